What follows belongs to an exercise in optimizing a design on an open flow for small area and a short achievable clock period; a production flow would make more cautious choices. Where RTL was checked, it was by simulation tests only, not by an equivalence proof against the original. The runs stand in the order in which they began. Some may have run side by side, so a run need not build on the results above it, and the first need not be the original design. Some runs may be left out. An edit can pass the tests and still lose a function that they never use. The RTL of runs 5 to 8, 15 to 18, 24, 25 and 29 was laid out without a check of its function. In runs 12 to 34 the design's own scripts or RTL, not TritonCTS, make the clock network. No driver is modelled on the clock port, so clock power and skew are understated where the tree is cut down; a real chip needs a root buffer or a tree. Power is estimated from default activity; no workload was simulated.

**design/flow/design.v**
```verilog
`default_nettype none
package videoPkg;
    typedef logic [12-1:0] pixelT;
    typedef logic [11-1:0] coordT;
endpackage
`default_nettype wire
`default_nettype none
package kernelPkg;
    localparam int SUM_WIDTH = 16;
    localparam int COEFF_WIDTH = 3;
    typedef logic signed [SUM_WIDTH-1:0] sumT;
    typedef logic signed [COEFF_WIDTH-1:0] coeffT;
endpackage
`default_nettype wire
`default_nettype none
module pixelIntake (
    input  logic            iCLK,
    input  logic            iRST,
    input  videoPkg::pixelT iPixel,
    input  logic            iValid,
    input  videoPkg::coordT iX,
    input  videoPkg::coordT iY,
    output videoPkg::pixelT oPixel,
    output logic            oValid,
    output logic            oWindowFull
);
    localparam videoPkg::coordT REACH = videoPkg::coordT'(3 - 1);
    logic windowFull;
    assign windowFull = (iX >= REACH) && (iY >= REACH);
    always_ff @(posedge iCLK or negedge iRST) begin
        if (!iRST) begin
            oValid      <= 1'b0;
            oWindowFull <= 1'b0;
        end else begin
            oValid      <= iValid;
            oWindowFull <= windowFull;
        end
    end
    always_ff @(posedge iCLK) begin
        if (iValid) begin
            oPixel <= iPixel;
        end
    end
endmodule
`default_nettype wire
`default_nettype none
module rowWindow (
    input  logic            iCLK,
    input  logic            iRST,
    input  videoPkg::pixelT iPixel,
    input  logic            iValid,
    output videoPkg::pixelT oTapOld,
    output videoPkg::pixelT oTapMid,
    output videoPkg::pixelT oTapNew,
    output videoPkg::pixelT oNextRow
);
    localparam int PTR_WIDTH = $clog2(16);
    localparam logic [PTR_WIDTH-1:0] LAST = PTR_WIDTH'(16 - 1);
    videoPkg::pixelT lineMem [16];
    logic [PTR_WIDTH-1:0] ptr;
    always_ff @(posedge iCLK) begin
        if (iValid) begin
            oTapOld <= oTapMid;
            oTapMid <= oTapNew;
            oTapNew <= iPixel;
        end
    end
    assign oNextRow = lineMem[ptr];
    always_ff @(posedge iCLK) begin
        if (iValid) begin
            lineMem[ptr] <= iPixel;
        end
    end
    always_ff @(posedge iCLK or negedge iRST) begin
        if (!iRST) begin
            ptr <= '0;
        end else if (iValid) begin
            ptr <= (ptr == LAST) ? '0 : ptr + 1'b1;
        end
    end
endmodule
`default_nettype wire
`default_nettype none
module sobelKernel (
    input  logic            iCLK,
    input  logic            iRST,
    input  logic            iValid,
    input  logic            iWindowFull,
    input  logic            iVertical,
    input  videoPkg::pixelT iTop0,
    input  videoPkg::pixelT iTop1,
    input  videoPkg::pixelT iTop2,
    input  videoPkg::pixelT iMid0,
    input  videoPkg::pixelT iMid1,
    input  videoPkg::pixelT iMid2,
    input  videoPkg::pixelT iBot0,
    input  videoPkg::pixelT iBot1,
    input  videoPkg::pixelT iBot2,
    output videoPkg::pixelT oEdge,
    output logic            oValid
);
    localparam int TAPS = 9;
    localparam kernelPkg::sumT PIX_MAX = kernelPkg::sumT'((1 << 12) - 1);
    videoPkg::pixelT tap   [TAPS];
    kernelPkg::coeffT coeff [TAPS];
    kernelPkg::sumT   sum;
    kernelPkg::sumT   mag;
    videoPkg::pixelT satVal;
    videoPkg::pixelT edgeNext;
    logic validD;
    logic fullD;
    assign tap[0] = iTop0;
    assign tap[1] = iTop1;
    assign tap[2] = iTop2;
    assign tap[3] = iMid0;
    assign tap[4] = iMid1;
    assign tap[5] = iMid2;
    assign tap[6] = iBot0;
    assign tap[7] = iBot1;
    assign tap[8] = iBot2;
    always_comb begin
        if (iVertical) begin
            coeff[0] = -3'sd1;
            coeff[1] = 3'sd0;
            coeff[2] = 3'sd1;
            coeff[3] = -3'sd2;
            coeff[4] = 3'sd0;
            coeff[5] = 3'sd2;
            coeff[6] = -3'sd1;
            coeff[7] = 3'sd0;
            coeff[8] = 3'sd1;
        end else begin
            coeff[0] = -3'sd1;
            coeff[1] = -3'sd2;
            coeff[2] = -3'sd1;
            coeff[3] = 3'sd0;
            coeff[4] = 3'sd0;
            coeff[5] = 3'sd0;
            coeff[6] = 3'sd1;
            coeff[7] = 3'sd2;
            coeff[8] = 3'sd1;
        end
    end
    always_comb begin
        sum = '0;
        for (int i = 0; i < TAPS; i++) begin
            sum = sum + kernelPkg::sumT'(coeff[i]) * kernelPkg::sumT'({1'b0, tap[i]});
        end
    end
    assign mag      = sum[kernelPkg::SUM_WIDTH-1] ? -sum : sum;
    assign satVal   = (mag > PIX_MAX) ? '1 : videoPkg::pixelT'(mag);
    assign edgeNext = fullD ? satVal : '0;
    always_ff @(posedge iCLK or negedge iRST) begin
        if (!iRST) begin
            validD <= 1'b0;
            fullD  <= 1'b0;
            oValid <= 1'b0;
            oEdge  <= '0;
        end else begin
            validD <= iValid;
            if (iValid) begin
                fullD <= iWindowFull;
            end
            oValid <= validD;
            if (validD) begin
                oEdge <= edgeNext;
            end
        end
    end
endmodule
`default_nettype wire
`default_nettype none
module edgeDetector (
    input  logic            iCLK,
    input  logic            iRST,
    input  videoPkg::pixelT iPixel,
    input  logic            iValid,
    input  videoPkg::coordT iX,
    input  videoPkg::coordT iY,
    input  logic            iVertical,
    output videoPkg::pixelT oEdge,
    output logic            oValid
);
    localparam int TOP = 3 - 1;
    localparam int MID = TOP - 1;
    localparam int BOT = 0;
    videoPkg::pixelT rowChain [3+1];
    videoPkg::pixelT tapOld [3];
    videoPkg::pixelT tapMid [3];
    videoPkg::pixelT tapNew [3];
    logic intakeValid;
    logic windowFull;
    pixelIntake uIntake (
        .iCLK        (iCLK),
        .iRST        (iRST),
        .iPixel      (iPixel),
        .iValid      (iValid),
        .iX          (iX),
        .iY          (iY),
        .oPixel      (rowChain[0]),
        .oValid      (intakeValid),
        .oWindowFull (windowFull)
    );
    for (genvar k = 0; k < 3; k++) begin : gRow
        rowWindow uRow (
            .iCLK     (iCLK),
            .iRST     (iRST),
            .iPixel   (rowChain[k]),
            .iValid   (intakeValid),
            .oTapOld  (tapOld[k]),
            .oTapMid  (tapMid[k]),
            .oTapNew  (tapNew[k]),
            .oNextRow (rowChain[k+1])
        );
    end
    sobelKernel uKernel (
        .iCLK        (iCLK),
        .iRST        (iRST),
        .iValid      (intakeValid),
        .iWindowFull (windowFull),
        .iVertical   (iVertical),
        .iTop0       (tapOld[TOP]),
        .iTop1       (tapMid[TOP]),
        .iTop2       (tapNew[TOP]),
        .iMid0       (tapOld[MID]),
        .iMid1       (tapMid[MID]),
        .iMid2       (tapNew[MID]),
        .iBot0       (tapOld[BOT]),
        .iBot1       (tapMid[BOT]),
        .iBot2       (tapNew[BOT]),
        .oEdge       (oEdge),
        .oValid      (oValid)
    );
endmodule
`default_nettype wire
```
**design/flow/run.sh**
```bash
#!/bin/bash
# synth_recipe.tcl (not shown) runs the flow's synth.tcl, then flattens the netlist and writes it again
# the make line also repeats each setting of config.mk as NAME=value (left out here)
make -C /OpenROAD-flow-scripts/flow DESIGN_CONFIG=/design/flow/config.mk WORK_HOME=/design/flow/orfs CLKGATE_MAP_FILE= SYNTH_SCRIPT=/design/flow/synth_recipe.tcl finish
```
**design/flow/config.mk**
```make
export PLATFORM = sky130hd
export DESIGN_NAME = edgeDetector
export DESIGN_NICKNAME = edgeDetector
export VERILOG_FILES = /design/flow/design.v
export SDC_FILE = /design/flow/constraint.sdc
export NUM_CORES = 4
export LEC_CHECK = 0
export CAP_MARGIN = 20
export CORE_MARGIN = 2
export CORE_UTILIZATION = 40
export SLEW_MARGIN = 20
```
**design/flow/constraint.sdc**
```tcl
create_clock -name core_clock -period 9.0 [get_ports {iCLK}]
set_input_delay 1.8000 -clock core_clock [delete_from_list [all_inputs] [get_ports {iCLK}]]
set_output_delay 1.8000 -clock core_clock [all_outputs]
set_load 0.01 [all_outputs]
```
==> results of run 1 <==
## per-layer routing
layer  part of all wire [%]  vias to the layer above  GRT usage (%)
met2                     50                      217           27.7
li1                       -                     5637              -
met5                      0                        -              0
met3                    3.6                       76           2.21
met4                    2.1                        0           4.51
met1                     44                     6572           21.7
## state kept, by name, indices dropped and copies added, names as in the netlist
| signal | flops |
|---|---|
| uIntake.oPixel | 12 |
| gRow.uRow.lineMem | 384 |
| gRow.uRow.oTapMid | 36 |
| uKernel.fullD | 1 |
| uKernel.validD | 1 |
| gRow.uRow.oTapNew | 36 |
| gRow.uRow.oTapOld | 36 |
| uKernel.oEdge | 12 |
| uIntake.oValid | 1 |
| uIntake.oWindowFull | 1 |
| uKernel.oValid | 1 |
| gRow.uRow.ptr | 8 |
## through the flow
stage	util [%]	area, um2	setup slack [ns]	hold WS (ns)	instances
4_1_cts	46.0	29200	1.17	0.416	2471
5_1_grt	46.1	29200	0.785	0.428	2473
6_report	46.1	29200	1.15	0.417	2473
3_5_place_dp	43.1	27300	0.557	0.405	2368
3_3_place_gp	43.1	27300	0.592	0.400	2368
2_1_floorplan	-	25700	0.665	0.400	1509
## synth_stat cells (3+ instances only)
cell type	count
edfxtp_1	504
inv_1	208
fa_1	139
mux4_2	120
nor2_1	87
ha_1	79
clkbuf_1	36
and2_1	35
nand2_1	35
nor2b_1	29
dfrtp_1	25
xnor2_1	23
buf_1	18
nor3_1	17
a21oi_1	12
o21ai_0	10
o221ai_2	10
nand2b_1	9
xor2_1	9
mux2_2	8
nor4_1	7
nor3b_1	5
a31oi_1	4
nand3_1	4
o211ai_1	4
o21ai_1	4
or2_2	4
buf_2	3
nand4_1	3
xnor2_2	3
## worst max-delay path by stage
stage,startpoint,endpoint,slack [ns],depth (start not counted)
floorplan,iVertical,uKernel.oEdge[10],0.67,24
CTS,iVertical,uKernel.oEdge[11],1.17,20
finish,iVertical,uKernel.oEdge[11],1.15,20
detailed placement,iVertical,uKernel.oEdge[11],0.56,21
global placement,iVertical,uKernel.oEdge[11],0.59,23
global route,iVertical,uKernel.oEdge[11],0.78,23
## worst max-delay path, cell delays in order
cell and delay [ns]:
buf_2 0.20, buf_4 0.36, mux2_2 0.39, ha_1 0.27
inv_1 0.05, fa_1 0.52, inv_1 0.05, fa_1 0.49
fa_1 0.54, fa_1 0.54, fa_1 0.53, ha_1 0.43
a211o_2 0.38, o2111a_1 0.27, o21ai_1 0.18, o211ai_1 0.16
o311ai_1 0.34, o41a_1 0.26, nand4_2 0.37, o221ai_1 0.19
## layout make-up
class / instances / area [um2] / share of cell area (%)
clock inverters: 33 / 370 / 1.27
well taps: 846 / 1060 / 3.62
clock buffers: 70 / 1520 / 5.21
repair buffers: 76 / 733 / 2.51
multi-input cells: 710 / 8960 / 30.7
flip-flops and latches: 529 / 15800 / 54.0
inverters: 209 / 785 / 2.69
## logic make-up (layout without fill, tap and decap cells)
family	count (synthesis)	after routing	share of synthesized area, %
mux	128	128	10.9
buf+inv	270	388	4.07
simple gates	251	251	5.03
flops	529	529	61.3
fa+ha+maj	218	218	14.7
xor+xnor	38	38	1.56
compound gates	75	75	2.56
==> impl_metrics.toml, run 1 <==
[status]
outcome = "complete, no violations"

[clocking]
path_clk_slew_ns = 0.06
cts_tree = "built"
ctsHoldBuffers = 0
cts_buffer_depth = 3
cts.sinks = 529
clock-root-buffer = "clkbuf_16"
post_cts_buffers = 0
cts_resized = 0
numCtsBuffers = 55
htreeDepth = 2
clk_latency_ns = 0.66

[sta]
worstMarginPinSlew_ns = 1.15
fin_crit_sh_pct = 87.3
maxSlewHeadroom_pct = 23.7
fin_setup_tns_ns = 0
setup_violations = 0
min_period_ns = 7.85
hold_viol = 0
maxSlewViolCount = 0
clock_skew_ns = 0.0716
fmaxAchievable_mhz = 127
rsz0062_at_grt = "false"

[floorplanning]
num_rows = 92
die_height_um = 258
io_pins = 51
fp.dieArea_um2 = 66400
core-area_um2 = 63300
die_x_um = 258
initial_utilization_pct = 40.6

[worst_setup_path]
crit_fanout = 33
critPathRequiredTime_ns = 9.50
ff2ff_path_depth = 25
crit_arrival_ns = 8.35
critical_path.endpoint_type = "register"
worstReg2RegStart = "gRow[2].uRow.oTapOld[0]"
critPathKind = "input port to register"
reg2reg_setup_slack_ns = 1.71
r2r_end = "uKernel.oEdge[11]"
crit_path_start_kind = "input port"

[global_route]
grt_usage_pct = 16.2
grt_pass1_wl_um = 81100
overflow = 0
grt_max_degree = 55
antenna_found_initial = 0
first_global_vias = 13539

[hold_path]
min_from = "gRow[1].uRow.oTapMid[0]"
min_path_type = "register to register"
whs_endpoint = "gRow[1].uRow.oTapOld[0]"
holdPathStages = 0

[logic_synthesis]
netlist.top_cell.by_area = "edfxtp_1"
postSynthNetCount = 1765
ys_seq_elements = 529
yosysTopAreaCellShare_pct = 58.8
synth_ff_type = "edfxtp_1"
post_synth_num_cell_types = 75
syn_area_per_cell_um2 = 17.0
synthTopCellsByArea = "edfxtp_1 (59%), fa_1 (11%), mux4_2 (11%)"
ys_seq_area_share_pct = 61.3
syn-cell-area_um2 = 25700
syn_inst = 1509
yosysWarnings = 10
async_flop_share_pct = 4.73
synth_edf_count = 504

[final_layout]
drive_gt1_share_pct = 18.5
nFillCells = 5502
n_antenna_cell = 0
layout_common_cells = "edfxtp_1 (504), inv_1 (208), fa_1 (139), mux4_2 (120), nor2_1 (82)"
final_common_cell = "edfxtp_1"
area_growth_pct = 13.5
fin_nets = 1837

[route]
viasPerCell = 5.06
ant_nets = 0
dr_total_vias = 12502
drt_wl_total_um = 51700
avgRoutedWirePerCell_um = 20.9
drt_iter0_drc = 841
first_pass_iters = 5
drc = 0

[place]
dp_hpwl_um = 34200
port_buffers = 48
gp_congestion = 0.805

[job]
cap_violations = 0
Power of run 1 is not shown: default switching activity piles up to over one toggle a cycle in this logic, so the estimate is an artifact.
==> run 2: changes to the inputs <==
==> design/flow/design.v (replaced) <==
`default_nettype none
package videoPkg;
    typedef logic [12-1:0] pixelT;
    typedef logic [11-1:0] coordT;
endpackage
`default_nettype wire
`default_nettype none
package kernelPkg;
    localparam int SUM_WIDTH = 16;
    localparam int COEFF_WIDTH = 3;
    typedef logic signed [SUM_WIDTH-1:0] sumT;
    typedef logic signed [COEFF_WIDTH-1:0] coeffT;
endpackage
`default_nettype wire
`default_nettype none
module pixelIntake (
    input  logic            iCLK,
    input  logic            iRST,
    input  videoPkg::pixelT iPixel,
    input  logic            iValid,
    input  videoPkg::coordT iX,
    input  videoPkg::coordT iY,
    output videoPkg::pixelT oPixel,
    output logic            oValid,
    output logic            oWindowFull
);
    localparam videoPkg::coordT REACH = videoPkg::coordT'(3 - 1);
    always_ff @(posedge iCLK or negedge iRST) begin
        if (!iRST) begin
            oValid <= 1'b0;
        end else begin
            oValid <= iValid;
        end
    end
    always_ff @(posedge iCLK) begin
        oPixel      <= iPixel;
        oWindowFull <= (iX >= REACH) && (iY >= REACH);
    end
endmodule
`default_nettype wire
`default_nettype none
module rowWindow (
    input  logic            iCLK,
    input  logic            iPixel_valid,
    input  videoPkg::pixelT iPixel,
    output logic [2*16+2:1][12-1:0] oTap
);
    localparam int DEPTH = 2 * 16 + 2;
    logic [DEPTH:1][12-1:0] chain;
    always_ff @(posedge iCLK) begin
        if (iPixel_valid) begin
            chain[1] <= iPixel;
            for (int k = 2; k <= DEPTH; k++) begin
                chain[k] <= chain[k-1];
            end
        end
    end
    assign oTap = chain;
endmodule
`default_nettype wire
`default_nettype none
module sobelKernel (
    input  logic            iCLK,
    input  logic            iRST,
    input  logic            iValid,
    input  logic            iWindowFull,
    input  logic            iVertical,
    input  videoPkg::pixelT iPlus0,
    input  videoPkg::pixelT iMinus0,
    input  videoPkg::pixelT iPlus1,
    input  videoPkg::pixelT iMinus1,
    input  videoPkg::pixelT iPlus2,
    input  videoPkg::pixelT iMinus2,
    output videoPkg::pixelT oEdge,
    output logic            oValid
);
    localparam int DW = 12 + 1;
    localparam int GW = 12 + 3;
    logic signed [DW-1:0] d0, d1, d2;
    logic signed [GW-1:0] g;
    logic                 v1, v2;
    logic                 f1, f2;
    logic signed [GW-1:0] mag;
    videoPkg::pixelT      satVal;
    always_ff @(posedge iCLK or negedge iRST) begin
        if (!iRST) begin
            v1     <= 1'b0;
            v2     <= 1'b0;
            oValid <= 1'b0;
        end else begin
            v1     <= iValid;
            v2     <= v1;
            oValid <= v2;
        end
    end
    assign mag    = g[GW-1] ? -g : g;
    assign satVal = (mag > GW'(4095)) ? '1 : videoPkg::pixelT'(mag);
    always_ff @(posedge iCLK) begin
        d0    <= {1'b0, iPlus0} - {1'b0, iMinus0};
        d1    <= {1'b0, iPlus1} - {1'b0, iMinus1};
        d2    <= {1'b0, iPlus2} - {1'b0, iMinus2};
        f1    <= iWindowFull;
        g     <= GW'(d0) + (GW'(d1) <<< 1) + GW'(d2);
        f2    <= f1;
        oEdge <= f2 ? satVal : '0;
    end
endmodule
`default_nettype wire
`default_nettype none
module edgeDetector (
    input  logic            iCLK,
    input  logic            iRST,
    input  videoPkg::pixelT iPixel,
    input  logic            iValid,
    input  videoPkg::coordT iX,
    input  videoPkg::coordT iY,
    input  logic            iVertical,
    output videoPkg::pixelT oEdge,
    output logic            oValid
);
    localparam int W = 16;
    videoPkg::pixelT pix;
    logic            pixValid;
    logic            windowFull;
    logic            vertical;
    logic [2*W+2:1][12-1:0] tap;
    pixelIntake uIntake (
        .iCLK        (iCLK),
        .iRST        (iRST),
        .iPixel      (iPixel),
        .iValid      (iValid),
        .iX          (iX),
        .iY          (iY),
        .oPixel      (pix),
        .oValid      (pixValid),
        .oWindowFull (windowFull)
    );
    always_ff @(posedge iCLK) begin
        vertical <= iVertical;
    end
    rowWindow uHist (
        .iCLK         (iCLK),
        .iPixel_valid (pixValid),
        .iPixel       (pix),
        .oTap         (tap)
    );
    sobelKernel uKernel (
        .iCLK        (iCLK),
        .iRST        (iRST),
        .iValid      (pixValid),
        .iWindowFull (windowFull),
        .iVertical   (vertical),
        .iPlus0      (vertical ? tap[2*W]   : tap[2]),
        .iMinus0     (tap[2*W+2]),
        .iPlus1      (vertical ? tap[W]     : tap[1]),
        .iMinus1     (vertical ? tap[W+2]   : tap[2*W+1]),
        .iPlus2      (pix),
        .iMinus2     (vertical ? tap[2]     : tap[2*W]),
        .oEdge       (oEdge),
        .oValid      (oValid)
    );
endmodule
`default_nettype wire
==> impl_metrics.toml, run 2 <==
[worst_setup_path]
critical_path.endpoint_type = "register"
crit_fanout = 48
critPathRequiredTime_ns = 9.42
slowest_stage = "buf_4"
ff2ff_path_depth = 9
crit_path_start_kind = "register"
critPathTopFamily = "compound AO/OA/AOI/OAI gates"
crit_cells = 9
worstPathCellList = "buf_4, mux2_2, ha_1, a21o_1, a21oi_1, nand4b_1, a311oi_1, o21bai_1, xor2_1"
max_stage_delay_ns = 0.57
crit_arrival_ns = 3.68
crit_buf_inv = 1
critPathKind = "register to register"

[logic_synthesis]
post_synth_num_cell_types = 53
syn_inst = 914
synth_edf_count = 408
syn-cell-area_um2 = 17400
netlist.top_cell.by_area = "edfxtp_1"
async_flop_share_pct = 0.810
synth_ff_type = "edfxtp_1"
yosysMostFrequentCell = "edfxtp_1"
ys_seq_area_share_pct = 80.4
synthTopCellsByArea = "edfxtp_1 (70%), dfxtp_1 (9.4%), ha_1 (3.7%)"
yosys-top-cells-count = "edfxtp_1 (408), dfxtp_1 (82), ha_1 (51), inv_1 (30), a21oi_1 (29)"
syn_area_per_cell_um2 = 19.0
postSynthNetCount = 1020
yosysWarnings = 4
yosysTopAreaCellShare_pct = 70.4
ys_seq_elements = 494

[global_route]
first_global_vias = 7557
antenna_found_initial = 0
grt_max_degree = 205
grt_pass1_wl_um = 40100
grt_usage_pct = 11.4
overflow = 0

[pwr]
total_power_mw = 5.69
clkPwrFrac_pct = 32.4
power_density_nw_per_um2 = 283
seqPwrFrac_pct = 50.1
p_int_mw = 4.24
p_sw_share_pct = 25.4
vdd_drop_max_mv = 0.154
p_leak_nw = 7.23
p_sw_mw = 1.44
p_comb_share_pct = 17.5

[floorplanning]
die_height_um = 213
num_rows = 76
io_pins = 51
initial_utilization_pct = 40.5
core-area_um2 = 43000
fp.dieArea_um2 = 45200
die_x_um = 213

[route]
avgRoutedWirePerCell_um = 15.7
drt_iter0_drc = 624
met1_length_um = 13100
dr_total_vias = 7637
highest-signal-layer = "met4"
dr_wl_met2_um = 10700
drt_wl_total_um = 25500
wl_met3_um = 1170
ant_nets = 0
drc = 0
viasPerCell = 4.70
first_pass_iters = 6

[clocking]
cts_resized = 0
clock-root-buffer = "clkbuf_16"
cts.sinks = 494
path_clk_slew_ns = 0.06
cts_buffer_depth = 3
numCtsBuffers = 47
ctsHoldBuffers = 0
cts_tree = "built"
htreeDepth = 2
clk_latency_ns = 0.54
post_cts_buffers = 0

[place]
place_ws_ns = 5.74
dp_hpwl_um = 15500
place_area_um2 = 18600
gp_congestion = 0.791
port_buffers = 48

[sta]
worstMarginPinSlew_ns = 1.21
fin_ws_ns = 5.75
maxSlewHeadroom_pct = 19.6
fmaxAchievable_mhz = 308
maxSlewViolCount = 0
clock_skew_ns = 0.0147
hold_viol = 0
rsz0062_at_grt = "false"
min_period_ns = 3.25
fin_crit_sh_pct = 36.1
fin_setup_tns_ns = 0
setup_violations = 0

[final_layout]
largest_register = "uHist.chain"
largest_register_ffs = 408
finish.instance_area_um2 = 20100
drive_gt1_share_pct = 10.2
n_antenna_cell = 0
layout_common_cells = "edfxtp_1 (408), dfxtp_1 (81), ha_1 (51), clkdlybuf4s50_1 (48), clkbuf_16 (47)"
fin_util_pct = 46.7
final_common_cell = "edfxtp_1"
area_growth_pct = 15.3
top_regs = "uHist.chain x408, uKernel.g x15"
fin_nets = 1110

[hold_path]
min_path_type = "register to register"
holdPathStages = 0

[job]
cap_violations = 0

[status]
outcome = "complete, no violations"
-- run 2: changes by cell type after synthesis, moves of 27 or more --
cell      delta
mux2i_1     +27
dfxtp_1     +82
and2_1      -35
clkbuf_1    -28
inv_1      -178
mux4_2     -120
ha_1        -28
edfxtp_1    -96
fa_1       -122
nor2_1      -66
-- run 2: worst register-to-register path, stage by stage (launching register included) --
cell	delay, ns
dfxtp_2	0.31
buf_4	0.57
mux2_2	0.45
ha_1	0.33
a21o_1	0.21
a21oi_1	0.37
nand4b_1	0.24
a311oi_1	0.38
o21bai_1	0.12
xor2_1	0.15
-- run 2: kinds of logic (layout without fill, tap and decap cells) --
family                     after synthesis  count (layout)  synth area share, %
buffers and inverters                   40             166                0.892
DFF                                    494             494                 80.4
xor gates and xnor gates                46              46                 2.32
AOI/OAI and AO/OA                      123             123                 4.72
adders and majority gates               68              68                 5.62
muxes                                   49              49                 2.98
and+or+nand+nor                         94              94                 3.05
-- run 2: power groups by stage --
| stage | Sequential, mW | Clock (mW) | Combinational, mW |
|---|---|---|---|
| 2_1_floorplan | 2.90 | 0 | 0.746 |
| 3_3_place_gp | 2.89 | 0 | 0.983 |
| 3_5_place_dp | 2.90 | 0 | 0.997 |
| 4_1_cts | 2.85 | 1.91 | 1.00 |
| 5_1_grt | 2.88 | 2.00 | 1.13 |
| 6_report | 2.85 | 1.84 | 0.995 |
-- run 2: worst paths after layout --
| check | startpoint | to | slack (ns) |
|---|---|---|---|
| min reg2reg | uIntake.oWindowFull | uKernel.f1 | 0.33 |
| max | vertical | uKernel.d0[11] | 5.75 |
| min | uIntake.oWindowFull | uKernel.f1 | 0.33 |
| min in group asynchronous | iRST | uKernel.oValid | 1.46 |
| max in group asynchronous | iRST | uIntake.oValid | 7.36 |
| max reg2reg | vertical | uKernel.d0[11] | 5.75 |
-- run 2: area by class of cell --
cell class | instances | area (um2)
fill | 3683 | 22900
clock buffer | 61 | 1270
inverter | 30 | 113
clock inverter | 24 | 171
timing repair buffer | 51 | 528
sequential | 494 | 14000
tap | 585 | 732
multi-input combinational | 380 | 3250
-- run 2: metrics by stage --
stage                     hold WS (ns)  std cells
after floorplan                  0.310        914
after global placement           0.317       1540
after detailed placement         0.313       1540
after CTS                        0.333       1625
after global routing             0.334       1625
final                            0.328       1625
-- run 2: per-layer routing --
layer  up-vias  GRT usage [%]
li1       3685              -
met1      3780           16.9
met2       131           16.6
met3        41           2.76
met4         0           3.64
met5         -              0
==> run 3: changes to the inputs <==
--- a/design/flow/config.mk
+++ b/design/flow/config.mk
@@ -5,7 +5,9 @@
 export SDC_FILE = /design/flow/constraint.sdc
 export NUM_CORES = 4
 export LEC_CHECK = 0
+export ABC_CLOCK_PERIOD_IN_PS = 2500
 export CAP_MARGIN = 20
 export CORE_MARGIN = 2
 export CORE_UTILIZATION = 40
+export CTS_BUF_LIST = sky130_fd_sc_hd__clkbuf_8
 export SLEW_MARGIN = 20
==> impl_metrics.toml, run 3 <==
[floorplanning]
core-area_um2 = 43000
fp.dieArea_um2 = 45200
num_rows = 76
io_pins = 51
die_height_um = 213
initial_utilization_pct = 40.5
die_x_um = 213

[global_route]
grt_usage_pct = 11.8
overflow = 0
grt_max_degree = 205
first_global_vias = 7857
antenna_found_initial = 0
grt_pass1_wl_um = 41000

[place]
dp.cells = 1540
dp_hpwl_um = 15500
port_buffers = 48
gp_congestion = 0.791

[clocking]
path_clk_slew_ns = 0.06
cts_tree = "built"
ctsHoldBuffers = 0
cts.sinks = 494
cts_buffer_depth = 3
htreeDepth = 3
clk_latency_ns = 0.61
clock-root-buffer = "clkbuf_8"
cts_resized = 0
post_cts_buffers = 0
numCtsBuffers = 78

[logic_synthesis]
yosys-top-cells-count = "edfxtp_1 (408), dfxtp_1 (82), ha_1 (51), inv_1 (30), a21oi_1 (29)"
netlist.top_cell.by_area = "edfxtp_1"
synth_edf_count = 408
yosysWarnings = 4
ys_seq_area_share_pct = 80.4
syn_inst = 914
yosysTopAreaCellShare_pct = 70.4
syn-cell-area_um2 = 17400
synth_ff_type = "edfxtp_1"
yosysMostFrequentCell = "edfxtp_1"
postSynthNetCount = 1020
syn_area_per_cell_um2 = 19.0
synthTopCellsByArea = "edfxtp_1 (70%), dfxtp_1 (9.4%), ha_1 (3.7%)"
ys_seq_elements = 494
post_synth_num_cell_types = 53
async_flop_share_pct = 0.810

[sta]
hold_viol = 0
whs_ns = 0.330
min_period_ns = 3.26
rsz0062_at_grt = "false"
worstMarginPinSlew_ns = 0.984
maxSlewHeadroom_pct = 34.4
clock_skew_ns = 0.0228
setup_violations = 0
fmaxAchievable_mhz = 307
fin_crit_sh_pct = 36.2
maxSlewViolCount = 0
fin_setup_tns_ns = 0

[worst_setup_path]
ff2ff_path_depth = 9
reg2reg_setup_slack_ns = 5.74
critPathRequiredTime_ns = 9.49
worstReg2RegStart = "vertical"
critPathKind = "register to register"
critical_path.endpoint_type = "register"
r2r_end = "uKernel.d0[11]"
crit_path_start_kind = "register"
crit_fanout = 48
crit_arrival_ns = 3.75

[final_layout]
drive_gt1_share_pct = 12.6
layout_common_cells = "edfxtp_1 (408), clkbuf_8 (82), dfxtp_1 (81), inv_1 (63), ha_1 (51)"
fin_nets = 1142
largest_register = "uHist.chain"
area_growth_pct = 15.4
largest_register_ffs = 408
n_antenna_cell = 0
stdcell_count = 1681
top_regs = "uHist.chain x408, uKernel.g x15"
fin_util_pct = 46.7
final_common_cell = "edfxtp_1"

[route]
dr_total_vias = 7786
drt_wl_total_um = 26000
first_pass_iters = 5
ant_nets = 0
avgRoutedWirePerCell_um = 15.5
drc = 0
drt_iter0_drc = 597
viasPerCell = 4.63

[job]
cap_violations = 0

[pwr]
p_leak_nw = 7.38
clkPwrFrac_pct = 31.0
p_sw_mw = 1.48
power_density_nw_per_um2 = 278
seqPwrFrac_pct = 51.1
p_comb_share_pct = 17.9
p_int_mw = 4.10
vdd_drop_max_mv = 0.130
p_sw_share_pct = 26.6

[hold_path]
min_path_type = "register to register"
min_from = "uIntake.oWindowFull"
whs_endpoint = "uKernel.f1"
holdPathStages = 0

[status]
outcome = "complete, no violations"
## run 3: cell counts after synthesis
No cell type changed its count.
## run 3: worst max-delay path: stages (launching register included)
cell and delay, ns:
dfxtp_2 0.31, buf_4 0.57, mux2_2 0.43, ha_1 0.33, a21o_1 0.21, a21oi_1 0.37
nand4b_1 0.25, a311oi_1 0.38, o21bai_1 0.12, xor2_1 0.15
## run 3: area by class of cell
type                    instances  area [um2]
clock buffers                  82        1130
multi-input cells             380        3250
inverters                      30         113
flip-flops and latches        494       14000
well taps                     585         732
clock inverters                58         304
repair buffers                 52         556
fillers                      3726       22900
## run 3: metal layers
metal | vias up | track usage [%] | part of all wire [%]
li1 | 3757 | - | -
met2 | 160 | 16.9 | 43
met5 | - | 0 | 0
met3 | 48 | 3.78 | 5.1
met1 | 3821 | 16.9 | 50
met4 | 0 | 4.36 | 2.0
## run 3: how the worst max path moves through the flow
| stage | slack [ns] | startpoint | endpoint | depth (start not counted) |
|---|---|---|---|---|
| 6_report | 5.74 | vertical | uKernel.d0[11] | 9 |
| 5_1_grt | 5.54 | vertical | uKernel.d2[12] | 10 |
| 4_1_cts | 5.68 | uKernel.oEdge[10] | oEdge[10] | 1 |
| 3_5_place_dp | 5.74 | vertical | uKernel.d0[11] | 9 |
| 3_3_place_gp | 5.78 | vertical | uKernel.d2[12] | 10 |
| 2_1_floorplan | 3.61 | uIntake.oValid | uKernel.v1 | 0 |
## run 3: logic make-up after synthesis
| kind of cell | Yosys count | synth area share, % |
|---|---|---|
| simple gates | 94 | 3.05 |
| compound gates | 123 | 4.72 |
| mux | 49 | 2.98 |
| fa+ha+maj | 68 | 5.62 |
| xor+xnor | 46 | 2.32 |
| flops | 494 | 80.4 |
| buf+inv | 40 | 0.892 |
## run 3: power groups by stage
stage               sequential [mW]  combinational (mW)  clock, mW
floorplan                      2.90               0.746          0
CTS                            2.85                1.00       1.81
finish                         2.85               0.999       1.73
global route                   2.88                1.13       1.91
detailed placement             2.90               0.997          0
global placement               2.89               0.983          0
## run 3: through the flow
stage	total power [mW]	setup WS [ns]	instance area [um2]
after detailed placement	3.90	5.74	18600
after CTS	5.67	5.68	20100
after global routing	5.92	5.54	20100
final	5.58	5.74	20100
after floorplan	3.64	3.61	17400
after global placement	3.87	5.78	18600
==> run 4: changes to the inputs <==
==> design/flow/flow/run.sh (new file) <==
#!/bin/bash
# standard layout, with buf_2 as the port buffer cell and a larger setup repair margin
export BUFFER_PORTS_ARGS="-buffer_cell sky130_fd_sc_hd__buf_2"
export SETUP_SLACK_MARGIN=6.3
bash standard.sh > standard.log 2>&1
==> design/flow/standard.sh (new file) <==
#!/bin/bash
# synth_recipe.tcl (not shown) runs the flow's synth.tcl, then flattens the netlist and writes it again
# the make line also repeats each setting of config.mk as NAME=value (left out here)
make -C /OpenROAD-flow-scripts/flow DESIGN_CONFIG=/design/flow/config.mk WORK_HOME=/design/flow/orfs CLKGATE_MAP_FILE= SYNTH_SCRIPT=/design/flow/synth_recipe.tcl "${@:-finish}"
==> design/flow/config.mk (replaced) <==
export PLATFORM = sky130hd
export DESIGN_NAME = edgeDetector
export DESIGN_NICKNAME = edgeDetector
export VERILOG_FILES = /design/flow/design.v
export SDC_FILE = /design/flow/constraint.sdc
export NUM_CORES = 4
export LEC_CHECK = 0
export CAP_MARGIN = 20
export CORE_MARGIN = 2
export CORE_UTILIZATION = 40
export SLEW_MARGIN = 20
removed: design/flow/run.sh
==> impl_metrics.toml, run 4 <==
[floorplanning]
fp.dieArea_um2 = 45200
core-area_um2 = 43000
initial_utilization_pct = 40.5
die_height_um = 213
io_pins = 51
die_x_um = 213
num_rows = 76

[job]
cap_violations = 0

[pwr]
p_leak_nw = 7.33
p_sw_mw = 1.48
power_density_nw_per_um2 = 288
clkPwrFrac_pct = 32.9
vdd_drop_max_mv = 0.124
p_int_mw = 4.33
seqPwrFrac_pct = 49.1
p_comb_share_pct = 18.0
p_sw_share_pct = 25.4

[place]
dp_hpwl_um = 15200
port_buffers = 48
gp_congestion = 0.748
place_ws_ns = 5.74

[final_layout]
largest_register = "uHist.chain"
fin_util_pct = 47.0
fin_nets = 1121
final_common_cell = "edfxtp_1"
largest_register_ffs = 408
nFillCells = 3659
area.sequential_um2 = 14000
area_growth_pct = 16.2
drive_gt1_share_pct = 18.4
top_regs = "uHist.chain x408, uKernel.g x15"
multi_input_area_um2 = 3390
layout_common_cells = "edfxtp_1 (408), dfxtp_1 (78), ha_1 (48), clkbuf_16 (48), buf_2 (45)"

[route]
drc = 0
first_pass_iters = 5
viasPerCell = 4.71
dr_total_vias = 7719
drt_wl_total_um = 25900
avgRoutedWirePerCell_um = 15.8
ant_nets = 0
drt_iter0_drc = 657

[global_route]
antenna_found_initial = 2
grt_max_degree = 205
overflow = 0
grt_pass1_wl_um = 40000
first_global_vias = 7532
grt_usage_pct = 11.4

[worst_setup_path]
crit_arrival_ns = 1.04
crit_path_start_kind = "register"
worstPathCellList = "buf_6"
slowest_stage = "dfrtp_1"
critPathKind = "register to primary output"
crit_fanout = 1
critical_path.endpoint_type = "primary output"
critPathRequiredTime_ns = 7.20
ff2ff_path_depth = 8
max_stage_delay_ns = 0.37
critPathTopFamily = "flip-flops"
crit_cells = 1
crit_buf_inv = 1

[clocking]
clock-root-buffer = "clkbuf_16"
cts_buffer_depth = 3
cts_tree = "built"
ctsHoldBuffers = 0
clk_latency_ns = 0.56
htreeDepth = 2
numCtsBuffers = 47
cts.sinks = 494
path_clk_slew_ns = 0.06

[sta]
rsz0062_at_grt = "true"
maxSlewHeadroom_pct = 30.0
fin_setup_tns_ns = 0
whs_ns = 0.332
maxSlewViolCount = 0
hold_viol = 0
fin_ws_ns = 6.16
worstMarginPinSlew_ns = 1.05
fmaxAchievable_mhz = 352
setup_violations = 0
min_period_ns = 2.84
fin_crit_sh_pct = 31.6
clock_skew_ns = 0.0157

[logic_synthesis]
syn_inst = 914
synth_edf_count = 408
synthTopCellsByArea = "edfxtp_1 (70%), dfxtp_1 (9.4%), ha_1 (3.7%)"
async_flop_share_pct = 0.810
syn_area_per_cell_um2 = 19.0
netlist.top_cell.by_area = "edfxtp_1"
yosysWarnings = 4
ys_seq_area_share_pct = 80.4
yosysTopAreaCellShare_pct = 70.4
post_synth_num_cell_types = 53
yosysMostFrequentCell = "edfxtp_1"
synth_ff_type = "edfxtp_1"
ys_seq_elements = 494
postSynthNetCount = 1020
syn-cell-area_um2 = 17400
yosys-top-cells-count = "edfxtp_1 (408), dfxtp_1 (82), ha_1 (51), inv_1 (30), a21oi_1 (29)"

[hold_path]
holdPathStages = 0
min_path_type = "register to register"

[status]
outcome = "complete, no violations"
==> run 4: changes by cell type in the layout (fill, tap and decap cells not counted), sizes merged <==
cell	change
buf	+56
bufbuf	+2
bufinv	+1
clkbuf	-11
clkdlybuf4s50	-48
clkinv	-11
diode	+1
inv	-32
==> run 4: metrics by stage <==
stage	power, mW	instances	cell area [um2]
CTS	5.85	1631	20000
floorplan	3.63	914	17400
detailed placement	3.88	1541	18400
global route	6.13	1638	20200
finish	5.81	1639	20200
global placement	3.85	1541	18400
==> run 4: per-layer routing <==
metal | routed length (um) | vias up | track usage, % | part of all wire, %
met5 | 0 | - | 0 | 0
met4 | 476 | 0 | 3.83 | 1.8
met3 | 1190 | 48 | 2.90 | 4.6
met2 | 11100 | 142 | 16.5 | 43
met1 | 13200 | 3829 | 16.8 | 51
li1 | - | 3700 | - | -
==> run 4: power groups by stage <==
stage | Clock, mW | Combinational (mW) | Sequential (mW)
2_1_floorplan | 0 | 0.746 | 2.89
3_3_place_gp | 0 | 0.957 | 2.89
3_5_place_dp | 0 | 0.979 | 2.90
4_1_cts | 1.99 | 1.00 | 2.86
5_1_grt | 2.08 | 1.17 | 2.88
6_report | 1.91 | 1.04 | 2.86
==> run 4: cells by family after synthesis <==
family | after synthesis | synth area share (%)
adders and majority gates | 68 | 5.62
and+or+nand+nor | 94 | 3.05
muxes | 49 | 2.98
DFF | 494 | 80.4
xor gates and xnor gates | 46 | 2.32
AOI/OAI and AO/OA | 123 | 4.72
buffers and inverters | 40 | 0.892
==> run 4: repair_timing <==
action | CTS | global route
setup endpoints to repair | 35 | 25
cloned | 2 | 0
resized for setup | 11 | 30
setup buffers | 1 | 6
pin swaps | 3 | 12
==> run 4: cell type report <==
cell class              count  share of cell area (%)
diodes                      1                  0.0124
clock buffers              71                    6.67
clock inverters            16                   0.873
inverters                  30                   0.557
multi-input cells         380                    16.8
flip-flops and latches    494                    69.3
well taps                 585                    3.62
repair buffers             62                    2.23
==> run 4: worst register-to-register path: stages, from the launching register on <==
cell	delay [ns]
dfxtp_4	0.39
buf_12	0.17
mux2_2	0.36
ha_1	0.37
nor2b_1	0.18
o31a_1	0.31
o21bai_1	0.26
a31oi_2	0.16
o41ai_1	0.33
==> run 4: path summary, 6_finish.rpt <==
| kind | startpoint | endpoint | slack (ns) |
|---|---|---|---|
| worst max-delay path | uKernel.oValid | oValid | 6.16 |
| worst min-delay path | uKernel.f1 | uKernel.f2 | 0.33 |
| worst max register to register | vertical | uKernel.d1[12] | 6.37 |
| worst min register to register | uKernel.f1 | uKernel.f2 | 0.33 |
| max in group asynchronous | iRST | uIntake.oValid | 7.83 |
| min in group asynchronous | iRST | uIntake.oValid | 1.04 |
==> run 5: changes to the inputs <==
--- a/design/flow/design.v
+++ b/design/flow/design.v
@@ -65,42 +65,55 @@
     input  logic            iValid,
     input  logic            iWindowFull,
     input  logic            iVertical,
-    input  videoPkg::pixelT iPlus0,
-    input  videoPkg::pixelT iMinus0,
-    input  videoPkg::pixelT iPlus1,
-    input  videoPkg::pixelT iMinus1,
-    input  videoPkg::pixelT iPlus2,
-    input  videoPkg::pixelT iMinus2,
+    input  videoPkg::pixelT iP0,
+    input  videoPkg::pixelT iP1,
+    input  videoPkg::pixelT iP2,
+    input  videoPkg::pixelT iP16,
+    input  videoPkg::pixelT iP18,
+    input  videoPkg::pixelT iP32,
+    input  videoPkg::pixelT iP33,
+    input  videoPkg::pixelT iP34,
     output videoPkg::pixelT oEdge,
     output logic            oValid
 );
     localparam int DW = 12 + 1;
     localparam int GW = 12 + 3;
-    logic signed [DW-1:0] d0, d1, d2;
+    videoPkg::pixelT      cPlus, cMinus;
+    logic signed [DW-1:0] dA, dB, dC;
+    logic signed [DW-1:0] dBx;
     logic signed [GW-1:0] g;
     logic                 v1, v2;
     logic                 f1, f2;
+    logic                 neg;
+    logic signed [GW-1:0] dCext, dC2;
     logic signed [GW-1:0] mag;
     videoPkg::pixelT      satVal;
     always_ff @(posedge iCLK or negedge iRST) begin
         if (!iRST) begin
-            v1     <= 1'b0;
-            v2     <= 1'b0;
-            oValid <= 1'b0;
+            v1 <= 1'b0;
+            v2 <= 1'b0;
         end else begin
-            v1     <= iValid;
-            v2     <= v1;
-            oValid <= v2;
+            v1 <= iValid;
+            v2 <= v1;
         end
     end
+    always_ff @(posedge iCLK) begin
+        oValid <= v2;
+    end
+    assign cPlus  = iVertical ? iP16 : iP1;
+    assign cMinus = iVertical ? iP18 : iP33;
+    assign neg = ~iVertical;
+    assign dBx = dB ^ {DW{neg}};
+    assign dCext = GW'(dC);
+    assign dC2   = {dCext[GW-2:0], neg};
     assign mag    = g[GW-1] ? -g : g;
     assign satVal = (mag > GW'(4095)) ? '1 : videoPkg::pixelT'(mag);
     always_ff @(posedge iCLK) begin
-        d0    <= {1'b0, iPlus0} - {1'b0, iMinus0};
-        d1    <= {1'b0, iPlus1} - {1'b0, iMinus1};
-        d2    <= {1'b0, iPlus2} - {1'b0, iMinus2};
+        dA    <= {1'b0, iP0}   - {1'b0, iP34};
+        dB    <= {1'b0, iP32}  - {1'b0, iP2};
+        dC    <= {1'b0, cPlus} - {1'b0, cMinus};
         f1    <= iWindowFull;
-        g     <= GW'(d0) + (GW'(d1) <<< 1) + GW'(d2);
+        g     <= GW'(dA) + GW'(dBx) + dC2;
         f2    <= f1;
         oEdge <= f2 ? satVal : '0;
     end
@@ -150,12 +163,14 @@
         .iValid      (pixValid),
         .iWindowFull (windowFull),
         .iVertical   (vertical),
-        .iPlus0      (vertical ? tap[2*W]   : tap[2]),
-        .iMinus0     (tap[2*W+2]),
-        .iPlus1      (vertical ? tap[W]     : tap[1]),
-        .iMinus1     (vertical ? tap[W+2]   : tap[2*W+1]),
-        .iPlus2      (pix),
-        .iMinus2     (vertical ? tap[2]     : tap[2*W]),
+        .iP0         (pix),
+        .iP1         (tap[1]),
+        .iP2         (tap[2]),
+        .iP16        (tap[W]),
+        .iP18        (tap[W+2]),
+        .iP32        (tap[2*W]),
+        .iP33        (tap[2*W+1]),
+        .iP34        (tap[2*W+2]),
         .oEdge       (oEdge),
         .oValid      (oValid)
     );
==> design/flow/flow/run.sh (replaced) <==
#!/bin/bash
# standard layout, with buf_2 as the port buffer cell and a larger setup repair margin
export BUFFER_PORTS_ARGS="-buffer_cell sky130_fd_sc_hd__buf_2"
export SETUP_SLACK_MARGIN=6.4
bash standard.sh > standard.log 2>&1
--- a/design/flow/config.mk
+++ b/design/flow/config.mk
@@ -7,5 +7,7 @@
 export LEC_CHECK = 0
 export CAP_MARGIN = 20
 export CORE_MARGIN = 2
-export CORE_UTILIZATION = 40
+export CORE_UTILIZATION = 60
+export CTS_CLUSTER_DIAMETER = 50
+export CTS_CLUSTER_SIZE = 40
 export SLEW_MARGIN = 20
==> impl_metrics.toml, run 5 <==
[clocking]
cts.sinks = 494
ctsHoldBuffers = 0
path_clk_slew_ns = 0.08
clock-root-buffer = "clkbuf_16"
cts_tree = "built"
htreeDepth = 2
numCtsBuffers = 39
clk_latency_ns = 0.53
cts_buffer_depth = 3

[worst_setup_path]
critPathRequiredTime_ns = 7.20
crit_arrival_ns = 0.95
worstPathCellList = "buf_2"
crit_buf_inv = 1
crit_path_start_kind = "register"
critPathTopFamily = "flip-flops"
max_stage_delay_ns = 0.30
crit_cells = 1
critPathKind = "register to primary output"
ff2ff_path_depth = 12
crit_fanout = 1
critical_path.endpoint_type = "primary output"
slowest_stage = "dfxtp_1"

[place]
port_buffers = 48
gp_congestion = 0.788
dp.cells = 1367
place_ws_ns = 5.79
dp_hpwl_um = 14400

[status]
outcome = "complete, no violations"

[logic_synthesis]
netlist.top_cell.by_area = "edfxtp_1"
ys_seq_area_share_pct = 80.6
syn_inst = 939
syn-cell-area_um2 = 17400
yosysMostFrequentCell = "edfxtp_1"
yosysTopAreaCellShare_pct = 70.6
ys_seq_elements = 494
yosysWarnings = 4
synth_ff_type = "edfxtp_1"
synthTopCellsByArea = "edfxtp_1 (71%), dfxtp_1 (9.6%), ha_1 (3.6%)"
post_synth_num_cell_types = 55
synth_edf_count = 408
syn_area_per_cell_um2 = 18.5
yosys-top-cells-count = "edfxtp_1 (408), inv_1 (99), dfxtp_1 (83), ha_1 (50), xor2_1 (30)"
postSynthNetCount = 1044
async_flop_share_pct = 0.607

[route]
first_pass_iters = 4
avgRoutedWirePerCell_um = 17.0
drt_wl_total_um = 24700
drt_iter0_drc = 612
ant_nets = 0
drc = 0
dr_total_vias = 7575
viasPerCell = 5.22

[hold_path]
holdPathStages = 0
min_path_type = "register to register"

[floorplanning]
die_height_um = 174
core-area_um2 = 28600
die_x_um = 174
fp.dieArea_um2 = 30300
initial_utilization_pct = 60.6
io_pins = 51
num_rows = 62

[final_layout]
fin_nets = 1143
largest_register = "uHist.chain"
n_antenna_cell = 0
area_growth_pct = 15.2
drive_gt1_share_pct = 20.4
largest_register_ffs = 408
nFillCells = 1849
layout_common_cells = "edfxtp_1 (408), inv_1 (98), dfxtp_1 (77), buf_2 (43), clkbuf_16 (41)"
stdcell_count = 1452
fin_util_pct = 69.8
top_regs = "uHist.chain x408, uKernel.g x15"
final_common_cell = "edfxtp_1"

[sta]
maxSlewViolCount = 0
fin_setup_tns_ns = 0
min_period_ns = 2.75
maxSlewHeadroom_pct = 25.8
fin_ws_ns = 6.25
rsz0062_at_grt = "true"
fmaxAchievable_mhz = 363
worstMarginPinSlew_ns = 1.11
setup_violations = 0
fin_crit_sh_pct = 30.6
hold_viol = 0
clock_skew_ns = 0.0207

[pwr]
total_power_mw = 5.78
power_density_nw_per_um2 = 289
p_leak_nw = 7.52
vdd_drop_max_mv = 0.196

[global_route]
antenna_found_initial = 0
grt_pass1_wl_um = 39600
overflow = 0
grt_usage_pct = 16.6
grt_max_degree = 205
first_global_vias = 7612

[job]
cap_violations = 0
## run 5: cell types whose count changed after synthesis, moves of 5 or more
cell and change:
a21boi_2 +5, a21o_1 -6, clkbuf_1 -6, inv_1 +69
mux2_2 -11, mux2i_1 -13, nor3_1 -6, o21a_1 -5
o21ai_0 -10, o21bai_1 -5, xor2_1 +11
## run 5: worst paths after layout
kind / from / endpoint / slack, ns
max: uKernel.oValid / oValid / 6.25
min: uKernel.f1 / uKernel.f2 / 0.34
max reg2reg: vertical / uKernel.g[13] / 6.28
min reg2reg: uKernel.f1 / uKernel.f2 / 0.34
max in group asynchronous: iRST / uIntake.oValid / 7.83
min in group asynchronous: iRST / uIntake.oValid / 1.05
## run 5: kinds of logic (layout without fill, tap and decap cells)
kind of cell	count (synthesis)	after routing	synth area share (%)
simple gates	79	79	2.42
xor+xnor	59	59	2.98
buf+inv	106	235	2.37
compound gates	109	109	4.52
flops	494	494	80.6
mux	25	25	1.52
fa+ha+maj	67	67	5.57
## run 5: power by group
| part | leakage, nW | internal (mW) | switching (mW) |
|---|---|---|---|
| Combinational | 2.11 | 0.560 | 0.611 |
| Sequential | 4.72 | 2.71 | 0.107 |
| Clock | 0.683 | 0.935 | 0.864 |
## run 5: stage by stage
step                instance area (um2)  hold slack [ns]
global placement                  18100            0.322
detailed placement                18100            0.315
CTS                               19800            0.345
finish                            20000            0.342
floorplan                         17400            0.310
global route                      20000            0.346
## run 5: timing repair
item | CTS | global route
setup buffers | 10 | 3
resized for setup | 32 | 30
endpoints found under the setup margin | 30 | 26
pin swaps | 18 | 20
cloned | 1 | 0
## run 5: routing by layer
metal	vias to the layer above	GRT usage, %	wire length (um)
li1	3639	-	-
met2	117	25.0	11100
met3	43	3.22	922
met5	-	0	0
met4	0	5.60	626
met1	3776	24.7	12100
## run 5: layout make-up
class	instances	area, um2	share of cell area [%]
sequential	494	14000	70.0
timing repair buffer	65	477	2.38
multi-input combinational	339	3250	16.2
clock inverter	29	374	1.87
inverter	99	372	1.86
clock buffer	42	1040	5.20
tap	384	480	2.40
==> run 6: changes to the inputs <==
--- a/design/flow/config.mk
+++ b/design/flow/config.mk
@@ -8,6 +8,6 @@
 export CAP_MARGIN = 20
 export CORE_MARGIN = 2
 export CORE_UTILIZATION = 60
-export CTS_CLUSTER_DIAMETER = 50
-export CTS_CLUSTER_SIZE = 40
+export CTS_CLUSTER_DIAMETER = 80
+export CTS_CLUSTER_SIZE = 30
 export SLEW_MARGIN = 20
==> impl_metrics.toml, run 6 <==
[status]
outcome = "complete, no violations"

[final_layout]
finish.instance_area_um2 = 19300
final_common_cell = "edfxtp_1"
area_growth_pct = 11.4
layout_common_cells = "edfxtp_1 (408), inv_1 (98), dfxtp_1 (78), buf_2 (44), ha_1 (39)"
fin_util_pct = 67.5
fin_nets = 1136
largest_register = "uHist.chain"
top_regs = "uHist.chain x408, uKernel.g x15"
stdcell_count = 1430
n_antenna_cell = 0
drive_gt1_share_pct = 17.8
largest_register_ffs = 408

[logic_synthesis]
synthTopCellsByArea = "edfxtp_1 (71%), dfxtp_1 (9.6%), ha_1 (3.6%)"
async_flop_share_pct = 0.607
ys_seq_elements = 494
yosysMostFrequentCell = "edfxtp_1"
yosysTopAreaCellShare_pct = 70.6
yosys-top-cells-count = "edfxtp_1 (408), inv_1 (99), dfxtp_1 (83), ha_1 (50), xor2_1 (30)"
syn_inst = 939
ys_seq_area_share_pct = 80.6
synth_ff_type = "edfxtp_1"
post_synth_num_cell_types = 55
syn_area_per_cell_um2 = 18.5
netlist.top_cell.by_area = "edfxtp_1"
postSynthNetCount = 1044
syn-cell-area_um2 = 17400
synth_edf_count = 408
yosysWarnings = 4

[worst_setup_path]
max_stage_delay_ns = 0.31
worstPathCellList = "buf_2"
crit_path_start_kind = "register"
slowest_stage = "dfxtp_1"
crit_arrival_ns = 0.98
ff2ff_path_depth = 12
crit_fanout = 1
critPathKind = "register to primary output"
worstReg2RegStart = "vertical"
critical_path.endpoint_type = "primary output"
crit_end = "oValid"
crit_cells = 1
critPathRequiredTime_ns = 7.20
crit_start = "uKernel.oValid"
reg2reg_setup_slack_ns = 6.24
critPathTopFamily = "flip-flops"
r2r_end = "uKernel.dC[10]"
crit_buf_inv = 1

[floorplanning]
num_rows = 62
core-area_um2 = 28600
io_pins = 51
initial_utilization_pct = 60.6
fp.dieArea_um2 = 30300
die_x_um = 174
die_height_um = 174

[place]
gp_congestion = 0.788
place_area_um2 = 18100
dp_hpwl_um = 14400
port_buffers = 48
dp.cells = 1367

[clocking]
ctsHoldBuffers = 0
clk_latency_ns = 0.55
numCtsBuffers = 21
cts.sinks = 494
cts_buffer_depth = 3
htreeDepth = 1
cts_tree = "built"
clock-root-buffer = "clkbuf_16"
path_clk_slew_ns = 0.11

[route]
first_pass_iters = 7
drt_iter0_drc = 646
avgRoutedWirePerCell_um = 17.0
drc = 0
viasPerCell = 5.22
drt_wl_total_um = 24300
dr_total_vias = 7464
ant_nets = 0

[pwr]
p_sw_share_pct = 26.4
p_sw_mw = 1.36
p_int_mw = 3.81
p_leak_nw = 7.21
power_density_nw_per_um2 = 268
clkPwrFrac_pct = 22.6
seqPwrFrac_pct = 54.3
vdd_drop_max_mv = 0.164
p_comb_share_pct = 23.1

[sta]
min_period_ns = 2.78
setup_violations = 0
fmaxAchievable_mhz = 359
fin_setup_tns_ns = 0
worstMarginPinSlew_ns = 1.03
maxSlewViolCount = 0
maxSlewHeadroom_pct = 31.1
clock_skew_ns = 0.0242
hold_viol = 0
rsz0062_at_grt = "true"
fin_crit_sh_pct = 30.9

[job]
cap_violations = 0

[global_route]
grt_usage_pct = 16.2
overflow = 0
grt_pass1_wl_um = 38900
first_global_vias = 7459
antenna_found_initial = 0
grt_max_degree = 205

[hold_path]
min_path_type = "register to register"
## run 6: cell count changes in the layout (fill, tap and decap cells not counted), sizes merged
| cell | delta |
|---|---|
| clkinvlp | -2 |
| buf | +10 |
| clkinv | -10 |
| inv | -13 |
| bufinv | +1 |
| clkbuf | -9 |
| bufbuf | +1 |
## run 6: cell type report
| type | instances | area [um2] |
|---|---|---|
| flip-flops and latches | 494 | 14000 |
| fillers | 1888 | 9300 |
| multi-input cells | 339 | 3220 |
| clock buffers | 33 | 592 |
| repair buffers | 76 | 549 |
| well taps | 384 | 480 |
| inverters | 99 | 372 |
| clock inverters | 5 | 108 |
## run 6: worst min path at each step
stage | start | to | slack [ns] | depth (start not counted)
after floorplan | uIntake.oWindowFull | uKernel.f1 | 0.31 | 0
after global placement | uIntake.oWindowFull | uKernel.f1 | 0.32 | 0
after detailed placement | uIntake.oWindowFull | uKernel.f1 | 0.32 | 0
after CTS | uKernel.v2 | uKernel.oValid | 0.35 | 0
after global routing | uKernel.f1 | uKernel.f2 | 0.36 | 0
final | uKernel.v2 | uKernel.oValid | 0.34 | 0
## run 6: through the flow
stage	hold slack [ns]	power, mW	setup WS, ns
floorplan	0.310	3.60	5.50
global placement	0.322	3.77	5.83
detailed placement	0.315	3.81	5.79
CTS	0.345	5.13	6.15
global route	0.360	5.45	6.15
finish	0.341	5.17	6.22
## run 6: layer usage
metal | share of wire [%] | GRT usage, % | vias up
met1 | 49 | 24.4 | 3740
met2 | 45 | 25.1 | 96
met3 | 3.4 | 2.36 | 31
met4 | 1.7 | 4.55 | 0
met5 | 0 | 0 | -
li1 | - | - | 3597
## run 6: kinds of logic after synthesis
logic type | share of synthesized area [%]
fa+ha+maj | 5.57
buf+inv | 2.37
simple gates | 2.42
compound gates | 4.52
flops | 80.6
xor+xnor | 2.98
mux | 1.52
## run 6: power groups by stage
stage,combinational (mW),clock [mW],sequential (mW)
final,1.20,1.17,2.81
after global routing,1.33,1.29,2.83
after CTS,1.11,1.21,2.81
after detailed placement,0.946,0,2.86
after global placement,0.922,0,2.85
after floorplan,0.749,0,2.85
## run 6: what timing repair did
action	4_1_cts	5_1_grt
resized for setup	37	21
setup buffers	17	7
pin swaps	19	26
gates cloned	1	0
setup endpoints to repair	30	27
==> run 7: changes to the inputs <==
==> design/flow/flow/run.sh (replaced) <==
#!/bin/bash
# standard layout, with buf_2 as the port buffer cell, a larger setup repair margin
# and no dummy clock loads
export BUFFER_PORTS_ARGS="-buffer_cell sky130_fd_sc_hd__buf_2"
export SETUP_SLACK_MARGIN=6.4
export CTS_ARGS="-sink_clustering_enable -repair_clock_nets -sink_clustering_size 30 -sink_clustering_max_diameter 80 -dont_use_dummy_load"
bash standard.sh > standard.log 2>&1
--- a/design/flow/config.mk
+++ b/design/flow/config.mk
@@ -8,6 +8,4 @@
 export CAP_MARGIN = 20
 export CORE_MARGIN = 2
 export CORE_UTILIZATION = 60
-export CTS_CLUSTER_DIAMETER = 80
-export CTS_CLUSTER_SIZE = 30
 export SLEW_MARGIN = 20
==> impl_metrics.toml, run 7 <==
[worst_setup_path]
ff2ff_path_depth = 12
critical_path.endpoint_type = "primary output"
crit_fanout = 1
worstPathCellList = "buf_2"
critPathTopFamily = "flip-flops"
crit_arrival_ns = 0.97
reg2reg_setup_slack_ns = 6.24
max_stage_delay_ns = 0.31
crit_cells = 1
critPathKind = "register to primary output"
critPathRequiredTime_ns = 7.20
slowest_stage = "dfxtp_1"
crit_path_start_kind = "register"
r2r_end = "uKernel.g[13]"
worstReg2RegStart = "vertical"
crit_buf_inv = 1

[global_route]
grt_usage_pct = 16.1
grt_pass1_wl_um = 38800
first_global_vias = 7448
grt_max_degree = 205
antenna_found_initial = 0
overflow = 0

[place]
dp_hpwl_um = 14400
gp_congestion = 0.788
place_area_um2 = 18100
port_buffers = 48

[pwr]
seqPwrFrac_pct = 54.9
p_comb_share_pct = 25.3
p_int_mw = 3.76
vdd_drop_max_mv = 0.162
total_power_mw = 5.12
power_density_nw_per_um2 = 267
p_sw_mw = 1.36
p_sw_share_pct = 26.6
clkPwrFrac_pct = 19.8
p_leak_nw = 7.15

[logic_synthesis]
postSynthNetCount = 1044
synth_edf_count = 408
async_flop_share_pct = 0.607
synth_ff_type = "edfxtp_1"
yosysMostFrequentCell = "edfxtp_1"
ys_seq_area_share_pct = 80.6
netlist.top_cell.by_area = "edfxtp_1"
post_synth_num_cell_types = 55
synthTopCellsByArea = "edfxtp_1 (71%), dfxtp_1 (9.6%), ha_1 (3.6%)"
yosys-top-cells-count = "edfxtp_1 (408), inv_1 (99), dfxtp_1 (83), ha_1 (50), xor2_1 (30)"
syn-cell-area_um2 = 17400
yosysWarnings = 4
syn_area_per_cell_um2 = 18.5
ys_seq_elements = 494
syn_inst = 939
yosysTopAreaCellShare_pct = 70.6

[final_layout]
largest_register = "uHist.chain"
final_common_cell = "edfxtp_1"
n_antenna_cell = 0
nFillCells = 1896
finish.instance_area_um2 = 19200
top_regs = "uHist.chain x408, uKernel.g x15"
fin_nets = 1137
largest_register_ffs = 408
area_growth_pct = 10.8
fin_util_pct = 67.1
layout_common_cells = "edfxtp_1 (408), inv_1 (96), dfxtp_1 (78), buf_2 (44), ha_1 (38)"
drive_gt1_share_pct = 18.2

[route]
ant_nets = 0
drt_iter0_drc = 629
wl_met3_um = 855
highest-signal-layer = "met4"
met1_length_um = 11900
dr_wl_met2_um = 11100
first_pass_iters = 10
drc = 0
dr_total_vias = 7438
avgRoutedWirePerCell_um = 17.2
viasPerCell = 5.26
drt_wl_total_um = 24300

[clocking]
path_clk_slew_ns = 0.10
ctsHoldBuffers = 0
clock-root-buffer = "clkbuf_16"
cts.sinks = 494
htreeDepth = 1
cts_tree = "built"
numCtsBuffers = 21
clk_latency_ns = 0.54
cts_buffer_depth = 3

[floorplanning]
num_rows = 62
io_pins = 51
die_height_um = 174
core-area_um2 = 28600
initial_utilization_pct = 60.6
fp.dieArea_um2 = 30300
die_x_um = 174

[sta]
fin_crit_sh_pct = 30.8
clock_skew_ns = 0.0550
fin_setup_tns_ns = 0
hold_viol = 0
worstMarginPinSlew_ns = 1.15
fmaxAchievable_mhz = 361
maxSlewViolCount = 0
min_period_ns = 2.77
setup_violations = 0
rsz0062_at_grt = "true"
maxSlewHeadroom_pct = 23.6

[hold_path]
whs_endpoint = "uKernel.oValid"
min_from = "uKernel.v2"
min_path_type = "register to register"
holdPathStages = 0

[job]
cap_violations = 0

[status]
outcome = "complete, no violations"
==> run 7: worst max-delay path by stage <==
stage               slack, ns           start             end
floorplan                5.50  uIntake.oValid  uHist.chain[0]
global placement         5.83        vertical   uKernel.g[13]
detailed placement       5.79        vertical   uKernel.g[13]
CTS                      6.13        vertical   uKernel.g[13]
global route             6.11        vertical    uKernel.g[9]
finish                   6.23  uKernel.oValid          oValid
==> run 7: power groups by stage <==
stage	clock network [mW]	registers [mW]	logic [mW]
2_1_floorplan	0	2.85	0.749
3_3_place_gp	0	2.85	0.922
3_5_place_dp	0	2.86	0.946
4_1_cts	1.06	2.81	1.11
5_1_grt	1.14	2.83	1.43
6_report	1.02	2.81	1.30
==> run 7: logic make-up after synthesis <==
| kind of cell | synth area share (%) |
|---|---|
| xor gates and xnor gates | 2.98 |
| and+or+nand+nor | 2.42 |
| AOI/OAI and AO/OA | 4.52 |
| adders and majority gates | 5.57 |
| buffers and inverters | 2.37 |
| DFF | 80.6 |
| muxes | 1.52 |
==> run 7: metal layers <==
metal,vias to the layer above,track usage [%]
met5,-,0
met4,0,4.03
met3,29,2.45
met2,104,25.1
met1,3724,24.5
li1,3581,-
==> run 7: final cells by class <==
class / count / area [um2] / share of cell area [%]
Sequential cell: 494 / 14000 / 72.8
Multi-Input combinational cell: 339 / 3270 / 17.0
Timing Repair Buffer: 77 / 573 / 2.98
Clock buffer: 21 / 526 / 2.73
Tap cell: 384 / 480 / 2.50
Inverter: 99 / 372 / 1.93
==> run 7: repair_timing <==
action | 4_1_cts | 5_1_grt
gates resized for setup | 44 | 26
gates cloned | 1 | 0
setup endpoints to repair | 30 | 26
setup buffers | 14 | 11
pin swaps | 29 | 26
==> run 7: through the flow <==
step / instances / hold slack [ns] / worst slack, ns
floorplan: 939 / 0.310 / 5.50
global placement: 1367 / 0.322 / 5.83
detailed placement: 1367 / 0.315 / 5.79
CTS: 1403 / 0.345 / 6.13
global route: 1414 / 0.359 / 6.11
finish: 1414 / 0.343 / 6.23
==> run 8: changes to the inputs <==
--- a/design/flow/config.mk
+++ b/design/flow/config.mk
@@ -7,5 +7,5 @@
 export LEC_CHECK = 0
 export CAP_MARGIN = 20
 export CORE_MARGIN = 2
-export CORE_UTILIZATION = 60
+export CORE_UTILIZATION = 70
 export SLEW_MARGIN = 20
==> impl_metrics.toml, run 8 <==
[status]
outcome = "complete, no violations"

[worst_setup_path]
reg2reg_setup_slack_ns = 6.24
crit_path_start_kind = "register"
crit_start = "uKernel.oValid"
worstPathCellList = "buf_6"
critical_path.endpoint_type = "primary output"
crit_buf_inv = 1
worstReg2RegStart = "vertical"
critPathRequiredTime_ns = 7.20
crit_arrival_ns = 1.00
max_stage_delay_ns = 0.36
critPathTopFamily = "flip-flops"
slowest_stage = "dfxtp_2"
crit_cells = 1
r2r_end = "uKernel.g[9]"
critPathKind = "register to primary output"
ff2ff_path_depth = 13
crit_end = "oValid"
crit_fanout = 1

[sta]
maxSlewHeadroom_pct = 30.6
fin_crit_sh_pct = 31.1
worstMarginPinSlew_ns = 1.04
clock_skew_ns = 0.0437
maxSlewViolCount = 0
min_period_ns = 2.80
fin_setup_tns_ns = 0
hold_viol = 0
rsz0062_at_grt = "true"
setup_violations = 0
whs_ns = 0.339
fmaxAchievable_mhz = 357

[global_route]
overflow = 0
first_global_vias = 7501
grt_pass1_wl_um = 39600
grt_usage_pct = 19.8
grt_max_degree = 206
antenna_found_initial = 0

[logic_synthesis]
netlist.top_cell.by_area = "edfxtp_1"
ys_seq_area_share_pct = 80.6
yosys-top-cells-count = "edfxtp_1 (408), inv_1 (99), dfxtp_1 (83), ha_1 (50), xor2_1 (30)"
syn-cell-area_um2 = 17400
postSynthNetCount = 1044
ys_seq_elements = 494
post_synth_num_cell_types = 55
yosysWarnings = 4
yosysMostFrequentCell = "edfxtp_1"
synth_ff_type = "edfxtp_1"
synth_edf_count = 408
synthTopCellsByArea = "edfxtp_1 (71%), dfxtp_1 (9.6%), ha_1 (3.6%)"
syn_area_per_cell_um2 = 18.5
yosysTopAreaCellShare_pct = 70.6
syn_inst = 939
async_flop_share_pct = 0.607

[route]
drt_iter0_drc = 585
drc = 0
ant_nets = 0
dr_total_vias = 7554
avgRoutedWirePerCell_um = 19.3
first_pass_iters = 4
viasPerCell = 5.60
drt_wl_total_um = 26000

[clocking]
numCtsBuffers = 20
path_clk_slew_ns = 0.09
cts.sinks = 494
cts_tree = "built"
clock-root-buffer = "clkbuf_16"
htreeDepth = 1
cts_buffer_depth = 3
ctsHoldBuffers = 0
clk_latency_ns = 0.54

[final_layout]
area_growth_pct = 10.6
fin_util_pct = 78.9
top_regs = "uHist.chain x408, uKernel.g x15"
largest_register_ffs = 408
largest_register = "uHist.chain"
fin_nets = 1132
drive_gt1_share_pct = 19.1
final_common_cell = "edfxtp_1"
layout_common_cells = "edfxtp_1 (408), inv_1 (96), dfxtp_1 (74), buf_2 (41), ha_1 (35)"
nFillCells = 1267
finish.instance_area_um2 = 19200
n_antenna_cell = 0

[floorplanning]
io_pins = 51
initial_utilization_pct = 71.3
num_rows = 57
fp.dieArea_um2 = 26100
core-area_um2 = 24300
die_height_um = 161
die_x_um = 161

[place]
port_buffers = 48
dp_hpwl_um = 15100
gp_congestion = 0.848
place_area_um2 = 18000

[hold_path]
min_path_type = "register to register"

[pwr]
p_int_mw = 3.73
seqPwrFrac_pct = 55.1
p_sw_share_pct = 27.0
power_density_nw_per_um2 = 267
clkPwrFrac_pct = 19.4
p_comb_share_pct = 25.5
vdd_drop_max_mv = 0.204
p_leak_nw = 7.12
p_sw_mw = 1.38

[job]
cap_violations = 0
-- run 8: routing by layer --
layer  global-route usage, %  wire [um]  up-vias
met3                    2.49        778       33
li1                        -          -     3578
met4                    5.60        638        0
met2                    32.3      12800      129
met5                       0          0        -
met1                    29.0      11800     3814
-- run 8: repair_timing --
action,CTS,global route
endpoints found under the hold margin,0,0
resized for setup,37,50
cloned,1,0
setup endpoints to repair,83,27
pin swaps,16,26
setup buffers,17,3
-- run 8: metrics by stage --
step / std cells / setup slack (ns) / power (mW)
floorplan: 939 / 5.50 / 3.60
CTS: 1346 / 6.19 / 5.02
detailed placement: 1308 / 5.78 / 3.81
global placement: 1308 / 5.85 / 3.76
finish: 1349 / 6.20 / 5.12
global route: 1349 / 6.14 / 5.36
-- run 8: cells by family after synthesis --
kind of cell / share of synthesized area [%]
adders and majority gates: 5.57
xor gates and xnor gates: 2.98
and+or+nand+nor: 2.42
muxes: 1.52
AOI/OAI and AO/OA: 4.52
buffers and inverters: 2.37
DFF: 80.6
-- run 8: power groups by stage --
stage               logic [mW]  clock network, mW  registers [mW]
floorplan                0.749                  0            2.85
global route              1.43               1.09            2.84
detailed placement       0.947                  0            2.86
CTS                       1.19               1.03            2.81
finish                    1.31              0.991            2.82
global placement         0.908                  0            2.85
-- run 8: cell type report --
type,instances,area [um2],area share (%)
timing repair buffer,73,557,2.90
multi-input combinational,339,3350,17.5
clock buffer,20,500,2.61
sequential,494,14000,73.0
inverter,99,372,1.94
tap,324,405,2.11
-- run 8: worst min path at each step --
| stage | slack (ns) | cells after the start | start | end |
|---|---|---|---|---|
| 2_1_floorplan | 0.31 | 0 | uIntake.oWindowFull | uKernel.f1 |
| 3_3_place_gp | 0.32 | 0 | uIntake.oWindowFull | uKernel.f1 |
| 3_5_place_dp | 0.32 | 0 | uKernel.f1 | uKernel.f2 |
| 4_1_cts | 0.34 | 0 | uIntake.oWindowFull | uKernel.f1 |
| 5_1_grt | 0.35 | 0 | uIntake.oWindowFull | uKernel.f1 |
| 6_report | 0.34 | 0 | uIntake.oWindowFull | uKernel.f1 |
==> run 9: changes to the inputs <==
--- a/design/flow/design.v
+++ b/design/flow/design.v
@@ -65,6 +65,7 @@
     input  logic            iValid,
     input  logic            iWindowFull,
     input  logic            iVertical,
+    input  logic            iHorizontal,
     input  videoPkg::pixelT iP0,
     input  videoPkg::pixelT iP1,
     input  videoPkg::pixelT iP2,
@@ -102,7 +103,7 @@
     end
     assign cPlus  = iVertical ? iP16 : iP1;
     assign cMinus = iVertical ? iP18 : iP33;
-    assign neg = ~iVertical;
+    assign neg = iHorizontal;
     assign dBx = dB ^ {DW{neg}};
     assign dCext = GW'(dC);
     assign dC2   = {dCext[GW-2:0], neg};
@@ -136,6 +137,7 @@
     logic            pixValid;
     logic            windowFull;
     logic            vertical;
+    logic            horizontal;
     logic [2*W+2:1][12-1:0] tap;
     pixelIntake uIntake (
         .iCLK        (iCLK),
@@ -149,7 +151,8 @@
         .oWindowFull (windowFull)
     );
     always_ff @(posedge iCLK) begin
-        vertical <= iVertical;
+        vertical   <= iVertical;
+        horizontal <= ~iVertical;
     end
     rowWindow uHist (
         .iCLK         (iCLK),
@@ -163,6 +166,7 @@
         .iValid      (pixValid),
         .iWindowFull (windowFull),
         .iVertical   (vertical),
+        .iHorizontal (horizontal),
         .iP0         (pix),
         .iP1         (tap[1]),
         .iP2         (tap[2]),
==> design/flow/flow/run.sh (replaced) <==
#!/bin/bash
# standard layout, with buf_2 as the port buffer cell, a larger setup repair margin
# and no dummy clock loads
export BUFFER_PORTS_ARGS="-buffer_cell sky130_fd_sc_hd__buf_2"
export SETUP_SLACK_MARGIN=6.5
export CTS_ARGS="-sink_clustering_enable -repair_clock_nets -sink_clustering_size 35 -sink_clustering_max_diameter 100 -dont_use_dummy_load"
bash standard.sh > standard.log 2>&1
--- a/design/flow/config.mk
+++ b/design/flow/config.mk
@@ -7,5 +7,5 @@
 export LEC_CHECK = 0
 export CAP_MARGIN = 20
 export CORE_MARGIN = 2
-export CORE_UTILIZATION = 70
+export CORE_UTILIZATION = 60
 export SLEW_MARGIN = 20
==> impl_metrics.toml, run 9 <==
[floorplanning]
num_rows = 62
die_height_um = 174
initial_utilization_pct = 60.7
io_pins = 51
fp.dieArea_um2 = 30300
core-area_um2 = 28600
die_x_um = 174

[logic_synthesis]
yosys-top-cells-count = "edfxtp_1 (408), inv_1 (95), dfxtp_1 (84), ha_1 (50), xnor2_1 (37)"
synth_xor_area_share_pct = 2.98
syn_inst = 943
ys_seq_elements = 495
synth_ff_type = "edfxtp_1"
synth_edf_count = 408
synth-compound-area-share_pct = 4.46
ys_seq_area_share_pct = 80.7
postSynthNetCount = 1048
yosysMostFrequentCell = "edfxtp_1"
syn_area_per_cell_um2 = 18.4
synth_comb_area_leader = "adder cells"
muxShareOfSynthArea_pct = 1.59
post_synth_num_cell_types = 56
netlist.top_cell.by_area = "edfxtp_1"
yosys.area_share.simple_pct = 2.44
yosysTopAreaCellShare_pct = 70.6
yosysWarnings = 4
syn-cell-area_um2 = 17400
synthAdderAreaFrac_pct = 5.56
synthTopCellsByArea = "edfxtp_1 (71%), dfxtp_1 (9.7%), ha_1 (3.6%)"
async_flop_share_pct = 0.606

[global_route]
first_global_vias = 7537
grt_max_degree = 106
grt_usage_pct = 16.0
antenna_found_initial = 0
grt_pass1_wl_um = 38500
overflow = 0

[final_layout]
layout_common_cells = "edfxtp_1 (408), inv_1 (93), dfxtp_1 (78), buf_2 (44), ha_1 (37)"
area_growth_pct = 10.8
stdcell_count = 1414
area.sequential_um2 = 14000
multi_input_area_um2 = 3310
nFillCells = 1931
n_antenna_cell = 0
largest_register_ffs = 408
finish.instance_area_um2 = 19200
final_common_cell = "edfxtp_1"
fin_nets = 1137
top_regs = "uHist.chain x408, uKernel.g x15"
largest_register = "uHist.chain"
drive_gt1_share_pct = 17.3

[worst_setup_path]
max_stage_delay_ns = 0.32
critPathTopFamily = "flip-flops"
worstPathCellList = "buf_2"
crit_buf_inv = 1
critical_path.endpoint_type = "primary output"
r2r_end = "uKernel.g[13]"
slowest_stage = "dfxtp_1"
crit_path_start_kind = "register"
worstReg2RegStart = "horizontal"
crit_fanout = 1
crit_arrival_ns = 0.96
critPathKind = "register to primary output"
ff2ff_path_depth = 11
critPathRequiredTime_ns = 7.20
reg2reg_setup_slack_ns = 6.31

[pwr]
vdd_drop_max_mv = 0.169
power_density_nw_per_um2 = 254
p_leak_nw = 7.11

[clocking]
cts_buffer_depth = 3
ctsHoldBuffers = 0
htreeDepth = 1
clock-root-buffer = "clkbuf_16"
numCtsBuffers = 18
path_clk_slew_ns = 0.10
cts.sinks = 495
cts_tree = "built"
clk_latency_ns = 0.53

[route]
drt_wl_total_um = 24300
ant_nets = 0
viasPerCell = 5.35
drc = 0
avgRoutedWirePerCell_um = 17.2
drt_iter0_drc = 617
first_pass_iters = 4
dr_total_vias = 7560

[sta]
fmaxAchievable_mhz = 362
rsz0062_at_grt = "true"
fin_crit_sh_pct = 30.7
whs_ns = 0.333
maxSlewHeadroom_pct = 47.7
hold_viol = 0
worstMarginPinSlew_ns = 0.785
maxSlewViolCount = 0
min_period_ns = 2.76
clock_skew_ns = 0.0409
setup_violations = 0
fin_setup_tns_ns = 0

[hold_path]
whs_endpoint = "uKernel.f2"
holdPathStages = 0
min_path_type = "register to register"
min_from = "uKernel.f1"

[place]
port_buffers = 48
dp.cells = 1372
place_area_um2 = 18100
dp_hpwl_um = 14800
gp_congestion = 0.849

[status]
outcome = "complete, no violations"

[job]
cap_violations = 0
## run 9: changes by cell type after synthesis, moves of 5 or more
cell / previous run / this run
a21boi_2: 10 / 0
nor3_1: 2 / 7
o21ai_0: 12 / 24
o21ai_2: 2 / 10
xnor2_1: 29 / 37
xor2_1: 30 / 22
## run 9: cells by family (layout without fill, tap and decap cells)
| group | after synthesis | after routing |
|---|---|---|
| AO/OA/AOI/OAI | 114 | 114 |
| XOR/XNOR | 59 | 59 |
| adder cells (fa/ha/maj) | 67 | 67 |
| buffers and inverters | 102 | 189 |
| flip-flops | 495 | 495 |
| multiplexers | 26 | 26 |
| AND/OR/NAND/NOR | 80 | 80 |
## run 9: how the worst max path moves through the flow
stage                         from             end  cells after the start
floorplan           uIntake.oValid  uHist.chain[0]                      0
global placement          vertical  uKernel.dC[11]                     10
detailed placement        vertical  uKernel.dC[11]                     10
CTS                 uKernel.oValid          oValid                      1
global route        uKernel.oValid          oValid                      1
finish              uKernel.oValid          oValid                      1
## run 9: layout make-up
type                    count  share of cell area (%)
well taps                 384                    2.50
repair buffers             76                    3.17
multi-input cells         346                    17.2
clock buffers              18                    2.34
flip-flops and latches    495                    72.9
inverters                  95                    1.85
## run 9: metrics by stage
step           util [%]  total power [mW]  worst slack (ns)
5_1_grt            67.2              5.16              6.20
3_5_place_dp       63.4              3.79              5.78
2_1_floorplan         -              3.59              5.50
6_report           67.2              4.89              6.24
3_3_place_gp       63.4              3.76              5.87
4_1_cts            66.1              4.88              6.20
## run 9: repair_timing
item                                    4_1_cts  5_1_grt
endpoints found under the setup margin      112       26
gates resized for setup                      33       40
gates cloned                                  2        1
pin swaps                                    12       26
setup buffers                                11       10
hold endpoints to repair                      0        0
## run 9: per-layer routing
metal,GRT usage (%),up-vias,wire length [um]
met1,24.3,3790,12000
met4,4.90,0,748
met2,24.5,114,10800
li1,-,3611,-
met5,0,-,0
met3,2.34,45,757
## run 9: where the power goes
part           switching (mW)  internal [mW]  leakage, nW  total, mW
Combinational           0.581          0.539         2.15       1.12
Sequential              0.106           2.71         4.73       2.81
Clock                   0.587          0.365        0.222      0.951
==> run 10: changes to the inputs <==
==> design/flow/flow/run.sh (replaced) <==
#!/bin/bash
# standard layout, with buf_2 as the port buffer cell, a larger setup repair margin
# and no dummy clock loads
export BUFFER_PORTS_ARGS="-buffer_cell sky130_fd_sc_hd__buf_2"
export SETUP_SLACK_MARGIN=6.5
export CTS_ARGS="-sink_clustering_enable -repair_clock_nets -sink_clustering_size 32 -sink_clustering_max_diameter 120 -dont_use_dummy_load"
bash standard.sh > standard.log 2>&1
==> impl_metrics.toml, run 10 <==
[status]
outcome = "complete, no violations"

[floorplanning]
initial_utilization_pct = 60.7
num_rows = 62
fp.dieArea_um2 = 30300
core-area_um2 = 28600
io_pins = 51
die_x_um = 174
die_height_um = 174

[route]
drt_iter0_drc = 637
dr_total_vias = 7521
ant_nets = 0
first_pass_iters = 5
avgRoutedWirePerCell_um = 17.2
drt_wl_total_um = 24400
viasPerCell = 5.32
drc = 0

[worst_setup_path]
critPathRequiredTime_ns = 7.20
slowest_stage = "dfxtp_1"
crit_start = "uKernel.oValid"
critPathTopFamily = "flip-flops"
ff2ff_path_depth = 11
critical_path.endpoint_type = "primary output"
crit_buf_inv = 1
crit_fanout = 1
r2r_end = "uKernel.g[13]"
max_stage_delay_ns = 0.32
critPathKind = "register to primary output"
worstReg2RegStart = "horizontal"
worstPathCellList = "buf_2"
crit_path_start_kind = "register"
reg2reg_setup_slack_ns = 6.31
crit_arrival_ns = 0.96

[final_layout]
layout_common_cells = "edfxtp_1 (408), inv_1 (92), dfxtp_1 (78), buf_2 (44), ha_1 (35)"
drive_gt1_share_pct = 17.6
final_common_cell = "edfxtp_1"
n_antenna_cell = 0
area_growth_pct = 11.1
largest_register = "uHist.chain"
largest_register_ffs = 408
fin_nets = 1138
finish.instance_area_um2 = 19300
top_regs = "uHist.chain x408, uKernel.g x15"

[place]
gp_congestion = 0.849
dp_hpwl_um = 14800
place_area_um2 = 18100
port_buffers = 48

[logic_synthesis]
synth_xor_area_share_pct = 2.98
yosysWarnings = 4
synth_edf_count = 408
post_synth_num_cell_types = 56
synthTopCellsByArea = "edfxtp_1 (71%), dfxtp_1 (9.7%), ha_1 (3.6%)"
yosysTopAreaCellShare_pct = 70.6
syn_inst = 943
yosysMostFrequentCell = "edfxtp_1"
netlist.top_cell.by_area = "edfxtp_1"
synth_comb_area_leader = "adder cells"
postSynthNetCount = 1048
yosys.area_share.simple_pct = 2.44
syn_area_per_cell_um2 = 18.4
ys_seq_area_share_pct = 80.7
ys_seq_elements = 495
synthAdderAreaFrac_pct = 5.56
muxShareOfSynthArea_pct = 1.59
synth_ff_type = "edfxtp_1"
async_flop_share_pct = 0.606
synth-compound-area-share_pct = 4.46
syn-cell-area_um2 = 17400
yosys-top-cells-count = "edfxtp_1 (408), inv_1 (95), dfxtp_1 (84), ha_1 (50), xnor2_1 (37)"

[sta]
setup_violations = 0
fin_crit_sh_pct = 30.7
min_period_ns = 2.76
fin_setup_tns_ns = 0
maxSlewViolCount = 0
worstMarginPinSlew_ns = 0.785
fmaxAchievable_mhz = 362
hold_viol = 0
clock_skew_ns = 0.0451
rsz0062_at_grt = "true"
maxSlewHeadroom_pct = 47.7

[global_route]
overflow = 0
grt_max_degree = 106
antenna_found_initial = 0
grt_pass1_wl_um = 38600
grt_usage_pct = 16.0
first_global_vias = 7561

[hold_path]
whs_endpoint = "uKernel.f2"
min_path_type = "register to register"
min_from = "uKernel.f1"
holdPathStages = 0

[clocking]
cts.sinks = 495
cts_buffer_depth = 3
htreeDepth = 1
path_clk_slew_ns = 0.10
clk_latency_ns = 0.54
numCtsBuffers = 19
clock-root-buffer = "clkbuf_16"
cts_tree = "built"

[pwr]
p_leak_nw = 7.13
total_power_mw = 4.99
vdd_drop_max_mv = 0.164
power_density_nw_per_um2 = 259

[job]
cap_violations = 0
==> run 10: cell counts after synthesis <==
No cell type changed its count.
==> run 10: area by class of cell <==
class,count,area (um2)
well taps,384,480
multi-input cells,346,3340
flip-flops and latches,495,14000
repair buffers,76,626
clock buffers,19,475
fillers,1920,9330
inverters,95,357
==> run 10: worst max path at each step <==
stage                           to  slack (ns)  cells past startpoint
floorplan           uHist.chain[0]        5.50                      0
global placement    uKernel.dC[11]        5.87                     10
detailed placement  uKernel.dC[11]        5.78                     10
CTS                         oValid        6.20                      1
global route                oValid        6.19                      1
finish                      oValid        6.24                      1
==> run 10: kinds of logic after synthesis <==
kind of cell	after synthesis
compound gates	114
fa+ha+maj	67
mux	26
flops	495
simple gates	80
xor+xnor	59
buf+inv	102
==> run 10: metrics by stage <==
stage	setup WS, ns	utilization [%]	hold WS, ns	instances
floorplan	5.50	-	0.310	943
global placement	5.87	63.4	0.320	1372
detailed placement	5.78	63.4	0.315	1372
CTS	6.20	66.1	0.341	1403
global route	6.19	67.4	0.350	1415
finish	6.24	67.4	0.338	1415
==> run 10: repair_timing <==
action | in CTS | in global routing
setup buffers | 10 | 12
gates cloned | 2 | 0
hold buffers | 0 | 0
gates resized for setup | 28 | 49
setup endpoints to repair | 112 | 25
pin swaps | 12 | 24
==> run 10: routing by layer <==
layer | global-route usage (%) | routed length [um] | vias up
met2 | 24.5 | 11000 | 113
met4 | 5.08 | 758 | 0
met5 | 0 | 0 | -
li1 | - | - | 3613
met1 | 24.3 | 11900 | 3750
met3 | 2.23 | 730 | 45
==> run 10: power breakdown <==
part,internal [mW],total (mW),leakage [nW],switching (mW)
sequential,2.71,2.82,4.73,0.107
clock,0.383,0.972,0.234,0.589
combinational,0.591,1.21,2.16,0.614
==> run 11: changes to the inputs <==
==> design/flow/flow/run.sh (replaced) <==
#!/bin/bash
# standard layout up to CTS, then the clock tree's middle level is removed
# so the registers sit two buffers from the clock port; then the standard
# layout runs on to the end.
set -e
export BUFFER_PORTS_ARGS="-buffer_cell sky130_fd_sc_hd__buf_2"
export SETUP_SLACK_MARGIN=6.5
export CTS_ARGS="-sink_clustering_enable -repair_clock_nets -sink_clustering_size 32 -sink_clustering_max_diameter 120 -dont_use_dummy_load"
bash standard.sh cts > standard_cts.log 2>&1
RES=$PWD/orfs/results/$FLOW_PLATFORM/edgeDetector/base
CTS_ODB=$RES/4_1_cts.odb CLOCK_PORT=iCLK openroad -no_init -exit flow/flatten_clock.tcl > flatten_clock.log 2>&1
rm -f $RES/4_cts.odb
bash standard.sh > standard.log 2>&1
==> design/flow/flow/flatten_clock.tcl (new file) <==
# Drop the middle level of the clock tree that CTS built: every buffer
# driven by the root buffer hands its loads to the root buffer's net.
set db_file $::env(CTS_ODB)
read_db $db_file
set block [ord::get_db_block]
set clk_port [$block findBTerm $::env(CLOCK_PORT)]
set port_net [$clk_port getNet]
set roots {}
foreach it [$port_net getITerms] { lappend roots [$it getInst] }
puts "roots: [llength $roots]"
foreach root $roots {
  set out [$root findITerm X]
  set root_net [$out getNet]
  set mids {}
  foreach it [$root_net getITerms] {
    if {[$it isInputSignal] || [$it getIoType] eq "INPUT"} {
      set inst [$it getInst]
      set master [[$inst getMaster] getName]
      if {[string match "sky130_fd_sc_hd__clkbuf_*" $master]} { lappend mids $inst }
    }
  }
  puts "root [$root getName] drives [llength $mids] buffers"
  foreach mid $mids {
    set mid_net [[$mid findITerm X] getNet]
    set loads [$mid_net getITerms]
    # only flatten buffers that drive other buffers, not registers
    set all_bufs 1
    foreach it $loads {
      if {[$it getInst] eq $mid} continue
      if {![string match "sky130_fd_sc_hd__clkbuf_*" [[[$it getInst] getMaster] getName]]} { set all_bufs 0 }
    }
    if {!$all_bufs} { puts "  keep [$mid getName]"; continue }
    foreach it $loads {
      if {[$it getInst] eq $mid} continue
      $it disconnect
      $it connect $root_net
    }
    [$mid findITerm A] disconnect
    [$mid findITerm X] disconnect
    puts "  removed [$mid getName], moved [expr {[llength $loads]-1}] loads"
    odb::dbInst_destroy $mid
    odb::dbNet_destroy $mid_net
  }
}
write_db $db_file
==> impl_metrics.toml, run 11 <==
[status]
outcome = "complete, no violations"

[sta]
fin_setup_tns_ns = 0
whs_ns = 0.338
hold_viol = 0
clock_skew_ns = 0.0227
rsz0062_at_grt = "true"
worstMarginPinSlew_ns = 0.773
fin_crit_sh_pct = 30.4
maxSlewHeadroom_pct = 48.5
setup_violations = 0
maxSlewViolCount = 0
min_period_ns = 2.74
fmaxAchievable_mhz = 365

[logic_synthesis]
post_synth_num_cell_types = 56
ys_seq_area_share_pct = 80.7
synthAdderAreaFrac_pct = 5.56
yosysTopAreaCellShare_pct = 70.6
synth_edf_count = 408
syn_area_per_cell_um2 = 18.4
synthTopCellsByArea = "edfxtp_1 (71%), dfxtp_1 (9.7%), ha_1 (3.6%)"
syn-cell-area_um2 = 17400
syn_inst = 943
yosys.area_share.simple_pct = 2.44
synth-compound-area-share_pct = 4.46
yosysWarnings = 4
yosys-top-cells-count = "edfxtp_1 (408), inv_1 (95), dfxtp_1 (84), ha_1 (50), xnor2_1 (37)"
synth_ff_type = "edfxtp_1"
yosysMostFrequentCell = "edfxtp_1"
synth_comb_area_leader = "adder cells"
synth_xor_area_share_pct = 2.98
async_flop_share_pct = 0.606
netlist.top_cell.by_area = "edfxtp_1"
postSynthNetCount = 1048
muxShareOfSynthArea_pct = 1.59
ys_seq_elements = 495

[clocking]
path_clk_slew_ns = 0.10
clk_latency_ns = 0.51
cts.sinks = 495
ctsHoldBuffers = 0

[final_layout]
layout_common_cells = "edfxtp_1 (408), inv_1 (92), dfxtp_1 (78), buf_2 (44), ha_1 (38)"
multi_input_area_um2 = 3270
nFillCells = 1941
largest_register_ffs = 408
fin_nets = 1131
drive_gt1_share_pct = 16.3
n_antenna_cell = 0
finish.instance_area_um2 = 19100
largest_register = "uHist.chain"
final_common_cell = "edfxtp_1"
top_regs = "uHist.chain x408, uKernel.g x15"
area.sequential_um2 = 14000
area_growth_pct = 10.2
stdcell_count = 1408

[worst_setup_path]
worstPathCellList = "buf_2"
crit_path_start_kind = "register"
crit_arrival_ns = 0.94
r2r_end = "uKernel.g[13]"
reg2reg_setup_slack_ns = 6.31
crit_fanout = 1
critPathKind = "register to primary output"
critical_path.endpoint_type = "primary output"
slowest_stage = "dfxtp_1"
max_stage_delay_ns = 0.33
crit_buf_inv = 1
ff2ff_path_depth = 11
worstReg2RegStart = "horizontal"
critPathRequiredTime_ns = 7.20
critPathTopFamily = "flip-flops"

[floorplanning]
io_pins = 51
die_height_um = 174
die_x_um = 174
num_rows = 62
fp.dieArea_um2 = 30300
initial_utilization_pct = 60.7
core-area_um2 = 28600

[hold_path]
min_path_type = "register to register"
min_from = "uKernel.f1"
holdPathStages = 0
whs_endpoint = "uKernel.f2"

[place]
place_area_um2 = 18100
dp_hpwl_um = 14800
gp_congestion = 0.849
dp.cells = 1372
port_buffers = 48

[pwr]
total_power_mw = 4.93
p_leak_nw = 7.08
vdd_drop_max_mv = 0.189
power_density_nw_per_um2 = 258

[route]
drc = 0
drt_wl_total_um = 24200
ant_nets = 0
drt_iter0_drc = 631
avgRoutedWirePerCell_um = 17.2
first_pass_iters = 5
viasPerCell = 5.30
dr_total_vias = 7467

[job]
cap_violations = 0

[global_route]
overflow = 0
grt_max_degree = 106
antenna_found_initial = 0
grt_pass1_wl_um = 38500
grt_usage_pct = 16.7
first_global_vias = 7534
-- run 11: power breakdown --
| group | internal (mW) | total, mW | switching, mW |
|---|---|---|---|
| Sequential | 2.71 | 2.82 | 0.107 |
| Combinational | 0.584 | 1.19 | 0.607 |
| Clock | 0.339 | 0.919 | 0.580 |
| Total | 3.63 | 4.93 | 1.30 |
-- run 11: kinds of logic (layout without fill, tap and decap cells) --
group                      after synthesis  in the layout
xor gates and xnor gates                59             59
adders and majority gates               67             67
buffers and inverters                  102            183
and+or+nand+nor                         80             80
muxes                                   26             26
DFF                                    495            495
AOI/OAI and AO/OA                      114            114
-- run 11: cell type report --
type | count | share of cell area [%]
clock buffer | 17 | 2.22
inverter | 95 | 1.86
multi-input combinational | 346 | 17.1
sequential | 495 | 73.3
tap | 384 | 2.51
timing repair buffer | 71 | 2.98
-- run 11: timing repair --
item | CTS | global route
cloned | 2 | 1
setup buffers | 10 | 6
resized for setup | 28 | 36
pin swaps | 12 | 16
endpoints found under the setup margin | 112 | 25
-- run 11: metal layers --
layer / wire [um] / GRT usage, %
met1: 12000 / 24.3
met2: 10800 / 24.5
met3: 632 / 3.63
met4: 686 / 8.09
met5: 0 / 0
-- run 11: stage by stage --
stage / utilization (%) / setup slack (ns)
finish: 66.8 / 6.26
global route: 66.8 / 6.20
CTS: 66.1 / 6.20
detailed placement: 63.4 / 5.78
global placement: 63.4 / 5.87
floorplan: - / 5.50
-- run 11: how the worst max path moves through the flow --
stage	from	endpoint	slack, ns	depth (start not counted)
floorplan	uIntake.oValid	uHist.chain[0]	5.50	0
global placement	vertical	uKernel.dC[11]	5.87	10
detailed placement	vertical	uKernel.dC[11]	5.78	10
CTS	uKernel.oValid	oValid	6.20	1
global route	uKernel.oEdge[9]	oEdge[9]	6.20	1
finish	uKernel.oEdge[10]	oEdge[10]	6.26	1
==> run 12: changes to the inputs <==
==> design/flow/flow/run.sh (replaced) <==
#!/bin/bash
# standard layout up to CTS; the clock tree is then rebuilt as two levels of
# inverters (flow/clock_tree.tcl); then the standard layout runs on to the end.
set -e
export BUFFER_PORTS_ARGS="-buffer_cell sky130_fd_sc_hd__buf_2"
export SETUP_SLACK_MARGIN=6.55
export CTS_ARGS="-sink_clustering_enable -repair_clock_nets -sink_clustering_size 32 -sink_clustering_max_diameter 120 -dont_use_dummy_load"
bash standard.sh cts > standard_cts.log 2>&1
RES=$PWD/orfs/results/$FLOW_PLATFORM/edgeDetector/base
CTS_ODB=$RES/4_1_cts.odb CLOCK_PORT=iCLK CLOCK_ROOTS=4 \
  CLOCK_ROOT_CELL=sky130_fd_sc_hd__inv_16 CLOCK_LEAF_CELL=sky130_fd_sc_hd__inv_12 \
  openroad -no_init -exit flow/clock_tree.tcl > clock_tree.log 2>&1
rm -f $RES/4_cts.odb
bash standard.sh > standard.log 2>&1
==> design/flow/flow/clock_tree.tcl (new file) <==
# Rebuild the clock tree that CTS made as two levels of inverters:
# the clock port drives NROOT root inverters, each drives the leaf
# inverters of its group, and each leaf inverter drives the registers
# of the cluster that CTS's leaf buffer drove.
set db_file $::env(CTS_ODB)
set nroot $::env(CLOCK_ROOTS)
set root_cell $::env(CLOCK_ROOT_CELL)
set leaf_cell $::env(CLOCK_LEAF_CELL)
read_db $db_file
set db [ord::get_db]
set block [ord::get_db_block]
set port_net [[$block findBTerm $::env(CLOCK_PORT)] getNet]

proc out_net {inst} {
  foreach it [$inst getITerms] {
    if {[$it isOutputSignal]} { return [$it getNet] }
  }
  return ""
}
proc is_buf {inst} {
  string match "sky130_fd_sc_hd__clkbuf_*" [[$inst getMaster] getName]
}

# walk the tree from the port: buffers whose loads include a non-buffer are leaves
set leaves {}
set inner {}
set front [list $port_net]
while {[llength $front]} {
  set next {}
  foreach net $front {
    foreach it [$net getITerms] {
      if {![$it isInputSignal]} continue
      set inst [$it getInst]
      if {![is_buf $inst]} { error "clock net [$net getName] drives [$inst getName]" }
      set on [out_net $inst]
      set leaf 0
      foreach l [$on getITerms] {
        if {[$l isInputSignal] && ![is_buf [$l getInst]]} { set leaf 1 }
      }
      if {$leaf} {
        foreach l [$on getITerms] {
          if {[$l isInputSignal] && [is_buf [$l getInst]]} { error "mixed leaf [$inst getName]" }
        }
        lappend leaves $inst
      } else {
        lappend inner $inst
        lappend next $on
      }
    }
  }
  set front $next
}
puts "leaves [llength $leaves], inner [llength $inner]"

# leaf locations (cell centres)
set pts {}
foreach l $leaves {
  set bb [$l getBBox]
  lappend pts [list [expr {([$bb xMin]+[$bb xMax])/2}] [expr {([$bb yMin]+[$bb yMax])/2}]]
}

# k-means into nroot groups, seeded along the sorted x then y order
set n [llength $leaves]
set order [lsort -integer -indices [lmap p $pts {expr {[lindex $p 0]*3 + [lindex $p 1]}}]]
set cent {}
for {set g 0} {$g < $nroot} {incr g} {
  lappend cent [lindex $pts [lindex $order [expr {int(($g + 0.5) * $n / $nroot)}]]]
}
for {set iter 0} {$iter < 50} {incr iter} {
  set assign {}
  foreach p $pts {
    set best 0; set bd 1e30
    for {set g 0} {$g < $nroot} {incr g} {
      set c [lindex $cent $g]
      set d [expr {abs([lindex $p 0]-[lindex $c 0]) + abs([lindex $p 1]-[lindex $c 1])}]
      if {$d < $bd} { set bd $d; set best $g }
    }
    lappend assign $best
  }
  set newc {}
  for {set g 0} {$g < $nroot} {incr g} {
    set sx 0; set sy 0; set k 0
    foreach p $pts a $assign { if {$a == $g} { incr sx [lindex $p 0]; incr sy [lindex $p 1]; incr k } }
    if {$k} { lappend newc [list [expr {$sx/$k}] [expr {$sy/$k}]] } else { lappend newc [lindex $cent $g] }
  }
  set cent $newc
}

# remove the old inner buffers and their nets
foreach b $inner {
  set on [out_net $b]
  foreach it [$b getITerms] { if {[$it getNet] ne "NULL" && [$it getNet] ne ""} { $it disconnect } }
  odb::dbInst_destroy $b
  if {$on ne $port_net} { odb::dbNet_destroy $on }
}

set rmaster [$db findMaster $root_cell]
set lmaster [$db findMaster $leaf_cell]
set roots {}
for {set g 0} {$g < $nroot} {incr g} {
  set r [odb::dbInst_create $block $rmaster "clkroot_$g"]
  set rn [odb::dbNet_create $block "clkroot_net_$g"]
  $rn setSigType CLOCK
  set c [lindex $cent $g]
  $r setLocation [lindex $c 0] [lindex $c 1]
  $r setPlacementStatus PLACED
  [$r findITerm A] connect $port_net
  [$r findITerm Y] connect $rn
  lappend roots $rn
}
set i 0
foreach l $leaves a $assign {
  set on [out_net $l]
  set bb [$l getBBox]
  set x [$bb xMin]; set y [$bb yMin]
  foreach it [$l getITerms] { if {[$it getNet] ne "NULL" && [$it getNet] ne ""} { $it disconnect } }
  odb::dbInst_destroy $l
  set v [odb::dbInst_create $block $lmaster "clkleaf_$i"]
  $v setLocation $x $y
  $v setPlacementStatus PLACED
  [$v findITerm A] connect [lindex $roots $a]
  [$v findITerm Y] connect $on
  $on setSigType CLOCK
  incr i
}
for {set g 0} {$g < $nroot} {incr g} {
  set k 0; foreach a $assign { if {$a == $g} { incr k } }
  puts "root $g at [lindex $cent $g] drives $k leaves"
}
detailed_placement
check_placement
write_db $db_file
removed: design/flow/flow/flatten_clock.tcl
==> impl_metrics.toml, run 12 <==
[status]
outcome = "complete, no violations"

[route]
viasPerCell = 5.31
avgRoutedWirePerCell_um = 16.8
first_pass_iters = 4
drc = 0
drt_iter0_drc = 739
dr_total_vias = 7554
drt_wl_total_um = 23900
ant_nets = 0

[logic_synthesis]
ys_seq_elements = 495
yosys-top-cells-count = "edfxtp_1 (408), inv_1 (95), dfxtp_1 (84), ha_1 (50), xnor2_1 (37)"
yosysWarnings = 4
synthTopCellsByArea = "edfxtp_1 (71%), dfxtp_1 (9.7%), ha_1 (3.6%)"
yosysTopAreaCellShare_pct = 70.6
syn-cell-area_um2 = 17400
syn_area_per_cell_um2 = 18.4
netlist.top_cell.by_area = "edfxtp_1"
ys_seq_area_share_pct = 80.7
post_synth_num_cell_types = 56
async_flop_share_pct = 0.606
postSynthNetCount = 1048
syn_inst = 943
synth_edf_count = 408
synth_ff_type = "edfxtp_1"
yosysMostFrequentCell = "edfxtp_1"

[floorplanning]
core-area_um2 = 28600
fp.dieArea_um2 = 30300
die_x_um = 174
num_rows = 62
io_pins = 51
die_height_um = 174
initial_utilization_pct = 60.7

[sta]
fin_crit_sh_pct = 30.0
maxSlewViolCount = 0
rsz0062_at_grt = "true"
fmaxAchievable_mhz = 370
maxSlewHeadroom_pct = 44.9
setup_violations = 0
fin_ws_ns = 6.30
min_period_ns = 2.70
fin_setup_tns_ns = 0
worstMarginPinSlew_ns = 0.826
clock_skew_ns = 0.0415
hold_viol = 0

[global_route]
use_met1_pct = 24.0
grt_max_degree = 97
first_global_vias = 7350
busiest_layer = "met2"
overflow = 0
grtUsageMet2_pct = 24.3
grtUsageMet3_pct = 3.22
antenna_found_initial = 0
grt_pass1_wl_um = 38100
grt_usage_pct = 15.9

[worst_setup_path]
crit_fanout = 4
critical_path.endpoint_type = "register"
crit_path_start_kind = "register"
reg2reg_setup_slack_ns = 6.30
worstReg2RegStart = "horizontal"
ff2ff_path_depth = 11
crit_arrival_ns = 2.79
critPathRequiredTime_ns = 9.09
r2r_end = "uKernel.g[13]"
critPathKind = "register to register"

[place]
place_ws_ns = 5.79
port_buffers = 48
dp_hpwl_um = 14300
gp_congestion = 0.831
dp.cells = 1373

[clocking]
clk_latency_ns = 0.18
path_clk_slew_ns = 0.11
cts.sinks = 495
ctsHoldBuffers = 0

[final_layout]
n_antenna_cell = 0
drive_gt1_share_pct = 17.7
fin_util_pct = 66.9
largest_register_ffs = 408
stdcell_count = 1423
multi_input_area_um2 = 3330
top_regs = "uHist.chain x408, uKernel.g x15"
fin_nets = 1146
area_growth_pct = 10.3
nFillCells = 1901
layout_common_cells = "edfxtp_1 (408), inv_1 (93), dfxtp_1 (81), buf_2 (47), ha_1 (37)"
largest_register = "uHist.chain"
final_common_cell = "edfxtp_1"
area.sequential_um2 = 14000

[hold_path]
holdPathStages = 0
whs_endpoint = "uKernel.f1"
min_from = "uIntake.oWindowFull"
min_path_type = "register to register"

[pwr]
vdd_drop_max_mv = 0.157
p_leak_nw = 7.07
power_density_nw_per_um2 = 250

[job]
cap_violations = 0
run 12: changes by cell type in the layout (fill, tap and decap cells not counted), moves of 5 or more:
cell,before,now
clkbuf_16,18,0
inv_12,0,16
buf_4,12,24
buf_6,9,4
run 12: through the flow:
stage / power, mW / hold slack [ns] / instance area (um2)
6_report: 4.80 / 0.337 / 19200
5_1_grt: 5.07 / 0.354 / 19200
4_1_cts: 4.93 / 0.343 / 19000
3_5_place_dp: 3.81 / 0.314 / 18200
3_3_place_gp: 3.78 / 0.321 / 18200
2_1_floorplan: 3.62 / 0.310 / 17500
run 12: cells by family after synthesis:
kind of cell             count (synthesis)  share of synthesized area, %
AND/OR/NAND/NOR                         80                          2.44
flip-flops                             495                          80.7
adder cells (fa/ha/maj)                 67                          5.56
buffers and inverters                  102                          2.31
multiplexers                            26                          1.59
XOR/XNOR                                59                          2.98
AO/OA/AOI/OAI                          114                          4.46
run 12: routing by layer:
metal  vias to the layer above  routed length, um  part of all wire (%)
met5                         -                  0                     0
met4                         0                380                   1.6
met3                        27                863                   3.6
met2                       122              11100                    46
met1                      3768              11600                    49
li1                       3637                  -                     -
run 12: final cells by class:
cell class	count	area share, %
multi-input cells	346	17.4
flip-flops and latches	495	73.2
repair buffers	83	3.27
inverters	115	3.64
well taps	384	2.51
run 12: worst max-delay path by stage:
stage / startpoint / cells after the start / end
floorplan: uIntake.oValid / 0 / uHist.chain[0]
global placement: vertical / 10 / uKernel.dC[11]
detailed placement: uIntake.oValid / 2 / uHist.chain[166]
CTS: uKernel.oEdge[4] / 1 / oEdge[4]
global route: horizontal / 11 / uKernel.g[13]
finish: horizontal / 11 / uKernel.g[13]
run 12: power breakdown:
part	leakage, nW	switching, mW	internal (mW)
Combinational	2.18	0.593	0.575
Clock	0.156	0.681	0.134
Sequential	4.73	0.104	2.71
Total	7.07	1.38	3.42
run 12: repair_timing:
action	4_1_cts	5_1_grt
pin swaps	14	9
setup buffers	16	12
setup endpoints to repair	118	16
hold endpoints to repair	0	0
cloned	1	0
resized for setup	39	26
run 12: worst max-delay path: stages (launching register included):
cell,delay [ns]
dfxtp_4,0.39
buf_4,0.14
xnor2_2,0.13
fa_1,0.49
inv_2,0.06
fa_2,0.39
a21o_1,0.18
nand4_1,0.11
o21ai_2,0.08
a221oi_2,0.32
a211o_1,0.20
xnor2_1,0.11
==> run 13: changes to the inputs <==
--- a/design/flow/design.v
+++ b/design/flow/design.v
@@ -22,7 +22,8 @@
     input  videoPkg::coordT iY,
     output videoPkg::pixelT oPixel,
     output logic            oValid,
-    output logic            oWindowFull
+    output logic            oColFar,
+    output logic            oRowFar
 );
     localparam videoPkg::coordT REACH = videoPkg::coordT'(3 - 1);
     always_ff @(posedge iCLK or negedge iRST) begin
@@ -33,8 +34,9 @@
         end
     end
     always_ff @(posedge iCLK) begin
-        oPixel      <= iPixel;
-        oWindowFull <= (iX >= REACH) && (iY >= REACH);
+        oPixel  <= iPixel;
+        oColFar <= (iX >= REACH);
+        oRowFar <= (iY >= REACH);
     end
 endmodule
 `default_nettype wire
@@ -81,7 +83,6 @@
     localparam int GW = 12 + 3;
     videoPkg::pixelT      cPlus, cMinus;
     logic signed [DW-1:0] dA, dB, dC;
-    logic signed [DW-1:0] dBx;
     logic signed [GW-1:0] g;
     logic                 v1, v2;
     logic                 f1, f2;
@@ -104,17 +105,16 @@
     assign cPlus  = iVertical ? iP16 : iP1;
     assign cMinus = iVertical ? iP18 : iP33;
     assign neg = iHorizontal;
-    assign dBx = dB ^ {DW{neg}};
     assign dCext = GW'(dC);
     assign dC2   = {dCext[GW-2:0], neg};
     assign mag    = g[GW-1] ? -g : g;
     assign satVal = (mag > GW'(4095)) ? '1 : videoPkg::pixelT'(mag);
     always_ff @(posedge iCLK) begin
         dA    <= {1'b0, iP0}   - {1'b0, iP34};
-        dB    <= {1'b0, iP32}  - {1'b0, iP2};
+        dB    <= ({1'b0, iP32} - {1'b0, iP2}) ^ {DW{neg}};
         dC    <= {1'b0, cPlus} - {1'b0, cMinus};
         f1    <= iWindowFull;
-        g     <= GW'(dA) + GW'(dBx) + dC2;
+        g     <= GW'(dA) + GW'(dB) + dC2;
         f2    <= f1;
         oEdge <= f2 ? satVal : '0;
     end
@@ -135,7 +135,8 @@
     localparam int W = 16;
     videoPkg::pixelT pix;
     logic            pixValid;
-    logic            windowFull;
+    logic            colFar;
+    logic            rowFar;
     logic            vertical;
     logic            horizontal;
     logic [2*W+2:1][12-1:0] tap;
@@ -148,7 +149,8 @@
         .iY          (iY),
         .oPixel      (pix),
         .oValid      (pixValid),
-        .oWindowFull (windowFull)
+        .oColFar     (colFar),
+        .oRowFar     (rowFar)
     );
     always_ff @(posedge iCLK) begin
         vertical   <= iVertical;
@@ -164,7 +166,7 @@
         .iCLK        (iCLK),
         .iRST        (iRST),
         .iValid      (pixValid),
-        .iWindowFull (windowFull),
+        .iWindowFull (colFar & rowFar),
         .iVertical   (vertical),
         .iHorizontal (horizontal),
         .iP0         (pix),
--- a/design/flow/flow/run.sh
+++ b/design/flow/flow/run.sh
@@ -3,7 +3,7 @@
 # inverters (flow/clock_tree.tcl); then the standard layout runs on to the end.
 set -e
 export BUFFER_PORTS_ARGS="-buffer_cell sky130_fd_sc_hd__buf_2"
-export SETUP_SLACK_MARGIN=6.55
+export SETUP_SLACK_MARGIN=6.65
 export CTS_ARGS="-sink_clustering_enable -repair_clock_nets -sink_clustering_size 32 -sink_clustering_max_diameter 120 -dont_use_dummy_load"
 bash standard.sh cts > standard_cts.log 2>&1
 RES=$PWD/orfs/results/$FLOW_PLATFORM/edgeDetector/base
==> impl_metrics.toml, run 13 <==
[logic_synthesis]
syn_inst = 927
synth_ff_type = "edfxtp_1"
yosysTopAreaCellShare_pct = 70.6
synth_edf_count = 408
postSynthNetCount = 1033
post_synth_num_cell_types = 54
yosysWarnings = 4
ys_seq_elements = 496
async_flop_share_pct = 0.605
synthTopCellsByArea = "edfxtp_1 (71%), dfxtp_1 (9.8%), ha_1 (3.6%)"
syn_area_per_cell_um2 = 18.7
netlist.top_cell.by_area = "edfxtp_1"
syn-cell-area_um2 = 17300
yosysMostFrequentCell = "edfxtp_1"
ys_seq_area_share_pct = 80.9
yosys-top-cells-count = "edfxtp_1 (408), dfxtp_1 (85), inv_1 (52), ha_1 (50), xnor2_1 (42)"

[floorplanning]
die_x_um = 174
initial_utilization_pct = 60.8
die_height_um = 174
core-area_um2 = 28500
io_pins = 51
fp.dieArea_um2 = 30300
num_rows = 62

[final_layout]
n_antenna_cell = 0
layout_common_cells = "edfxtp_1 (408), dfxtp_1 (74), inv_1 (50), xnor2_1 (42), buf_2 (40)"
final_common_cell = "edfxtp_1"
fin_nets = 1121
largest_register_ffs = 408
area_growth_pct = 9.72
drive_gt1_share_pct = 16.5
largest_register = "uHist.chain"
finish.instance_area_um2 = 19000
fin_util_pct = 66.7
top_regs = "uHist.chain x408, uKernel.g x15"

[worst_setup_path]
crit_path_start_kind = "register"
crit_fanout = 2
slowest_stage = "fa_2"
critical_path.endpoint_type = "register"
critPathKind = "register to register"
worstPathCellList = "fa_2, ha_4, a211oi_4, o211ai_1, a41oi_2, a21oi_2, o41ai_2, xnor2_1"
crit_arrival_ns = 2.56
critPathTopFamily = "compound AO/OA/AOI/OAI gates"
max_stage_delay_ns = 0.63
critPathRequiredTime_ns = 9.10
crit_buf_inv = 0

[hold_path]
min_path_type = "register to register"

[route]
viasPerCell = 5.46
ant_nets = 0
drt_iter0_drc = 661
drt_wl_total_um = 25100
avgRoutedWirePerCell_um = 18.0
dr_total_vias = 7630
drc = 0
first_pass_iters = 5

[sta]
maxSlewHeadroom_pct = 24.2
fin_setup_tns_ns = 0
hold_viol = 0
fin_crit_sh_pct = 27.3
min_period_ns = 2.46
rsz0062_at_grt = "true"
fmaxAchievable_mhz = 406
worstMarginPinSlew_ns = 1.14
setup_violations = 0
maxSlewViolCount = 0
clock_skew_ns = 0.0443

[pwr]
p_leak_nw = 6.80
vdd_drop_max_mv = 0.144
seqPwrFrac_pct = 59.8
power_density_nw_per_um2 = 251
p_sw_share_pct = 28.8
clkPwrFrac_pct = 17.1
p_comb_share_pct = 23.1
p_sw_mw = 1.38
p_int_mw = 3.40

[global_route]
antenna_found_initial = 0
grt_max_degree = 205
grt_pass1_wl_um = 39800
first_global_vias = 7603
grt_usage_pct = 16.8
overflow = 0

[job]
cap_violations = 0

[status]
outcome = "complete, no violations"

[place]
place_area_um2 = 18100
gp_congestion = 0.853
dp_hpwl_um = 15300
port_buffers = 48

[clocking]
path_clk_slew_ns = 0.11
clk_latency_ns = 0.18
cts.sinks = 496
[run 13: kinds of logic after synthesis]
family / share of synthesized area [%]
DFF: 80.9
buffers and inverters: 1.28
adders and majority gates: 5.69
xor gates and xnor gates: 2.98
and+or+nand+nor: 3.46
muxes: 1.64
AOI/OAI and AO/OA: 4.06
[run 13: per-layer routing]
metal | global-route usage (%) | up-vias | wire length, um
met4 | 4.34 | 0 | 464
met2 | 26.0 | 92 | 11600
met1 | 25.2 | 3887 | 12400
li1 | - | 3620 | -
met3 | 2.97 | 31 | 718
met5 | 0 | - | 0
[run 13: layout make-up]
cell class              count  area, um2
repair buffers             73        583
well taps                 384        480
flip-flops and latches    496      14000
multi-input cells         372       3380
inverters                  72        536
fillers                  1968       9520
[run 13: path summary, 6_finish.rpt]
path	slack, ns	end	cells after the start	from
worst max-delay path	6.54	uKernel.g[14]	8	uKernel.dC[1]
worst min-delay path	0.34	uKernel.oValid	0	uKernel.v2
worst max register to register	6.54	uKernel.g[14]	8	uKernel.dC[1]
worst min register to register	0.34	uKernel.oValid	0	uKernel.v2
max in group asynchronous	7.44	uIntake.oValid	1	iRST
min in group asynchronous	1.44	uKernel.v2	1	iRST
[run 13: power groups by stage]
stage / combinational, mW / clock, mW / sequential, mW
floorplan: 0.686 / 0 / 2.91
global placement: 0.906 / 0 / 2.90
detailed placement: 0.925 / 0 / 2.90
CTS: 1.03 / 1.02 / 2.86
global route: 1.22 / 0.940 / 2.89
finish: 1.10 / 0.818 / 2.86
[run 13: timing repair]
action,4_1_cts,5_1_grt
hold buffers,0,0
hold endpoints to repair,0,0
pin swaps,23,14
gates cloned,1,0
setup buffers,14,5
setup endpoints to repair,118,120
resized for setup,55,30
[run 13: metrics by stage]
stage	instances	total power [mW]	worst slack (ns)	hold slack, ns
2_1_floorplan	927	3.59	5.50	0.310
3_3_place_gp	1357	3.80	6.08	0.325
3_5_place_dp	1357	3.83	5.96	0.314
4_1_cts	1391	4.91	6.19	0.345
5_1_grt	1397	5.05	6.43	0.349
6_report	1397	4.78	6.54	0.340
==> run 14: changes to the inputs <==
--- a/design/flow/flow/run.sh
+++ b/design/flow/flow/run.sh
@@ -3,7 +3,7 @@
 # inverters (flow/clock_tree.tcl); then the standard layout runs on to the end.
 set -e
 export BUFFER_PORTS_ARGS="-buffer_cell sky130_fd_sc_hd__buf_2"
-export SETUP_SLACK_MARGIN=6.65
+export SETUP_SLACK_MARGIN=6.45
 export CTS_ARGS="-sink_clustering_enable -repair_clock_nets -sink_clustering_size 32 -sink_clustering_max_diameter 120 -dont_use_dummy_load"
 bash standard.sh cts > standard_cts.log 2>&1
 RES=$PWD/orfs/results/$FLOW_PLATFORM/edgeDetector/base
==> impl_metrics.toml, run 14 <==
[status]
outcome = "complete, no violations"

[floorplanning]
die_height_um = 174
core-area_um2 = 28500
fp.dieArea_um2 = 30300
num_rows = 62
die_x_um = 174
io_pins = 51
initial_utilization_pct = 60.8

[final_layout]
area_growth_pct = 8.43
final_common_cell = "edfxtp_1"
nFillCells = 1983
top_regs = "uHist.chain x408, uKernel.g x15"
layout_common_cells = "edfxtp_1 (408), dfxtp_1 (80), inv_1 (52), buf_2 (46), xnor2_1 (42)"
fin_nets = 1111
largest_register = "uHist.chain"
stdcell_count = 1387
drive_gt1_share_pct = 13.7
n_antenna_cell = 0
largest_register_ffs = 408

[clocking]
ctsHoldBuffers = 0
cts.sinks = 496
path_clk_slew_ns = 0.10
clk_latency_ns = 0.19

[pwr]
p_leak_nw = 6.71
power_density_nw_per_um2 = 252
vdd_drop_max_mv = 0.149

[route]
drt_wl_total_um = 25500
avgRoutedWirePerCell_um = 18.4
first_pass_iters = 5
drc = 0
ant_nets = 0
viasPerCell = 5.42
drt_iter0_drc = 784
dr_total_vias = 7518

[logic_synthesis]
post_synth_num_cell_types = 54
syn-cell-area_um2 = 17300
yosysTopAreaCellShare_pct = 70.6
synth-compound-area-share_pct = 4.06
ys_seq_area_share_pct = 80.9
muxShareOfSynthArea_pct = 1.64
syn_area_per_cell_um2 = 18.7
postSynthNetCount = 1033
synth_edf_count = 408
synthTopCellsByArea = "edfxtp_1 (71%), dfxtp_1 (9.8%), ha_1 (3.6%)"
synth_ff_type = "edfxtp_1"
synth_xor_area_share_pct = 2.98
synthAdderAreaFrac_pct = 5.69
ys_seq_elements = 496
yosys-top-cells-count = "edfxtp_1 (408), dfxtp_1 (85), inv_1 (52), ha_1 (50), xnor2_1 (42)"
syn_inst = 927
async_flop_share_pct = 0.605
yosysWarnings = 4
yosysMostFrequentCell = "edfxtp_1"
synth_comb_area_leader = "adder cells"
netlist.top_cell.by_area = "edfxtp_1"
yosys.area_share.simple_pct = 3.46

[sta]
clock_skew_ns = 0.0459
fmaxAchievable_mhz = 403
rsz0062_at_grt = "true"
maxSlewViolCount = 0
setup_violations = 0
worstMarginPinSlew_ns = 1.06
min_period_ns = 2.48
fin_setup_tns_ns = 0
fin_crit_sh_pct = 27.6
hold_viol = 0
maxSlewHeadroom_pct = 29.4

[global_route]
grt_max_degree = 203
overflow = 0
antenna_found_initial = 0
first_global_vias = 7574
grt_usage_pct = 17.1
grt_pass1_wl_um = 40600

[place]
dp_hpwl_um = 15800
dp.cells = 1357
port_buffers = 48
gp_congestion = 0.863

[worst_setup_path]
crit_arrival_ns = 2.56
crit_path_start_kind = "register"
crit_fanout = 6
critical_path.endpoint_type = "register"
critPathRequiredTime_ns = 9.07
critPathKind = "register to register"

[hold_path]
min_path_type = "register to register"

[job]
cap_violations = 0
==> run 14: area by class of cell <==
class | count | area, um2 | share of cell area, %
sequential | 496 | 14000 | 74.7
tap | 384 | 480 | 2.56
multi-input combinational | 372 | 3280 | 17.4
timing repair buffer | 63 | 469 | 2.50
inverter | 72 | 536 | 2.85
==> run 14: final timing paths <==
check / start / end / slack (ns) / cells after the start
hold / removal: uKernel.v2 / uKernel.oValid / 0.30 / 0
min in group asynchronous: iRST / uIntake.oValid / 1.43 / 1
hold reg to reg: uKernel.v2 / uKernel.oValid / 0.30 / 0
max in group asynchronous: iRST / uIntake.oValid / 7.45 / 1
setup reg to reg: vertical / uKernel.dC[12] / 6.52 / 10
setup / recovery: vertical / uKernel.dC[12] / 6.52 / 10
==> run 14: logic make-up after synthesis <==
kind of cell               after synthesis
AOI/OAI and AO/OA                      105
adders and majority gates               68
and+or+nand+nor                        113
xor gates and xnor gates                59
muxes                                   27
DFF                                    496
buffers and inverters                   59
==> run 14: where the power goes <==
part | internal [mW] | total [mW] | switching [mW]
combinational | 0.514 | 1.06 | 0.543
clock | 0.133 | 0.818 | 0.685
sequential | 2.73 | 2.86 | 0.130
total | 3.38 | 4.73 | 1.36
==> run 14: what timing repair did <==
action / CTS / global route
pin swaps: 13 / 10
endpoints found under the setup margin: 121 / 68
setup buffers: 4 / 4
hold endpoints to repair: 0 / 0
cloned: 1 / 1
gates resized for setup: 33 / 20
==> run 14: routing by layer <==
metal	wire (um)	up-vias	part of all wire, %	GRT usage (%)
met5	0	-	0	0
met1	12100	3774	47	25.0
li1	-	3593	-	-
met2	12100	114	48	27.8
met3	746	37	2.9	2.19
met4	523	0	2.1	4.52
==> run 14: through the flow <==
stage                     worst slack [ns]  utilization (%)  hold WS, ns  total power [mW]  instance area (um2)
after CTS                             6.19             65.8        0.296              4.90                18800
after floorplan                       5.50                -        0.310              3.58                17400
after global placement                6.09             63.4        0.326              3.78                18100
final                                 6.52             65.9        0.302              4.73                18800
after detailed placement              5.94             63.4        0.325              3.81                18100
after global routing                  6.40             65.9        0.314              5.00                18800
==> run 14: critical path, cell delays in order, from the launching register on <==
cell      delay (ns)
dfxtp_4         0.42
buf_12          0.14
mux2_2          0.34
ha_2            0.20
fa_2            0.38
nor2b_2         0.14
o21ai_2         0.08
a21oi_2         0.18
o211ai_1        0.18
a21oi_2         0.19
o22ai_1         0.11
==> run 15: changes to the inputs <==
--- a/design/flow/design.v
+++ b/design/flow/design.v
@@ -79,15 +79,18 @@
     output videoPkg::pixelT oEdge,
     output logic            oValid
 );
-    localparam int DW = 12 + 1;
+    localparam int PW = 12;
     localparam int GW = 12 + 3;
-    videoPkg::pixelT      cPlus, cMinus;
-    logic signed [DW-1:0] dA, dB, dC;
+    localparam logic [GW-1:0] K = GW'(16'h4004);
+    videoPkg::pixelT cPlus, cMinus;
+    videoPkg::pixelT tPos, tNeg;
+    videoPkg::pixelT nP34;
+    logic [GW-1:0] op [6];
+    logic [GW-1:0] s1a, c1a, s1b, c1b, s2, c2, s3, c3;
+    logic [GW-1:0] sumW, carW;
     logic signed [GW-1:0] g;
     logic                 v1, v2;
     logic                 f1, f2;
-    logic                 neg;
-    logic signed [GW-1:0] dCext, dC2;
     logic signed [GW-1:0] mag;
     videoPkg::pixelT      satVal;
     always_ff @(posedge iCLK or negedge iRST) begin
@@ -104,17 +107,30 @@
     end
     assign cPlus  = iVertical ? iP16 : iP1;
     assign cMinus = iVertical ? iP18 : iP33;
-    assign neg = iHorizontal;
-    assign dCext = GW'(dC);
-    assign dC2   = {dCext[GW-2:0], neg};
+    assign tPos = iP32 ^ {PW{iHorizontal}};
+    assign tNeg = ~iP2 ^ {PW{iHorizontal}};
+    assign op[0] = GW'(iP0);
+    assign nP34  = ~iP34;
+    assign op[1] = GW'(nP34);
+    assign op[2] = GW'(tPos);
+    assign op[3] = GW'(tNeg);
+    assign op[4] = GW'({cPlus, 1'b0});
+    assign op[5] = GW'({~cMinus, 1'b0});
+    assign s1a = op[0] ^ op[1] ^ op[2];
+    assign c1a = ((op[0] & op[1]) | (op[0] & op[2]) | (op[1] & op[2])) << 1;
+    assign s1b = op[3] ^ op[4] ^ op[5];
+    assign c1b = ((op[3] & op[4]) | (op[3] & op[5]) | (op[4] & op[5])) << 1;
+    assign s2  = s1a ^ c1a ^ s1b;
+    assign c2  = ((s1a & c1a) | (s1a & s1b) | (c1a & s1b)) << 1;
+    assign s3  = s2 ^ c2 ^ c1b;
+    assign c3  = ((s2 & c2) | (s2 & c1b) | (c2 & c1b)) << 1;
     assign mag    = g[GW-1] ? -g : g;
     assign satVal = (mag > GW'(4095)) ? '1 : videoPkg::pixelT'(mag);
     always_ff @(posedge iCLK) begin
-        dA    <= {1'b0, iP0}   - {1'b0, iP34};
-        dB    <= ({1'b0, iP32} - {1'b0, iP2}) ^ {DW{neg}};
-        dC    <= {1'b0, cPlus} - {1'b0, cMinus};
+        sumW  <= s3;
+        carW  <= c3;
         f1    <= iWindowFull;
-        g     <= GW'(dA) + GW'(dB) + dC2;
+        g     <= sumW + carW + K;
         f2    <= f1;
         oEdge <= f2 ? satVal : '0;
     end
==> impl_metrics.toml, run 15 <==
[floorplanning]
num_rows = 60
core-area_um2 = 27100
die_x_um = 170
io_pins = 51
fp.dieArea_um2 = 29100
initial_utilization_pct = 61.3
die_height_um = 170

[sta]
rsz0062_at_grt = "true"
maxSlewViolCount = 0
clock_skew_ns = 0.0625
min_period_ns = 2.60
whs_ns = 0.339
setup_violations = 0
maxSlewHeadroom_pct = 43.0
fmaxAchievable_mhz = 384
worstMarginPinSlew_ns = 0.855
fin_crit_sh_pct = 28.9
hold_viol = 0
fin_setup_tns_ns = 0

[route]
viasPerCell = 5.23
highest-signal-layer = "met4"
dr_wl_met2_um = 9500
ant_nets = 0
drt_wl_total_um = 21300
wl_met3_um = 968
drc = 0
dr_total_vias = 6467
drt_iter0_drc = 527
met1_length_um = 10500
first_pass_iters = 4
avgRoutedWirePerCell_um = 17.3

[worst_setup_path]
crit_fanout = 5
reg2reg_setup_slack_ns = 6.40
crit_path_start_kind = "register"
critPathRequiredTime_ns = 9.13
crit_end = "uKernel.sumW[7]"
crit_start = "vertical"
r2r_end = "uKernel.sumW[7]"
worstReg2RegStart = "vertical"
critical_path.endpoint_type = "register"
crit_arrival_ns = 2.73
critPathKind = "register to register"
ff2ff_path_depth = 9

[pwr]
p_comb_share_pct = 21.4
power_density_nw_per_um2 = 253
vdd_drop_max_mv = 0.150
p_leak_nw = 6.52
clkPwrFrac_pct = 17.5
p_sw_mw = 1.31
p_int_mw = 3.26
seqPwrFrac_pct = 61.1
p_sw_share_pct = 28.7

[logic_synthesis]
netlist.top_cell.by_area = "edfxtp_1"
post_synth_num_cell_types = 48
synth_edf_count = 408
yosys-top-cells-count = "edfxtp_1 (408), dfxtp_1 (73), inv_1 (60), fa_1 (47), ha_1 (29)"
postSynthNetCount = 901
syn_area_per_cell_um2 = 21.1
ys_seq_elements = 484
syn_inst = 787
yosysTopAreaCellShare_pct = 73.7
syn-cell-area_um2 = 16600
synth_ff_type = "edfxtp_1"
yosysMostFrequentCell = "edfxtp_1"
synthTopCellsByArea = "edfxtp_1 (74%), dfxtp_1 (8.8%), fa_1 (5.7%)"
yosysWarnings = 5
async_flop_share_pct = 0.620
ys_seq_area_share_pct = 82.9

[global_route]
grt_usage_pct = 15.3
antenna_found_initial = 0
first_global_vias = 6444
overflow = 0
grt_max_degree = 109
grt_pass1_wl_um = 33900

[final_layout]
largest_register = "uHist.chain"
fin_nets = 980
n_antenna_cell = 0
area_growth_pct = 8.69
layout_common_cells = "edfxtp_1 (408), dfxtp_1 (71), inv_1 (51), buf_2 (47), fa_1 (40)"
drive_gt1_share_pct = 15.7
nFillCells = 1769
multi_input_area_um2 = 2680
fin_util_pct = 66.7
final_common_cell = "edfxtp_1"
largest_register_ffs = 408
area.sequential_um2 = 13800
top_regs = "uHist.chain x408, uKernel.g x15, uKernel.sumW x14"

[clocking]
clk_latency_ns = 0.17
path_clk_slew_ns = 0.11
cts.sinks = 484

[hold_path]
min_path_type = "register to register"

[status]
outcome = "complete, no violations"

[place]
dp_hpwl_um = 12300
port_buffers = 48
gp_congestion = 0.785

[job]
cap_violations = 0
==> run 15: per-layer routing <==
metal / vias to the layer above / GRT usage, %
met5: - / 0
met4: 0 / 3.49
met3: 26 / 3.00
met2: 113 / 22.7
met1: 3307 / 24.0
li1: 3021 / -
==> run 15: timing repair <==
item	in CTS	in global routing
setup buffers	8	2
pin swaps	9	14
resized for setup	31	19
setup endpoints to repair	264	131
gates cloned	3	0
hold buffers	0	0
==> run 15: final cells by class <==
class,instances,area share (%)
timing repair buffer,66,3.12
multi-input combinational,234,14.8
sequential,484,76.4
tap,372,2.58
inverter,80,3.13
==> run 15: worst max-delay path, cell delays in order (launching register included) <==
cell,delay (ns)
dfxtp_4,0.38
buf_6,0.13
buf_16,0.14
buf_8,0.12
mux2i_4,0.18
fa_1,0.52
inv_2,0.04
fa_1,0.51
inv_2,0.04
fa_2,0.51
==> run 15: logic make-up (layout without fill, tap and decap cells) <==
logic type	after synthesis	after routing	share of synthesized area, %
adders and majority gates	76	76	7.84
buffers and inverters	69	146	1.60
muxes	28	28	1.79
and+or+nand+nor	44	44	1.48
DFF	484	484	82.9
AOI/OAI and AO/OA	47	47	2.29
xor gates and xnor gates	39	39	2.05
==> run 15: how the worst min path moves through the flow <==
stage                     slack (ns)  cells past startpoint               end              from
after detailed placement        0.32                      0        uKernel.f2        uKernel.f1
final                           0.34                      0  uHist.chain[159]  uHist.chain[147]
after CTS                       0.34                      0  uHist.chain[159]  uHist.chain[147]
after floorplan                 0.31                      0        uKernel.f2        uKernel.f1
after global routing            0.34                      0  uHist.chain[159]  uHist.chain[147]
after global placement          0.32                      0      uKernel.g[1]   uKernel.sumW[1]
==> run 15: power by group through the flow <==
stage / Combinational [mW] / Clock (mW) / Sequential, mW
after floorplan: 0.691 / 0 / 2.84
after global placement: 0.893 / 0 / 2.84
after detailed placement: 0.924 / 0 / 2.84
after CTS: 0.961 / 1.00 / 2.80
after global routing: 1.12 / 0.915 / 2.82
final: 0.980 / 0.803 / 2.79
==> run 15: per-stage QoR <==
step	cell area, um2	setup WS, ns	std cells	power (mW)
after floorplan	16700	5.50	787	3.53
after global placement	17400	6.18	1203	3.73
after detailed placement	17400	6.15	1203	3.77
after CTS	18100	6.21	1233	4.76
after global routing	18100	6.31	1236	4.86
final	18100	6.40	1236	4.58
==> run 16: changes to the inputs <==
--- a/design/flow/design.v
+++ b/design/flow/design.v
@@ -66,8 +66,10 @@
     input  logic            iRST,
     input  logic            iValid,
     input  logic            iWindowFull,
-    input  logic            iVertical,
-    input  logic            iHorizontal,
+    input  logic            iVerticalP,
+    input  logic            iVerticalM,
+    input  logic            iHorizontalP,
+    input  logic            iHorizontalM,
     input  videoPkg::pixelT iP0,
     input  videoPkg::pixelT iP1,
     input  videoPkg::pixelT iP2,
@@ -105,10 +107,10 @@
     always_ff @(posedge iCLK) begin
         oValid <= v2;
     end
-    assign cPlus  = iVertical ? iP16 : iP1;
-    assign cMinus = iVertical ? iP18 : iP33;
-    assign tPos = iP32 ^ {PW{iHorizontal}};
-    assign tNeg = ~iP2 ^ {PW{iHorizontal}};
+    assign cPlus  = iVerticalP ? iP16 : iP1;
+    assign cMinus = iVerticalM ? iP18 : iP33;
+    assign tPos = iP32 ^ {PW{iHorizontalP}};
+    assign tNeg = ~iP2 ^ {PW{iHorizontalM}};
     assign op[0] = GW'(iP0);
     assign nP34  = ~iP34;
     assign op[1] = GW'(nP34);
@@ -155,6 +157,8 @@
     logic            rowFar;
     logic            vertical;
     logic            horizontal;
+    logic            verticalA;
+    logic            horizontalA;
     logic [2*W+2:1][12-1:0] tap;
     pixelIntake uIntake (
         .iCLK        (iCLK),
@@ -171,6 +175,10 @@
     always_ff @(posedge iCLK) begin
         vertical   <= iVertical;
         horizontal <= ~iVertical;
+        if (iValid) begin
+            verticalA   <= iVertical;
+            horizontalA <= ~iVertical;
+        end
     end
     rowWindow uHist (
         .iCLK         (iCLK),
@@ -183,8 +191,10 @@
         .iRST        (iRST),
         .iValid      (pixValid),
         .iWindowFull (colFar & rowFar),
-        .iVertical   (vertical),
-        .iHorizontal (horizontal),
+        .iVerticalP   (vertical),
+        .iVerticalM   (verticalA),
+        .iHorizontalP (horizontal),
+        .iHorizontalM (horizontalA),
         .iP0         (pix),
         .iP1         (tap[1]),
         .iP2         (tap[2]),
==> impl_metrics.toml, run 16 <==
[sta]
fin_ws_ns = 6.48
hold_viol = 0
maxSlewViolCount = 0
min_period_ns = 2.52
fmaxAchievable_mhz = 397
worstMarginPinSlew_ns = 0.861
rsz0062_at_grt = "true"
clock_skew_ns = 0.0661
whs_ns = 0.340
fin_setup_tns_ns = 0
maxSlewHeadroom_pct = 42.6
setup_violations = 0
fin_crit_sh_pct = 28.0

[final_layout]
top_regs = "uHist.chain x408, uKernel.g x15, uKernel.sumW x14"
largest_register = "uHist.chain"
finish.instance_area_um2 = 18100
area.sequential_um2 = 13900
layout_common_cells = "edfxtp_1 (410), dfxtp_1 (69), inv_1 (50), fa_1 (47), buf_2 (46)"
stdcell_count = 1243
n_antenna_cell = 0
multi_input_area_um2 = 2630
fin_nets = 981
fin_util_pct = 65.5
largest_register_ffs = 408
drive_gt1_share_pct = 14.7
area_growth_pct = 8.27
nFillCells = 1851
final_common_cell = "edfxtp_1"

[worst_setup_path]
crit_arrival_ns = 2.57
critPathKind = "register to register"
crit_path_start_kind = "register"
crit_fanout = 3
critical_path.endpoint_type = "register"
critPathRequiredTime_ns = 9.04

[logic_synthesis]
netlist.top_cell.by_area = "edfxtp_1"
muxShareOfSynthArea_pct = 1.79
syn_area_per_cell_um2 = 21.2
async_flop_share_pct = 0.617
synth_edf_count = 410
synth_ff_type = "edfxtp_1"
yosysWarnings = 5
yosysTopAreaCellShare_pct = 73.8
synth_comb_area_leader = "adder cells"
syn_inst = 787
yosys-top-cells-count = "edfxtp_1 (410), dfxtp_1 (73), inv_1 (60), fa_1 (47), ha_1 (29)"
postSynthNetCount = 901
post_synth_num_cell_types = 48
yosys.area_share.simple_pct = 1.47
synth-compound-area-share_pct = 2.28
ys_seq_elements = 486
ys_seq_area_share_pct = 83.0
synthAdderAreaFrac_pct = 7.82
yosysMostFrequentCell = "edfxtp_1"
synthTopCellsByArea = "edfxtp_1 (74%), dfxtp_1 (8.8%), fa_1 (5.6%)"
synth_xor_area_share_pct = 2.05
syn-cell-area_um2 = 16700

[clocking]
cts.sinks = 486
clk_latency_ns = 0.18
path_clk_slew_ns = 0.11
ctsHoldBuffers = 0

[place]
dp_hpwl_um = 12400
place_ws_ns = 5.92
gp_congestion = 0.806
dp.cells = 1209
place_area_um2 = 17400
port_buffers = 48

[global_route]
grt_usage_pct = 15.4
grt_max_degree = 104
antenna_found_initial = 1
overflow = 0
first_global_vias = 6590
grt_pass1_wl_um = 34200

[route]
first_pass_iters = 4
avgRoutedWirePerCell_um = 17.4
dr_total_vias = 6446
ant_nets = 0
drt_wl_total_um = 21600
drt_iter0_drc = 461
viasPerCell = 5.19
drc = 0

[floorplanning]
io_pins = 51
initial_utilization_pct = 60.5
core-area_um2 = 27600
die_height_um = 171
die_x_um = 171
num_rows = 61
fp.dieArea_um2 = 29100

[pwr]
p_int_mw = 3.28
p_sw_mw = 1.32
p_leak_nw = 6.54
seqPwrFrac_pct = 61.1
total_power_mw = 4.60
p_comb_share_pct = 21.4
power_density_nw_per_um2 = 255
vdd_drop_max_mv = 0.143
p_sw_share_pct = 28.8
clkPwrFrac_pct = 17.5

[hold_path]
min_path_type = "register to register"

[job]
cap_violations = 0

[status]
outcome = "complete, no violations"
run 16: critical path: stages, from the launching register on:
cell,delay (ns)
dfxtp_4,0.42
buf_12,0.12
mux2_4,0.30
fa_1,0.48
inv_1,0.05
fa_1,0.48
inv_1,0.06
fa_1,0.47
run 16: area by class of cell:
class,instances,share of cell area (%)
Multi-Input combinational cell,234,14.6
Inverter,80,3.13
Tap cell,378,2.62
Timing Repair Buffer,65,2.90
Sequential cell,486,76.8
run 16: timing repair:
action / CTS / global route
setup endpoints to repair: 253 / 128
pin swaps: 0 / 24
cloned: 1 / 0
setup buffers: 10 / 3
resized for setup: 18 / 19
run 16: cells by family (layout without fill, tap and decap cells):
kind of cell,Yosys count,after routing
flops,486,486
fa+ha+maj,76,76
xor+xnor,39,39
mux,28,28
simple gates,44,44
buf+inv,67,145
compound gates,47,47
run 16: worst paths after layout:
path,from,to,slack [ns],depth (start not counted)
hold reg to reg,uKernel.f1,uKernel.f2,0.34,0
hold / removal,uKernel.f1,uKernel.f2,0.34,0
setup / recovery,vertical,uKernel.sumW[2],6.48,7
max in group asynchronous,iRST,uIntake.oValid,7.50,1
setup reg to reg,vertical,uKernel.sumW[2],6.48,7
min in group asynchronous,iRST,uKernel.v1,1.39,1
run 16: layer usage:
| metal | global-route usage (%) | vias to the layer above | part of all wire [%] |
|---|---|---|---|
| met1 | 22.3 | 3322 | 48 |
| met2 | 24.0 | 61 | 48 |
| met3 | 2.50 | 33 | 2.6 |
| li1 | - | 3028 | - |
| met4 | 5.80 | 2 | 1.7 |
| met5 | 0 | - | 0.060 |
run 16: power by group through the flow:
stage          Sequential [mW]  Combinational (mW)  Clock (mW)
4_1_cts                   2.81               0.975        1.01
6_report                  2.81               0.985       0.805
3_5_place_dp              2.86               0.940           0
2_1_floorplan             2.85               0.700           0
5_1_grt                   2.83                1.13       0.920
3_3_place_gp              2.86               0.913           0
==> run 17: changes to the inputs <==
--- a/design/flow/flow/run.sh
+++ b/design/flow/flow/run.sh
@@ -3,7 +3,7 @@
 # inverters (flow/clock_tree.tcl); then the standard layout runs on to the end.
 set -e
 export BUFFER_PORTS_ARGS="-buffer_cell sky130_fd_sc_hd__buf_2"
-export SETUP_SLACK_MARGIN=6.45
+export SETUP_SLACK_MARGIN=6.6
 export CTS_ARGS="-sink_clustering_enable -repair_clock_nets -sink_clustering_size 32 -sink_clustering_max_diameter 120 -dont_use_dummy_load"
 bash standard.sh cts > standard_cts.log 2>&1
 RES=$PWD/orfs/results/$FLOW_PLATFORM/edgeDetector/base
==> impl_metrics.toml, run 17 <==
[job]
cap_violations = 0

[place]
dp_hpwl_um = 12900
gp_congestion = 0.825
port_buffers = 48
dp.cells = 1210

[floorplanning]
initial_utilization_pct = 60.5
fp.dieArea_um2 = 29100
die_x_um = 171
num_rows = 61
die_height_um = 171
io_pins = 51
core-area_um2 = 27600

[status]
outcome = "complete, no violations"

[route]
viasPerCell = 5.25
first_pass_iters = 4
drc = 0
drt_iter0_drc = 515
avgRoutedWirePerCell_um = 18.0
drt_wl_total_um = 22400
ant_nets = 0
dr_total_vias = 6529

[worst_setup_path]
reg2reg_setup_slack_ns = 6.34
crit_fanout = 6
ff2ff_path_depth = 8
r2r_end = "uKernel.sumW[4]"
critPathRequiredTime_ns = 9.14
crit_arrival_ns = 2.80
critical_path.endpoint_type = "register"
worstReg2RegStart = "horizontalA"
crit_path_start_kind = "register"
critPathKind = "register to register"

[global_route]
grt_usage_pct = 15.8
first_global_vias = 6527
antenna_found_initial = 0
grt_pass1_wl_um = 34900
grt_max_degree = 110
overflow = 0

[hold_path]
holdPathStages = 0
min_from = "uKernel.sumW[1]"
whs_endpoint = "uKernel.g[1]"
min_path_type = "register to register"

[pwr]
p_leak_nw = 6.60
power_density_nw_per_um2 = 254
vdd_drop_max_mv = 0.152

[logic_synthesis]
netlist.top_cell.by_area = "edfxtp_1"
ys_seq_elements = 486
yosys-top-cells-count = "edfxtp_1 (410), dfxtp_1 (73), inv_1 (60), fa_1 (47), ha_1 (29)"
yosysMostFrequentCell = "edfxtp_1"
synth_edf_count = 410
synth_ff_type = "edfxtp_1"
yosysWarnings = 5
postSynthNetCount = 901
yosysTopAreaCellShare_pct = 73.8
synthTopCellsByArea = "edfxtp_1 (74%), dfxtp_1 (8.8%), fa_1 (5.6%)"
syn-cell-area_um2 = 16700
post_synth_num_cell_types = 48
syn_inst = 787
async_flop_share_pct = 0.617
ys_seq_area_share_pct = 83.0
syn_area_per_cell_um2 = 21.2

[final_layout]
top_regs = "uHist.chain x408, uKernel.g x15, uKernel.sumW x14"
n_antenna_cell = 0
largest_register = "uHist.chain"
area_growth_pct = 9.68
largest_register_ffs = 408
stdcell_count = 1243
layout_common_cells = "edfxtp_1 (410), dfxtp_1 (70), buf_2 (47), inv_1 (43), fa_1 (36)"
fin_nets = 981
final_common_cell = "edfxtp_1"
drive_gt1_share_pct = 17.8

[sta]
fmaxAchievable_mhz = 376
setup_violations = 0
rsz0062_at_grt = "true"
hold_viol = 0
worstMarginPinSlew_ns = 0.980
clock_skew_ns = 0.0614
maxSlewViolCount = 0
fin_crit_sh_pct = 29.5
maxSlewHeadroom_pct = 34.7
min_period_ns = 2.66
fin_setup_tns_ns = 0

[clocking]
ctsHoldBuffers = 0
cts.sinks = 486
clk_latency_ns = 0.19
path_clk_slew_ns = 0.11
run 17: per-stage QoR:
| stage | total power, mW | hold slack, ns | instance area [um2] | setup slack, ns | utilization, % |
|---|---|---|---|---|---|
| floorplan | 3.57 | 0.310 | 16800 | 5.50 | - |
| global placement | 3.78 | 0.317 | 17500 | 6.05 | 63.6 |
| detailed placement | 3.81 | 0.316 | 17500 | 6.00 | 63.6 |
| CTS | 4.84 | 0.343 | 18400 | 6.21 | 66.6 |
| global route | 4.93 | 0.345 | 18300 | 6.27 | 66.4 |
| finish | 4.65 | 0.338 | 18300 | 6.34 | 66.4 |
run 17: worst max path at each step:
stage | from | to | depth (start not counted) | slack, ns
2_1_floorplan | uIntake.oValid | uHist.chain[0] | 0 | 5.50
3_3_place_gp | verticalA | uKernel.sumW[5] | 6 | 6.05
3_5_place_dp | uIntake.oValid | uHist.chain[340] | 2 | 6.00
4_1_cts | uKernel.oEdge[8] | oEdge[8] | 1 | 6.21
5_1_grt | horizontalA | uKernel.sumW[4] | 8 | 6.27
6_report | horizontalA | uKernel.sumW[4] | 8 | 6.34
run 17: repair_timing:
item                                    4_1_cts  5_1_grt
setup buffers                                 9        2
resized for setup                            44       18
endpoints found under the setup margin      123      122
cloned                                        2        0
endpoints found under the hold margin         0        0
pin swaps                                    16       26
run 17: cells by family after synthesis:
family	synth area share [%]
muxes	1.79
and+or+nand+nor	1.47
AOI/OAI and AO/OA	2.28
adders and majority gates	7.82
DFF	83.0
buffers and inverters	1.55
xor gates and xnor gates	2.05
run 17: critical path, cell delays in order, from the launching register on:
cell      delay (ns)
edfxtp_1        0.44
buf_6           0.15
buf_12          0.15
xnor2_2         0.15
fa_1            0.53
inv_1           0.05
fa_1            0.52
inv_2           0.05
fa_2            0.54
run 17: layer usage:
metal / track usage (%) / share of wire [%] / up-vias
met4: 3.42 / 1.7 / 0
met5: 0 / 0 / -
met1: 23.8 / 48 / 3361
li1: - / - / 3042
met3: 2.50 / 3.4 / 27
met2: 25.0 / 47 / 99
run 17: final cells by class:
cell class              instances  area, um2
inverters                      80        566
multi-input cells             234       2850
well taps                     378        473
repair buffers                 65        546
flip-flops and latches        486      13900
fillers                      1825       9260
run 17: where the power goes:
part / switching (mW) / internal [mW]
clock network: 0.678 / 0.133
registers: 0.115 / 2.70
logic: 0.553 / 0.470
==> run 18: changes to the inputs <==
--- a/design/flow/design.v
+++ b/design/flow/design.v
@@ -83,7 +83,6 @@
 );
     localparam int PW = 12;
     localparam int GW = 12 + 3;
-    localparam logic [GW-1:0] K = GW'(16'h4004);
     videoPkg::pixelT cPlus, cMinus;
     videoPkg::pixelT tPos, tNeg;
     videoPkg::pixelT nP34;
@@ -111,7 +110,7 @@
     assign cMinus = iVerticalM ? iP18 : iP33;
     assign tPos = iP32 ^ {PW{iHorizontalP}};
     assign tNeg = ~iP2 ^ {PW{iHorizontalM}};
-    assign op[0] = GW'(iP0);
+    assign op[0] = {1'b1, 2'b00, iP0};
     assign nP34  = ~iP34;
     assign op[1] = GW'(nP34);
     assign op[2] = GW'(tPos);
@@ -119,20 +118,20 @@
     assign op[4] = GW'({cPlus, 1'b0});
     assign op[5] = GW'({~cMinus, 1'b0});
     assign s1a = op[0] ^ op[1] ^ op[2];
-    assign c1a = ((op[0] & op[1]) | (op[0] & op[2]) | (op[1] & op[2])) << 1;
+    assign c1a = ((op[0] & op[1]) | (op[0] & op[2]) | (op[1] & op[2])) << 1 | GW'(1);
     assign s1b = op[3] ^ op[4] ^ op[5];
-    assign c1b = ((op[3] & op[4]) | (op[3] & op[5]) | (op[4] & op[5])) << 1;
+    assign c1b = ((op[3] & op[4]) | (op[3] & op[5]) | (op[4] & op[5])) << 1 | GW'(1);
     assign s2  = s1a ^ c1a ^ s1b;
-    assign c2  = ((s1a & c1a) | (s1a & s1b) | (c1a & s1b)) << 1;
+    assign c2  = ((s1a & c1a) | (s1a & s1b) | (c1a & s1b)) << 1 | GW'(1);
     assign s3  = s2 ^ c2 ^ c1b;
-    assign c3  = ((s2 & c2) | (s2 & c1b) | (c2 & c1b)) << 1;
+    assign c3  = ((s2 & c2) | (s2 & c1b) | (c2 & c1b)) << 1 | GW'(1);
     assign mag    = g[GW-1] ? -g : g;
     assign satVal = (mag > GW'(4095)) ? '1 : videoPkg::pixelT'(mag);
     always_ff @(posedge iCLK) begin
         sumW  <= s3;
         carW  <= c3;
         f1    <= iWindowFull;
-        g     <= sumW + carW + K;
+        g     <= sumW + carW;
         f2    <= f1;
         oEdge <= f2 ? satVal : '0;
     end
==> impl_metrics.toml, run 18 <==
[logic_synthesis]
ys_seq_elements = 486
yosysMostFrequentCell = "edfxtp_1"
syn_inst = 788
ys_seq_area_share_pct = 83.1
syn_area_per_cell_um2 = 21.1
async_flop_share_pct = 0.617
yosysTopAreaCellShare_pct = 73.9
synth_ff_type = "edfxtp_1"
synth_edf_count = 410
synthTopCellsByArea = "edfxtp_1 (74%), dfxtp_1 (8.8%), fa_1 (5.5%)"
post_synth_num_cell_types = 56
yosysWarnings = 5
yosys-top-cells-count = "edfxtp_1 (410), dfxtp_1 (73), inv_1 (56), fa_1 (46), xnor2_1 (31)"
netlist.top_cell.by_area = "edfxtp_1"
syn-cell-area_um2 = 16700
postSynthNetCount = 891

[final_layout]
finish.instance_area_um2 = 18300
area_growth_pct = 9.78
fin_nets = 970
n_antenna_cell = 0
final_common_cell = "edfxtp_1"
top_regs = "uHist.chain x408, uKernel.g x15, uKernel.sumW x14"
largest_register_ffs = 408
drive_gt1_share_pct = 18.7
largest_register = "uHist.chain"
layout_common_cells = "edfxtp_1 (410), dfxtp_1 (66), inv_1 (43), buf_2 (43), fa_1 (34)"
stdcell_count = 1243
fin_util_pct = 66.4

[pwr]
total_power_mw = 4.54
vdd_drop_max_mv = 0.175
seqPwrFrac_pct = 61.8
p_comb_share_pct = 20.3
p_sw_mw = 1.31
p_sw_share_pct = 28.8
p_int_mw = 3.23
power_density_nw_per_um2 = 248
p_leak_nw = 6.51
clkPwrFrac_pct = 17.9

[clocking]
path_clk_slew_ns = 0.11
cts.sinks = 486
ctsHoldBuffers = 0
clk_latency_ns = 0.19

[sta]
fin_crit_sh_pct = 29.4
hold_viol = 0
maxSlewViolCount = 0
fmaxAchievable_mhz = 378
rsz0062_at_grt = "true"
fin_setup_tns_ns = 0
clock_skew_ns = 0.0619
maxSlewHeadroom_pct = 46.3
setup_violations = 0
min_period_ns = 2.64
worstMarginPinSlew_ns = 0.805

[place]
dp_hpwl_um = 12700
port_buffers = 48
dp.cells = 1211
gp_congestion = 0.761
place_area_um2 = 17500

[job]
cap_violations = 0

[global_route]
grtUsageMet3_pct = 2.43
first_global_vias = 6511
antenna_found_initial = 0
overflow = 0
grt_pass1_wl_um = 34200
grtUsageMet2_pct = 23.3
grt_usage_pct = 15.3
busiest_layer = "met1"
grt_max_degree = 96
use_met1_pct = 23.8

[route]
avgRoutedWirePerCell_um = 17.6
first_pass_iters = 4
drt_wl_total_um = 21900
drt_iter0_drc = 532
ant_nets = 0
drc = 0
viasPerCell = 5.23
dr_total_vias = 6505

[worst_setup_path]
critical_path.endpoint_type = "register"
crit_path_start_kind = "register"
critPathKind = "register to register"
crit_fanout = 4
reg2reg_setup_slack_ns = 6.36
r2r_end = "uKernel.sumW[10]"
ff2ff_path_depth = 8
worstReg2RegStart = "vertical"
crit_arrival_ns = 2.78
critPathRequiredTime_ns = 9.13

[floorplanning]
fp.dieArea_um2 = 29100
num_rows = 61
die_x_um = 171
initial_utilization_pct = 60.5
die_height_um = 171
io_pins = 51
core-area_um2 = 27600

[hold_path]
holdPathStages = 0
min_path_type = "register to register"
min_from = "uKernel.v2"
whs_endpoint = "uKernel.oValid"

[status]
outcome = "complete, no violations"
-- run 18: worst max-delay path by stage --
| stage | start | to | slack (ns) | cells after the start |
|---|---|---|---|---|
| CTS | uKernel.oEdge[2] | oEdge[2] | 6.18 | 1 |
| detailed placement | uIntake.oValid | uHist.chain[222] | 5.66 | 2 |
| floorplan | uIntake.oValid | uHist.chain[0] | 5.50 | 0 |
| global route | vertical | uKernel.sumW[9] | 6.30 | 8 |
| finish | vertical | uKernel.sumW[10] | 6.36 | 8 |
| global placement | uIntake.oValid | uHist.chain[222] | 5.85 | 2 |
-- run 18: power by group through the flow --
stage | clock network, mW | registers, mW | logic [mW]
after floorplan | 0 | 2.85 | 0.673
after global placement | 0 | 2.86 | 0.842
after detailed placement | 0 | 2.86 | 0.863
after CTS | 1.01 | 2.81 | 0.918
after global routing | 0.924 | 2.83 | 1.05
final | 0.813 | 2.81 | 0.922
-- run 18: cell families after synthesis --
group | share of synthesized area, %
flip-flops | 83.1
buffers and inverters | 1.54
adder cells (fa/ha/maj) | 6.95
AND/OR/NAND/NOR | 1.82
AO/OA/AOI/OAI | 2.55
XOR/XNOR | 2.37
multiplexers | 1.65
-- run 18: what timing repair did --
| action | 4_1_cts | 5_1_grt |
|---|---|---|
| pin swaps | 19 | 10 |
| gates resized for setup | 49 | 15 |
| setup buffers | 9 | 1 |
| gates cloned | 2 | 0 |
| endpoints found under the setup margin | 302 | 205 |
-- run 18: metal layers --
layer | vias up | wire length [um]
met5 | - | 0
met4 | 0 | 349
met3 | 23 | 742
met2 | 95 | 9660
met1 | 3350 | 11100
li1 | 3037 | -
-- run 18: final cells by class --
class                   instances  area, um2
repair buffers                 65        558
flip-flops and latches        486      13900
well taps                     378        473
multi-input cells             237       2840
fillers                      1838       9260
inverters                      77        554
-- run 18: metrics by stage --
step / hold WS [ns] / worst slack [ns]
2_1_floorplan: 0.310 / 5.50
3_3_place_gp: 0.324 / 5.85
3_5_place_dp: 0.349 / 5.66
4_1_cts: 0.347 / 6.18
5_1_grt: 0.359 / 6.30
6_report: 0.354 / 6.36
-- run 18: worst max-delay path, cell delays in order, from the launching register on --
cell and delay (ns):
dfxtp_4 0.39, buf_12 0.13, buf_16 0.13, mux2_4 0.30, fa_1 0.53, inv_2 0.04, fa_1 0.49, inv_2 0.04
fa_2 0.54
==> run 19: changes to the inputs <==
--- a/design/flow/design.v
+++ b/design/flow/design.v
@@ -88,7 +88,7 @@
     videoPkg::pixelT nP34;
     logic [GW-1:0] op [6];
     logic [GW-1:0] s1a, c1a, s1b, c1b, s2, c2, s3, c3;
-    logic [GW-1:0] sumW, carW;
+    logic [GW-1:0] w0, w1, w2;
     logic signed [GW-1:0] g;
     logic                 v1, v2;
     logic                 f1, f2;
@@ -123,15 +123,16 @@
     assign c1b = ((op[3] & op[4]) | (op[3] & op[5]) | (op[4] & op[5])) << 1 | GW'(1);
     assign s2  = s1a ^ c1a ^ s1b;
     assign c2  = ((s1a & c1a) | (s1a & s1b) | (c1a & s1b)) << 1 | GW'(1);
-    assign s3  = s2 ^ c2 ^ c1b;
-    assign c3  = ((s2 & c2) | (s2 & c1b) | (c2 & c1b)) << 1 | GW'(1);
+    assign s3  = w0 ^ w1 ^ w2;
+    assign c3  = ((w0 & w1) | (w0 & w2) | (w1 & w2)) << 1 | GW'(1);
     assign mag    = g[GW-1] ? -g : g;
     assign satVal = (mag > GW'(4095)) ? '1 : videoPkg::pixelT'(mag);
     always_ff @(posedge iCLK) begin
-        sumW  <= s3;
-        carW  <= c3;
+        w0    <= s2;
+        w1    <= c2;
+        w2    <= c1b;
         f1    <= iWindowFull;
-        g     <= sumW + carW;
+        g     <= s3 + c3;
         f2    <= f1;
         oEdge <= f2 ? satVal : '0;
     end
==> impl_metrics.toml, run 19 <==
[worst_setup_path]
slowest_stage = "fa_1"
crit_path_start_kind = "register"
crit_arrival_ns = 2.54
critPathRequiredTime_ns = 9.09
critical_path.endpoint_type = "register"
crit_fanout = 4
critPathKind = "register to register"
worstPathCellList = "fa_1, ha_4, o211ai_1, o21ai_2, a211oi_2, o31ai_2, o41ai_2, xnor2_1"
max_stage_delay_ns = 0.59

[floorplanning]
core-area_um2 = 27700
io_pins = 51
initial_utilization_pct = 60.7
num_rows = 61
die_height_um = 171
fp.dieArea_um2 = 29400
die_x_um = 171

[logic_synthesis]
syn-cell-area_um2 = 16800
synthTopCellsByArea = "edfxtp_1 (73%), dfxtp_1 (10%), fa_1 (5.4%)"
yosysTopAreaCellShare_pct = 73.2
yosysMostFrequentCell = "edfxtp_1"
synth_edf_count = 410
ys_seq_elements = 497
yosysWarnings = 5
ys_seq_area_share_pct = 83.7
async_flop_share_pct = 0.604
netlist.top_cell.by_area = "edfxtp_1"
syn_inst = 813
post_synth_num_cell_types = 45
syn_area_per_cell_um2 = 20.7
postSynthNetCount = 915
synth_ff_type = "edfxtp_1"
yosys-top-cells-count = "edfxtp_1 (410), dfxtp_1 (84), inv_1 (68), fa_1 (45), xnor2_1 (26)"

[final_layout]
largest_register_ffs = 408
area_growth_pct = 7.67
n_antenna_cell = 0
largest_register = "uHist.chain"
fin_util_pct = 65.3
final_common_cell = "edfxtp_1"
drive_gt1_share_pct = 13.7
top_regs = "uHist.chain x408, uKernel.g x15"
fin_nets = 990
layout_common_cells = "edfxtp_1 (410), dfxtp_1 (79), inv_1 (68), buf_2 (46), fa_1 (45)"

[route]
viasPerCell = 5.23
first_pass_iters = 4
ant_nets = 0
drc = 0
dr_total_vias = 6613
drt_iter0_drc = 509
drt_wl_total_um = 22100
avgRoutedWirePerCell_um = 17.5

[pwr]
total_power_mw = 4.82
p_leak_nw = 6.49
vdd_drop_max_mv = 0.156
power_density_nw_per_um2 = 266

[place]
gp_congestion = 0.755
place_ws_ns = 6.33
dp_hpwl_um = 12900
port_buffers = 48

[sta]
whs_ns = 0.352
maxSlewHeadroom_pct = 45.6
fin_ws_ns = 6.55
min_period_ns = 2.45
setup_violations = 0
fin_setup_tns_ns = 0
fmaxAchievable_mhz = 409
maxSlewViolCount = 0
fin_crit_sh_pct = 27.2
worstMarginPinSlew_ns = 0.816
hold_viol = 0
rsz0062_at_grt = "true"
clock_skew_ns = 0.0318

[global_route]
use_met1_pct = 23.8
overflow = 0
busiest_layer = "met1"
grt_pass1_wl_um = 34500
grt_usage_pct = 15.4
antenna_found_initial = 1
grt_max_degree = 225
grtUsageMet2_pct = 23.1
first_global_vias = 6665
grtUsageMet3_pct = 2.76

[clocking]
clk_latency_ns = 0.17
path_clk_slew_ns = 0.11
cts.sinks = 497

[hold_path]
min_path_type = "register to register"

[status]
outcome = "complete, no violations"

[job]
cap_violations = 0
[run 19: changes by cell type after synthesis, moves of 8 or more]
| cell | previous run | this run |
|---|---|---|
| o221ai_1 | 0 | 8 |
| nand2_1 | 6 | 18 |
| inv_1 | 56 | 68 |
| a21boi_2 | 8 | 0 |
| dfxtp_1 | 73 | 84 |
[run 19: worst paths after layout]
path                                from             end  slack (ns)  cells past startpoint
setup / recovery           uKernel.w2[2]   uKernel.g[13]        6.55                      8
setup reg to reg           uKernel.w2[2]   uKernel.g[13]        6.55                      8
min in group asynchronous           iRST  uIntake.oValid        1.41                      1
hold / removal                uKernel.f1      uKernel.f2        0.35                      0
hold reg to reg               uKernel.f1      uKernel.f2        0.35                      0
max in group asynchronous           iRST  uIntake.oValid        7.47                      1
[run 19: critical path, delay by kind of cell, from the launching register on]
family	cells	cell delay, ns
compound gates	5	1.06
fa+ha+maj	2	0.82
flops	1	0.34
xor+xnor	1	0.16
[run 19: report_power, final]
| part | switching [mW] | leakage (nW) | internal, mW |
|---|---|---|---|
| Clock | 0.680 | 0.156 | 0.134 |
| Sequential | 0.125 | 4.75 | 2.74 |
| Combinational | 0.615 | 1.58 | 0.524 |
[run 19: what timing repair did]
| action | 4_1_cts | 5_1_grt |
|---|---|---|
| gates resized for setup | 12 | 12 |
| hold buffers | 0 | 0 |
| cloned | 0 | 0 |
| setup endpoints to repair | 27 | 182 |
| pin swaps | 5 | 6 |
| setup buffers | 2 | 5 |
[run 19: through the flow]
step,area (um2),cells
3_5_place_dp,17500,1236
6_report,18100,1264
5_1_grt,18100,1264
4_1_cts,18100,1257
2_1_floorplan,16800,813
3_3_place_gp,17500,1236
[run 19: layer usage]
metal / vias up / share of wire [%] / wire [um]
met1: 3375 / 50 / 11000
li1: 3097 / - / -
met5: - / 0 / 0
met4: 0 / 1.8 / 405
met2: 111 / 45 / 9990
met3: 30 / 3.1 / 694
[run 19: kinds of logic (layout without fill, tap and decap cells)]
kind of cell             count (synthesis)  count (layout)  synth area share [%]
AO/OA/AOI/OAI                           49              49                  2.19
XOR/XNOR                                44              44                  2.29
adder cells (fa/ha/maj)                 64              64                  6.77
buffers and inverters                   74             147                  1.65
flip-flops                             497             497                  83.7
multiplexers                            24              24                  1.52
AND/OR/NAND/NOR                         61              61                  1.89
[run 19: final cells by class]
type / instances / area (um2)
multi-input cells: 242 / 2550
fillers: 1855 / 9600
flip-flops and latches: 497 / 14100
well taps: 378 / 473
inverters: 88 / 596
repair buffers: 59 / 405
==> run 20: changes to the inputs <==
--- a/design/flow/flow/run.sh
+++ b/design/flow/flow/run.sh
@@ -3,7 +3,7 @@
 # inverters (flow/clock_tree.tcl); then the standard layout runs on to the end.
 set -e
 export BUFFER_PORTS_ARGS="-buffer_cell sky130_fd_sc_hd__buf_2"
-export SETUP_SLACK_MARGIN=6.6
+export SETUP_SLACK_MARGIN=6.55
 export CTS_ARGS="-sink_clustering_enable -repair_clock_nets -sink_clustering_size 32 -sink_clustering_max_diameter 120 -dont_use_dummy_load"
 bash standard.sh cts > standard_cts.log 2>&1
 RES=$PWD/orfs/results/$FLOW_PLATFORM/edgeDetector/base
--- a/design/flow/config.mk
+++ b/design/flow/config.mk
@@ -7,5 +7,5 @@
 export LEC_CHECK = 0
 export CAP_MARGIN = 20
 export CORE_MARGIN = 2
-export CORE_UTILIZATION = 60
+export CORE_UTILIZATION = 70
 export SLEW_MARGIN = 20
==> impl_metrics.toml, run 20 <==
[status]
outcome = "complete, no violations"

[clocking]
ctsHoldBuffers = 0
path_clk_slew_ns = 0.11
clk_latency_ns = 0.18
cts.sinks = 497

[route]
ant_nets = 0
viasPerCell = 5.46
drt_wl_total_um = 21900
dr_total_vias = 6565
first_pass_iters = 4
avgRoutedWirePerCell_um = 18.2
drt_iter0_drc = 492
drc = 0

[final_layout]
n_antenna_cell = 0
largest_register_ffs = 408
largest_register = "uHist.chain"
nFillCells = 1349
final_common_cell = "edfxtp_1"
layout_common_cells = "edfxtp_1 (410), dfxtp_1 (80), inv_1 (68), buf_2 (46), fa_1 (45)"
top_regs = "uHist.chain x408, uKernel.g x15"
drive_gt1_share_pct = 12.9
fin_nets = 987
area_growth_pct = 7.12

[logic_synthesis]
synthTopCellsByArea = "edfxtp_1 (73%), dfxtp_1 (10%), fa_1 (5.4%)"
syn-cell-area_um2 = 16800
synth_ff_type = "edfxtp_1"
post_synth_num_cell_types = 45
yosysWarnings = 5
yosys-top-cells-count = "edfxtp_1 (410), dfxtp_1 (84), inv_1 (68), fa_1 (45), xnor2_1 (26)"
syn_area_per_cell_um2 = 20.7
ys_seq_area_share_pct = 83.7
syn_inst = 813
postSynthNetCount = 915
synth_edf_count = 410
yosysMostFrequentCell = "edfxtp_1"
ys_seq_elements = 497
yosysTopAreaCellShare_pct = 73.2
async_flop_share_pct = 0.604
netlist.top_cell.by_area = "edfxtp_1"

[sta]
fin_setup_tns_ns = 0
rsz0062_at_grt = "true"
min_period_ns = 2.45
fin_ws_ns = 6.55
maxSlewViolCount = 0
maxSlewHeadroom_pct = 39.7
clock_skew_ns = 0.0470
setup_violations = 0
fmaxAchievable_mhz = 408
worstMarginPinSlew_ns = 0.903
fin_crit_sh_pct = 27.2
hold_viol = 0

[floorplanning]
initial_utilization_pct = 71.4
die_height_um = 159
core-area_um2 = 23500
die_x_um = 159
io_pins = 51
fp.dieArea_um2 = 25300
num_rows = 56

[pwr]
p_leak_nw = 6.48
power_density_nw_per_um2 = 266
vdd_drop_max_mv = 0.226
total_power_mw = 4.79

[worst_setup_path]
crit_arrival_ns = 2.55
crit_fanout = 5
crit_path_start_kind = "register"
critPathKind = "register to register"
critical_path.endpoint_type = "register"
critPathRequiredTime_ns = 9.10

[global_route]
grt_usage_pct = 17.5
grt_pass1_wl_um = 34300
overflow = 0
antenna_found_initial = 1
grt_max_degree = 96
first_global_vias = 6559

[job]
cap_violations = 0

[place]
gp_congestion = 0.866
place_ws_ns = 5.82
dp_hpwl_um = 12900
port_buffers = 48

[hold_path]
min_path_type = "register to register"
-- run 20: cell counts after synthesis --
No cell type changed its count.
-- run 20: logic make-up after synthesis --
logic type	Yosys count	synth area share, %
simple gates	61	1.89
xor+xnor	44	2.29
fa+ha+maj	64	6.77
compound gates	49	2.19
buf+inv	74	1.65
flops	497	83.7
mux	24	1.52
-- run 20: what timing repair did --
item,in CTS,in global routing
setup buffers,1,3
setup endpoints to repair,174,41
pin swaps,4,10
cloned,1,0
gates resized for setup,17,5
-- run 20: cell type report --
| type | instances | area (um2) | share of cell area (%) |
|---|---|---|---|
| repair buffers | 56 | 393 | 2.18 |
| multi-input cells | 242 | 2540 | 14.1 |
| inverters | 88 | 596 | 3.31 |
| well taps | 319 | 399 | 2.22 |
| flip-flops and latches | 497 | 14100 | 78.2 |
-- run 20: worst paths after layout --
| kind | startpoint | slack (ns) | depth (start not counted) | endpoint |
|---|---|---|---|---|
| worst max-delay path | uKernel.w2[7] | 6.55 | 8 | uKernel.g[14] |
| min in group asynchronous | iRST | 1.41 | 1 | uKernel.v2 |
| worst max register to register | uKernel.w2[7] | 6.55 | 8 | uKernel.g[14] |
| max in group asynchronous | iRST | 7.47 | 1 | uIntake.oValid |
| worst min register to register | uKernel.f1 | 0.36 | 0 | uKernel.f2 |
| worst min-delay path | uKernel.f1 | 0.36 | 0 | uKernel.f2 |
-- run 20: metrics by stage --
step	area, um2	instances	hold WS (ns)	utilization (%)
global placement	17500	1177	0.324	74.2
CTS	18100	1198	0.353	76.9
finish	18000	1202	0.358	76.5
global route	18000	1202	0.361	76.5
detailed placement	17500	1177	0.312	74.2
floorplan	16800	813	0.310	-
-- run 20: routing by layer --
layer / up-vias / wire length [um] / GRT usage (%) / part of all wire, %
met4: 0 / 503 / 5.91 / 2.3
met1: 3341 / 10500 / 26.9 / 48
li1: 3092 / - / - / -
met3: 29 / 869 / 2.63 / 4.0
met2: 103 / 9990 / 26.9 / 46
met5: - / 0 / 0 / 0
-- run 20: critical path, stage by stage, from the launching register on --
cell and delay, ns:
dfxtp_1 0.34, fa_1 0.59, ha_4 0.23, a21o_1 0.18
a21o_1 0.20, a221oi_2 0.29, o311ai_2 0.15, a21oi_1 0.17
xor2_1 0.22
-- run 20: report_power, final --
part / internal (mW) / switching, mW
sequential: 2.74 / 0.130
combinational: 0.508 / 0.600
clock: 0.133 / 0.674
total: 3.38 / 1.40
==> run 21: changes to the inputs <==
==> design/flow/flow/run.sh (replaced) <==
#!/bin/bash
# standard layout; in the CTS step the clock tree is rebuilt as two levels of
# inverters (flow/clock_tree.tcl) before the step's timing repair.
set -e
export BUFFER_PORTS_ARGS="-buffer_cell sky130_fd_sc_hd__buf_2"
export SETUP_SLACK_MARGIN=6.6
export CTS_ARGS="-sink_clustering_enable -repair_clock_nets -sink_clustering_size 32 -sink_clustering_max_diameter 120 -dont_use_dummy_load"
export SKIP_CTS_REPAIR_TIMING=1
export POST_CTS_TCL=$PWD/flow/clock_tree.tcl
export CLOCK_PORT=iCLK CLOCK_ROOTS=4
export CLOCK_ROOT_CELL=sky130_fd_sc_hd__inv_16 CLOCK_LEAF_CELL=sky130_fd_sc_hd__inv_12
bash standard.sh > standard.log 2>&1
--- a/design/flow/flow/clock_tree.tcl
+++ b/design/flow/flow/clock_tree.tcl
@@ -1,12 +1,13 @@
-# Rebuild the clock tree that CTS made as two levels of inverters:
+# Sourced by the standard flow's CTS step (POST_CTS_TCL, with the step's
+# own timing repair skipped). Rebuilds the clock tree that CTS made as two
+# levels of inverters:
 # the clock port drives NROOT root inverters, each drives the leaf
 # inverters of its group, and each leaf inverter drives the registers
-# of the cluster that CTS's leaf buffer drove.
-set db_file $::env(CTS_ODB)
+# of the cluster that CTS's leaf buffer drove. Then runs the timing repair
+# and placement legalisation that the CTS step would have run.
 set nroot $::env(CLOCK_ROOTS)
 set root_cell $::env(CLOCK_ROOT_CELL)
 set leaf_cell $::env(CLOCK_LEAF_CELL)
-read_db $db_file
 set db [ord::get_db]
 set block [ord::get_db_block]
 set port_net [[$block findBTerm $::env(CLOCK_PORT)] getNet]
@@ -127,6 +128,8 @@
   set k 0; foreach a $assign { if {$a == $g} { incr k } }
   puts "root $g at [lindex $cent $g] drives $k leaves"
 }
+# the standard flow's post-CTS timing repair, now on this tree
+estimate_parasitics -placement
+repair_timing_helper
 detailed_placement
-check_placement
-write_db $db_file
+check_placement -verbose
--- a/design/flow/config.mk
+++ b/design/flow/config.mk
@@ -7,5 +7,5 @@
 export LEC_CHECK = 0
 export CAP_MARGIN = 20
 export CORE_MARGIN = 2
-export CORE_UTILIZATION = 70
+export CORE_UTILIZATION = 60
 export SLEW_MARGIN = 20
==> impl_metrics.toml, run 21 <==
[status]
outcome = "complete, no violations"

[worst_setup_path]
critical_path.endpoint_type = "register"
crit_fanout = 4
worstReg2RegStart = "uKernel.w2[2]"
max_stage_delay_ns = 0.59
slowest_stage = "fa_1"
worstPathCellList = "fa_1, ha_4, o211ai_1, o21ai_2, a211oi_2, o31ai_2, o41ai_2, xnor2_1"
reg2reg_setup_slack_ns = 6.55
critPathRequiredTime_ns = 9.09
ff2ff_path_depth = 8
crit_path_start_kind = "register"
r2r_end = "uKernel.g[13]"
critPathKind = "register to register"
crit_arrival_ns = 2.54

[sta]
worstMarginPinSlew_ns = 0.815
maxSlewHeadroom_pct = 45.7
rsz0062_at_grt = "true"
fmaxAchievable_mhz = 408
whs_ns = 0.352
maxSlewViolCount = 0
min_period_ns = 2.45
fin_ws_ns = 6.55
fin_setup_tns_ns = 0
fin_crit_sh_pct = 27.2
clock_skew_ns = 0.0323
hold_viol = 0
setup_violations = 0

[logic_synthesis]
yosys-top-cells-count = "edfxtp_1 (410), dfxtp_1 (84), inv_1 (68), fa_1 (45), xnor2_1 (26)"
muxShareOfSynthArea_pct = 1.52
synth-compound-area-share_pct = 2.19
ys_seq_elements = 497
synthAdderAreaFrac_pct = 6.77
syn-cell-area_um2 = 16800
syn_inst = 813
syn_area_per_cell_um2 = 20.7
synth_xor_area_share_pct = 2.29
synth_comb_area_leader = "adder cells"
async_flop_share_pct = 0.604
postSynthNetCount = 915
netlist.top_cell.by_area = "edfxtp_1"
yosysTopAreaCellShare_pct = 73.2
synthTopCellsByArea = "edfxtp_1 (73%), dfxtp_1 (10%), fa_1 (5.4%)"
ys_seq_area_share_pct = 83.7
yosysWarnings = 5
post_synth_num_cell_types = 45
yosys.area_share.simple_pct = 1.89
synth_ff_type = "edfxtp_1"
yosysMostFrequentCell = "edfxtp_1"
synth_edf_count = 410

[floorplanning]
io_pins = 51
initial_utilization_pct = 60.7
die_x_um = 171
core-area_um2 = 27700
die_height_um = 171
num_rows = 61
fp.dieArea_um2 = 29400

[final_layout]
largest_register = "uHist.chain"
fin_util_pct = 65.3
drive_gt1_share_pct = 13.7
layout_common_cells = "edfxtp_1 (410), dfxtp_1 (79), inv_1 (68), buf_2 (46), fa_1 (45)"
stdcell_count = 1264
top_regs = "uHist.chain x408, uKernel.g x15"
largest_register_ffs = 408
n_antenna_cell = 0
finish.instance_area_um2 = 18100
fin_nets = 990
final_common_cell = "edfxtp_1"
nFillCells = 1855
area_growth_pct = 7.67

[route]
drc = 0
avgRoutedWirePerCell_um = 17.4
viasPerCell = 5.22
drt_iter0_drc = 481
first_pass_iters = 4
ant_nets = 0
dr_total_vias = 6600
drt_wl_total_um = 22000

[global_route]
first_global_vias = 6665
grt_max_degree = 225
antenna_found_initial = 1
overflow = 0
grt_usage_pct = 15.4
grt_pass1_wl_um = 34500

[clocking]
clk_latency_ns = 0.17
path_clk_slew_ns = 0.11
cts.sinks = 497

[hold_path]
holdPathStages = 0
min_from = "uKernel.f1"
min_path_type = "register to register"
whs_endpoint = "uKernel.f2"

[place]
place_area_um2 = 17500
port_buffers = 48
dp.cells = 1236
dp_hpwl_um = 12900
gp_congestion = 0.755
place_ws_ns = 6.33

[pwr]
p_leak_nw = 6.49
power_density_nw_per_um2 = 266
vdd_drop_max_mv = 0.156
total_power_mw = 4.82

[job]
cap_violations = 0
run 21: cell families after synthesis:
logic type / after synthesis
compound gates: 49
xor+xnor: 44
fa+ha+maj: 64
buf+inv: 74
flops: 497
mux: 24
simple gates: 61
run 21: where the power goes:
| part | internal, mW | total [mW] | leakage, nW | switching [mW] |
|---|---|---|---|---|
| combinational | 0.524 | 1.14 | 1.58 | 0.615 |
| sequential | 2.74 | 2.87 | 4.75 | 0.125 |
| clock | 0.134 | 0.816 | 0.156 | 0.681 |
run 21: cell type report:
type                       count  area [um2]  share of cell area (%)
inverter                      88         596                    3.29
multi-input combinational    242        2550                    14.1
sequential                   497       14100                    77.8
tap                          378         473                    2.61
timing repair buffer          59         405                    2.24
run 21: worst max path at each step:
| stage | to | startpoint | slack (ns) | cells past startpoint |
|---|---|---|---|---|
| final | uKernel.g[13] | uKernel.w2[2] | 6.55 | 8 |
| after global routing | uKernel.g[13] | uKernel.w2[2] | 6.44 | 8 |
| after detailed placement | uKernel.g[13] | uKernel.w2[4] | 6.33 | 8 |
| after global placement | uKernel.g[13] | uKernel.w2[4] | 6.39 | 8 |
| after floorplan | uHist.chain[0] | uIntake.oValid | 5.50 | 0 |
run 21: per-layer routing:
layer  GRT usage, %  vias up  routed length (um)
met3           2.76       28                 796
met5              0        -                   0
li1               -     3096                   -
met2           23.1       97                9940
met4           4.05        0                 401
met1           23.8     3379               10900
run 21: worst max-delay path, delay by kind of cell (launching register included):
family,cells,cell delay [ns]
xor gates and xnor gates,1,0.16
adders and majority gates,2,0.82
AOI/OAI and AO/OA,5,1.06
DFF,1,0.34
==> run 22: changes to the inputs <==
==> design/flow/flow/run.sh (replaced) <==
#!/bin/bash
# standard layout up to CTS; the clock tree is then rebuilt as two levels of
# inverters (flow/clock_tree.tcl); then the standard layout runs on to the end.
set -e
export BUFFER_PORTS_ARGS="-buffer_cell sky130_fd_sc_hd__buf_2"
export SETUP_SLACK_MARGIN=6.65
export CTS_ARGS="-sink_clustering_enable -repair_clock_nets -sink_clustering_size 32 -sink_clustering_max_diameter 120 -dont_use_dummy_load"
bash standard.sh cts > standard_cts.log 2>&1
RES=$PWD/orfs/results/$FLOW_PLATFORM/edgeDetector/base
CTS_ODB=$RES/4_1_cts.odb CLOCK_PORT=iCLK CLOCK_ROOTS=4 \
  CLOCK_ROOT_CELL=sky130_fd_sc_hd__inv_16 CLOCK_LEAF_CELL=sky130_fd_sc_hd__inv_12 \
  openroad -no_init -exit flow/clock_tree.tcl > clock_tree.log 2>&1
rm -f $RES/4_cts.odb
bash standard.sh > standard.log 2>&1
--- a/design/flow/flow/clock_tree.tcl
+++ b/design/flow/flow/clock_tree.tcl
@@ -1,13 +1,12 @@
-# Sourced by the standard flow's CTS step (POST_CTS_TCL, with the step's
-# own timing repair skipped). Rebuilds the clock tree that CTS made as two
-# levels of inverters:
+# Rebuild the clock tree that CTS made as two levels of inverters:
 # the clock port drives NROOT root inverters, each drives the leaf
 # inverters of its group, and each leaf inverter drives the registers
-# of the cluster that CTS's leaf buffer drove. Then runs the timing repair
-# and placement legalisation that the CTS step would have run.
+# of the cluster that CTS's leaf buffer drove.
+set db_file $::env(CTS_ODB)
 set nroot $::env(CLOCK_ROOTS)
 set root_cell $::env(CLOCK_ROOT_CELL)
 set leaf_cell $::env(CLOCK_LEAF_CELL)
+read_db $db_file
 set db [ord::get_db]
 set block [ord::get_db_block]
 set port_net [[$block findBTerm $::env(CLOCK_PORT)] getNet]
@@ -128,8 +127,6 @@
   set k 0; foreach a $assign { if {$a == $g} { incr k } }
   puts "root $g at [lindex $cent $g] drives $k leaves"
 }
-# the standard flow's post-CTS timing repair, now on this tree
-estimate_parasitics -placement
-repair_timing_helper
 detailed_placement
-check_placement -verbose
+check_placement
+write_db $db_file
==> impl_metrics.toml, run 22 <==
[status]
outcome = "complete, no violations"

[place]
gp_congestion = 0.755
dp_hpwl_um = 12900
port_buffers = 48

[sta]
maxSlewViolCount = 0
setup_violations = 0
min_period_ns = 2.42
fin_setup_tns_ns = 0
rsz0062_at_grt = "true"
fin_crit_sh_pct = 26.9
maxSlewHeadroom_pct = 45.9
hold_viol = 0
worstMarginPinSlew_ns = 0.811
fmaxAchievable_mhz = 413
clock_skew_ns = 0.0317
whs_ns = 0.352

[final_layout]
fin_nets = 990
n_antenna_cell = 0
area.sequential_um2 = 14100
layout_common_cells = "edfxtp_1 (410), dfxtp_1 (78), inv_1 (68), buf_2 (46), fa_1 (44)"
area_growth_pct = 7.92
top_regs = "uHist.chain x408, uKernel.g x15"
largest_register = "uHist.chain"
final_common_cell = "edfxtp_1"
drive_gt1_share_pct = 13.9
largest_register_ffs = 408
nFillCells = 1846
multi_input_area_um2 = 2590

[logic_synthesis]
ys_seq_area_share_pct = 83.7
synthTopCellsByArea = "edfxtp_1 (73%), dfxtp_1 (10%), fa_1 (5.4%)"
postSynthNetCount = 915
netlist.top_cell.by_area = "edfxtp_1"
yosysMostFrequentCell = "edfxtp_1"
yosys-top-cells-count = "edfxtp_1 (410), dfxtp_1 (84), inv_1 (68), fa_1 (45), xnor2_1 (26)"
yosysWarnings = 5
async_flop_share_pct = 0.604
yosysTopAreaCellShare_pct = 73.2
synth_ff_type = "edfxtp_1"
post_synth_num_cell_types = 45
syn-cell-area_um2 = 16800
syn_inst = 813
ys_seq_elements = 497
synth_edf_count = 410
syn_area_per_cell_um2 = 20.7

[route]
drt_wl_total_um = 21900
avgRoutedWirePerCell_um = 17.3
drc = 0
dr_total_vias = 6566
first_pass_iters = 4
viasPerCell = 5.19
drt_iter0_drc = 493
ant_nets = 0

[pwr]
p_leak_nw = 6.49
total_power_mw = 4.86
power_density_nw_per_um2 = 268
vdd_drop_max_mv = 0.156

[worst_setup_path]
crit_arrival_ns = 0.62
critical_path.endpoint_type = "primary output"
crit_buf_inv = 1
critPathRequiredTime_ns = 7.20
critPathKind = "register to primary output"
crit_fanout = 1
worstPathCellList = "buf_2"
slowest_stage = "dfxtp_1"
crit_path_start_kind = "register"
critPathTopFamily = "flip-flops"
max_stage_delay_ns = 0.33

[floorplanning]
core-area_um2 = 27700
io_pins = 51
initial_utilization_pct = 60.7
fp.dieArea_um2 = 29400
die_height_um = 171
die_x_um = 171
num_rows = 61

[clocking]
ctsHoldBuffers = 0
clk_latency_ns = 0.17
path_clk_slew_ns = 0.11
cts.sinks = 497

[global_route]
overflow = 0
grt_max_degree = 225
grt_usage_pct = 15.3
first_global_vias = 6653
antenna_found_initial = 1
grt_pass1_wl_um = 34400

[hold_path]
min_path_type = "register to register"

[job]
cap_violations = 0
==> run 22: metrics by stage <==
stage / std cells / utilization, % / instance area (um2) / worst slack [ns]
after floorplan: 813 / - / 16800 / 5.50
after global placement: 1236 / 63.3 / 17500 / 6.39
after detailed placement: 1236 / 63.3 / 17500 / 6.33
after CTS: 1258 / 65.5 / 18200 / 6.20
after global routing: 1264 / 65.5 / 18100 / 6.50
final: 1264 / 65.5 / 18100 / 6.58
==> run 22: cell type report <==
cell class                 instances  area share, %
multi-input combinational        242           14.3
inverter                          88           3.28
tap                              378           2.61
timing repair buffer              59           2.23
sequential                       497           77.6
==> run 22: kinds of logic after synthesis <==
family                   count (synthesis)  share of synthesized area (%)
AO/OA/AOI/OAI                           49                           2.19
XOR/XNOR                                44                           2.29
adder cells (fa/ha/maj)                 64                           6.77
buffers and inverters                   74                           1.65
flip-flops                             497                           83.7
multiplexers                            24                           1.52
AND/OR/NAND/NOR                         61                           1.89
==> run 22: power by group <==
part | switching [mW] | total [mW] | internal (mW)
sequential | 0.125 | 2.87 | 2.74
combinational | 0.609 | 1.17 | 0.564
clock | 0.681 | 0.816 | 0.135
total | 1.42 | 4.86 | 3.44
==> run 22: final timing paths <==
check	from	end	slack, ns	cells past startpoint
setup / recovery	uKernel.oEdge[8]	oEdge[8]	6.58	1
hold / removal	uKernel.f1	uKernel.f2	0.35	0
setup reg to reg	uKernel.w2[2]	uKernel.g[13]	6.59	8
hold reg to reg	uKernel.f1	uKernel.f2	0.35	0
max in group asynchronous	iRST	uIntake.oValid	7.47	1
min in group asynchronous	iRST	uIntake.oValid	1.41	1
==> run 22: timing repair <==
item,4_1_cts,5_1_grt
setup buffers,3,4
endpoints found under the hold margin,0,0
endpoints found under the setup margin,37,173
pin swaps,9,10
cloned,0,0
resized for setup,17,11
==> run 22: per-layer routing <==
| metal | wire, um | share of wire [%] | track usage [%] | vias up |
|---|---|---|---|---|
| met4 | 399 | 1.8 | 4.05 | 0 |
| met1 | 10800 | 49 | 23.8 | 3358 |
| met2 | 9920 | 45 | 23.0 | 90 |
| met3 | 779 | 3.6 | 2.76 | 28 |
| li1 | - | - | - | 3090 |
| met5 | 0 | 0 | 0 | - |
==> run 23: changes to the inputs <==
==> design/flow/flow/run.sh (replaced) <==
#!/bin/bash
# standard layout up to CTS; the clock tree is then rebuilt as two levels of
# inverters (flow/clock_tree.tcl); then the standard layout runs on to the end.
# Port buffers: buf_1 on inputs, buf_2 on outputs.
set -e
export PRE_GLOBAL_PLACE_TCL=$PWD/flow/buffer_outputs.tcl
export BUFFER_PORTS_ARGS="-inputs -buffer_cell sky130_fd_sc_hd__buf_1"
export SETUP_SLACK_MARGIN=6.6
export CTS_ARGS="-sink_clustering_enable -repair_clock_nets -sink_clustering_size 32 -sink_clustering_max_diameter 120 -dont_use_dummy_load"
bash standard.sh cts > standard_cts.log 2>&1
RES=$PWD/orfs/results/$FLOW_PLATFORM/edgeDetector/base
CTS_ODB=$RES/4_1_cts.odb CLOCK_PORT=iCLK CLOCK_ROOTS=4 \
  CLOCK_ROOT_CELL=sky130_fd_sc_hd__inv_8 CLOCK_LEAF_CELL=sky130_fd_sc_hd__inv_12 \
  openroad -no_init -exit flow/clock_tree.tcl > clock_tree.log 2>&1
rm -f $RES/4_cts.odb
bash standard.sh > standard.log 2>&1
==> design/flow/flow/buffer_outputs.tcl (new file) <==
# Sourced before global placement (PRE_GLOBAL_PLACE_TCL): buffer the output
# ports with buf_2; the standard step then buffers the input ports with the
# cell BUFFER_PORTS_ARGS names.
buffer_ports -outputs -buffer_cell sky130_fd_sc_hd__buf_2
==> impl_metrics.toml, run 23 <==
[logic_synthesis]
syn-cell-area_um2 = 16800
ys_seq_area_share_pct = 83.7
netlist.top_cell.by_area = "edfxtp_1"
synth_edf_count = 410
synth_ff_type = "edfxtp_1"
syn_inst = 813
async_flop_share_pct = 0.604
yosys-top-cells-count = "edfxtp_1 (410), dfxtp_1 (84), inv_1 (68), fa_1 (45), xnor2_1 (26)"
postSynthNetCount = 915
yosysTopAreaCellShare_pct = 73.2
syn_area_per_cell_um2 = 20.7
yosysMostFrequentCell = "edfxtp_1"
yosysWarnings = 5
ys_seq_elements = 497
synthTopCellsByArea = "edfxtp_1 (73%), dfxtp_1 (10%), fa_1 (5.4%)"
post_synth_num_cell_types = 45

[final_layout]
largest_register_ffs = 408
largest_register = "uHist.chain"
drive_gt1_share_pct = 11.8
area.sequential_um2 = 14100
layout_common_cells = "edfxtp_1 (410), inv_1 (68), dfxtp_1 (66), fa_1 (44), buf_1 (35)"
area_growth_pct = 7.73
top_regs = "uHist.chain x408, uKernel.g x15"
nFillCells = 1882
n_antenna_cell = 0
fin_nets = 984
multi_input_area_um2 = 2620
final_common_cell = "edfxtp_1"

[global_route]
first_global_vias = 6604
grt_pass1_wl_um = 34900
overflow = 0
grt_max_degree = 103
grt_usage_pct = 15.7
antenna_found_initial = 0

[clocking]
clk_latency_ns = 0.21
cts.sinks = 497
path_clk_slew_ns = 0.11
ctsHoldBuffers = 0

[worst_setup_path]
slowest_stage = "fa_1"
max_stage_delay_ns = 0.57
crit_buf_inv = 0
worstPathCellList = "fa_1, ha_4, o211ai_1, o21ai_2, a211oi_2, o31ai_2, o41ai_2, xnor2_1"
critPathKind = "register to register"
critPathRequiredTime_ns = 9.05
crit_fanout = 4
crit_path_start_kind = "register"
critPathTopFamily = "compound AO/OA/AOI/OAI gates"
critical_path.endpoint_type = "register"
crit_arrival_ns = 2.44

[route]
drt_iter0_drc = 656
first_pass_iters = 4
dr_total_vias = 6561
viasPerCell = 5.22
ant_nets = 0
drc = 0
drt_wl_total_um = 22200
avgRoutedWirePerCell_um = 17.6

[sta]
clock_skew_ns = 0.0532
fin_setup_tns_ns = 0
min_period_ns = 2.38
maxSlewViolCount = 0
fmaxAchievable_mhz = 420
maxSlewHeadroom_pct = 61.5
rsz0062_at_grt = "true"
fin_crit_sh_pct = 26.5
whs_ns = 0.352
hold_viol = 0
worstMarginPinSlew_ns = 0.578
fin_ws_ns = 6.62
setup_violations = 0

[status]
outcome = "complete, no violations"

[pwr]
p_int_mw = 3.47
p_comb_share_pct = 25.4
p_leak_nw = 6.38
p_sw_mw = 1.46
power_density_nw_per_um2 = 272
vdd_drop_max_mv = 0.149
seqPwrFrac_pct = 58.5
clkPwrFrac_pct = 16.1
p_sw_share_pct = 29.7

[hold_path]
min_path_type = "register to register"

[floorplanning]
core-area_um2 = 27700
fp.dieArea_um2 = 29400
die_height_um = 171
io_pins = 51
die_x_um = 171
num_rows = 61
initial_utilization_pct = 60.7

[place]
gp_congestion = 0.849
place_ws_ns = 5.81
dp_hpwl_um = 12900
port_buffers = 48

[job]
cap_violations = 0
[run 23: cell counts after synthesis]
Identical to the previous run, type by type.
[run 23: power by group through the flow]
| stage | logic (mW) | registers, mW | clock network [mW] |
|---|---|---|---|
| finish | 1.25 | 2.89 | 0.795 |
| detailed placement | 0.934 | 2.94 | 0 |
| floorplan | 0.712 | 2.92 | 0 |
| global placement | 0.901 | 2.93 | 0 |
| CTS | 1.11 | 2.89 | 1.02 |
| global route | 1.40 | 2.91 | 0.910 |
[run 23: logic make-up (layout without fill, tap and decap cells)]
family	after synthesis	count (layout)	synth area share (%)
AO/OA/AOI/OAI	49	49	2.19
XOR/XNOR	44	44	2.29
adder cells (fa/ha/maj)	64	64	6.77
buffers and inverters	74	141	1.65
flip-flops	497	497	83.7
multiplexers	24	24	1.52
AND/OR/NAND/NOR	61	61	1.89
[run 23: metal layers]
| layer | global-route usage, % | vias up | wire [um] |
|---|---|---|---|
| met4 | 4.68 | 0 | 428 |
| met5 | 0 | - | 0 |
| met2 | 23.5 | 106 | 9870 |
| li1 | - | 3084 | - |
| met1 | 24.2 | 3339 | 11100 |
| met3 | 2.49 | 32 | 757 |
[run 23: repair_timing]
action                                  4_1_cts  5_1_grt
endpoints found under the setup margin      167       78
setup buffers                                12        2
pin swaps                                    16       13
gates resized for setup                      32       23
cloned                                        1        0
[run 23: stage by stage]
step / total power [mW] / std cells / util (%) / cell area, um2
after floorplan: 3.63 / 813 / - / 16800
after global placement: 3.83 / 1223 / 62.9 / 17400
after detailed placement: 3.87 / 1223 / 62.9 / 17400
after CTS: 5.02 / 1255 / 65.6 / 18200
after global routing: 5.22 / 1258 / 65.4 / 18100
final: 4.93 / 1258 / 65.4 / 18100
[run 23: layout make-up]
class	instances	share of cell area (%)
inverters	88	3.09
multi-input cells	242	14.5
flip-flops and latches	497	77.8
well taps	378	2.61
repair buffers	53	1.98
[run 23: worst paths after layout]
kind | start | to | slack, ns | depth (start not counted)
max | uKernel.w0[2] | uKernel.g[13] | 6.62 | 8
min | uKernel.v2 | uKernel.oValid | 0.35 | 0
max reg2reg | uKernel.w0[2] | uKernel.g[13] | 6.62 | 8
min reg2reg | uKernel.v2 | uKernel.oValid | 0.35 | 0
max in group asynchronous | iRST | uIntake.oValid | 7.46 | 1
min in group asynchronous | iRST | uKernel.v2 | 1.37 | 1
==> run 24: changes to the inputs <==
--- a/design/flow/design.v
+++ b/design/flow/design.v
@@ -41,7 +41,9 @@
 endmodule
 `default_nettype wire
 `default_nettype none
-module rowWindow (
+module rowWindow #(
+    parameter int INV_FROM = 16 + 1
+) (
     input  logic            iCLK,
     input  logic            iPixel_valid,
     input  videoPkg::pixelT iPixel,
@@ -53,7 +55,7 @@
         if (iPixel_valid) begin
             chain[1] <= iPixel;
             for (int k = 2; k <= DEPTH; k++) begin
-                chain[k] <= chain[k-1];
+                chain[k] <= (k == INV_FROM) ? ~chain[k-1] : chain[k-1];
             end
         end
     end
@@ -74,18 +76,17 @@
     input  videoPkg::pixelT iP1,
     input  videoPkg::pixelT iP2,
     input  videoPkg::pixelT iP16,
-    input  videoPkg::pixelT iP18,
-    input  videoPkg::pixelT iP32,
-    input  videoPkg::pixelT iP33,
-    input  videoPkg::pixelT iP34,
+    input  videoPkg::pixelT iN18,
+    input  videoPkg::pixelT iN32,
+    input  videoPkg::pixelT iN33,
+    input  videoPkg::pixelT iN34,
     output videoPkg::pixelT oEdge,
     output logic            oValid
 );
     localparam int PW = 12;
     localparam int GW = 12 + 3;
-    videoPkg::pixelT cPlus, cMinus;
+    videoPkg::pixelT cPlus, nMinus;
     videoPkg::pixelT tPos, tNeg;
-    videoPkg::pixelT nP34;
     logic [GW-1:0] op [6];
     logic [GW-1:0] s1a, c1a, s1b, c1b, s2, c2, s3, c3;
     logic [GW-1:0] w0, w1, w2;
@@ -107,16 +108,15 @@
         oValid <= v2;
     end
     assign cPlus  = iVerticalP ? iP16 : iP1;
-    assign cMinus = iVerticalM ? iP18 : iP33;
-    assign tPos = iP32 ^ {PW{iHorizontalP}};
-    assign tNeg = ~iP2 ^ {PW{iHorizontalM}};
+    assign nMinus = iVerticalM ? iN18 : iN33;
+    assign tPos = iN32 ^ {PW{iVerticalP}};
+    assign tNeg = iP2 ^ {PW{iVerticalM}};
     assign op[0] = {1'b1, 2'b00, iP0};
-    assign nP34  = ~iP34;
-    assign op[1] = GW'(nP34);
+    assign op[1] = GW'(iN34);
     assign op[2] = GW'(tPos);
     assign op[3] = GW'(tNeg);
     assign op[4] = GW'({cPlus, 1'b0});
-    assign op[5] = GW'({~cMinus, 1'b0});
+    assign op[5] = GW'({nMinus, 1'b0});
     assign s1a = op[0] ^ op[1] ^ op[2];
     assign c1a = ((op[0] & op[1]) | (op[0] & op[2]) | (op[1] & op[2])) << 1 | GW'(1);
     assign s1b = op[3] ^ op[4] ^ op[5];
@@ -199,10 +199,10 @@
         .iP1         (tap[1]),
         .iP2         (tap[2]),
         .iP16        (tap[W]),
-        .iP18        (tap[W+2]),
-        .iP32        (tap[2*W]),
-        .iP33        (tap[2*W+1]),
-        .iP34        (tap[2*W+2]),
+        .iN18        (tap[W+2]),
+        .iN32        (tap[2*W]),
+        .iN33        (tap[2*W+1]),
+        .iN34        (tap[2*W+2]),
         .oEdge       (oEdge),
         .oValid      (oValid)
     );
==> design/flow/flow/run.sh (replaced) <==
#!/bin/bash
# standard layout up to CTS; the clock tree is then rebuilt as two levels of
# inverters (flow/clock_tree.tcl); then the standard layout runs on to the end.
set -e
export BUFFER_PORTS_ARGS="-buffer_cell sky130_fd_sc_hd__buf_2"
export SETUP_SLACK_MARGIN=6.65
export CTS_ARGS="-sink_clustering_enable -repair_clock_nets -sink_clustering_size 32 -sink_clustering_max_diameter 120 -dont_use_dummy_load"
bash standard.sh cts > standard_cts.log 2>&1
RES=$PWD/orfs/results/$FLOW_PLATFORM/edgeDetector/base
CTS_ODB=$RES/4_1_cts.odb CLOCK_PORT=iCLK CLOCK_ROOTS=4 \
  CLOCK_ROOT_CELL=sky130_fd_sc_hd__inv_16 CLOCK_LEAF_CELL=sky130_fd_sc_hd__inv_12 \
  openroad -no_init -exit flow/clock_tree.tcl > clock_tree.log 2>&1
rm -f $RES/4_cts.odb
bash standard.sh > standard.log 2>&1
removed: design/flow/flow/buffer_outputs.tcl
==> impl_metrics.toml, run 24 <==
[final_layout]
multi_input_area_um2 = 2690
n_antenna_cell = 0
largest_register = "uHist.chain"
drive_gt1_share_pct = 15.4
fin_nets = 949
area_growth_pct = 7.30
area.sequential_um2 = 14000
final_common_cell = "edfxtp_1"
nFillCells = 1879
largest_register_ffs = 408
stdcell_count = 1223
top_regs = "uHist.chain x408, uKernel.g x15"
layout_common_cells = "edfxtp_1 (409), dfxtp_1 (77), fa_1 (45), buf_2 (45), xor2_1 (29)"

[global_route]
grt_max_degree = 194
grt_pass1_wl_um = 33600
grt_usage_pct = 14.9
overflow = 0
first_global_vias = 6389
antenna_found_initial = 0

[logic_synthesis]
syn-cell-area_um2 = 16700
async_flop_share_pct = 0.606
yosysWarnings = 5
post_synth_num_cell_types = 58
postSynthNetCount = 883
yosys-top-cells-count = "edfxtp_1 (409), dfxtp_1 (83), fa_1 (45), xor2_1 (29), inv_1 (25)"
ys_seq_elements = 495
syn_area_per_cell_um2 = 21.4
synth_ff_type = "edfxtp_1"
netlist.top_cell.by_area = "edfxtp_1"
synth_edf_count = 409
syn_inst = 781
synthTopCellsByArea = "edfxtp_1 (73%), dfxtp_1 (9.9%), fa_1 (5.4%)"
yosysTopAreaCellShare_pct = 73.4
yosysMostFrequentCell = "edfxtp_1"
ys_seq_area_share_pct = 83.8

[worst_setup_path]
critPathTopFamily = "flip-flops"
max_stage_delay_ns = 0.33
critPathKind = "register to primary output"
critical_path.endpoint_type = "primary output"
crit_path_start_kind = "register"
slowest_stage = "dfxtp_1"
crit_fanout = 1
critPathRequiredTime_ns = 7.20
crit_arrival_ns = 0.62
crit_buf_inv = 1
worstPathCellList = "buf_2"

[sta]
rsz0062_at_grt = "true"
hold_viol = 0
fin_setup_tns_ns = 0
maxSlewViolCount = 0
worstMarginPinSlew_ns = 0.992
fmaxAchievable_mhz = 414
fin_crit_sh_pct = 26.8
clock_skew_ns = 0.0449
maxSlewHeadroom_pct = 33.8
whs_ns = 0.307
min_period_ns = 2.42
setup_violations = 0

[hold_path]
min_path_type = "register to register"

[clocking]
cts.sinks = 495
clk_latency_ns = 0.16
path_clk_slew_ns = 0.11

[place]
port_buffers = 48
gp_congestion = 0.864
dp.cells = 1201
dp_hpwl_um = 12600

[route]
drt_iter0_drc = 622
met1_length_um = 10900
drc = 0
avgRoutedWirePerCell_um = 17.5
wl_met3_um = 758
highest-signal-layer = "met4"
drt_wl_total_um = 21400
dr_total_vias = 6503
first_pass_iters = 4
dr_wl_met2_um = 9340
ant_nets = 0
viasPerCell = 5.32

[floorplanning]
io_pins = 51
die_height_um = 171
fp.dieArea_um2 = 29200
core-area_um2 = 27600
die_x_um = 171
num_rows = 61
initial_utilization_pct = 60.6

[pwr]
power_density_nw_per_um2 = 272
vdd_drop_max_mv = 0.148
p_leak_nw = 6.22

[job]
cap_violations = 0

[status]
outcome = "complete, no violations"
==> run 24: worst paths after layout <==
| kind | cells past startpoint | slack, ns | to | from |
|---|---|---|---|---|
| min in group asynchronous | 1 | 1.41 | uIntake.oValid | iRST |
| min | 0 | 0.31 | uKernel.v2 | uKernel.v1 |
| max | 1 | 6.58 | oEdge[2] | uKernel.oEdge[2] |
| max reg2reg | 7 | 6.64 | uKernel.g[14] | uKernel.w0[4] |
| min reg2reg | 0 | 0.31 | uKernel.v2 | uKernel.v1 |
| max in group asynchronous | 1 | 7.43 | uKernel.v1 | iRST |
==> run 24: layer usage <==
layer / vias up / global-route usage (%)
met4: 0 / 4.68
li1: 3054 / -
met3: 31 / 2.22
met5: - / 0
met1: 3308 / 23.8
met2: 110 / 21.5
==> run 24: cells by family after synthesis <==
kind of cell	count (synthesis)	share of synthesized area (%)
multiplexers	25	1.67
flip-flops	495	83.8
adder cells (fa/ha/maj)	64	6.80
XOR/XNOR	42	2.20
AND/OR/NAND/NOR	67	2.21
AO/OA/AOI/OAI	52	2.47
buffers and inverters	36	0.867
==> run 24: stage by stage <==
step	power, mW	setup slack (ns)	cell area (um2)	utilization, %
after global routing	5.17	6.55	18000	65.0
after detailed placement	3.95	6.48	17400	63.2
after floorplan	3.70	5.50	16700	-
after CTS	4.97	6.19	18000	65.0
final	4.88	6.58	18000	65.0
after global placement	3.91	6.52	17400	63.2
==> run 24: timing repair <==
action	CTS	global route
pin swaps	1	12
hold buffers	0	0
endpoints found under the setup margin	15	19
resized for setup	6	20
setup buffers	0	2
==> run 24: power by group <==
part,internal [mW],switching (mW)
clock network,0.134,0.681
logic,0.552,0.639
registers,2.74,0.136
==> run 24: cell type report <==
class | instances | area share [%]
Multi-Input combinational cell | 250 | 15.0
Inverter | 45 | 2.42
Tap cell | 378 | 2.63
Sequential cell | 495 | 78.1
Timing Repair Buffer | 55 | 1.85
==> run 25: changes to the inputs <==
==> design/flow/flow/run.sh (replaced) <==
#!/bin/bash
# standard layout up to CTS; the clock tree is then rebuilt as two levels of
# inverters and the input port buffers made buf_1 (flow/clock_tree.tcl);
# then the standard layout runs on to the end.
set -e
export BUFFER_PORTS_ARGS="-buffer_cell sky130_fd_sc_hd__buf_2"
export SETUP_SLACK_MARGIN=6.65
export CTS_ARGS="-sink_clustering_enable -repair_clock_nets -sink_clustering_size 32 -sink_clustering_max_diameter 120 -dont_use_dummy_load"
bash standard.sh cts > standard_cts.log 2>&1
RES=$PWD/orfs/results/$FLOW_PLATFORM/edgeDetector/base
CTS_ODB=$RES/4_1_cts.odb CLOCK_PORT=iCLK CLOCK_ROOTS=4 \
  CLOCK_ROOT_CELL=sky130_fd_sc_hd__inv_8 CLOCK_LEAF_CELL=sky130_fd_sc_hd__inv_12 \
  INPUT_BUFFER_CELL=sky130_fd_sc_hd__buf_1 \
  openroad -no_init -exit flow/clock_tree.tcl > clock_tree.log 2>&1
rm -f $RES/4_cts.odb
bash standard.sh > standard.log 2>&1
--- a/design/flow/flow/clock_tree.tcl
+++ b/design/flow/flow/clock_tree.tcl
@@ -1,7 +1,8 @@
 # Rebuild the clock tree that CTS made as two levels of inverters:
 # the clock port drives NROOT root inverters, each drives the leaf
 # inverters of its group, and each leaf inverter drives the registers
-# of the cluster that CTS's leaf buffer drove.
+# of the cluster that CTS's leaf buffer drove. Optionally sets the cell of
+# the input port buffers.
 set db_file $::env(CTS_ODB)
 set nroot $::env(CLOCK_ROOTS)
 set root_cell $::env(CLOCK_ROOT_CELL)
@@ -127,6 +128,24 @@
   set k 0; foreach a $assign { if {$a == $g} { incr k } }
   puts "root $g at [lindex $cent $g] drives $k leaves"
 }
+# input port buffers: the smaller cell INPUT_BUFFER_CELL names
+if {[info exists ::env(INPUT_BUFFER_CELL)]} {
+  set ibm [$db findMaster $::env(INPUT_BUFFER_CELL)]
+  set k 0
+  foreach bt [$block getBTerms] {
+    if {[$bt getIoType] ne "INPUT"} continue
+    set net [$bt getNet]
+    if {$net eq "NULL" || $net eq "" || $net eq $port_net} continue
+    foreach it [$net getITerms] {
+      set inst [$it getInst]
+      if {[string match "input*" [$inst getName]] && [string match "sky130_fd_sc_hd__buf_*" [[$inst getMaster] getName]]} {
+        $inst swapMaster $ibm
+        incr k
+      }
+    }
+  }
+  puts "input buffers now $::env(INPUT_BUFFER_CELL): $k"
+}
 detailed_placement
 check_placement
 write_db $db_file
==> impl_metrics.toml, run 25 <==
[status]
outcome = "complete, no violations"

[sta]
clock_skew_ns = 0.0471
fmaxAchievable_mhz = 410
rsz0062_at_grt = "true"
min_period_ns = 2.44
maxSlewHeadroom_pct = 34.1
hold_viol = 0
setup_violations = 0
fin_crit_sh_pct = 27.1
worstMarginPinSlew_ns = 0.989
fin_setup_tns_ns = 0
maxSlewViolCount = 0

[final_layout]
area_growth_pct = 6.50
layout_common_cells = "edfxtp_1 (409), dfxtp_1 (78), fa_1 (45), buf_1 (35), xor2_1 (29)"
largest_register_ffs = 408
largest_register = "uHist.chain"
top_regs = "uHist.chain x408, uKernel.g x15"
stdcell_count = 1222
fin_nets = 948
drive_gt1_share_pct = 10.8
final_common_cell = "edfxtp_1"
n_antenna_cell = 0

[worst_setup_path]
critPathKind = "register to primary output"
max_stage_delay_ns = 0.33
crit_arrival_ns = 0.64
critPathRequiredTime_ns = 7.20
crit_path_start_kind = "register"
slowest_stage = "dfxtp_1"
critPathTopFamily = "flip-flops"
worstPathCellList = "buf_2"
crit_fanout = 1
critical_path.endpoint_type = "primary output"
crit_buf_inv = 1

[place]
dp_hpwl_um = 12600
port_buffers = 48
gp_congestion = 0.864
dp.cells = 1201

[floorplanning]
core-area_um2 = 27600
die_x_um = 171
die_height_um = 171
initial_utilization_pct = 60.6
io_pins = 51
fp.dieArea_um2 = 29200
num_rows = 61

[logic_synthesis]
synthTopCellsByArea = "edfxtp_1 (73%), dfxtp_1 (9.9%), fa_1 (5.4%)"
yosysTopAreaCellShare_pct = 73.4
syn-cell-area_um2 = 16700
synth_edf_count = 409
postSynthNetCount = 883
syn_area_per_cell_um2 = 21.4
syn_inst = 781
synth_ff_type = "edfxtp_1"
yosysMostFrequentCell = "edfxtp_1"
post_synth_num_cell_types = 58
yosysWarnings = 5
yosys-top-cells-count = "edfxtp_1 (409), dfxtp_1 (83), fa_1 (45), xor2_1 (29), inv_1 (25)"
ys_seq_area_share_pct = 83.8
async_flop_share_pct = 0.606
ys_seq_elements = 495
netlist.top_cell.by_area = "edfxtp_1"

[route]
first_pass_iters = 4
met1_length_um = 10800
avgRoutedWirePerCell_um = 17.5
dr_total_vias = 6498
dr_wl_met2_um = 9340
viasPerCell = 5.32
highest-signal-layer = "met4"
wl_met3_um = 789
drc = 0
ant_nets = 0
drt_wl_total_um = 21400
drt_iter0_drc = 631

[pwr]
clkPwrFrac_pct = 16.5
p_comb_share_pct = 23.6
p_int_mw = 3.37
p_leak_nw = 6.09
power_density_nw_per_um2 = 269
p_sw_mw = 1.43
p_sw_share_pct = 29.7
seqPwrFrac_pct = 59.8
total_power_mw = 4.80
vdd_drop_max_mv = 0.158

[clocking]
clk_latency_ns = 0.19
path_clk_slew_ns = 0.11
cts.sinks = 495

[job]
cap_violations = 0

[global_route]
grt_usage_pct = 14.9
grt_pass1_wl_um = 33600
antenna_found_initial = 0
grt_max_degree = 194
first_global_vias = 6387
overflow = 0

[hold_path]
min_path_type = "register to register"
run 25: changes by cell type in the layout (fill, tap and decap cells not counted), sizes merged:
| cell | previous run | this run |
|---|---|---|
| buf | 55 | 54 |
run 25: final cells by class:
cell class	count	area [um2]
sequential	495	14000
tap	378	473
fill	1916	9810
inverter	45	399
timing repair buffer	54	280
multi-input combinational	250	2640
run 25: per-stage QoR:
step | cell area (um2) | hold WS, ns | utilization, % | worst slack [ns]
5_1_grt | 17800 | 0.320 | 64.5 | 6.52
4_1_cts | 18000 | 0.315 | 65.0 | 6.19
3_5_place_dp | 17400 | 0.317 | 63.2 | 6.48
6_report | 17800 | 0.308 | 64.5 | 6.56
3_3_place_gp | 17400 | 0.325 | 63.2 | 6.52
2_1_floorplan | 16700 | 0.310 | - | 5.50
run 25: power groups by stage:
stage	registers, mW	clock network [mW]	logic [mW]
final	2.87	0.794	1.13
after global routing	2.90	0.914	1.27
after floorplan	2.92	0	0.775
after global placement	2.91	0	1.01
after CTS	2.87	1.02	1.07
after detailed placement	2.92	0	1.03
run 25: worst paths after layout:
path	start	slack, ns	to	cells after the start
min in group asynchronous	iRST	1.39	uIntake.oValid	1
worst max-delay path	uKernel.oEdge[2]	6.56	oEdge[2]	1
worst min-delay path	uKernel.v1	0.31	uKernel.v2	0
worst max register to register	uKernel.w2[2]	6.67	uKernel.g[14]	7
worst min register to register	uKernel.v1	0.31	uKernel.v2	0
max in group asynchronous	iRST	7.40	uKernel.v1	1
run 25: cells by family (layout without fill, tap and decap cells):
family / after synthesis / after routing / synth area share (%)
DFF: 495 / 495 / 83.8
and+or+nand+nor: 67 / 67 / 2.21
adders and majority gates: 64 / 64 / 6.80
AOI/OAI and AO/OA: 52 / 52 / 2.47
xor gates and xnor gates: 42 / 42 / 2.20
buffers and inverters: 36 / 99 / 0.867
muxes: 25 / 25 / 1.67
run 25: routing by layer:
metal / global-route usage (%) / up-vias
li1: - / 3047
met1: 23.8 / 3300
met2: 21.5 / 121
met3: 2.24 / 30
met4: 4.57 / 0
met5: 0 / -
run 25: what timing repair did:
| action | in CTS | in global routing |
|---|---|---|
| pin swaps | 1 | 7 |
| gates cloned | 0 | 0 |
| resized for setup | 6 | 15 |
| setup endpoints to repair | 15 | 19 |
| hold buffers | 0 | 0 |
| setup buffers | 0 | 1 |
==> run 26: changes to the inputs <==
--- a/design/flow/design.v
+++ b/design/flow/design.v
@@ -70,8 +70,6 @@
     input  logic            iWindowFull,
     input  logic            iVerticalP,
     input  logic            iVerticalM,
-    input  logic            iHorizontalP,
-    input  logic            iHorizontalM,
     input  videoPkg::pixelT iP0,
     input  videoPkg::pixelT iP1,
     input  videoPkg::pixelT iP2,
@@ -156,9 +154,7 @@
     logic            colFar;
     logic            rowFar;
     logic            vertical;
-    logic            horizontal;
     logic            verticalA;
-    logic            horizontalA;
     logic [2*W+2:1][12-1:0] tap;
     pixelIntake uIntake (
         .iCLK        (iCLK),
@@ -173,11 +169,9 @@
         .oRowFar     (rowFar)
     );
     always_ff @(posedge iCLK) begin
-        vertical   <= iVertical;
-        horizontal <= ~iVertical;
+        vertical <= iVertical;
         if (iValid) begin
-            verticalA   <= iVertical;
-            horizontalA <= ~iVertical;
+            verticalA <= iVertical;
         end
     end
     rowWindow uHist (
@@ -191,10 +185,8 @@
         .iRST        (iRST),
         .iValid      (pixValid),
         .iWindowFull (colFar & rowFar),
-        .iVerticalP   (vertical),
-        .iVerticalM   (verticalA),
-        .iHorizontalP (horizontal),
-        .iHorizontalM (horizontalA),
+        .iVerticalP  (vertical),
+        .iVerticalM  (verticalA),
         .iP0         (pix),
         .iP1         (tap[1]),
         .iP2         (tap[2]),
==> design/flow/flow/run.sh (replaced) <==
#!/bin/bash
# standard layout up to CTS; the clock tree is then rebuilt as two levels of
# inverters (flow/clock_tree.tcl); then the standard layout runs on to the end.
set -e
export BUFFER_PORTS_ARGS="-buffer_cell sky130_fd_sc_hd__buf_2"
export SETUP_SLACK_MARGIN=6.65
export CTS_ARGS="-sink_clustering_enable -repair_clock_nets -sink_clustering_size 32 -sink_clustering_max_diameter 120 -dont_use_dummy_load"
bash standard.sh cts > standard_cts.log 2>&1
RES=$PWD/orfs/results/$FLOW_PLATFORM/edgeDetector/base
CTS_ODB=$RES/4_1_cts.odb CLOCK_PORT=iCLK CLOCK_ROOTS=4 \
  CLOCK_ROOT_CELL=sky130_fd_sc_hd__inv_16 CLOCK_LEAF_CELL=sky130_fd_sc_hd__inv_12 \
  openroad -no_init -exit flow/clock_tree.tcl > clock_tree.log 2>&1
rm -f $RES/4_cts.odb
bash standard.sh > standard.log 2>&1
--- a/design/flow/flow/clock_tree.tcl
+++ b/design/flow/flow/clock_tree.tcl
@@ -1,8 +1,7 @@
 # Rebuild the clock tree that CTS made as two levels of inverters:
 # the clock port drives NROOT root inverters, each drives the leaf
 # inverters of its group, and each leaf inverter drives the registers
-# of the cluster that CTS's leaf buffer drove. Optionally sets the cell of
-# the input port buffers.
+# of the cluster that CTS's leaf buffer drove.
 set db_file $::env(CTS_ODB)
 set nroot $::env(CLOCK_ROOTS)
 set root_cell $::env(CLOCK_ROOT_CELL)
@@ -128,24 +127,6 @@
   set k 0; foreach a $assign { if {$a == $g} { incr k } }
   puts "root $g at [lindex $cent $g] drives $k leaves"
 }
-# input port buffers: the smaller cell INPUT_BUFFER_CELL names
-if {[info exists ::env(INPUT_BUFFER_CELL)]} {
-  set ibm [$db findMaster $::env(INPUT_BUFFER_CELL)]
-  set k 0
-  foreach bt [$block getBTerms] {
-    if {[$bt getIoType] ne "INPUT"} continue
-    set net [$bt getNet]
-    if {$net eq "NULL" || $net eq "" || $net eq $port_net} continue
-    foreach it [$net getITerms] {
-      set inst [$it getInst]
-      if {[string match "input*" [$inst getName]] && [string match "sky130_fd_sc_hd__buf_*" [[$inst getMaster] getName]]} {
-        $inst swapMaster $ibm
-        incr k
-      }
-    }
-  }
-  puts "input buffers now $::env(INPUT_BUFFER_CELL): $k"
-}
 detailed_placement
 check_placement
 write_db $db_file
==> impl_metrics.toml, run 26 <==
[route]
avgRoutedWirePerCell_um = 17.5
drt_wl_total_um = 21400
first_pass_iters = 4
drt_iter0_drc = 622
viasPerCell = 5.32
ant_nets = 0
dr_total_vias = 6503
drc = 0

[logic_synthesis]
syn_inst = 781
async_flop_share_pct = 0.606
postSynthNetCount = 883
syn-cell-area_um2 = 16700
synth_ff_type = "edfxtp_1"
syn_area_per_cell_um2 = 21.4
yosysWarnings = 5
post_synth_num_cell_types = 58
ys_seq_area_share_pct = 83.8
yosysTopAreaCellShare_pct = 73.4
yosys-top-cells-count = "edfxtp_1 (409), dfxtp_1 (83), fa_1 (45), xor2_1 (29), inv_1 (25)"
netlist.top_cell.by_area = "edfxtp_1"
yosysMostFrequentCell = "edfxtp_1"
synthTopCellsByArea = "edfxtp_1 (73%), dfxtp_1 (9.9%), fa_1 (5.4%)"
ys_seq_elements = 495
synth_edf_count = 409

[worst_setup_path]
critPathKind = "register to primary output"
crit_buf_inv = 1
slowest_stage = "dfxtp_1"
ff2ff_path_depth = 7
worstPathCellList = "buf_2"
crit_fanout = 1
critPathRequiredTime_ns = 7.20
critical_path.endpoint_type = "primary output"
crit_arrival_ns = 0.62
crit_cells = 1
critPathTopFamily = "flip-flops"
max_stage_delay_ns = 0.33
crit_path_start_kind = "register"
reg2reg_setup_slack_ns = 6.64

[floorplanning]
initial_utilization_pct = 60.6
io_pins = 51
die_height_um = 171
fp.dieArea_um2 = 29200
num_rows = 61
die_x_um = 171
core-area_um2 = 27600

[sta]
hold_viol = 0
min_period_ns = 2.42
fmaxAchievable_mhz = 414
rsz0062_at_grt = "true"
maxSlewHeadroom_pct = 33.8
clock_skew_ns = 0.0449
worstMarginPinSlew_ns = 0.992
fin_setup_tns_ns = 0
fin_crit_sh_pct = 26.8
maxSlewViolCount = 0
setup_violations = 0
fin_ws_ns = 6.58

[pwr]
power_density_nw_per_um2 = 272
clkPwrFrac_pct = 16.7
p_leak_nw = 6.22
p_comb_share_pct = 24.4
seqPwrFrac_pct = 58.9
p_sw_mw = 1.45
total_power_mw = 4.88
p_int_mw = 3.42
p_sw_share_pct = 29.8
vdd_drop_max_mv = 0.148

[global_route]
grt_max_degree = 194
first_global_vias = 6389
grtUsageMet3_pct = 2.22
antenna_found_initial = 0
overflow = 0
grt_usage_pct = 14.9
grtUsageMet2_pct = 21.5
grt_pass1_wl_um = 33600
use_met1_pct = 23.8
busiest_layer = "met1"

[final_layout]
final_common_cell = "edfxtp_1"
top_regs = "uHist.chain x408, uKernel.g x15"
area.sequential_um2 = 14000
nFillCells = 1879
layout_common_cells = "edfxtp_1 (409), dfxtp_1 (77), fa_1 (45), buf_2 (45), xor2_1 (29)"
drive_gt1_share_pct = 15.4
multi_input_area_um2 = 2690
largest_register = "uHist.chain"
n_antenna_cell = 0
largest_register_ffs = 408
fin_nets = 949
area_growth_pct = 7.30

[place]
port_buffers = 48
dp_hpwl_um = 12600
gp_congestion = 0.864
place_ws_ns = 6.48

[clocking]
cts.sinks = 495
path_clk_slew_ns = 0.11
clk_latency_ns = 0.16
ctsHoldBuffers = 0

[job]
cap_violations = 0

[status]
outcome = "complete, no violations"

[hold_path]
holdPathStages = 0
min_path_type = "register to register"
[run 26: per-layer routing]
metal  wire length (um)  up-vias
li1                   -     3054
met1              10900     3308
met2               9340      110
met3                758       31
met4                416        0
met5                  0        -
[run 26: cell families (layout without fill, tap and decap cells)]
family	Yosys count	count (layout)	synth area share, %
mux	25	25	1.67
xor+xnor	42	42	2.20
simple gates	67	67	2.21
fa+ha+maj	64	64	6.80
flops	495	495	83.8
compound gates	52	52	2.47
buf+inv	36	100	0.867
[run 26: cell type report]
type	instances	area share (%)
tap	378	2.63
sequential	495	78.1
timing repair buffer	55	1.85
inverter	45	2.42
multi-input combinational	250	15.0
[run 26: repair_timing]
item / 4_1_cts / 5_1_grt
pin swaps: 1 / 12
endpoints found under the setup margin: 15 / 19
setup buffers: 0 / 2
resized for setup: 6 / 20
[run 26: through the flow]
| stage | instances | utilization (%) | instance area [um2] | hold slack (ns) |
|---|---|---|---|---|
| after CTS | 1220 | 65.0 | 18000 | 0.315 |
| final | 1223 | 65.0 | 18000 | 0.307 |
| after detailed placement | 1201 | 63.2 | 17400 | 0.317 |
| after floorplan | 781 | - | 16700 | 0.310 |
| after global placement | 1201 | 63.2 | 17400 | 0.325 |
| after global routing | 1223 | 65.0 | 18000 | 0.320 |
[run 26: path summary, 6_finish.rpt]
kind / end / from
min in group asynchronous: uIntake.oValid / iRST
worst min-delay path: uKernel.v2 / uKernel.v1
worst min register to register: uKernel.v2 / uKernel.v1
worst max-delay path: oEdge[2] / uKernel.oEdge[2]
max in group asynchronous: uKernel.v1 / iRST
worst max register to register: uKernel.g[14] / uKernel.w0[4]
[run 26: worst reg2reg max path, cell delays in order, from the launching register on]
cell and delay, ns:
dfxtp_2 0.34, fa_1 0.58, ha_4 0.24, a21o_2 0.21, a21oi_4 0.17, a21oi_4 0.09, o41ai_4 0.35, mux2i_1 0.29
[run 26: power groups by stage]
| stage | Combinational [mW] | Clock, mW | Sequential, mW |
|---|---|---|---|
| 4_1_cts | 1.07 | 1.02 | 2.87 |
| 3_5_place_dp | 1.03 | 0 | 2.92 |
| 2_1_floorplan | 0.775 | 0 | 2.92 |
| 6_report | 1.19 | 0.815 | 2.87 |
| 5_1_grt | 1.34 | 0.935 | 2.90 |
| 3_3_place_gp | 1.01 | 0 | 2.91 |
==> run 27: changes to the inputs <==
==> design/flow/flow/run.sh (replaced) <==
#!/bin/bash
# standard layout up to CTS; the clock tree is then rebuilt as two levels of
# inverters and the input port buffers made buf_1 (flow/clock_tree.tcl);
# then the standard layout runs on to the end.
set -e
export BUFFER_PORTS_ARGS="-buffer_cell sky130_fd_sc_hd__buf_2"
export SETUP_SLACK_MARGIN=6.65
export CTS_ARGS="-sink_clustering_enable -repair_clock_nets -sink_clustering_size 32 -sink_clustering_max_diameter 120 -dont_use_dummy_load"
bash standard.sh cts > standard_cts.log 2>&1
RES=$PWD/orfs/results/$FLOW_PLATFORM/edgeDetector/base
CTS_ODB=$RES/4_1_cts.odb CLOCK_PORT=iCLK CLOCK_ROOTS=4 \
  CLOCK_ROOT_CELL=sky130_fd_sc_hd__inv_16 CLOCK_LEAF_CELL=sky130_fd_sc_hd__inv_12 \
  INPUT_BUFFER_CELL=sky130_fd_sc_hd__buf_1 \
  openroad -no_init -exit flow/clock_tree.tcl > clock_tree.log 2>&1
rm -f $RES/4_cts.odb
bash standard.sh > standard.log 2>&1
--- a/design/flow/flow/clock_tree.tcl
+++ b/design/flow/flow/clock_tree.tcl
@@ -1,7 +1,8 @@
 # Rebuild the clock tree that CTS made as two levels of inverters:
 # the clock port drives NROOT root inverters, each drives the leaf
 # inverters of its group, and each leaf inverter drives the registers
-# of the cluster that CTS's leaf buffer drove.
+# of the cluster that CTS's leaf buffer drove. Optionally sets the cell of
+# the input port buffers.
 set db_file $::env(CTS_ODB)
 set nroot $::env(CLOCK_ROOTS)
 set root_cell $::env(CLOCK_ROOT_CELL)
@@ -127,6 +128,24 @@
   set k 0; foreach a $assign { if {$a == $g} { incr k } }
   puts "root $g at [lindex $cent $g] drives $k leaves"
 }
+# input port buffers: the smaller cell INPUT_BUFFER_CELL names
+if {[info exists ::env(INPUT_BUFFER_CELL)]} {
+  set ibm [$db findMaster $::env(INPUT_BUFFER_CELL)]
+  set k 0
+  foreach bt [$block getBTerms] {
+    if {[$bt getIoType] ne "INPUT"} continue
+    set net [$bt getNet]
+    if {$net eq "NULL" || $net eq "" || $net eq $port_net} continue
+    foreach it [$net getITerms] {
+      set inst [$it getInst]
+      if {[string match "input*" [$inst getName]] && [string match "sky130_fd_sc_hd__buf_*" [[$inst getMaster] getName]]} {
+        $inst swapMaster $ibm
+        incr k
+      }
+    }
+  }
+  puts "input buffers now $::env(INPUT_BUFFER_CELL): $k"
+}
 detailed_placement
 check_placement
 write_db $db_file
==> impl_metrics.toml, run 27 <==
[clocking]
clk_latency_ns = 0.16
cts.sinks = 495
ctsHoldBuffers = 0
path_clk_slew_ns = 0.11

[floorplanning]
fp.dieArea_um2 = 29200
initial_utilization_pct = 60.6
num_rows = 61
die_x_um = 171
die_height_um = 171
io_pins = 51
core-area_um2 = 27600

[route]
dr_wl_met2_um = 9360
drt_wl_total_um = 21400
wl_met3_um = 764
highest-signal-layer = "met4"
dr_total_vias = 6500
met1_length_um = 10900
drt_iter0_drc = 622
ant_nets = 0
drc = 0
viasPerCell = 5.31
avgRoutedWirePerCell_um = 17.5
first_pass_iters = 4

[pwr]
seqPwrFrac_pct = 58.9
clkPwrFrac_pct = 16.7
p_comb_share_pct = 24.4
p_sw_mw = 1.46
p_leak_nw = 6.12
p_sw_share_pct = 29.8
total_power_mw = 4.88
power_density_nw_per_um2 = 272
vdd_drop_max_mv = 0.148
p_int_mw = 3.42

[worst_setup_path]
slowest_stage = "dfxtp_1"
critPathKind = "register to primary output"
crit_buf_inv = 1
critPathTopFamily = "flip-flops"
critical_path.endpoint_type = "primary output"
crit_arrival_ns = 0.61
reg2reg_setup_slack_ns = 6.64
r2r_end = "uKernel.g[14]"
crit_fanout = 1
max_stage_delay_ns = 0.33
critPathRequiredTime_ns = 7.20
crit_path_start_kind = "register"
crit_start = "uKernel.oEdge[2]"
ff2ff_path_depth = 7
worstReg2RegStart = "uKernel.w0[4]"
worstPathCellList = "buf_2"

[logic_synthesis]
syn_area_per_cell_um2 = 21.4
synthTopCellsByArea = "edfxtp_1 (73%), dfxtp_1 (9.9%), fa_1 (5.4%)"
syn_inst = 781
synth_edf_count = 409
synth_ff_type = "edfxtp_1"
async_flop_share_pct = 0.606
ys_seq_area_share_pct = 83.8
netlist.top_cell.by_area = "edfxtp_1"
yosysWarnings = 5
yosysTopAreaCellShare_pct = 73.4
postSynthNetCount = 883
ys_seq_elements = 495
yosysMostFrequentCell = "edfxtp_1"
yosys-top-cells-count = "edfxtp_1 (409), dfxtp_1 (83), fa_1 (45), xor2_1 (29), inv_1 (25)"
post_synth_num_cell_types = 58
syn-cell-area_um2 = 16700

[final_layout]
layout_common_cells = "edfxtp_1 (409), dfxtp_1 (77), fa_1 (45), buf_1 (35), xor2_1 (29)"
largest_register = "uHist.chain"
fin_nets = 949
finish.instance_area_um2 = 17900
fin_util_pct = 64.8
largest_register_ffs = 408
area_growth_pct = 7.04
final_common_cell = "edfxtp_1"
drive_gt1_share_pct = 11.2
stdcell_count = 1223
top_regs = "uHist.chain x408, uKernel.g x15"
n_antenna_cell = 0

[job]
cap_violations = 0

[sta]
min_period_ns = 2.41
maxSlewHeadroom_pct = 33.8
maxSlewViolCount = 0
whs_ns = 0.307
fin_ws_ns = 6.59
clock_skew_ns = 0.0449
hold_viol = 0
setup_violations = 0
worstMarginPinSlew_ns = 0.993
rsz0062_at_grt = "true"
fmaxAchievable_mhz = 414
fin_setup_tns_ns = 0
fin_crit_sh_pct = 26.8

[place]
port_buffers = 48
place_ws_ns = 6.48
gp_congestion = 0.864
dp_hpwl_um = 12600
place_area_um2 = 17400
dp.cells = 1201

[global_route]
grt_pass1_wl_um = 33600
grt_usage_pct = 14.9
first_global_vias = 6389
grt_max_degree = 194
overflow = 0
antenna_found_initial = 0

[status]
outcome = "complete, no violations"

[hold_path]
min_from = "uKernel.v1"
min_path_type = "register to register"
holdPathStages = 0
whs_endpoint = "uKernel.v2"
==> run 27: cell counts after synthesis <==
Identical to the previous run, type by type.
==> run 27: how the worst max path moves through the flow <==
stage                           to  slack (ns)  depth (start not counted)
floorplan           uHist.chain[0]        5.50                          0
global placement     uKernel.g[14]        6.52                          7
detailed placement   uKernel.g[14]        6.48                          7
CTS                       oEdge[2]        6.19                          1
global route         uKernel.g[14]        6.55                          7
finish                    oEdge[2]        6.59                          1
==> run 27: kinds of logic after synthesis <==
logic type / after synthesis / synth area share (%)
flip-flops: 495 / 83.8
AO/OA/AOI/OAI: 52 / 2.47
multiplexers: 25 / 1.67
XOR/XNOR: 42 / 2.20
adder cells (fa/ha/maj): 64 / 6.80
AND/OR/NAND/NOR: 67 / 2.21
buffers and inverters: 36 / 0.867
==> run 27: final cells by class <==
class                           instances  area, um2
Inverter                               45        434
Multi-Input combinational cell        250       2690
Tap cell                              378        473
Sequential cell                       495      14000
Timing Repair Buffer                   55        288
Fill cell                            1896       9720
==> run 27: worst register-to-register path, stage by stage, from the launching register on <==
cell     delay [ns]
dfxtp_2        0.34
fa_1           0.58
ha_4           0.24
a21o_2         0.21
a21oi_4        0.17
a21oi_4        0.09
o41ai_4        0.35
mux2i_1        0.29
==> run 27: what timing repair did <==
action	4_1_cts	5_1_grt
pin swaps	1	12
endpoints found under the hold margin	0	0
endpoints found under the setup margin	15	19
gates resized for setup	6	20
cloned	0	0
setup buffers	0	2
==> run 27: layer usage <==
layer	track usage, %	vias to the layer above
met5	0	-
met3	2.22	29
met2	21.5	112
met1	23.8	3305
met4	4.68	0
li1	-	3054
==> run 27: power groups by stage <==
stage | registers (mW) | logic [mW] | clock network [mW]
after floorplan | 2.92 | 0.775 | 0
after global placement | 2.91 | 1.01 | 0
after detailed placement | 2.92 | 1.03 | 0
after CTS | 2.87 | 1.07 | 1.02
after global routing | 2.90 | 1.33 | 0.935
final | 2.87 | 1.19 | 0.815
==> run 28: changes to the inputs <==
--- a/design/flow/flow/run.sh
+++ b/design/flow/flow/run.sh
@@ -9,7 +9,7 @@
 bash standard.sh cts > standard_cts.log 2>&1
 RES=$PWD/orfs/results/$FLOW_PLATFORM/edgeDetector/base
 CTS_ODB=$RES/4_1_cts.odb CLOCK_PORT=iCLK CLOCK_ROOTS=4 \
-  CLOCK_ROOT_CELL=sky130_fd_sc_hd__inv_16 CLOCK_LEAF_CELL=sky130_fd_sc_hd__inv_12 \
+  CLOCK_ROOT_CELL=sky130_fd_sc_hd__inv_16 CLOCK_LEAF_CELL=sky130_fd_sc_hd__inv_16 \
   INPUT_BUFFER_CELL=sky130_fd_sc_hd__buf_1 \
   openroad -no_init -exit flow/clock_tree.tcl > clock_tree.log 2>&1
 rm -f $RES/4_cts.odb
==> impl_metrics.toml, run 28 <==
[route]
drc = 0
drt_wl_total_um = 21400
dr_wl_met2_um = 9310
first_pass_iters = 4
dr_total_vias = 6501
highest-signal-layer = "met4"
met1_length_um = 10800
viasPerCell = 5.32
avgRoutedWirePerCell_um = 17.5
drt_iter0_drc = 648
ant_nets = 0
wl_met3_um = 821

[sta]
min_period_ns = 2.41
maxSlewViolCount = 0
hold_viol = 0
fmaxAchievable_mhz = 415
maxSlewHeadroom_pct = 34.0
fin_crit_sh_pct = 26.8
clock_skew_ns = 0.0376
worstMarginPinSlew_ns = 0.990
setup_violations = 0
rsz0062_at_grt = "true"
fin_setup_tns_ns = 0

[hold_path]
min_path_type = "register to register"
holdPathStages = 0

[logic_synthesis]
syn_inst = 781
synth_ff_type = "edfxtp_1"
postSynthNetCount = 883
yosysWarnings = 5
yosysMostFrequentCell = "edfxtp_1"
syn-cell-area_um2 = 16700
synthTopCellsByArea = "edfxtp_1 (73%), dfxtp_1 (9.9%), fa_1 (5.4%)"
netlist.top_cell.by_area = "edfxtp_1"
syn_area_per_cell_um2 = 21.4
ys_seq_area_share_pct = 83.8
yosys-top-cells-count = "edfxtp_1 (409), dfxtp_1 (83), fa_1 (45), xor2_1 (29), inv_1 (25)"
async_flop_share_pct = 0.606
post_synth_num_cell_types = 58
ys_seq_elements = 495
yosysTopAreaCellShare_pct = 73.4
synth_edf_count = 409

[clocking]
clk_latency_ns = 0.17
path_clk_slew_ns = 0.09
cts.sinks = 495

[final_layout]
largest_register = "uHist.chain"
drive_gt1_share_pct = 11.2
layout_common_cells = "edfxtp_1 (409), dfxtp_1 (77), fa_1 (45), buf_1 (35), xor2_1 (29)"
final_common_cell = "edfxtp_1"
largest_register_ffs = 408
area_growth_pct = 7.40
nFillCells = 1879
fin_nets = 949
n_antenna_cell = 0
finish.instance_area_um2 = 18000
top_regs = "uHist.chain x408, uKernel.g x15"

[floorplanning]
io_pins = 51
core-area_um2 = 27600
initial_utilization_pct = 60.6
fp.dieArea_um2 = 29200
die_x_um = 171
num_rows = 61
die_height_um = 171

[worst_setup_path]
crit_buf_inv = 1
crit_path_start_kind = "register"
crit_fanout = 1
critical_path.endpoint_type = "primary output"
crit_cells = 1
worstPathCellList = "buf_2"
slowest_stage = "dfxtp_1"
critPathRequiredTime_ns = 7.20
crit_arrival_ns = 0.61
reg2reg_setup_slack_ns = 6.64
ff2ff_path_depth = 7
critPathTopFamily = "flip-flops"
critPathKind = "register to primary output"
max_stage_delay_ns = 0.32

[global_route]
grt_max_degree = 194
first_global_vias = 6386
grt_usage_pct = 14.9
overflow = 0
antenna_found_initial = 0
grt_pass1_wl_um = 33600

[status]
outcome = "complete, no violations"

[place]
port_buffers = 48
place_area_um2 = 17400
gp_congestion = 0.864
dp_hpwl_um = 12600

[pwr]
power_density_nw_per_um2 = 275
p_leak_nw = 6.16
vdd_drop_max_mv = 0.165

[job]
cap_violations = 0
==> run 28: changes by cell type in the layout (fill, tap and decap cells not counted) <==
cell,before,now
inv_12,16,0
inv_16,4,20
==> run 28: cell type report <==
type | count | area [um2] | share of cell area [%]
multi-input cells | 250 | 2690 | 14.9
well taps | 378 | 473 | 2.63
flip-flops and latches | 495 | 14000 | 78.1
inverters | 45 | 494 | 2.75
repair buffers | 55 | 288 | 1.60
==> run 28: stage by stage <==
stage | hold slack (ns) | utilization (%) | instances | setup slack (ns) | power, mW
CTS | 0.315 | 65.0 | 1220 | 6.19 | 4.97
floorplan | 0.310 | - | 781 | 5.50 | 3.70
finish | 0.315 | 65.0 | 1223 | 6.59 | 4.94
detailed placement | 0.317 | 63.2 | 1201 | 6.48 | 3.95
global route | 0.328 | 65.0 | 1223 | 6.55 | 5.24
global placement | 0.325 | 63.2 | 1201 | 6.52 | 3.91
==> run 28: path summary, 6_finish.rpt <==
kind / startpoint / endpoint
setup / recovery: uKernel.oEdge[2] / oEdge[2]
hold / removal: uKernel.v1 / uKernel.v2
setup reg to reg: uKernel.w0[4] / uKernel.g[14]
hold reg to reg: uKernel.v1 / uKernel.v2
max in group asynchronous: iRST / uKernel.v1
min in group asynchronous: iRST / uIntake.oValid
==> run 28: power breakdown <==
| group | switching, mW | internal (mW) |
|---|---|---|
| clock network | 0.723 | 0.156 |
| logic | 0.639 | 0.550 |
| registers | 0.136 | 2.74 |
| total | 1.50 | 3.44 |
==> run 28: what timing repair did <==
item | 4_1_cts | 5_1_grt
hold buffers | 0 | 0
setup buffers | 0 | 2
gates cloned | 0 | 0
endpoints found under the setup margin | 15 | 19
resized for setup | 6 | 20
pin swaps | 1 | 12
==> run 28: routing by layer <==
| layer | up-vias | GRT usage, % |
|---|---|---|
| met5 | - | 0 |
| met1 | 3297 | 23.8 |
| li1 | 3053 | - |
| met4 | 0 | 4.68 |
| met2 | 123 | 21.5 |
| met3 | 28 | 2.22 |
==> run 28: cells by family after synthesis <==
logic type / share of synthesized area (%)
DFF: 83.8
adders and majority gates: 6.80
buffers and inverters: 0.867
and+or+nand+nor: 2.21
AOI/OAI and AO/OA: 2.47
xor gates and xnor gates: 2.20
muxes: 1.67
==> run 28: worst reg2reg max path, delay by kind of cell, from the launching register on <==
family / cells / cell delay [ns]
flops: 1 / 0.33
mux: 1 / 0.29
fa+ha+maj: 2 / 0.82
compound gates: 4 / 0.82
==> run 29: changes to the inputs <==
--- a/design/flow/design.v
+++ b/design/flow/design.v
@@ -87,7 +87,7 @@
     videoPkg::pixelT tPos, tNeg;
     logic [GW-1:0] op [6];
     logic [GW-1:0] s1a, c1a, s1b, c1b, s2, c2, s3, c3;
-    logic [GW-1:0] w0, w1, w2;
+    logic [GW-1:0] sumW, carW;
     logic signed [GW-1:0] g;
     logic                 v1, v2;
     logic                 f1, f2;
@@ -121,16 +121,15 @@
     assign c1b = ((op[3] & op[4]) | (op[3] & op[5]) | (op[4] & op[5])) << 1 | GW'(1);
     assign s2  = s1a ^ c1a ^ s1b;
     assign c2  = ((s1a & c1a) | (s1a & s1b) | (c1a & s1b)) << 1 | GW'(1);
-    assign s3  = w0 ^ w1 ^ w2;
-    assign c3  = ((w0 & w1) | (w0 & w2) | (w1 & w2)) << 1 | GW'(1);
+    assign s3  = s2 ^ c2 ^ c1b;
+    assign c3  = ((s2 & c2) | (s2 & c1b) | (c2 & c1b)) << 1 | GW'(1);
     assign mag    = g[GW-1] ? -g : g;
     assign satVal = (mag > GW'(4095)) ? '1 : videoPkg::pixelT'(mag);
     always_ff @(posedge iCLK) begin
-        w0    <= s2;
-        w1    <= c2;
-        w2    <= c1b;
+        sumW  <= s3;
+        carW  <= c3;
         f1    <= iWindowFull;
-        g     <= s3 + c3;
+        g     <= sumW + carW;
         f2    <= f1;
         oEdge <= f2 ? satVal : '0;
     end
--- a/design/flow/flow/run.sh
+++ b/design/flow/flow/run.sh
@@ -9,7 +9,7 @@
 bash standard.sh cts > standard_cts.log 2>&1
 RES=$PWD/orfs/results/$FLOW_PLATFORM/edgeDetector/base
 CTS_ODB=$RES/4_1_cts.odb CLOCK_PORT=iCLK CLOCK_ROOTS=4 \
-  CLOCK_ROOT_CELL=sky130_fd_sc_hd__inv_16 CLOCK_LEAF_CELL=sky130_fd_sc_hd__inv_16 \
+  CLOCK_ROOT_CELL=sky130_fd_sc_hd__inv_16 CLOCK_LEAF_CELL=sky130_fd_sc_hd__inv_12 \
   INPUT_BUFFER_CELL=sky130_fd_sc_hd__buf_1 \
   openroad -no_init -exit flow/clock_tree.tcl > clock_tree.log 2>&1
 rm -f $RES/4_cts.odb
--- a/design/flow/config.mk
+++ b/design/flow/config.mk
@@ -5,6 +5,7 @@
 export SDC_FILE = /design/flow/constraint.sdc
 export NUM_CORES = 4
 export LEC_CHECK = 0
+export ABC_AREA = 1
 export CAP_MARGIN = 20
 export CORE_MARGIN = 2
 export CORE_UTILIZATION = 60
==> impl_metrics.toml, run 29 <==
[hold_path]
min_from = "uKernel.f1"
whs_endpoint = "uKernel.f2"
holdPathStages = 0
min_path_type = "register to register"

[floorplanning]
num_rows = 61
fp.dieArea_um2 = 29200
io_pins = 51
die_x_um = 171
core-area_um2 = 27600
die_height_um = 171
initial_utilization_pct = 60.5

[sta]
min_period_ns = 2.63
whs_ns = 0.341
maxSlewHeadroom_pct = 27.6
fin_crit_sh_pct = 29.3
setup_violations = 0
hold_viol = 0
clock_skew_ns = 0.0608
fin_setup_tns_ns = 0
worstMarginPinSlew_ns = 1.09
maxSlewViolCount = 0
rsz0062_at_grt = "true"
fmaxAchievable_mhz = 380

[worst_setup_path]
crit_arrival_ns = 2.74
critPathKind = "register to register"
slowest_stage = "fa_2"
reg2reg_setup_slack_ns = 6.37
critPathRequiredTime_ns = 9.10
crit_fanout = 6
crit_path_start_kind = "register"
max_stage_delay_ns = 0.51
critical_path.endpoint_type = "register"
r2r_end = "uKernel.sumW[10]"
worstPathCellList = "buf_6, buf_16, xnor2_4, fa_1, fa_1, inv_1, fa_2"
ff2ff_path_depth = 7
worstReg2RegStart = "verticalA"
crit_path_frequent_cell = "fa_1"

[logic_synthesis]
async_flop_share_pct = 0.620
postSynthNetCount = 977
yosysMostFrequentCell = "edfxtp_1"
syn_inst = 874
yosysTopAreaCellShare_pct = 73.5
synthTopCellsByArea = "edfxtp_1 (74%), dfxtp_1 (8.6%), fa_1 (5.5%)"
yosysWarnings = 5
ys_seq_elements = 484
syn_area_per_cell_um2 = 19.1
synth_ff_type = "edfxtp_1"
post_synth_num_cell_types = 35
netlist.top_cell.by_area = "edfxtp_1"
synth_edf_count = 409
ys_seq_area_share_pct = 82.6
syn-cell-area_um2 = 16700
yosys-top-cells-count = "edfxtp_1 (409), inv_1 (101), dfxtp_1 (72), nand2_1 (60), fa_1 (46)"

[route]
dr_total_vias = 6794
drt_iter0_drc = 524
drc = 0
viasPerCell = 5.13
ant_nets = 0
first_pass_iters = 5
drt_wl_total_um = 22600
avgRoutedWirePerCell_um = 17.0

[final_layout]
area_growth_pct = 9.58
drive_gt1_share_pct = 13.1
final_common_cell = "edfxtp_1"
layout_common_cells = "edfxtp_1 (409), inv_1 (96), dfxtp_1 (68), nand2_1 (60), buf_1 (35)"
fin_nets = 1052
n_antenna_cell = 0
top_regs = "uHist.chain x408, uKernel.g x15, uKernel.sumW x14"
largest_register_ffs = 408
stdcell_count = 1325
largest_register = "uHist.chain"
fin_util_pct = 66.3

[clocking]
path_clk_slew_ns = 0.11
ctsHoldBuffers = 0
clk_latency_ns = 0.17
cts.sinks = 484

[place]
dp.cells = 1294
gp_congestion = 0.862
dp_hpwl_um = 13000
port_buffers = 48

[global_route]
overflow = 0
grt_pass1_wl_um = 35900
first_global_vias = 6854
grt_max_degree = 205
antenna_found_initial = 0
grt_usage_pct = 16.2

[pwr]
vdd_drop_max_mv = 0.148
p_leak_nw = 6.66
power_density_nw_per_um2 = 248

[status]
outcome = "complete, no violations"

[job]
cap_violations = 0
## run 29: changes by cell type in the layout (fill, tap and decap cells not counted), sizes merged, moves of 8 or more
cell	before	now
inv	45	126
mux2i	1	11
o21ai	14	23
buf	55	63
xnor2	13	21
nand2	14	63
mux2	24	0
dfxtp	83	72
a21oi	7	25
## run 29: per-layer routing
layer	track usage, %	routed length (um)
met1	25.1	11000
met2	24.1	10400
met3	2.66	755
met4	4.94	452
met5	0	0
## run 29: what timing repair did
action                                  4_1_cts  5_1_grt
gates resized for setup                      38       17
endpoints found under the setup margin      122      122
setup buffers                                 8        0
cloned                                        3        0
pin swaps                                     8        7
## run 29: kinds of logic after synthesis
logic type | count (synthesis) | synth area share, %
XOR/XNOR | 45 | 2.36
multiplexers | 11 | 0.659
adder cells (fa/ha/maj) | 65 | 6.93
AO/OA/AOI/OAI | 53 | 1.97
flip-flops | 484 | 82.6
AND/OR/NAND/NOR | 100 | 2.75
buffers and inverters | 116 | 2.75
## run 29: cell type report
| cell class | instances | area, um2 |
|---|---|---|
| Tap cell | 378 | 473 |
| Fill cell | 1934 | 9320 |
| Multi-Input combinational cell | 274 | 2780 |
| Inverter | 126 | 738 |
| Sequential cell | 484 | 13800 |
| Timing Repair Buffer | 63 | 505 |
## run 29: worst max-delay path by stage
stage / from / endpoint / slack (ns) / depth (start not counted)
after floorplan: uIntake.oValid / uHist.chain[0] / 5.50 / 0
after global placement: vertical / uKernel.sumW[5] / 6.01 / 5
after detailed placement: uIntake.oValid / uHist.chain[176] / 5.94 / 2
after CTS: uKernel.oEdge[8] / oEdge[8] / 6.19 / 1
after global routing: verticalA / uKernel.sumW[5] / 6.29 / 7
final: verticalA / uKernel.sumW[10] / 6.37 / 7
## run 29: power breakdown
| group | leakage, nW | internal [mW] | total [mW] | switching, mW |
|---|---|---|---|---|
| sequential | 4.64 | 2.68 | 2.80 | 0.119 |
| combinational | 1.86 | 0.380 | 0.927 | 0.547 |
| clock | 0.156 | 0.134 | 0.811 | 0.677 |
## run 29: per-stage QoR
step / power [mW] / instance area [um2] / worst slack, ns
after global placement: 3.70 / 17600 / 6.01
after floorplan: 3.52 / 16900 / 5.50
after CTS: 4.74 / 18400 / 6.19
after global routing: 4.81 / 18300 / 6.29
final: 4.54 / 18300 / 6.37
after detailed placement: 3.74 / 17600 / 5.94
## run 29: critical path, delay by kind of cell, from the launching register on
kind	cells	cell delay, ns
xor+xnor	1	0.15
flops	1	0.50
fa+ha+maj	3	1.50
buf+inv	3	0.40
==> run 30: changes to the inputs <==
--- a/design/flow/design.v
+++ b/design/flow/design.v
@@ -87,7 +87,7 @@
     videoPkg::pixelT tPos, tNeg;
     logic [GW-1:0] op [6];
     logic [GW-1:0] s1a, c1a, s1b, c1b, s2, c2, s3, c3;
-    logic [GW-1:0] sumW, carW;
+    logic [GW-1:0] w0, w1, w2;
     logic signed [GW-1:0] g;
     logic                 v1, v2;
     logic                 f1, f2;
@@ -121,15 +121,16 @@
     assign c1b = ((op[3] & op[4]) | (op[3] & op[5]) | (op[4] & op[5])) << 1 | GW'(1);
     assign s2  = s1a ^ c1a ^ s1b;
     assign c2  = ((s1a & c1a) | (s1a & s1b) | (c1a & s1b)) << 1 | GW'(1);
-    assign s3  = s2 ^ c2 ^ c1b;
-    assign c3  = ((s2 & c2) | (s2 & c1b) | (c2 & c1b)) << 1 | GW'(1);
+    assign s3  = w0 ^ w1 ^ w2;
+    assign c3  = ((w0 & w1) | (w0 & w2) | (w1 & w2)) << 1 | GW'(1);
     assign mag    = g[GW-1] ? -g : g;
     assign satVal = (mag > GW'(4095)) ? '1 : videoPkg::pixelT'(mag);
     always_ff @(posedge iCLK) begin
-        sumW  <= s3;
-        carW  <= c3;
+        w0    <= s2;
+        w1    <= c2;
+        w2    <= c1b;
         f1    <= iWindowFull;
-        g     <= sumW + carW;
+        g     <= s3 + c3;
         f2    <= f1;
         oEdge <= f2 ? satVal : '0;
     end
==> impl_metrics.toml, run 30 <==
[status]
outcome = "complete, no violations"

[worst_setup_path]
crit_arrival_ns = 0.61
crit_path_start_kind = "register"
worstReg2RegStart = "uKernel.w2[3]"
critical_path.endpoint_type = "primary output"
critPathTopFamily = "flip-flops"
slowest_stage = "dfxtp_2"
crit_fanout = 1
ff2ff_path_depth = 10
crit_buf_inv = 1
worstPathCellList = "buf_2"
crit_start = "uKernel.oEdge[7]"
critPathKind = "register to primary output"
max_stage_delay_ns = 0.32
crit_cells = 1
critPathRequiredTime_ns = 7.20

[logic_synthesis]
synth_ff_type = "edfxtp_1"
postSynthNetCount = 931
syn_area_per_cell_um2 = 20.1
ys_seq_area_share_pct = 83.9
yosys-top-cells-count = "edfxtp_1 (409), dfxtp_1 (83), inv_1 (51), fa_1 (45), nand2_1 (43)"
syn-cell-area_um2 = 16700
synthAdderAreaFrac_pct = 6.82
netlist.top_cell.by_area = "edfxtp_1"
syn_inst = 829
synth_xor_area_share_pct = 2.36
synthTopCellsByArea = "edfxtp_1 (74%), dfxtp_1 (9.9%), fa_1 (5.4%)"
muxShareOfSynthArea_pct = 0.809
synth_comb_area_leader = "adder cells"
synth-compound-area-share_pct = 2.00
yosysWarnings = 5
post_synth_num_cell_types = 31
ys_seq_elements = 495
yosysMostFrequentCell = "edfxtp_1"
yosys.area_share.simple_pct = 2.61
synth_edf_count = 409
async_flop_share_pct = 0.606
yosysTopAreaCellShare_pct = 73.5

[sta]
fin_crit_sh_pct = 26.8
fmaxAchievable_mhz = 415
hold_viol = 0
maxSlewHeadroom_pct = 47.1
clock_skew_ns = 0.0350
fin_setup_tns_ns = 0
min_period_ns = 2.41
fin_ws_ns = 6.59
worstMarginPinSlew_ns = 0.794
maxSlewViolCount = 0
setup_violations = 0
rsz0062_at_grt = "true"
whs_ns = 0.349

[floorplanning]
core-area_um2 = 27600
num_rows = 61
fp.dieArea_um2 = 29200
die_height_um = 171
initial_utilization_pct = 60.5
die_x_um = 171
io_pins = 51

[route]
first_pass_iters = 4
ant_nets = 0
dr_total_vias = 6562
drt_wl_total_um = 21600
viasPerCell = 5.16
avgRoutedWirePerCell_um = 17.0
drt_iter0_drc = 589
drc = 0

[global_route]
first_global_vias = 6575
overflow = 0
antenna_found_initial = 0
grt_usage_pct = 15.0
grt_max_degree = 113
grt_pass1_wl_um = 33900

[clocking]
ctsHoldBuffers = 0
clk_latency_ns = 0.17
cts.sinks = 495
path_clk_slew_ns = 0.10

[final_layout]
fin_util_pct = 64.4
largest_register = "uHist.chain"
n_antenna_cell = 0
layout_common_cells = "edfxtp_1 (409), dfxtp_1 (81), inv_1 (51), fa_1 (45), nand2_1 (43)"
finish.instance_area_um2 = 17800
top_regs = "uHist.chain x408, uKernel.g x15"
drive_gt1_share_pct = 8.39
largest_register_ffs = 408
area_growth_pct = 6.52
nFillCells = 1942
stdcell_count = 1272
final_common_cell = "edfxtp_1"
fin_nets = 998

[pwr]
p_leak_nw = 6.30
total_power_mw = 4.68
power_density_nw_per_um2 = 263
vdd_drop_max_mv = 0.180

[place]
place_area_um2 = 17400
place_ws_ns = 5.91
gp_congestion = 0.850
port_buffers = 48
dp_hpwl_um = 12700
dp.cells = 1250

[hold_path]
holdPathStages = 0
min_path_type = "register to register"
min_from = "uKernel.f1"

[job]
cap_violations = 0
==> run 30: cell count changes after synthesis, moves of 13 or more <==
cell	change
inv_1	-50
xor2_1	+13
a21oi_1	+14
xnor2_1	-13
nor2_1	+16
nand2_1	-17
==> run 30: cell type report <==
type	count	area, um2	area share [%]
timing repair buffer	55	315	1.77
tap	378	473	2.66
sequential	495	14000	78.8
inverter	71	532	2.99
multi-input combinational	273	2450	13.7
==> run 30: routing by layer <==
metal	part of all wire (%)	global-route usage, %	vias up
li1	-	-	3108
met2	45	22.7	87
met3	3.4	3.08	25
met4	1.9	3.50	0
met1	50	23.1	3342
met5	0	0	-
==> run 30: what timing repair did <==
action                                  in CTS  in global routing
gates cloned                                 1                  0
gates resized for setup                      5                  5
endpoints found under the setup margin     236                 67
hold endpoints to repair                     0                  0
setup buffers                                1                  0
==> run 30: cell families (layout without fill, tap and decap cells) <==
logic type	Yosys count	in the layout
adder cells (fa/ha/maj)	64	64
AO/OA/AOI/OAI	54	54
multiplexers	12	12
flip-flops	495	495
buffers and inverters	61	126
XOR/XNOR	45	45
AND/OR/NAND/NOR	98	98
==> run 30: path summary, 6_finish.rpt <==
path | to | slack, ns
max | oEdge[7] | 6.59
min | uKernel.f2 | 0.35
min in group asynchronous | uIntake.oValid | 1.44
max reg2reg | uKernel.g[12] | 6.82
max in group asynchronous | uIntake.oValid | 7.36
min reg2reg | uKernel.f2 | 0.35
==> run 30: power breakdown <==
part / leakage, nW / total, mW / switching (mW) / internal (mW)
Combinational: 1.41 / 1.02 / 0.613 / 0.410
Sequential: 4.73 / 2.83 / 0.109 / 2.73
Clock: 0.156 / 0.822 / 0.688 / 0.134
Total: 6.30 / 4.68 / 1.41 / 3.27
==> run 31: changes to the inputs <==
--- a/design/flow/flow/run.sh
+++ b/design/flow/flow/run.sh
@@ -4,7 +4,7 @@
 # then the standard layout runs on to the end.
 set -e
 export BUFFER_PORTS_ARGS="-buffer_cell sky130_fd_sc_hd__buf_2"
-export SETUP_SLACK_MARGIN=6.65
+export SETUP_SLACK_MARGIN=6.55
 export CTS_ARGS="-sink_clustering_enable -repair_clock_nets -sink_clustering_size 32 -sink_clustering_max_diameter 120 -dont_use_dummy_load"
 bash standard.sh cts > standard_cts.log 2>&1
 RES=$PWD/orfs/results/$FLOW_PLATFORM/edgeDetector/base
==> impl_metrics.toml, run 31 <==
[status]
outcome = "complete, no violations"

[global_route]
overflow = 0
grt_max_degree = 113
first_global_vias = 6578
antenna_found_initial = 0
grt_pass1_wl_um = 33900
grt_usage_pct = 15.0

[pwr]
p_leak_nw = 6.30
power_density_nw_per_um2 = 263
vdd_drop_max_mv = 0.180

[route]
viasPerCell = 5.17
ant_nets = 0
drt_iter0_drc = 626
avgRoutedWirePerCell_um = 17.0
first_pass_iters = 4
drc = 0
dr_total_vias = 6571
drt_wl_total_um = 21600

[worst_setup_path]
crit_path_start_kind = "register"
crit_buf_inv = 1
critical_path.endpoint_type = "primary output"
crit_fanout = 1
critPathTopFamily = "flip-flops"
crit_arrival_ns = 0.61
reg2reg_setup_slack_ns = 6.79
max_stage_delay_ns = 0.32
critPathKind = "register to primary output"
critPathRequiredTime_ns = 7.20
slowest_stage = "dfxtp_2"
worstPathCellList = "buf_2"

[floorplanning]
die_height_um = 171
core-area_um2 = 27600
die_x_um = 171
num_rows = 61
initial_utilization_pct = 60.5
io_pins = 51
fp.dieArea_um2 = 29200

[final_layout]
largest_register_ffs = 408
n_antenna_cell = 0
finish.instance_area_um2 = 17800
area.sequential_um2 = 14000
largest_register = "uHist.chain"
stdcell_count = 1272
multi_input_area_um2 = 2440
final_common_cell = "edfxtp_1"
layout_common_cells = "edfxtp_1 (409), dfxtp_1 (81), inv_1 (51), fa_1 (45), nand2_1 (43)"
area_growth_pct = 6.53
top_regs = "uHist.chain x408, uKernel.g x15"
drive_gt1_share_pct = 8.28
fin_nets = 998
nFillCells = 1944

[logic_synthesis]
yosysMostFrequentCell = "edfxtp_1"
post_synth_num_cell_types = 31
ys_seq_area_share_pct = 83.9
synthTopCellsByArea = "edfxtp_1 (74%), dfxtp_1 (9.9%), fa_1 (5.4%)"
synth_ff_type = "edfxtp_1"
yosys-top-cells-count = "edfxtp_1 (409), dfxtp_1 (83), inv_1 (51), fa_1 (45), nand2_1 (43)"
ys_seq_elements = 495
synth_edf_count = 409
async_flop_share_pct = 0.606
yosysTopAreaCellShare_pct = 73.5
netlist.top_cell.by_area = "edfxtp_1"
postSynthNetCount = 931
yosysWarnings = 5
syn_area_per_cell_um2 = 20.1
syn_inst = 829
syn-cell-area_um2 = 16700

[clocking]
path_clk_slew_ns = 0.10
clk_latency_ns = 0.17
cts.sinks = 495

[sta]
clock_skew_ns = 0.0343
fin_setup_tns_ns = 0
maxSlewViolCount = 0
min_period_ns = 2.41
worstMarginPinSlew_ns = 0.800
setup_violations = 0
fmaxAchievable_mhz = 415
fin_crit_sh_pct = 26.8
hold_viol = 0
maxSlewHeadroom_pct = 46.7
rsz0062_at_grt = "false"

[place]
dp_hpwl_um = 12700
gp_congestion = 0.850
port_buffers = 48
dp.cells = 1250
place_area_um2 = 17400

[hold_path]
min_path_type = "register to register"

[job]
cap_violations = 0
-- run 31: cell counts after synthesis --
No cell type changed its count.
-- run 31: per-stage QoR --
stage	hold WS (ns)	total power, mW	worst slack [ns]	util [%]
2_1_floorplan	0.310	3.65	5.50	-
3_3_place_gp	0.321	3.87	6.06	63.0
3_5_place_dp	0.332	3.91	5.91	63.0
4_1_cts	0.355	4.89	6.19	65.0
5_1_grt	0.357	4.96	6.55	64.4
6_report	0.349	4.68	6.59	64.4
-- run 31: path summary, 6_finish.rpt --
kind | from | endpoint | cells past startpoint
min | uKernel.f1 | uKernel.f2 | 0
max reg2reg | uIntake.oValid | uHist.chain[343] | 2
max | uKernel.oEdge[7] | oEdge[7] | 1
max in group asynchronous | iRST | uIntake.oValid | 1
min in group asynchronous | iRST | uIntake.oValid | 1
min reg2reg | uKernel.f1 | uKernel.f2 | 0
-- run 31: area by class of cell --
cell class                      count  area share [%]
Multi-Input combinational cell    273            13.7
Timing Repair Buffer               55            1.80
Tap cell                          378            2.66
Sequential cell                   495            78.8
Inverter                           71            2.99
-- run 31: logic make-up after synthesis --
group           count (synthesis)  synth area share [%]
compound gates                 54                  2.00
buf+inv                        61                  1.47
simple gates                   98                  2.61
xor+xnor                       45                  2.36
flops                         495                  83.9
mux                            12                 0.809
fa+ha+maj                      64                  6.82
-- run 31: report_power, final --
| group | switching [mW] | internal, mW | leakage [nW] |
|---|---|---|---|
| clock network | 0.687 | 0.134 | 0.156 |
| registers | 0.109 | 2.73 | 4.73 |
| logic | 0.611 | 0.409 | 1.42 |
-- run 31: timing repair --
action	CTS	global route
endpoints found under the setup margin	236	99
gates cloned	1	0
resized for setup	4	4
setup buffers	1	0
hold buffers	0	0
-- run 31: layer usage --
layer / vias to the layer above / GRT usage, % / routed length (um)
met5: - / 0 / 0
met4: 0 / 3.50 / 420
met3: 25 / 3.08 / 729
met2: 91 / 22.7 / 9700
met1: 3349 / 23.1 / 10700
li1: 3106 / - / -
==> run 32: changes to the inputs <==
--- a/design/flow/design.v
+++ b/design/flow/design.v
@@ -68,8 +68,7 @@
     input  logic            iRST,
     input  logic            iValid,
     input  logic            iWindowFull,
-    input  logic            iVerticalP,
-    input  logic            iVerticalM,
+    input  logic            iVertical,
     input  videoPkg::pixelT iP0,
     input  videoPkg::pixelT iP1,
     input  videoPkg::pixelT iP2,
@@ -105,10 +104,10 @@
     always_ff @(posedge iCLK) begin
         oValid <= v2;
     end
-    assign cPlus  = iVerticalP ? iP16 : iP1;
-    assign nMinus = iVerticalM ? iN18 : iN33;
-    assign tPos = iN32 ^ {PW{iVerticalP}};
-    assign tNeg = iP2 ^ {PW{iVerticalM}};
+    assign cPlus  = iVertical ? iP16 : iP1;
+    assign nMinus = iVertical ? iN18 : iN33;
+    assign tPos = iN32 ^ {PW{iVertical}};
+    assign tNeg = iP2 ^ {PW{iVertical}};
     assign op[0] = {1'b1, 2'b00, iP0};
     assign op[1] = GW'(iN34);
     assign op[2] = GW'(tPos);
@@ -154,7 +153,6 @@
     logic            colFar;
     logic            rowFar;
     logic            vertical;
-    logic            verticalA;
     logic [2*W+2:1][12-1:0] tap;
     pixelIntake uIntake (
         .iCLK        (iCLK),
@@ -170,9 +168,6 @@
     );
     always_ff @(posedge iCLK) begin
         vertical <= iVertical;
-        if (iValid) begin
-            verticalA <= iVertical;
-        end
     end
     rowWindow uHist (
         .iCLK         (iCLK),
@@ -185,8 +180,7 @@
         .iRST        (iRST),
         .iValid      (pixValid),
         .iWindowFull (colFar & rowFar),
-        .iVerticalP  (vertical),
-        .iVerticalM  (verticalA),
+        .iVertical   (vertical),
         .iP0         (pix),
         .iP1         (tap[1]),
         .iP2         (tap[2]),
--- a/design/flow/flow/run.sh
+++ b/design/flow/flow/run.sh
@@ -4,7 +4,7 @@
 # then the standard layout runs on to the end.
 set -e
 export BUFFER_PORTS_ARGS="-buffer_cell sky130_fd_sc_hd__buf_2"
-export SETUP_SLACK_MARGIN=6.55
+export SETUP_SLACK_MARGIN=6.65
 export CTS_ARGS="-sink_clustering_enable -repair_clock_nets -sink_clustering_size 32 -sink_clustering_max_diameter 120 -dont_use_dummy_load"
 bash standard.sh cts > standard_cts.log 2>&1
 RES=$PWD/orfs/results/$FLOW_PLATFORM/edgeDetector/base
==> impl_metrics.toml, run 32 <==
[status]
outcome = "complete, no violations"

[global_route]
busiest_layer = "met1"
grt_pass1_wl_um = 32100
grt_usage_pct = 14.2
grtUsageMet2_pct = 21.0
grtUsageMet3_pct = 2.87
antenna_found_initial = 0
grt_max_degree = 115
first_global_vias = 6451
use_met1_pct = 22.0
overflow = 0

[logic_synthesis]
yosysMostFrequentCell = "edfxtp_1"
ys_seq_elements = 494
syn-cell-area_um2 = 16700
synth_edf_count = 408
post_synth_num_cell_types = 33
netlist.top_cell.by_area = "edfxtp_1"
yosysWarnings = 5
async_flop_share_pct = 0.607
syn_area_per_cell_um2 = 20.2
syn_inst = 827
postSynthNetCount = 929
synthTopCellsByArea = "edfxtp_1 (73%), dfxtp_1 (9.9%), fa_1 (5.4%)"
yosys-top-cells-count = "edfxtp_1 (408), dfxtp_1 (83), inv_1 (48), fa_1 (45), nand2_1 (39)"
ys_seq_area_share_pct = 83.7
yosysTopAreaCellShare_pct = 73.3
synth_ff_type = "edfxtp_1"

[route]
drt_wl_total_um = 20200
dr_total_vias = 6461
ant_nets = 0
viasPerCell = 5.10
avgRoutedWirePerCell_um = 16.0
drt_iter0_drc = 524
drc = 0
first_pass_iters = 4

[pwr]
power_density_nw_per_um2 = 259
p_sw_share_pct = 29.5
p_int_mw = 3.25
clkPwrFrac_pct = 17.5
p_sw_mw = 1.36
vdd_drop_max_mv = 0.156
p_comb_share_pct = 21.2
seqPwrFrac_pct = 61.3
p_leak_nw = 6.29

[worst_setup_path]
crit_buf_inv = 1
worstReg2RegStart = "vertical"
crit_path_start_kind = "register"
critPathKind = "register to primary output"
ff2ff_path_depth = 4
crit_arrival_ns = 0.60
crit_fanout = 1
critPathRequiredTime_ns = 7.20
critPathTopFamily = "flip-flops"
slowest_stage = "dfxtp_1"
critical_path.endpoint_type = "primary output"
worstPathCellList = "buf_2"
max_stage_delay_ns = 0.32
reg2reg_setup_slack_ns = 6.73
r2r_end = "uKernel.w0[1]"

[sta]
fin_crit_sh_pct = 26.7
clock_skew_ns = 0.0716
fin_setup_tns_ns = 0
hold_viol = 0
maxSlewHeadroom_pct = 45.8
min_period_ns = 2.40
fmaxAchievable_mhz = 416
worstMarginPinSlew_ns = 0.813
maxSlewViolCount = 0
setup_violations = 0
rsz0062_at_grt = "true"

[final_layout]
largest_register_ffs = 408
final_common_cell = "edfxtp_1"
fin_nets = 994
multi_input_area_um2 = 2460
area_growth_pct = 6.37
largest_register = "uHist.chain"
n_antenna_cell = 0
layout_common_cells = "edfxtp_1 (408), dfxtp_1 (80), inv_1 (48), fa_1 (45), nand2_1 (39)"
fin_util_pct = 64.3
top_regs = "uHist.chain x408, uKernel.g x15"
drive_gt1_share_pct = 9.10
nFillCells = 1969
area.sequential_um2 = 14000
stdcell_count = 1268

[floorplanning]
die_height_um = 171
initial_utilization_pct = 60.5
num_rows = 61
fp.dieArea_um2 = 29200
die_x_um = 171
core-area_um2 = 27600
io_pins = 51

[clocking]
ctsHoldBuffers = 0
cts.sinks = 494
post_cts_buffers = 0
path_clk_slew_ns = 0.10
clk_latency_ns = 0.18

[place]
dp_hpwl_um = 12000
port_buffers = 48
gp_congestion = 0.743
dp.cells = 1247

[hold_path]
min_path_type = "register to register"
holdPathStages = 0
min_from = "uKernel.v2"
whs_endpoint = "uKernel.oValid"

[job]
cap_violations = 0
[run 32: cell types whose count changed in the layout (fill, tap and decap cells not counted), sizes merged]
cell / previous run / this run
a21oi: 38 / 40
buf: 54 / 52
edfxtp: 409 / 408
nand2: 45 / 44
nor2: 30 / 29
o21ai: 10 / 9
xnor2: 8 / 7
xor2: 37 / 38
[run 32: layout make-up]
type | instances | share of cell area, %
repair buffers | 53 | 1.70
multi-input cells | 272 | 13.9
well taps | 378 | 2.66
inverters | 71 | 2.99
flip-flops and latches | 494 | 78.8
[run 32: cells by family after synthesis]
logic type                 after synthesis  share of synthesized area, %
and+or+nand+nor                         96                          2.67
adders and majority gates               64                          6.82
AOI/OAI and AO/OA                       55                          2.10
muxes                                   12                         0.809
buffers and inverters                   61                          1.51
DFF                                    494                          83.7
xor gates and xnor gates                45                          2.36
[run 32: worst max-delay path by stage]
stage	start	endpoint	cells after the start
final	uKernel.oEdge[1]	oEdge[1]	1
after global routing	uKernel.oEdge[1]	oEdge[1]	1
after CTS	uKernel.oEdge[1]	oEdge[1]	1
after detailed placement	uIntake.oValid	uHist.chain[383]	2
after global placement	uIntake.oValid	uHist.chain[383]	2
after floorplan	uIntake.oValid	uHist.chain[0]	0
[run 32: power by group through the flow]
stage	Combinational [mW]	Clock [mW]	Sequential, mW
2_1_floorplan	0.771	0	2.87
3_3_place_gp	0.966	0	2.87
3_5_place_dp	0.986	0	2.88
4_1_cts	0.996	1.01	2.83
5_1_grt	1.13	0.922	2.85
6_report	0.979	0.806	2.82
[run 32: what timing repair did]
item,in CTS,in global routing
gates cloned,1,0
gates resized for setup,5,2
endpoints found under the setup margin,208,13
hold endpoints to repair,0,0
pin swaps,0,0
[run 32: metrics by stage]
stage                     total power, mW  hold slack (ns)  cell area, um2  worst slack [ns]
after detailed placement             3.86            0.322           17400              6.24
final                                4.61            0.339           17800              6.60
after floorplan                      3.64            0.310           16700              5.50
after global placement               3.83            0.319           17400              6.37
after global routing                 4.90            0.357           17800              6.56
after CTS                            4.84            0.346           17900              6.19
[run 32: routing by layer]
layer,share of wire [%],vias to the layer above
li1,-,3099
met5,0,-
met4,1.9,0
met3,3.1,27
met1,51,3260
met2,44,75
==> run 33: changes to the inputs <==
--- a/design/flow/config.mk
+++ b/design/flow/config.mk
@@ -9,4 +9,5 @@
 export CAP_MARGIN = 20
 export CORE_MARGIN = 2
 export CORE_UTILIZATION = 60
+export PLACE_DENSITY = 0.85
 export SLEW_MARGIN = 20
==> impl_metrics.toml, run 33 <==
[status]
outcome = "complete, no violations"

[global_route]
overflow = 0
grt_max_degree = 97
grt_pass1_wl_um = 32600
first_global_vias = 6296
grt_usage_pct = 14.7
antenna_found_initial = 0

[pwr]
power_density_nw_per_um2 = 261
clkPwrFrac_pct = 17.5
p_int_mw = 3.26
seqPwrFrac_pct = 61.0
p_sw_mw = 1.38
p_leak_nw = 6.29
p_comb_share_pct = 21.5
vdd_drop_max_mv = 0.167
p_sw_share_pct = 29.7

[logic_synthesis]
yosysMostFrequentCell = "edfxtp_1"
syn_inst = 827
synthTopCellsByArea = "edfxtp_1 (73%), dfxtp_1 (9.9%), fa_1 (5.4%)"
synth_comb_area_leader = "adder cells"
yosys.area_share.simple_pct = 2.67
synthAdderAreaFrac_pct = 6.82
yosysTopAreaCellShare_pct = 73.3
yosysWarnings = 5
synth_ff_type = "edfxtp_1"
synth_xor_area_share_pct = 2.36
post_synth_num_cell_types = 33
ys_seq_area_share_pct = 83.7
syn-cell-area_um2 = 16700
syn_area_per_cell_um2 = 20.2
ys_seq_elements = 494
async_flop_share_pct = 0.607
yosys-top-cells-count = "edfxtp_1 (408), dfxtp_1 (83), inv_1 (48), fa_1 (45), nand2_1 (39)"
synth_edf_count = 408
synth-compound-area-share_pct = 2.10
muxShareOfSynthArea_pct = 0.809
netlist.top_cell.by_area = "edfxtp_1"
postSynthNetCount = 929

[sta]
fin_setup_tns_ns = 0
setup_violations = 0
fin_crit_sh_pct = 26.7
min_period_ns = 2.40
maxSlewViolCount = 0
maxSlewHeadroom_pct = 31.1
rsz0062_at_grt = "true"
whs_ns = 0.339
clock_skew_ns = 0.0809
worstMarginPinSlew_ns = 1.03
fmaxAchievable_mhz = 416
hold_viol = 0

[final_layout]
drive_gt1_share_pct = 9.10
fin_nets = 994
nFillCells = 1867
multi_input_area_um2 = 2470
n_antenna_cell = 0
final_common_cell = "edfxtp_1"
area.sequential_um2 = 14000
stdcell_count = 1268
largest_register_ffs = 408
area_growth_pct = 6.46
largest_register = "uHist.chain"
layout_common_cells = "edfxtp_1 (408), dfxtp_1 (80), inv_1 (48), fa_1 (45), nand2_1 (39)"
top_regs = "uHist.chain x408, uKernel.g x15"

[route]
viasPerCell = 5.07
avgRoutedWirePerCell_um = 16.6
drt_iter0_drc = 557
drt_wl_total_um = 21000
drc = 0
ant_nets = 0
first_pass_iters = 5
dr_total_vias = 6433

[job]
cap_violations = 0

[worst_setup_path]
crit_fanout = 1
crit_buf_inv = 1
crit_arrival_ns = 0.60
worstPathCellList = "buf_6"
critPathRequiredTime_ns = 7.20
slowest_stage = "dfxtp_2"
critPathTopFamily = "flip-flops"
critPathKind = "register to primary output"
crit_path_start_kind = "register"
critical_path.endpoint_type = "primary output"
max_stage_delay_ns = 0.33
reg2reg_setup_slack_ns = 6.76

[clocking]
clk_latency_ns = 0.19
cts.sinks = 494
ctsHoldBuffers = 0
path_clk_slew_ns = 0.10

[floorplanning]
io_pins = 51
core-area_um2 = 27600
die_height_um = 171
initial_utilization_pct = 60.5
fp.dieArea_um2 = 29200
num_rows = 61
die_x_um = 171

[place]
dp_hpwl_um = 12400
port_buffers = 48
dp.cells = 1247
gp_congestion = 0.738

[hold_path]
min_path_type = "register to register"
run 33: changes by cell type in the layout (fill, tap and decap cells not counted):
cell | before | now
buf_6 | 5 | 2
a21oi_2 | 10 | 9
a21oi_4 | 1 | 2
buf_12 | 0 | 1
buf_4 | 0 | 1
buf_8 | 0 | 1
run 33: power by group through the flow:
| stage | registers, mW | clock network, mW | logic [mW] |
|---|---|---|---|
| after floorplan | 2.87 | 0 | 0.771 |
| after global placement | 2.87 | 0 | 0.948 |
| after detailed placement | 2.88 | 0 | 0.979 |
| after CTS | 2.83 | 0.999 | 0.990 |
| after global routing | 2.85 | 0.916 | 1.15 |
| final | 2.83 | 0.811 | 0.999 |
run 33: kinds of logic (layout without fill, tap and decap cells):
kind of cell,Yosys count,after routing
buffers and inverters,61,124
adders and majority gates,64,64
DFF,494,494
and+or+nand+nor,96,96
muxes,12,12
AOI/OAI and AO/OA,55,55
xor gates and xnor gates,45,45
run 33: path summary, 6_finish.rpt:
path                                  start             end  cells past startpoint
setup reg to reg                   vertical   uKernel.w0[1]                      4
setup / recovery           uKernel.oEdge[0]        oEdge[0]                      1
hold / removal                   uKernel.f1      uKernel.f2                      0
min in group asynchronous              iRST  uIntake.oValid                      1
hold reg to reg                  uKernel.f1      uKernel.f2                      0
max in group asynchronous              iRST  uIntake.oValid                      1
run 33: area by class of cell:
| type | count | share of cell area [%] |
|---|---|---|
| Sequential cell | 494 | 78.7 |
| Multi-Input combinational cell | 272 | 13.9 |
| Inverter | 71 | 2.99 |
| Tap cell | 378 | 2.66 |
| Timing Repair Buffer | 53 | 1.75 |
run 33: layer usage:
layer | vias up | track usage, % | routed length [um]
met4 | 0 | 3.17 | 318
met5 | - | 0 | 0
met1 | 3192 | 23.1 | 10700
met2 | 121 | 21.8 | 9250
met3 | 25 | 2.89 | 780
li1 | 3095 | - | -
run 33: per-stage QoR:
stage	area [um2]	utilization (%)	total power [mW]	setup slack, ns
after detailed placement	17400	63.0	3.86	5.94
after global placement	17400	63.0	3.81	6.07
final	17800	64.4	4.64	6.60
after global routing	17800	64.4	4.92	6.56
after floorplan	16700	-	3.64	5.50
after CTS	17900	64.9	4.82	6.22
run 33: timing repair:
item,in CTS,in global routing
setup buffers,0,0
endpoints found under the hold margin,0,0
endpoints found under the setup margin,122,36
gates cloned,1,0
gates resized for setup,4,8
==> run 34: changes to the inputs <==
--- a/design/flow/config.mk
+++ b/design/flow/config.mk
@@ -8,6 +8,5 @@
 export ABC_AREA = 1
 export CAP_MARGIN = 20
 export CORE_MARGIN = 2
-export CORE_UTILIZATION = 60
-export PLACE_DENSITY = 0.85
+export CORE_UTILIZATION = 75
 export SLEW_MARGIN = 20
==> impl_metrics.toml, run 34 <==
[sta]
fin_crit_sh_pct = 26.8
whs_ns = 0.350
fin_ws_ns = 6.59
min_period_ns = 2.41
rsz0062_at_grt = "true"
maxSlewHeadroom_pct = 47.8
setup_violations = 0
worstMarginPinSlew_ns = 0.783
fmaxAchievable_mhz = 414
hold_viol = 0
maxSlewViolCount = 0
fin_setup_tns_ns = 0
clock_skew_ns = 0.0472

[global_route]
antenna_found_initial = 1
first_global_vias = 7032
grt_usage_pct = 21.4
overflow = 0
grt_pass1_wl_um = 37800
grt_max_degree = 98

[logic_synthesis]
yosysTopAreaCellShare_pct = 73.3
yosys-top-cells-count = "edfxtp_1 (408), dfxtp_1 (83), inv_1 (48), fa_1 (45), nand2_1 (39)"
post_synth_num_cell_types = 33
synthTopCellsByArea = "edfxtp_1 (73%), dfxtp_1 (9.9%), fa_1 (5.4%)"
yosysMostFrequentCell = "edfxtp_1"
syn-cell-area_um2 = 16700
syn_inst = 827
synth_edf_count = 408
async_flop_share_pct = 0.607
ys_seq_elements = 494
synth_ff_type = "edfxtp_1"
postSynthNetCount = 929
syn_area_per_cell_um2 = 20.2
yosysWarnings = 5
netlist.top_cell.by_area = "edfxtp_1"
ys_seq_area_share_pct = 83.7

[final_layout]
area_growth_pct = 5.81
final_common_cell = "edfxtp_1"
largest_register = "uHist.chain"
stdcell_count = 1171
layout_common_cells = "edfxtp_1 (408), dfxtp_1 (78), inv_1 (48), fa_1 (45), nand2_1 (39)"
finish.instance_area_um2 = 17700
drive_gt1_share_pct = 9.33
fin_nets = 994
largest_register_ffs = 408
top_regs = "uHist.chain x408, uKernel.g x15"
fin_util_pct = 81.0

[clocking]
ctsHoldBuffers = 0
path_clk_slew_ns = 0.10
clk_latency_ns = 0.17
cts.sinks = 494

[job]
cap_violations = 0

[pwr]
p_comb_share_pct = 21.5
total_power_mw = 4.67
p_leak_nw = 6.30
p_sw_share_pct = 30.4
p_int_mw = 3.25
seqPwrFrac_pct = 60.7
power_density_nw_per_um2 = 264
vdd_drop_max_mv = 0.208
clkPwrFrac_pct = 17.7
p_sw_mw = 1.42

[place]
place_ws_ns = 6.01
place_area_um2 = 17300
port_buffers = 48
dp_hpwl_um = 13400
dp.cells = 1149
gp_congestion = 0.849

[floorplanning]
initial_utilization_pct = 76.5
num_rows = 54
io_pins = 51
core-area_um2 = 21800
die_x_um = 153
fp.dieArea_um2 = 23500
die_height_um = 153

[route]
avgRoutedWirePerCell_um = 20.8
first_pass_iters = 5
ant_nets = 0
dr_wl_met2_um = 12100
met1_length_um = 10800
viasPerCell = 5.72
wl_met3_um = 1000
drt_iter0_drc = 462
dr_total_vias = 6702
drt_wl_total_um = 24400
drc = 0
highest-signal-layer = "met4"

[worst_setup_path]
critPathRequiredTime_ns = 7.20
crit_start = "uKernel.oEdge[1]"
critical_path.endpoint_type = "primary output"
crit_arrival_ns = 0.61
slowest_stage = "dfxtp_2"
worstReg2RegStart = "vertical"
crit_path_start_kind = "register"
max_stage_delay_ns = 0.34
critPathTopFamily = "flip-flops"
worstPathCellList = "buf_6"
critPathKind = "register to primary output"
crit_buf_inv = 1
crit_fanout = 1

[status]
outcome = "complete, no violations"

[hold_path]
min_from = "uKernel.f1"
min_path_type = "register to register"
==> run 34: logic make-up after synthesis <==
logic type | synth area share (%)
adder cells (fa/ha/maj) | 6.82
flip-flops | 83.7
AO/OA/AOI/OAI | 2.10
AND/OR/NAND/NOR | 2.67
buffers and inverters | 1.51
multiplexers | 0.809
XOR/XNOR | 2.36
==> run 34: path summary, 6_finish.rpt <==
| kind | end | slack, ns | cells after the start |
|---|---|---|---|
| max in group asynchronous | uIntake.oValid | 7.37 | 1 |
| worst max register to register | uKernel.w0[4] | 6.76 | 4 |
| worst min-delay path | uKernel.f2 | 0.35 | 0 |
| worst max-delay path | oEdge[1] | 6.59 | 1 |
| min in group asynchronous | uIntake.oValid | 1.47 | 1 |
| worst min register to register | uKernel.f2 | 0.35 | 0 |
==> run 34: final cells by class <==
| cell class | instances | area [um2] |
|---|---|---|
| fill | 1012 | 4150 |
| multi-input combinational | 272 | 2460 |
| tap | 280 | 350 |
| sequential | 494 | 14000 |
| antenna | 1 | 2.50 |
| timing repair buffer | 53 | 328 |
| inverter | 71 | 532 |
==> run 34: repair_timing <==
item / CTS / global route
gates cloned: 1 / 0
gates resized for setup: 9 / 7
endpoints found under the setup margin: 113 / 102
setup buffers: 0 / 0
pin swaps: 0 / 0
==> run 34: layer usage <==
layer,global-route usage (%),vias to the layer above
met4,5.07,0
met1,30.2,3432
met5,0,-
met2,35.8,142
li1,-,3097
met3,4.34,31
==> run 34: power groups by stage <==
stage / clock network (mW) / logic, mW / registers, mW
6_report: 0.829 / 1.01 / 2.84
5_1_grt: 0.921 / 1.16 / 2.86
4_1_cts: 0.998 / 1.01 / 2.84
3_5_place_dp: 0 / 0.997 / 2.88
3_3_place_gp: 0 / 0.946 / 2.87
2_1_floorplan: 0 / 0.771 / 2.87

-- afterwards: timing with drivers on the ports --
Ports are ideal in the flow. The routed layouts listed here were re-timed in OpenROAD. Step 1 (the two cells are an assumption about what drives the block):
set clk [get_ports {iCLK}]
set_driving_cell -lib_cell sky130_fd_sc_hd__clkbuf_16 $clk
set_driving_cell -lib_cell sky130_fd_sc_hd__buf_2 [delete_from_list [all_inputs] $clk]
Step 2 also shifts input and output timing later by t, the mid clock arrival at the registers, as if the neighbouring blocks saw the same clock. a / b / c = no drivers / after step 1 / after step 2; a / b = the first two.
| run | shift t [ns] | setup slack, ns | worst setup path at the end | pins driven straight from the clock port |
|---|---|---|---|---|
| run 1 | 0.684 | 1.145 / 1.184 / 0.500 | input to register | 1 |
| run 2 | 0.589 | 5.748 / 5.748 / 5.748 | register to register | 1 |
| run 3 | 0.650 | 5.738 / 5.699 / 5.738 | register to register | 1 |
| run 4 | 0.603 | 6.156 / 6.103 / 6.143 | input to register | 1 |
| run 5 | 0.579 | 6.248 / 6.194 / 6.141 | input to register | 1 |
| run 6 | 0.591 | 6.218 / 6.164 / 6.138 | input to register | 1 |
| run 7 | 0.569 | 6.226 / 6.172 / 6.137 | input to register | 1 |
| run 8 | 0.576 | 6.203 / 6.150 / 6.130 | input to register | 1 |
| run 9 | 0.561 | 6.241 / 6.192 / 6.129 | input to register | 1 |
| run 10 | 0.568 | 6.235 / 6.185 / 6.137 | input to register | 1 |
| run 11 | 0.546 | 6.260 / 6.209 / 6.152 | input to register | 1 |
| run 12 | 0.367 | 6.299 / 6.291 / 6.125 | input to register | 4 |
| run 13 | 0.368 | 6.540 / 6.383 / 6.539 | register to register | 4 |
| run 14 | 0.359 | 6.516 / 6.388 / 6.516 | register to register | 4 |
| run 15 | 0.354 | 6.398 / 6.359 / 6.400 | register to register | 4 |
| run 16 | 0.356 | 6.480 / 6.373 / 6.471 | register to register | 4 |
| run 17 | 0.360 | 6.342 / 6.330 / 6.330 | register to register | 4 |
| run 18 | 0.350 | 6.356 / 6.355 / 6.355 | register to register | 4 |
| run 19 | 0.363 | 6.552 / 6.374 / 6.544 | register to register | 4 |
| run 20 | 0.349 | 6.549 / 6.371 / 6.549 | register to register | 4 |
| run 21 | 0.362 | 6.550 / 6.375 / 6.542 | register to register | 4 |
| run 22 | 0.361 | 6.581 / 6.374 / 6.547 | input to register | 4 |
| run 23 | 0.335 | 6.618 / 6.478 / 6.585 | input to register | 4 |
| run 24 | 0.354 | 6.584 / 6.378 / 6.530 | input to register | 4 |
| run 25 | 0.323 | 6.559 / 6.413 / 6.548 | input to register | 4 |
| run 26 | 0.354 | 6.584 / 6.378 / 6.530 | input to register | 4 |
| run 27 | 0.354 | 6.585 / 6.379 / 6.553 | input to register | 4 |
| run 28 | 0.361 | 6.588 / 6.381 / 6.546 | input to register | 4 |
| run 29 | 0.357 | 6.366 / 6.358 / 6.358 | register to register | 4 |
| run 30 | 0.362 | 6.590 / 6.383 / 6.577 | input to register | 4 |
| run 31 | 0.362 | 6.590 / 6.383 / 6.577 | input to register | 4 |
| run 32 | 0.345 | 6.598 / 6.392 / 6.623 | input to register | 4 |
| run 33 | 0.350 | 6.599 / 6.394 / 6.590 | input to register | 4 |
| run 34 | 0.355 | 6.587 / 6.376 / 6.608 | input to register | 4 |
After both steps setup and hold are still met in every run listed. For run 1, which loses most, drivers alone change the setup slack by +0.039 ns; drivers and shift together by -0.645 ns.
